This design comes from an exercise in tuning for small area on the open sky130 flow, not from production work.
The RTL was checked by simulation tests, not by an equivalence proof against the original design.
Order is by start time. A run may have started before the one above it ended, and the first run may already hold edits.
Not every run is shown, and edits may drop behaviour that the tests do not exercise.
Power is estimated from default activity; no workload was simulated. The flow treats the clock pin as an ideal source, which a real chip does not have.

[flow/run.sh]
#!/bin/bash
# synth_recipe.tcl (not shown) runs the flow's synth.tcl, then flattens the netlist and writes it again
# the make line also repeats each setting of config.mk as NAME=value (left out here)
make -C /OpenROAD-flow-scripts/flow DESIGN_CONFIG=/design/flow/config.mk WORK_HOME=/design/flow/orfs CLKGATE_MAP_FILE= SYNTH_SCRIPT=/design/flow/synth_recipe.tcl finish
[flow/design.v]
module pu_sequencer #(
   parameter int WIDTH = 32,
   parameter int LEN   = 8,
   parameter int ROWS  = 4
) (
   input  logic                             clk,
   input  logic                             rst,
   input  logic                             wr_en,
   input  logic                             wr_sel,
   input  logic [$clog2(ROWS*LEN)-1:0]      wr_addr,
   input  logic [WIDTH-1:0]                 wr_data,
   input  logic                             start,
   output logic                             busy,
   output logic                             done,
   output logic                             pu_en,
   output logic [WIDTH-1:0]                 pu_x1, pu_x2, pu_x3, pu_x4,
   output logic [WIDTH-1:0]                 pu_w1, pu_w2, pu_w3, pu_w4,
   input  logic [WIDTH-1:0]                 pu_data,
   output logic                             out_valid,
   output logic [((ROWS > 1) ? $clog2(ROWS) : 1)-1:0] out_row,
   output logic [WIDTH-1:0]                 out_data
);
   localparam int CPR = LEN / 4;
   localparam int AW  = $clog2(ROWS * LEN);
   localparam int RW  = (ROWS > 1) ? $clog2(ROWS) : 1;
   localparam int CW  = (CPR > 1) ? $clog2(CPR) : 1;
   typedef enum logic [1:0] {IDLE, FEED, DRAIN, DONE} state_t;
   state_t           state, state_nx;
   logic [WIDTH-1:0] x_buf [LEN];
   logic [WIDTH-1:0] w_buf [ROWS*LEN];
   logic [WIDTH-1:0] x_nx  [LEN];
   logic [WIDTH-1:0] w_nx  [ROWS*LEN];
   logic [WIDTH-1:0] x_lane [4];
   logic [WIDTH-1:0] w_lane [4];
   logic [RW-1:0]    row_cnt, row_nx;
   logic [CW-1:0]    chk_cnt, chk_nx;
   logic             launch, advance;
   logic             cap_v, cap_first, cap_last;
   logic [RW-1:0]    cap_row;
   logic [WIDTH-1:0] acc, acc_nx, res;
   always_ff @(posedge clk) begin
      if (rst) state <= IDLE;
      else     state <= state_nx;
   end
   always_comb begin
      state_nx  = state;
      launch    = 1'b0;
      advance   = 1'b0;
      busy  = 1'b0;
      pu_en = 1'b0;
      done  = 1'b0;
      case (state)
         IDLE: begin
            if (start) begin
               state_nx = FEED;
               launch   = 1'b1;
            end
         end
         FEED: begin
            busy  = 1'b1;
            pu_en = 1'b1;
            if (row_cnt == RW'(ROWS - 1) && chk_cnt == CW'(CPR - 1)) state_nx = DRAIN;
            else                                                       advance  = 1'b1;
         end
         DRAIN: begin
            busy = 1'b1;
            if (out_valid && out_row == RW'(ROWS - 1)) state_nx = DONE;
         end
         DONE: begin
            done = 1'b1;
            if (start) begin
               state_nx = FEED;
               launch   = 1'b1;
            end else begin
               state_nx = IDLE;
            end
         end
         default: state_nx = IDLE;
      endcase
   end
   always_comb begin
      for (int unsigned k = 0; k < LEN; k++)        x_nx[k] = x_buf[k];
      for (int unsigned k = 0; k < ROWS * LEN; k++) w_nx[k] = w_buf[k];
      if (wr_en && !busy) begin
         if (!wr_sel) begin
            for (int unsigned k = 0; k < LEN; k++)
               if (wr_addr == AW'(k)) x_nx[k] = wr_data;
         end else begin
            for (int unsigned k = 0; k < ROWS * LEN; k++)
               if (wr_addr == AW'(k)) w_nx[k] = wr_data;
         end
      end
   end
   always_comb begin
      row_nx = row_cnt;
      chk_nx = chk_cnt;
      if (launch) begin
         row_nx = '0;
         chk_nx = '0;
      end else if (advance) begin
         if (chk_cnt == CW'(CPR - 1)) begin
            chk_nx = '0;
            row_nx = row_cnt + 1'b1;
         end else begin
            chk_nx = chk_cnt + 1'b1;
         end
      end
      for (int unsigned l = 0; l < 4; l++) begin
         x_lane[l] = '0;
         w_lane[l] = '0;
      end
      for (int unsigned k = 0; k < LEN; k++)
         if (CW'(k / 4) == chk_nx) x_lane[k % 4] = x_nx[k];
      for (int unsigned r = 0; r < ROWS; r++)
         for (int unsigned k = 0; k < LEN; k++)
            if (RW'(r) == row_nx && CW'(k / 4) == chk_nx) w_lane[k % 4] = w_nx[r * LEN + k];
   end
   always_comb begin
      acc_nx = cap_first ? pu_data : acc + pu_data;
      res = acc_nx;
   end
   always_ff @(posedge clk) begin
      if (rst) begin
         for (int unsigned k = 0; k < LEN; k++)        x_buf[k] <= '0;
         for (int unsigned k = 0; k < ROWS * LEN; k++) w_buf[k] <= '0;
         row_cnt       <= '0;
         chk_cnt       <= '0;
         pu_x1     <= '0;
         pu_x2     <= '0;
         pu_x3     <= '0;
         pu_x4     <= '0;
         pu_w1     <= '0;
         pu_w2     <= '0;
         pu_w3     <= '0;
         pu_w4     <= '0;
         cap_v         <= 1'b0;
         cap_first     <= 1'b0;
         cap_last      <= 1'b0;
         cap_row       <= '0;
         acc           <= '0;
         out_valid <= 1'b0;
         out_row   <= '0;
         out_data  <= '0;
      end else begin
         for (int unsigned k = 0; k < LEN; k++)        x_buf[k] <= x_nx[k];
         for (int unsigned k = 0; k < ROWS * LEN; k++) w_buf[k] <= w_nx[k];
         if (launch || advance) begin
            row_cnt   <= row_nx;
            chk_cnt   <= chk_nx;
            pu_x1 <= x_lane[0];
            pu_x2 <= x_lane[1];
            pu_x3 <= x_lane[2];
            pu_x4 <= x_lane[3];
            pu_w1 <= w_lane[0];
            pu_w2 <= w_lane[1];
            pu_w3 <= w_lane[2];
            pu_w4 <= w_lane[3];
         end
         cap_v         <= pu_en;
         cap_first     <= (chk_cnt == '0);
         cap_last      <= (chk_cnt == CW'(CPR - 1));
         cap_row       <= row_cnt;
         out_valid <= 1'b0;
         if (cap_v) begin
            acc <= acc_nx;
            if (cap_last) begin
               out_valid <= 1'b1;
               out_row   <= cap_row;
               out_data  <= res;
            end
         end
      end
   end
endmodule
[flow/config.mk]
export PLATFORM = sky130hd
export DESIGN_NAME = pu_sequencer
export DESIGN_NICKNAME = pu_sequencer
export VERILOG_FILES = /design/flow/design.v
export SDC_FILE = /design/flow/constraint.sdc
export NUM_CORES = 4
export LEC_CHECK = 0
export CAP_MARGIN = 20
export CORE_MARGIN = 2
export CORE_UTILIZATION = 40
export SLEW_MARGIN = 20
[flow/constraint.sdc]
create_clock -name core_clock -period 5.0 [get_ports {clk}]
set_input_delay 1.0000 -clock core_clock [delete_from_list [all_inputs] [get_ports {clk}]]
set_output_delay 1.0000 -clock core_clock [all_outputs]
set_load 0.01 [all_outputs]
==> run summary, run 1 <==
Worst hold path class: register to register
Routed WL per cell: 22.2 um
GPL Wtd Cong: 0.848
DR vias/cell: 5.55
Seq/Total Area, Yosys: 50.3%
Critical path data arrival time: 4.64 ns
Slew at the pin with the worst max-slew slack: 1.14 ns
Outcome: timing/DRC/antenna clean
Overall routing resource usage: 24.4%
Crit end category: register
Fin cells: 9243
DRT Pass-1 Iters: 6
Most frequent CP cell: nor3_1
Vias in the first global route: 49200
Die H: 405 um
Ys async rst share: 0%
Final wirelength: 205 mm
Hold Path Origin: x_buf[1][21]$_SDFF_PP0_
Buffers added on ports: 367
Worst Path Required: 5.67 ns
Final period util: 79.5%
Synth top area share: 50.3%
Fin. Hold Viols: 0
Reg-to-reg startpoint: state[0]$_SDFFE_PP0P_
CP peak stage delay: 0.59 ns
Worst Clk Skew: 0.0452 ns
Unrepaired setup endpoints after global routing: no
Area delta synth->final: 17.9%
Max clock buf depth: 3
Largest net degree at the start of global routing: 188
Placed Cells: 8925
Initial core utilization: 40.1%
CP Max Fanout: 20
Num ports: 368
Core area: 160000 um^2
CTS tree: built
Mapped Area: 64200 um^2
Via Count: 51300
Worst Hold End: x_buf[1][21]$_SDFF_PP0_
Post-CTS Setup Inserts: 0
Layout cell share with drive strength beyond 1: 7.91%
TritonCTS buffer count: 174
Grt ovf: 0
Worst r2r dst: pu_w2[15]$_SDFFE_PP0P_
Root buffer selected by CTS: clkbuf_16
Most frequent cell after synthesis: nor2_1
Count of state elements after synthesis: 1613
H-tree Lvls: 4
Die ar.: 164000 um^2
Detailed-route DRC error count: 0
Global-route wire length before repair: 310 mm
CTS Sinks: 1613
Mapped Cells: 6955
Synth cell types: 66
Max Cap Viol: 0
Fin Setup TNS: 0 ns
Worst reg2reg path depth: 10
Fmax: 251 MHz
Crit path kind: register to register
Dominant synthesized flop cell: dfxtp_1
Internal reg-to-reg setup slack: 1.02 ns
Row count: 147
Fin util: 47.3%
Hpwl dp: 126 mm
Dominant cell type by area after synthesis: dfxtp_1
Quantity of gates resized following cts: 0
CTS clk-pin slew, worst paths: 0.06 ns
Post-placement setup slack: 0.457 ns
DIE WIDTH: 405 um
Final setup fails: 0
Clock Latency Late Sink: 0.82 ns
Synth top area cells: dfxtp_1 50%, mux2i_1 18%, nor2_1 9.7%, nor3_1 2.9%, clkbuf_1 2.8%
Most instantiated cells after synthesis: 1663 x nor2_1, 1613 x dfxtp_1, 1184 x mux2i_1
Hold Crit Depth: 2
Slowest cell on crit path: nor3_1
Post-synth EDFFs: 0
Starting DRT DRC Count: 4177
Crit-path cells: inv_1 > ha_1 > nand2b_4 > nor3b_2 > and3b_1 > nand2b_2 > mux2i_1 > nor2_1 > nor3_1 > nor3_1
PD cells: 465 nW/um^2
Static leakage: 0.0314 uW
Yosys Warn Count: 7
Max Slew Vio Count: 0
Maximum VDD drop: 0.413 mV
Worst Setup Start Kind: register
Nets: 7128
Initial antenna violation count: 17
Fin worst setup slack: 1.02 ns
Min cycle time layout: 3.98 ns
Normalized max-slew margin: 23.7%
Hold_buf cts: 0
Synthesized area per cell: 9.23 um^2
ANT nets after route: 0
## how the worst max path moves through the flow
stage,start,endpoint,slack (ns),cells past startpoint
floorplan,pu_data[14],out_data[31]$_SDFFE_PP0P_,1.70,10
global placement,wr_en,pu_w1[22]$_SDFFE_PP0P_,0.49,10
detailed placement,wr_en,pu_w4[21]$_SDFFE_PP0P_,0.46,10
CTS,state[0]$_SDFFE_PP0P_,pu_w4[11]$_SDFFE_PP0P_,1.08,11
global route,state[1]$_SDFFE_PP0P_,pu_w4[8]$_SDFFE_PP0P_,0.79,12
finish,state[0]$_SDFFE_PP0P_,pu_w2[15]$_SDFFE_PP0P_,1.02,10
## flip-flops by register name (all words and copies together), names as in the netlist, 32 cells and up
name / cells
pu_w4: 32
pu_x2: 32
pu_x1: 32
acc: 32
out_data: 32
pu_x4: 32
x_buf: 256
pu_w2: 32
w_buf: 1024
pu_x3: 32
pu_w1: 32
pu_w3: 32
## cell families (layout without fill, tap and decap cells)
logic type / Yosys count / count (layout) / share of synthesized area (%)
XOR/XNOR: 21 / 21 / 0.287
buffers and inverters: 685 / 884 / 4.27
multiplexers: 1184 / 1184 / 18.5
AO/OA/AOI/OAI: 990 / 990 / 10.3
AND/OR/NAND/NOR: 2423 / 2423 / 15.6
flip-flops: 1613 / 1613 / 50.3
adder cells (fa/ha/maj): 39 / 39 / 0.772
other: 0 / 3 / 0
## worst max-delay path, delay by kind of cell, from the launching register on
| family | cells | cell delay, ns |
|---|---|---|
| DFF | 1 | 0.39 |
| adders and majority gates | 1 | 0.45 |
| and+or+nand+nor | 7 | 2.42 |
| buffers and inverters | 1 | 0.13 |
| muxes | 1 | 0.39 |
## report_power, final
group	internal, uW	switching (uW)	total, uW	leakage [uW]
Sequential	13500	621	14100	0.0130
Combinational	2750	5070	7820	0.0154
Clock	7700	5570	13300	0.00294
## layout make-up
cell class	instances	area (um^2)
Clock inverter	70	943
Sequential cell	1613	32300
Antenna cell	3	7.51
Timing Repair Buffer	555	5360
Tap cell	2086	2610
Fill cell	15200	84300
Multi-Input combinational cell	4657	29400
Inverter	14	52.6
Clock buffer	245	5020
## metal layers
metal	routed length (um)	vias up	global-route usage, %
met5	78	-	0
met4	5510	12	7.47
met3	11800	298	3.94
met2	95600	1477	40.1
met1	92400	25200	32.7
li1	-	24300	-
## stage by stage
step,hold WS (ns),instance area [um^2],total power (uW)
finish,0.461,75700,35200
global placement,0.445,69700,22200
detailed placement,0.451,69700,22200
global route,0.474,75700,36700
CTS,0.460,75700,35500
floorplan,0.417,64200,18400
## cells in the final DEF, fill, tap and decap left out, drive strengths merged, types with 44 or more instances in the layout
cell type / count
clkbuf: 245
clkinv: 44
a21oi: 185
mux2i: 1184
nor3: 368
o22ai: 274
clkdlybuf4s50: 334
a211oi: 54
a221o: 106
o21ai: 184
nand3: 126
nand2: 177
nor2: 1668
buf: 221
dfxtp: 1613
o221ai: 120
==> inputs of run 2 (changes only) <==
==> flow/design.v (replaced) <==
module pu_sequencer #(
   parameter int WIDTH = 32,
   parameter int LEN   = 8,
   parameter int ROWS  = 4
) (
   input  logic                             clk,
   input  logic                             rst,
   input  logic                             wr_en,
   input  logic                             wr_sel,
   input  logic [$clog2(ROWS*LEN)-1:0]      wr_addr,
   input  logic [WIDTH-1:0]                 wr_data,
   input  logic                             start,
   output logic                             busy,
   output logic                             done,
   output logic                             pu_en,
   output logic [WIDTH-1:0]                 pu_x1, pu_x2, pu_x3, pu_x4,
   output logic [WIDTH-1:0]                 pu_w1, pu_w2, pu_w3, pu_w4,
   input  logic [WIDTH-1:0]                 pu_data,
   output logic                             out_valid,
   output logic [((ROWS > 1) ? $clog2(ROWS) : 1)-1:0] out_row,
   output logic [WIDTH-1:0]                 out_data
);
   logic [3:0]       seq;
   logic [WIDTH-1:0] x_buf [8];
   logic [WIDTH-1:0] w_buf [32];
   logic [WIDTH-1:0] acc;
   logic             we;
   logic [7:0]       csel;
   assign busy      = (seq < 4'd10);
   assign pu_en     = ~seq[3];
   assign done      = (seq == 4'd10);
   assign out_valid = (seq == 4'd3) || (seq == 4'd5) || (seq == 4'd7) || (seq == 4'd9);
   assign out_row   = 2'(seq[3:1] - 3'd1);
   assign out_data  = acc;
   always_ff @(posedge clk) begin
      if (rst)                                         seq <= 4'd15;
      else if (seq == 4'd10 || seq > 4'd10)            seq <= start ? 4'd0 : 4'd15;
      else                                             seq <= seq + 4'd1;
   end
   assign we = wr_en && !busy && !rst;
   for (genvar k = 0; k < 8; k++) begin : g_x
      logic set;
      assign set = we && !wr_sel && wr_addr == 5'(k);
      pu_sequencer_word #(.W(WIDTH)) u_word (
         .clk(clk), .keep(!set), .set(set), .d(wr_data), .q(x_buf[k]));
   end
   for (genvar k = 0; k < 32; k++) begin : g_w
      logic set;
      assign set = we && wr_sel && wr_addr == 5'(k);
      pu_sequencer_word #(.W(WIDTH)) u_word (
         .clk(clk), .keep(!set), .set(set), .d(wr_data), .q(w_buf[k]));
   end
   for (genvar c = 0; c < 8; c++) begin : g_csel
      assign csel[c] = (seq[2:0] == 3'(c));
   end
   pu_sequencer_sel2 #(.W(WIDTH)) u_x1 (.s0(!seq[0]), .s1(seq[0]), .a0(x_buf[0]), .a1(x_buf[4]), .y(pu_x1));
   pu_sequencer_sel2 #(.W(WIDTH)) u_x2 (.s0(!seq[0]), .s1(seq[0]), .a0(x_buf[1]), .a1(x_buf[5]), .y(pu_x2));
   pu_sequencer_sel2 #(.W(WIDTH)) u_x3 (.s0(!seq[0]), .s1(seq[0]), .a0(x_buf[2]), .a1(x_buf[6]), .y(pu_x3));
   pu_sequencer_sel2 #(.W(WIDTH)) u_x4 (.s0(!seq[0]), .s1(seq[0]), .a0(x_buf[3]), .a1(x_buf[7]), .y(pu_x4));
   pu_sequencer_sel8 #(.W(WIDTH)) u_w1 (.s(csel),
      .a0(w_buf[0]), .a1(w_buf[4]), .a2(w_buf[8]),  .a3(w_buf[12]),
      .a4(w_buf[16]), .a5(w_buf[20]), .a6(w_buf[24]), .a7(w_buf[28]), .y(pu_w1));
   pu_sequencer_sel8 #(.W(WIDTH)) u_w2 (.s(csel),
      .a0(w_buf[1]), .a1(w_buf[5]), .a2(w_buf[9]),  .a3(w_buf[13]),
      .a4(w_buf[17]), .a5(w_buf[21]), .a6(w_buf[25]), .a7(w_buf[29]), .y(pu_w2));
   pu_sequencer_sel8 #(.W(WIDTH)) u_w3 (.s(csel),
      .a0(w_buf[2]), .a1(w_buf[6]), .a2(w_buf[10]), .a3(w_buf[14]),
      .a4(w_buf[18]), .a5(w_buf[22]), .a6(w_buf[26]), .a7(w_buf[30]), .y(pu_w3));
   pu_sequencer_sel8 #(.W(WIDTH)) u_w4 (.s(csel),
      .a0(w_buf[3]), .a1(w_buf[7]), .a2(w_buf[11]), .a3(w_buf[15]),
      .a4(w_buf[19]), .a5(w_buf[23]), .a6(w_buf[27]), .a7(w_buf[31]), .y(pu_w4));
   always_ff @(posedge clk)
      acc <= (seq[0] ? '0 : acc) + pu_data;
endmodule
module pu_sequencer_word #(
   parameter int W = 32
) (
   input  logic         clk,
   input  logic         keep,
   input  logic         set,
   input  logic [W-1:0] d,
   output logic [W-1:0] q
);
   always_ff @(posedge clk)
      q <= (q & {W{keep}}) | (d & {W{set}});
endmodule
module pu_sequencer_sel2 #(
   parameter int W = 32
) (
   input  logic         s0,
   input  logic         s1,
   input  logic [W-1:0] a0,
   input  logic [W-1:0] a1,
   output logic [W-1:0] y
);
   assign y = (a0 & {W{s0}}) | (a1 & {W{s1}});
endmodule
module pu_sequencer_sel8 #(
   parameter int W = 32
) (
   input  logic [7:0]   s,
   input  logic [W-1:0] a0, a1, a2, a3, a4, a5, a6, a7,
   output logic [W-1:0] y
);
   assign y = (a0 & {W{s[0]}}) | (a1 & {W{s[1]}}) | (a2 & {W{s[2]}}) | (a3 & {W{s[3]}})
            | (a4 & {W{s[4]}}) | (a5 & {W{s[5]}}) | (a6 & {W{s[6]}}) | (a7 & {W{s[7]}});
endmodule
--- a/flow/config.mk
+++ b/flow/config.mk
@@ -9,3 +9,4 @@
 export CORE_MARGIN = 2
 export CORE_UTILIZATION = 40
 export SLEW_MARGIN = 20
+export SYNTH_HIERARCHICAL = 1
==> run 2 against run 1 <==
Compared with the run above:
- still clean
- final cell count down 33%
- combinational power is 54% lower
- synthesized cell count is 40% lower
- core utilization fell by 0.11 points
- non-clock buffer count decreased by 24
- clock-buffer cell count fell by 46
- sequential power is 15% lower
- via count fell by 23%
- critical path type is now register to primary output
==> run summary, run 2 <==
DRT Pass-1 Iters: 22 (+16)
Nets: 4582 (-36%)
Area after DPL: 53300 um^2 (-23%)
Mapped Area: 49900 um^2 (-22%)
Most frequent cell after synthesis: a22o_1
Most frequent cells in the layout: 1320 x a22o_1, 1315 x dfxtp_1, 512 x a22oi_1
Synthesized area per cell: 12.0 um^2 (+30%)
Die ar.: 128000 um^2 (-22%)
Fmax: 213 MHz (-15%)
Fin util: 47.2% (-0.11 points)
Crit path kind: register to primary output
Fin. Hold Viols: 0 (unchanged)
Detailed-route DRC error count: 0 (unchanged)
Max clock buf depth: 3 (unchanged)
PD cells: 459 nW/um^2 (-1.4%)
H-tree Lvls: 4 (unchanged)
Vias in the first global route: 38400 (-22%)
Max Cap Viol: 0 (unchanged)
GPL Wtd Cong: 0.819 (-3.5%)
Post-CTS Setup Inserts: 5 (+5)
Normalized max-slew margin: 21.8% (-1.8 points)
Fin Hold WS: 0.483 ns (+0.0212 ns)
Static leakage: 0.0225 uW (-28%)
CP Max Fanout: 38 (+90%)
Largest net degree at the start of global routing: 78 (-59%)
Routed WL per cell: 28.9 um (+30%)
Fin worst setup slack: 0.300 ns (-0.724 ns)
ANT nets after route: 0 (unchanged)
Die H: 357 um (-12%)
Worst hold path class: register to register
Critical path data arrival time: 3.70 ns (-0.94 ns)
Worst Setup Start Kind: register
Seq/Total Area, Yosys: 52.8% (+2.5 points)
Row count: 129 (-12%)
Worst Path Required: 4.00 ns (-1.67 ns)
Hold Path Origin: g_w[30].u_word.q[24]$_DFF_P_
CTS clk-pin slew, worst paths: 0.06 ns (about the same)
Most instantiated cells after synthesis: 1320 x a22o_1, 1316 x dfxtp_1, 512 x a22oi_1
Post-synth EDFFs: 0 (unchanged)
Count of state elements after synthesis: 1316 (-18%)
Area delta synth->final: 17.0%
Max Slew Vio Count: 0 (unchanged)
Hold_buf cts: 0 (unchanged)
DR vias/cell: 6.36 (+15%)
Final wirelength: 180 mm (-13%)
Slew at the pin with the worst max-slew slack: 1.17 ns (+0.0277 ns)
Num ports: 368 (unchanged)
Setup crit start: seq[0]$_SDFF_PP1_
Fin Setup TNS: 0 ns (unchanged)
Root buffer selected by CTS: clkbuf_16
Final setup fails: 0 (unchanged)
Quantity of gates resized following cts: 0 (unchanged)
CTS Sinks: 1316 (-18%)
CTS tree: built
Most common cell after layout, fill and taps aside: a22o_1
Final instance area: 58400 um^2 (-23%)
Buffers added on ports: 367 (unchanged)
Grt ovf: 0 (unchanged)
Dominant synthesized flop cell: dfxtp_1
Starting DRT DRC Count: 4285 (+2.6%)
Core area: 124000 um^2 (-23%)
Maximum VDD drop: 0.327 mV (-21%)
Min cycle time layout: 4.70 ns (+0.724 ns)
Clock Latency Late Sink: 0.74 ns (-0.08 ns)
Initial core utilization: 40.3% (+0.21 points)
TritonCTS buffer count: 142 (-18%)
Final period util: 94.0% (+14 points)
Outcome: timing/DRC/antenna clean
Crit end category: primary output
DIE WIDTH: 357 um (-12%)
Reg-to-reg startpoint: seq[2]$_SDFF_PP1_
Post-placement setup slack: 0.727 ns (+0.270 ns)
Global-route wire length before repair: 263 mm (-15%)
Via Count: 39600 (-23%)
Dominant cell type by area after synthesis: dfxtp_1
Initial antenna violation count: 8 (-9)
Worst Clk Skew: 0.0203 ns (-0.0249 ns)
Flip-flop count of the largest register after layout: 1024 (unchanged)
Layout cell share with drive strength beyond 1: 12.4% (+4.5 points)
Overall routing resource usage: 27.2% (+2.8 points)
Unrepaired setup endpoints after global routing: no
Most flop-heavy register: g_w.u_word.q
Synth top area share: 52.8% (+2.5 points)
Mapped Cells: 4175 (-40%)
Fill cells: 11200 (-27%)
Regs by FF count: g_w.u_word.q x1024, g_x.u_word.q x256, acc x32
Yosys Warn Count: 10 (+3)
Synth top area cells: dfxtp_1 53%, a22o_1 23%, a22oi_1 7.7%, buf_6 6.5%, a22o_2 1.8%
Ys async rst share: 0% (unchanged)
Hpwl dp: 105 mm (-16%)
Synth cell types: 68 (+3.0%)
## run 2: cell types whose count changed after synthesis, moves of 171 or more
cell      change
clkbuf_1    -476
nor2_1     -1619
nor3_1      -358
a22o_1     +1320
dfxtp_1     -297
o22ai_1     -274
mux2i_1    -1184
a22oi_1     +512
buf_6       +290
o21ai_0     -171
## run 2: power breakdown
| group | total [uW] | switching [uW] | internal [uW] |
|---|---|---|---|
| logic | 3620 | 1860 | 1760 |
| registers | 12000 | 557 | 11400 |
| clock network | 11200 | 4430 | 6800 |
| total | 26800 | 6840 | 20000 |
## run 2: critical path, stage by stage (launching register included)
cell and delay, ns:
dfxtp_4 0.60, ha_1 0.35, ha_4 0.61, buf_4 0.50
a22oi_1 0.12, nand4_1 0.16, clkdlybuf4s50_1 0.56
## run 2: cell type report
| class | count | area (um^2) | share of cell area (%) |
|---|---|---|---|
| antenna | 2 | 5.00 | 0.00857 |
| clock buffer | 199 | 4200 | 7.18 |
| clock inverter | 60 | 810 | 1.39 |
| inverter | 34 | 130 | 0.223 |
| multi-input combinational | 2444 | 19900 | 34.0 |
| sequential | 1316 | 26300 | 45.1 |
| tap | 1637 | 2050 | 3.51 |
| timing repair buffer | 531 | 5030 | 8.61 |
## run 2: per-layer routing
| layer | up-vias | wire length (um) | global-route usage [%] |
|---|---|---|---|
| met4 | 8 | 6980 | 11.4 |
| met5 | - | 41 | 0 |
| met1 | 20200 | 77800 | 36.7 |
| met3 | 318 | 13400 | 5.45 |
| li1 | 17300 | - | - |
| met2 | 1735 | 81300 | 42.3 |
## run 2: worst paths after layout
path / endpoint / slack [ns] / depth (start not counted)
worst max-delay path: pu_w4[8] / 0.30 / 6
worst min-delay path: g_w[30].u_word.q[24]$_DFF_P_ / 0.48 / 1
worst max register to register: g_w[13].u_word.q[14]$_DFF_P_ / 1.45 / 8
worst min register to register: g_w[30].u_word.q[24]$_DFF_P_ / 0.48 / 1
## run 2: cells by family (layout without fill, tap and decap cells)
kind of cell | after synthesis | count (layout) | share of synthesized area (%)
flip-flops | 1316 | 1316 | 52.8
adder cells (fa/ha/maj) | 39 | 39 | 0.993
AO/OA/AOI/OAI | 2031 | 2031 | 34.2
buffers and inverters | 415 | 824 | 7.73
XOR/XNOR | 28 | 28 | 0.491
other | 0 | 2 | 0
AND/OR/NAND/NOR | 346 | 346 | 3.82
## run 2: per-stage QoR
stage	std cells	total power, uW
finish	6223	26800
global route	6221	27700
CTS	6220	26900
detailed placement	5956	15800
global placement	5955	15700
floorplan	4175	14100
==> inputs of run 3 (changes only) <==
--- a/flow/design.v
+++ b/flow/design.v
@@ -26,6 +26,9 @@
    logic [WIDTH-1:0] acc;
    logic             we;
    logic [7:0]       csel;
+   logic             ph;
+   logic [WIDTH-1:0] wr_data_ph;
+   logic [WIDTH-1:0] w_lane [4];
    assign busy      = (seq < 4'd10);
    assign pu_en     = ~seq[3];
    assign done      = (seq == 4'd10);
@@ -44,11 +47,16 @@
       pu_sequencer_word #(.W(WIDTH)) u_word (
          .clk(clk), .keep(!set), .set(set), .d(wr_data), .q(x_buf[k]));
    end
+   always_ff @(posedge clk) begin
+      if (rst) ph <= 1'b0;
+      else     ph <= !ph;
+   end
+   assign wr_data_ph = wr_data ^ {WIDTH{ph}};
    for (genvar k = 0; k < 32; k++) begin : g_w
       logic set;
       assign set = we && wr_sel && wr_addr == 5'(k);
-      pu_sequencer_word #(.W(WIDTH)) u_word (
-         .clk(clk), .keep(!set), .set(set), .d(wr_data), .q(w_buf[k]));
+      pu_sequencer_iword #(.W(WIDTH)) u_word (
+         .clk(clk), .keep(!set), .set(set), .dn(wr_data_ph), .q(w_buf[k]));
    end
    for (genvar c = 0; c < 8; c++) begin : g_csel
       assign csel[c] = (seq[2:0] == 3'(c));
@@ -59,16 +67,20 @@
    pu_sequencer_sel2 #(.W(WIDTH)) u_x4 (.s0(!seq[0]), .s1(seq[0]), .a0(x_buf[3]), .a1(x_buf[7]), .y(pu_x4));
    pu_sequencer_sel8 #(.W(WIDTH)) u_w1 (.s(csel),
       .a0(w_buf[0]), .a1(w_buf[4]), .a2(w_buf[8]),  .a3(w_buf[12]),
-      .a4(w_buf[16]), .a5(w_buf[20]), .a6(w_buf[24]), .a7(w_buf[28]), .y(pu_w1));
+      .a4(w_buf[16]), .a5(w_buf[20]), .a6(w_buf[24]), .a7(w_buf[28]), .y(w_lane[0]));
    pu_sequencer_sel8 #(.W(WIDTH)) u_w2 (.s(csel),
       .a0(w_buf[1]), .a1(w_buf[5]), .a2(w_buf[9]),  .a3(w_buf[13]),
-      .a4(w_buf[17]), .a5(w_buf[21]), .a6(w_buf[25]), .a7(w_buf[29]), .y(pu_w2));
+      .a4(w_buf[17]), .a5(w_buf[21]), .a6(w_buf[25]), .a7(w_buf[29]), .y(w_lane[1]));
    pu_sequencer_sel8 #(.W(WIDTH)) u_w3 (.s(csel),
       .a0(w_buf[2]), .a1(w_buf[6]), .a2(w_buf[10]), .a3(w_buf[14]),
-      .a4(w_buf[18]), .a5(w_buf[22]), .a6(w_buf[26]), .a7(w_buf[30]), .y(pu_w3));
+      .a4(w_buf[18]), .a5(w_buf[22]), .a6(w_buf[26]), .a7(w_buf[30]), .y(w_lane[2]));
    pu_sequencer_sel8 #(.W(WIDTH)) u_w4 (.s(csel),
       .a0(w_buf[3]), .a1(w_buf[7]), .a2(w_buf[11]), .a3(w_buf[15]),
-      .a4(w_buf[19]), .a5(w_buf[23]), .a6(w_buf[27]), .a7(w_buf[31]), .y(pu_w4));
+      .a4(w_buf[19]), .a5(w_buf[23]), .a6(w_buf[27]), .a7(w_buf[31]), .y(w_lane[3]));
+   assign pu_w1 = w_lane[0] ^ {WIDTH{ph}};
+   assign pu_w2 = w_lane[1] ^ {WIDTH{ph}};
+   assign pu_w3 = w_lane[2] ^ {WIDTH{ph}};
+   assign pu_w4 = w_lane[3] ^ {WIDTH{ph}};
    always_ff @(posedge clk)
       acc <= (seq[0] ? '0 : acc) + pu_data;
 endmodule
@@ -83,6 +95,18 @@
 );
    always_ff @(posedge clk)
       q <= (q & {W{keep}}) | (d & {W{set}});
+endmodule
+module pu_sequencer_iword #(
+   parameter int W = 32
+) (
+   input  logic         clk,
+   input  logic         keep,
+   input  logic         set,
+   input  logic [W-1:0] dn,
+   output logic [W-1:0] q
+);
+   always_ff @(posedge clk)
+      q <= ~((q | {W{set}}) & (dn | {W{keep}}));
 endmodule
 module pu_sequencer_sel2 #(
    parameter int W = 32
@@ -102,6 +126,27 @@
    input  logic [W-1:0] a0, a1, a2, a3, a4, a5, a6, a7,
    output logic [W-1:0] y
 );
-   assign y = (a0 & {W{s[0]}}) | (a1 & {W{s[1]}}) | (a2 & {W{s[2]}}) | (a3 & {W{s[3]}})
-            | (a4 & {W{s[4]}}) | (a5 & {W{s[5]}}) | (a6 & {W{s[6]}}) | (a7 & {W{s[7]}});
+   logic [W-1:0] n0, n1, n2;
+   pu_sequencer_aoi3 #(.W(W)) u_g0 (.s(s[2:0]), .a0(a0), .a1(a1), .a2(a2), .y(n0));
+   pu_sequencer_aoi3 #(.W(W)) u_g1 (.s(s[5:3]), .a0(a3), .a1(a4), .a2(a5), .y(n1));
+   pu_sequencer_aoi2 #(.W(W)) u_g2 (.s(s[7:6]), .a0(a6), .a1(a7), .y(n2));
+   assign y = ~(n0 & n1 & n2);
 endmodule
+module pu_sequencer_aoi3 #(
+   parameter int W = 32
+) (
+   input  logic [2:0]   s,
+   input  logic [W-1:0] a0, a1, a2,
+   output logic [W-1:0] y
+);
+   assign y = ~((a0 & {W{s[0]}}) | (a1 & {W{s[1]}}) | (a2 & {W{s[2]}}));
+endmodule
+module pu_sequencer_aoi2 #(
+   parameter int W = 32
+) (
+   input  logic [1:0]   s,
+   input  logic [W-1:0] a0, a1,
+   output logic [W-1:0] y
+);
+   assign y = ~((a0 & {W{s[0]}}) | (a1 & {W{s[1]}}));
+endmodule
--- a/flow/config.mk
+++ b/flow/config.mk
@@ -7,6 +7,7 @@
 export LEC_CHECK = 0
 export CAP_MARGIN = 20
 export CORE_MARGIN = 2
-export CORE_UTILIZATION = 40
+export CORE_UTILIZATION = 60
+export CTS_BUF_LIST = sky130_fd_sc_hd__clkbuf_4 sky130_fd_sc_hd__clkbuf_8
 export SLEW_MARGIN = 20
 export SYNTH_HIERARCHICAL = 1
==> run 3 against run 2 <==
Compared with the run above:
- first-iteration DRC count up 51%
- via count up 4.9%
- the layout now fails its checks (negative setup slack)
- combinational power up 28%
- flip-flop and latch count is 1 higher
- core utilization is 24 points higher
- non-clock buffer count increased by 3
- clock power shrank 13%
- largest cell class unchanged
- die area fell by 36%
- sequential share of layout area rose by 1.7 points
- global-route usage up 11 points
- wire length decreased by 7.4%
==> run summary, run 3 <==
Nets: 4682 (+2.2%)
Detailed-route DRC error count: 0 (unchanged)
DRT Pass-1 Iters: 12 (-45%)
Worst Setup Start Kind: register
CTS tree: built
Setup crit start: seq[1]$_SDFF_PP1_
Ys async rst share: 0% (unchanged)
Static leakage: 0.0219 uW (-2.6%)
Starting DRT DRC Count: 6456 (+51%)
Global-route wire length before repair: 245 mm (-6.9%)
Initial core utilization: 60.6% (+20 points)
Most frequent cells in the layout: 1314 x dfxtp_1, 1024 x o22ai_1, 367 x clkdlybuf4s50_1
Hold_buf cts: 0 (unchanged)
Most instantiated cells after synthesis: 1317 x dfxtp_1, 1024 x o22ai_1, 360 x a22o_1
Final instance area: 56300 um^2 (-3.6%)
Most frequent cell after synthesis: dfxtp_1
Hold Path Origin: g_w[20].u_word.q[23]$_DFF_P_
Max clock buf depth: 3 (unchanged)
Crit-path cells: inv_1 > ha_1 > nor2b_4 > buf_12 > buf_12 > a222oi_1 > nand3_1 > xor2_1 > clkdlybuf4s50_1
Most frequent CP cell: buf_12
Final setup fails: 1 (+1)
Hpwl dp: 97.8 mm (-7.3%)
DIE WIDTH: 287 um (-20%)
Layout cell share with drive strength beyond 1: 13.6% (+1.2 points)
Fin Hold WS: 0.443 ns (-0.0400 ns)
Dominant synthesized flop cell: dfxtp_1
GPL Wtd Cong: 0.886 (+8.2%)
Fmax: 199 MHz (-6.5%)
CTS clk-pin slew, worst paths: 0.06 ns (about the same)
Layout Check Fails: negative setup slack
Post-synth EDFFs: 0 (unchanged)
Row count: 103 (-20%)
DR vias/cell: 7.17 (+13%)
Yosys Warn Count: 12 (+2)
Maximum VDD drop: 0.355 mV (+8.4%)
PD cells: 476 nW/um^2 (+3.6%)
Worst r2r dst: acc[30]$_DFF_P_
Via Count: 41500 (+4.9%)
Area delta synth->final: 17.5%
Max Slew Vio Count: 0 (unchanged)
Area after DPL: 51500 um^2 (-3.4%)
Mapped Area: 47900 um^2 (-4.0%)
ANT nets after route: 0 (unchanged)
Critical path data arrival time: 4.03 ns (+0.33 ns)
Dominant cell type by area after synthesis: dfxtp_1
Worst setup endpoint: pu_w3[26]
Min cycle time layout: 5.03 ns (+0.326 ns)
Fin worst setup slack: -0.0264 ns (-0.326 ns)
Root buffer selected by CTS: clkbuf_8
Worst Path Required: 4.00 ns (about the same)
CP peak stage delay: 0.61 ns (about the same)
Normalized max-slew margin: 18.7% (-3.1 points)
H-tree Lvls: 4 (unchanged)
Clock Latency Late Sink: 0.88 ns (+0.14 ns)
Worst reg2reg path depth: 10 (+2)
Num ports: 368 (unchanged)
Most flop-heavy register: g_w.u_word.q
TritonCTS buffer count: 202 (+42%)
Buffers added on ports: 367 (unchanged)
Largest net degree at the start of global routing: 88 (+13%)
WP buf/inv: 4 (+2)
Core area: 79000 um^2 (-36%)
Crit path kind: register to primary output
Levels on crit path: 9 (+3)
Outcome: failed layout checks
CP Max Fanout: 22 (-42%)
Die H: 287 um (-20%)
Crit end category: primary output
Slew at the pin with the worst max-slew slack: 1.22 ns (+0.0451 ns)
Final period util: 101% (+6.5 points)
Regs by FF count: g_w.u_word.q x1024, g_x.u_word.q x256, acc x32
Unrepaired setup endpoints after global routing: yes
CTS Sinks: 1317 (+0.076%)
Die ar.: 82100 um^2 (-36%)
Synth top area cells: dfxtp_1 55%, o22ai_1 13%, a22o_1 6.6%, buf_6 5.4%, a222oi_1 5.3%
Most common cell after layout, fill and taps aside: dfxtp_1
Fin. Hold Viols: 0 (unchanged)
Grt ovf: 0 (unchanged)
Seq/Total Area, Yosys: 55.0% (+2.3 points)
Final wirelength: 166 mm (-7.4%)
Slowest cell on crit path: clkdlybuf4s50_1
Worst Clk Skew: 0.0453 ns (+0.0250 ns)
Reg-to-reg startpoint: seq[0]$_SDFF_PP1_
Synth cell types: 70 (+2.9%)
Count of state elements after synthesis: 1317 (+0.076%)
Flip-flop count of the largest register after layout: 1024 (unchanged)
Worst hold path class: register to register
Crit path max-delay family: buffers and inverters
Routed WL per cell: 28.8 um (-0.39%)
Internal reg-to-reg setup slack: 1.22 ns (-0.23 ns)
Fin util: 71.3% (+24 points)
Synthesized area per cell: 11.3 um^2 (-5.2%)
Synth top area share: 55.0% (+2.3 points)
Initial antenna violation count: 5 (-3)
Overall routing resource usage: 38.6% (+11 points)
Mapped Cells: 4227 (+1.2%)
Vias in the first global route: 39000 (+1.5%)
Max Cap Viol: 0 (unchanged)
run 3: worst min path at each step:
stage / endpoint / slack, ns / cells past startpoint
floorplan: g_w[16].u_word.q[0]$_DFF_P_ / 0.42 / 1
global route: g_w[25].u_word.q[30]$_DFF_P_ / 0.45 / 1
CTS: g_w[17].u_word.q[23]$_DFF_P_ / 0.44 / 1
global placement: g_w[5].u_word.q[23]$_DFF_P_ / 0.43 / 1
detailed placement: g_w[12].u_word.q[24]$_DFF_P_ / 0.44 / 1
finish: g_w[20].u_word.q[23]$_DFF_P_ / 0.44 / 1
run 3: cells by family after synthesis:
kind of cell,count (synthesis),share of synthesized area [%]
AO/OA/AOI/OAI,1903,29.4
flip-flops,1317,55.0
buffers and inverters,433,7.39
AND/OR/NAND/NOR,347,3.66
XOR/XNOR,188,3.44
adder cells (fa/ha/maj),39,1.03
run 3: layer usage:
| layer | vias up | routed length, um | global-route usage (%) |
|---|---|---|---|
| met1 | 20500 | 67100 | 53.5 |
| met3 | 419 | 19300 | 9.28 |
| met2 | 2798 | 73600 | 57.4 |
| met4 | 8 | 6400 | 16.6 |
| li1 | 17800 | - | - |
| met5 | - | 45 | 0 |
run 3: power breakdown:
part           internal [uW]  total [uW]  switching (uW)
clock network           5400        9740            4350
registers              11700       12400             667
logic                   2140        4650            2510
total                  19300       26800            7520
run 3: timing repair:
action	CTS	global route
setup buffers	0	4
cloned	0	3
pin swaps	0	2
resized for setup	1	2
setup endpoints to repair	6	25
run 3: final cells by class:
class                      instances  area [um^2]
antenna                            1         2.50
clock buffer                     330         4150
clock inverter                    41          380
fill                            5993        22700
inverter                          34          130
multi-input combinational       2480        18600
sequential                      1317        26400
tap                             1050         1310
timing repair buffer             534         5380
run 3: worst register-to-register path, stage by stage (launching register included):
cell and delay, ns:
dfxtp_4 0.38, buf_4 0.30, buf_4 0.82, nor2b_1 0.15, ha_1 0.47, inv_2 0.09
nor4_4 0.42, a221o_2 0.30, nor2_1 0.06, a311o_1 0.36, a2111oi_2 0.34
run 3: through the flow:
step / total power, uW / instances / TNS (ns) / setup WS (ns)
6_report: 26800 / 5787 / -0.0264 / -0.0264
5_1_grt: 27600 / 5787 / -0.00992 / -0.00992
4_1_cts: 26700 / 5773 / 0 / 0.00225
3_3_place_gp: 17000 / 5400 / 0 / 0.857
2_1_floorplan: 15000 / 4227 / 0 / 0.537
3_5_place_dp: 17100 / 5402 / 0 / 0.804
==> inputs of run 4 (changes only) <==
==> flow/flow/run.sh (new file) <==
#!/bin/bash
# The standard layout, with the port buffers made from the smallest plain
# buffer instead of the flow's default choice.
set -euo pipefail
export BUFFER_PORTS_ARGS="-buffer_cell sky130_fd_sc_hd__buf_1"
bash standard.sh > standard_flow.log 2>&1
==> flow/standard.sh (new file) <==
#!/bin/bash
# synth_recipe.tcl (not shown) runs the flow's synth.tcl, then flattens the netlist and writes it again
# the make line also repeats each setting of config.mk as NAME=value (left out here)
make -C /OpenROAD-flow-scripts/flow DESIGN_CONFIG=/design/flow/config.mk WORK_HOME=/design/flow/orfs CLKGATE_MAP_FILE= SYNTH_SCRIPT=/design/flow/synth_recipe.tcl "${@:-finish}"
removed: flow/run.sh
==> run 4 against run 3 <==
Compared with the run above:
- the run now finishes clean
- critical path depth shrank 2
- critical endpoint is now pu_w4[16]
- core utilization shrank 3.4 points
- wire length shrank 2.0%
- sequential share of layout area grew 2.3 points
- clock-buffer cell count shrank 16
- setup slack gained 0.26 ns
- non-clock buffer count shrank 13
- synthesized area is the same
- global-route usage shrank 0.30 points
- via count shrank 1.2%
- combinational power shrank 15%
- synthesized cell count is the same
==> run summary, run 4 <==
Worst Path Required: 4.00 ns (about the same)
CP Max Fanout: 61 (+180%)
Area occupied by multi-input gates: 18600 um^2 (+0.31%)
Hpwl dp: 97.6 mm (-0.16%)
Most instantiated cells after synthesis: 1317 x dfxtp_1, 1024 x o22ai_1, 360 x a22o_1
Normalized max-slew margin: 18.5% (-0.20 points)
GPL Wtd Cong: 0.881 (-0.60%)
Fin Setup TNS: 0 ns (+0.0264 ns)
Buffers added on ports: 367 (unchanged)
Hold_buf cts: 0 (unchanged)
Max Slew Vio Count: 0 (unchanged)
Dominant cell type by area after synthesis: dfxtp_1
Maximum VDD drop: 0.320 mV (-9.9%)
Row count: 103 (unchanged)
DIE WIDTH: 287 um (unchanged)
Ys async rst share: 0% (unchanged)
Worst Clk Skew: 0.0477 ns (+0.00244 ns)
Core area: 79000 um^2 (unchanged)
Slowest cell on crit path: dfxtp_1
M1 wire length: 66.5 mm (-0.94%)
Clock Latency Late Sink: 0.87 ns (about the same)
WP buf/inv: 3 (-1)
Starting DRT DRC Count: 5499 (-15%)
Overall routing resource usage: 38.3% (-0.30 points)
Static leakage: 0.0208 uW (-5.2%)
Detailed-route DRC error count: 0 (unchanged)
Max Cap Viol: 0 (unchanged)
Worst reg2reg path depth: 8 (-2)
DRT Pass-1 Iters: 11 (-1)
Synth top area cells: dfxtp_1 55%, o22ai_1 13%, a22o_1 6.6%, buf_6 5.4%, a222oi_1 5.3%
DR top layer: met5
DR vias/cell: 7.13 (-0.62%)
Yosys Warn Count: 12 (unchanged)
Dominant synthesized flop cell: dfxtp_1
Reg-to-reg startpoint: seq[2]$_SDFF_PP1_
Crit path kind: register to primary output
Worst setup endpoint: pu_w4[16]
H-tree Lvls: 4 (unchanged)
Min cycle time layout: 4.77 ns (-0.259 ns)
Most frequent cell after synthesis: dfxtp_1
Root buffer selected by CTS: clkbuf_8
Met3 WL post-DR: 16.0 mm (-17%)
Initial antenna violation count: 7 (+2)
Final setup fails: 0 (-1)
Outcome: timing/DRC/antenna clean
Synthesized area per cell: 11.3 um^2 (unchanged)
Routed WL per cell: 28.3 um (-1.4%)
CTS Sinks: 1317 (unchanged)
Mapped Cells: 4227 (unchanged)
Worst r2r dst: g_w[30].u_word.q[24]$_DFF_P_
PD cells: 479 nW/um^2 (+0.67%)
Fill cells: 6356 (+6.1%)
Initial core utilization: 60.6% (unchanged)
Via Count: 41000 (-1.2%)
CTS clk-pin slew, worst paths: 0.06 ns (about the same)
Quantity of gates resized following cts: 0 (-1)
Grt ovf: 0 (unchanged)
Unrepaired setup endpoints after global routing: no
Die ar.: 82100 um^2 (unchanged)
Area delta synth->final: 12.0%
Count of state elements after synthesis: 1317 (unchanged)
Max clock buf depth: 3 (unchanged)
Fin Hold WS: 0.395 ns (-0.0476 ns)
Register Area: 26400 um^2 (about the same)
Critical path data arrival time: 3.77 ns (-0.26 ns)
Flip-flop count of the largest register after layout: 1024 (unchanged)
ANT nets after route: 0 (unchanged)
Crit-path cells: inv_1 > ha_4 > buf_4 > a222oi_1 > nand3_1 > xor2_1 > buf_1
Post-synth EDFFs: 0 (unchanged)
CTS tree: built
Nets: 4665 (-0.36%)
Met2 wire length: 73.8 mm (+0.25%)
Global-route wire length before repair: 243 mm (-0.83%)
Slew at the pin with the worst max-slew slack: 1.22 ns (+0.00296 ns)
Crit end category: primary output
Setup crit start: seq[2]$_SDFF_PP1_
CP peak stage delay: 0.69 ns (+0.08 ns)
Crit path max-delay family: buffers and inverters
Worst Setup Start Kind: register
Die H: 287 um (unchanged)
Vias in the first global route: 38900 (-0.21%)
Layout cell share with drive strength beyond 1: 13.0% (-0.64 points)
Worst hold path class: input port to register
Fin. Hold Viols: 0 (unchanged)
Most frequent cells in the layout: 1315 x dfxtp_1, 1024 x o22ai_1, 367 x buf_1
Largest net degree at the start of global routing: 81 (-8.0%)
Num ports: 368 (unchanged)
Most common cell after layout, fill and taps aside: dfxtp_1
Most flop-heavy register: g_w.u_word.q
Post-CTS Setup Inserts: 0 (unchanged)
Fmax: 210 MHz (+5.4%)
Synth cell types: 70 (unchanged)
Mapped Area: 47900 um^2 (unchanged)
Synth top area share: 55.0% (unchanged)
Internal reg-to-reg setup slack: 1.26 ns (+0.04 ns)
Final wirelength: 163 mm (-2.0%)
Seq/Total Area, Yosys: 55.0% (unchanged)
Final period util: 95.3% (-5.2 points)
Regs by FF count: g_w.u_word.q x1024, g_x.u_word.q x256, acc x32
TritonCTS buffer count: 201 (-0.50%)
Levels on crit path: 7 (-2)
## run 4: cell types whose count changed in the layout (fill, tap and decap cells not counted), moves of 3 or more
cell	delta
xor2_2	-4
inv_12	-4
clkbuf_8	-22
xor2_4	+4
nor2_4	+8
buf_16	-3
clkdlybuf4s50_1	-367
clkbuf_4	+6
nor2_2	-8
buf_1	+367
buf_4	-11
## run 4: metrics by stage
step / std cells / cell area (um^2) / util (%) / worst slack [ns] / power [uW]
after floorplan: 4227 / 47900 / - / 0.537 / 15000
final: 5753 / 53600 / 67.9 / 0.233 / 25700
after global routing: 5752 / 53600 / 67.9 / 0.112 / 26600
after CTS: 5746 / 53500 / 67.7 / 0.249 / 25600
after detailed placement: 5394 / 49300 / 62.4 / 1.13 / 16400
after global placement: 5392 / 49200 / 62.3 / 1.13 / 16300
## run 4: cells by family after synthesis
family / synth area share [%]
compound gates: 29.4
fa+ha+maj: 1.03
xor+xnor: 3.44
flops: 55.0
simple gates: 3.66
buf+inv: 7.39
## run 4: cell type report
type,instances,share of cell area (%)
repair buffers,521,5.47
multi-input cells,2477,34.7
flip-flops and latches,1317,49.2
diodes,2,0.00933
inverters,34,0.243
well taps,1050,2.45
clock inverters,38,0.658
clock buffers,314,7.25
## run 4: routing by layer
layer	track usage (%)	vias to the layer above
met1	51.5	20500
met2	58.9	2334
met5	0	-
met4	18.0	8
li1	-	17700
met3	8.20	404
## run 4: worst min path at each step
stage                                             from                            to  depth (start not counted)
after floorplan            g_w[16].u_word.q[0]$_DFF_P_   g_w[16].u_word.q[0]$_DFF_P_                          1
after global placement    g_w[16].u_word.q[21]$_DFF_P_  g_w[16].u_word.q[21]$_DFF_P_                          1
after detailed placement   g_w[1].u_word.q[16]$_DFF_P_   g_w[1].u_word.q[16]$_DFF_P_                          1
after CTS                                   pu_data[0]                acc[0]$_DFF_P_                          2
after global routing                        pu_data[0]                acc[0]$_DFF_P_                          2
final                                       pu_data[0]                acc[0]$_DFF_P_                          2
## run 4: where the power goes
group,switching [uW],internal [uW]
logic,2450,1530
clock network,4190,5140
registers,659,11700
==> inputs of run 5 (changes only) <==
==> flow/flow/run.sh (replaced) <==
#!/bin/bash
# The standard layout, with the port buffers made from the smallest plain
# buffer, and a clock tree with larger sink clusters and no dummy loads.
set -euo pipefail
export BUFFER_PORTS_ARGS="-buffer_cell sky130_fd_sc_hd__buf_1"
export CTS_ARGS="-sink_clustering_enable -repair_clock_nets -dont_use_dummy_load -sink_clustering_size 24 -sink_clustering_max_diameter 80 -buf_list {sky130_fd_sc_hd__clkbuf_8 sky130_fd_sc_hd__clkbuf_16}"
bash standard.sh > standard_flow.log 2>&1
==> flow/config.mk (replaced) <==
export PLATFORM = sky130hd
export DESIGN_NAME = pu_sequencer
export DESIGN_NICKNAME = pu_sequencer
export VERILOG_FILES = /design/flow/design.v
export SDC_FILE = /design/flow/constraint.sdc
export NUM_CORES = 4
export LEC_CHECK = 0
export CAP_MARGIN = 10
export CORE_MARGIN = 2
export CORE_UTILIZATION = 70
export SLEW_MARGIN = 10
export SYNTH_HIERARCHICAL = 1
==> run 5 against run 4 <==
Compared with the run above:
- design area is 6.0% lower
- highest routed layer unchanged
- global-route usage is 3.6 points higher
- still clean
- register-to-register slack worse by 0.18 ns
==> run summary, run 5 <==
TritonCTS buffer count: 61 (-70%)
Crit path kind: register to primary output
Most frequent cells in the layout: 1315 x dfxtp_1, 1024 x o22ai_1, 367 x buf_1
Crit-path cells: buf_4 > ha_1 > nor2b_4 > buf_4 > a222oi_1 > nand3_1 > xor2_1 > buf_1
GPL Wtd Cong: 0.898 (+2.0%)
Flip-flop count of the largest register after layout: 1024 (unchanged)
Vias in the first global route: 37500 (-3.5%)
Fill cells: 4975 (-22%)
H-tree Lvls: 2 (-2)
Final instance area: 50400 um^2 (-6.0%)
Crit end category: primary output
Worst Setup Start Kind: register
Die H: 266 um (-7.3%)
CP peak stage delay: 0.78 ns (+0.09 ns)
DR vias/cell: 7.70 (+8.0%)
Final setup fails: 0 (unchanged)
Starting DRT DRC Count: 6798 (+24%)
Ys async rst share: 0% (unchanged)
Max Cap Viol: 0 (unchanged)
PD cells: 430 nW/um^2 (-10%)
Synth top area cells: dfxtp_1 55%, o22ai_1 13%, a22o_1 6.6%, buf_6 5.4%, a222oi_1 5.3%
Slew at the pin with the worst max-slew slack: 1.34 ns (+0.117 ns)
Hold_buf cts: 0 (unchanged)
Critical path data arrival time: 3.88 ns (+0.11 ns)
Buffers added on ports: 367 (unchanged)
Normalized max-slew margin: 10.7% (-7.8 points)
Hpwl dp: 93.2 mm (-4.5%)
Post-placement setup slack: 0.949 ns (-0.185 ns)
Synth top area share: 55.0% (unchanged)
Most flop-heavy register: g_w.u_word.q
Regs by FF count: g_w.u_word.q x1024, g_x.u_word.q x256, acc x32
Overall routing resource usage: 41.9% (+3.6 points)
DIE WIDTH: 266 um (-7.3%)
Final wirelength: 155 mm (-5.0%)
Area delta synth->final: 5.29%
Register Area: 26400 um^2 (unchanged)
Unrepaired setup endpoints after global routing: no
CTS Sinks: 1317 (unchanged)
Via Count: 40600 (-0.98%)
CP Max Fanout: 42 (-31%)
Mapped Area: 47900 um^2 (unchanged)
Worst hold path class: register to register
Routed WL per cell: 29.4 um (+3.6%)
Count of state elements after synthesis: 1317 (unchanged)
Static leakage: 0.0192 uW (-7.9%)
Fin. Hold Viols: 0 (unchanged)
Min cycle time layout: 4.88 ns (+0.110 ns)
Yosys Warn Count: 12 (unchanged)
Post-synth EDFFs: 0 (unchanged)
Maximum VDD drop: 0.349 mV (+9.1%)
Max Slew Vio Count: 0 (unchanged)
CTS clk-pin slew, worst paths: 0.09 ns (+0.03 ns)
Num ports: 368 (unchanged)
Area occupied by multi-input gates: 18700 um^2 (+0.28%)
Clock Latency Late Sink: 0.70 ns (-0.17 ns)
Max clock buf depth: 3 (unchanged)
Detailed-route DRC error count: 0 (unchanged)
Worst Path Required: 4.00 ns (about the same)
CTS tree: built
Layout cell share with drive strength beyond 1: 7.00% (-6.0 points)
Quantity of gates resized following cts: 0 (unchanged)
Row count: 95 (-7.8%)
Initial core utilization: 71.0% (+10 points)
Most frequent CP cell: buf_4
Dominant cell type by area after synthesis: dfxtp_1
Synthesized area per cell: 11.3 um^2 (unchanged)
Fmax: 205 MHz (-2.3%)
Slowest cell on crit path: nor2b_4
Worst Clk Skew: 0.0370 ns (-0.0107 ns)
Initial antenna violation count: 3 (-4)
Seq/Total Area, Yosys: 55.0% (unchanged)
Mapped Cells: 4227 (unchanged)
Most common cell after layout, fill and taps aside: dfxtp_1
Final period util: 97.6% (+2.2 points)
Post-CTS Setup Inserts: 0 (unchanged)
Area after DPL: 48900 um^2 (-0.75%)
Global-route wire length before repair: 231 mm (-4.8%)
Fin Setup TNS: 0 ns (unchanged)
Grt ovf: 0 (unchanged)
Outcome: timing/DRC/antenna clean
Die ar.: 70500 um^2 (-14%)
Dominant synthesized flop cell: dfxtp_1
Root buffer selected by CTS: clkbuf_16
Fin Hold WS: 0.447 ns (+0.0520 ns)
Fin worst setup slack: 0.122 ns (-0.110 ns)
Most frequent cell after synthesis: dfxtp_1
Most instantiated cells after synthesis: 1317 x dfxtp_1, 1024 x o22ai_1, 360 x a22o_1
Nets: 4513 (-3.3%)
Core area: 67500 um^2 (-15%)
DRT Pass-1 Iters: 13 (+2)
Synth cell types: 70 (unchanged)
Largest net degree at the start of global routing: 96 (+19%)
ANT nets after route: 0 (unchanged)
## run 5: cell counts after synthesis
No cell type changed its count.
## run 5: logic make-up (layout without fill, tap and decap cells)
group                    after synthesis  count (layout)  share of synthesized area (%)
buffers and inverters                433             604                           7.39
AND/OR/NAND/NOR                      347             347                           3.66
flip-flops                          1317            1317                           55.0
other                                  0               3                              0
adder cells (fa/ha/maj)               39              39                           1.03
AO/OA/AOI/OAI                       1903            1903                           29.4
XOR/XNOR                             188             188                           3.44
## run 5: path summary, 6_finish.rpt
kind / start / end / slack, ns / cells past startpoint
max reg2reg: seq[2]$_SDFF_PP1_ / g_w[23].u_word.q[8]$_DFF_P_ / 1.08 / 8
max: seq[0]$_SDFF_PP1_ / pu_w3[18] / 0.12 / 8
min reg2reg: g_w[31].u_word.q[22]$_DFF_P_ / g_w[31].u_word.q[22]$_DFF_P_ / 0.45 / 1
min: g_w[31].u_word.q[22]$_DFF_P_ / g_w[31].u_word.q[22]$_DFF_P_ / 0.45 / 1
## run 5: cell type report
| class | count | area share (%) |
|---|---|---|
| antenna | 3 | 0.0149 |
| clock buffer | 61 | 3.03 |
| inverter | 34 | 0.258 |
| multi-input combinational | 2477 | 37.1 |
| sequential | 1317 | 52.3 |
| tap | 873 | 2.17 |
| timing repair buffer | 509 | 5.20 |
## run 5: metal layers
layer | share of wire, % | GRT usage, % | wire, um | vias up
li1 | - | - | - | 17300
met1 | 39 | 58.1 | 60500 | 20100
met2 | 44 | 62.8 | 68200 | 2771
met3 | 12 | 9.74 | 19100 | 494
met4 | 4.5 | 18.3 | 7030 | 4
met5 | 0.016 | 0 | 25 | -
## run 5: metrics by stage
step | util (%) | cells | power (uW)
after CTS | 74.7 | 5270 | 21500
after global routing | 74.7 | 5271 | 22400
after floorplan | - | 4227 | 15000
after global placement | 72.4 | 5207 | 16300
final | 74.7 | 5274 | 21700
after detailed placement | 72.4 | 5209 | 16400
## run 5: critical path: cells and delay by family, from the launching register on
kind | cells | cell delay, ns
AND/OR/NAND/NOR | 2 | 1.11
buffers and inverters | 3 | 0.99
flip-flops | 1 | 0.46
adder cells (fa/ha/maj) | 1 | 0.30
AO/OA/AOI/OAI | 1 | 0.13
XOR/XNOR | 1 | 0.21
## run 5: power breakdown
part / internal (uW) / switching (uW) / leakage (uW)
logic: 1480 / 2450 / 0.00683
clock network: 2170 / 3190 / 0.000752
registers: 11700 / 671 / 0.0116
==> inputs of run 6 (changes only) <==
--- a/flow/design.v
+++ b/flow/design.v
@@ -81,8 +81,51 @@
    assign pu_w2 = w_lane[1] ^ {WIDTH{ph}};
    assign pu_w3 = w_lane[2] ^ {WIDTH{ph}};
    assign pu_w4 = w_lane[3] ^ {WIDTH{ph}};
+   logic [WIDTH-1:0] acc_sum;
+   pu_sequencer_add u_add (.a(acc & {WIDTH{!seq[0]}}), .b(pu_data), .s(acc_sum));
    always_ff @(posedge clk)
-      acc <= (seq[0] ? '0 : acc) + pu_data;
+      acc <= acc_sum;
+endmodule
+module pu_sequencer_add (
+   input  logic [31:0] a,
+   input  logic [31:0] b,
+   output logic [31:0] s
+);
+   logic [4:0] c;
+   assign c[0] = 1'b0;
+   pu_sequencer_rca8 u_b0 (.a(a[7:0]), .b(b[7:0]), .ci1(1'b0), .s(s[7:0]), .co(c[1]));
+   for (genvar k = 1; k < 4; k++) begin : g_blk
+      logic [7:0] s0, s1;
+      logic       co0, co1;
+      pu_sequencer_rca8 u_c0 (.a(a[8*k +: 8]), .b(b[8*k +: 8]), .ci1(1'b0), .s(s0), .co(co0));
+      pu_sequencer_rca8 u_c1 (.a(a[8*k +: 8]), .b(b[8*k +: 8]), .ci1(1'b1), .s(s1), .co(co1));
+      assign s[8*k +: 8] = c[k] ? s1 : s0;
+      assign c[k+1]      = c[k] ? co1 : co0;
+   end
+endmodule
+module pu_sequencer_rca8 (
+   input  logic [7:0] a,
+   input  logic [7:0] b,
+   input  logic       ci1,
+   output logic [7:0] s,
+   output logic       co
+);
+   logic [8:0] c;
+   assign c[0] = ci1;
+   for (genvar i = 0; i < 8; i++) begin : g_bit
+      pu_sequencer_fa u_fa (.a(a[i]), .b(b[i]), .ci(c[i]), .s(s[i]), .co(c[i+1]));
+   end
+   assign co = c[8];
+endmodule
+module pu_sequencer_fa (
+   input  logic a,
+   input  logic b,
+   input  logic ci,
+   output logic s,
+   output logic co
+);
+   assign s  = a ^ b ^ ci;
+   assign co = (a & b) | (ci & (a ^ b));
 endmodule
 module pu_sequencer_word #(
    parameter int W = 32
==> run 6 against run 5 <==
Compared with the run above:
- critical path depth increased by 1
- combinational power increased by 22%
- clock power about the same
- sequential power about the same
- core utilization increased by 0.29 points
- maximum frequency increased by 2.4%
- register-to-register slack got worse by 0.79 ns
- critical endpoint is now pu_w3[30]
- highest routed layer unchanged
==> run summary, run 6 <==
Max Cap Viol: 0 (unchanged)
Most frequent CP cell: buf_4
Most frequent cells in the layout: 1315 x dfxtp_1, 1024 x o22ai_1, 367 x buf_1
Clock Latency Late Sink: 0.67 ns (-0.03 ns)
Unrepaired setup endpoints after global routing: no
Slowest cell on crit path: nor2b_4
Vias in the first global route: 37300 (-0.56%)
Crit-path cells: buf_4 > inv_4 > ha_1 > nor2b_4 > buf_4 > a222oi_1 > nand3_1 > xor2_1 > buf_1
Starting DRT DRC Count: 6372 (-6.3%)
Initial core utilization: 70.9% (about the same)
Synth top area cells: dfxtp_1 55%, o22ai_1 13%, a22o_1 6.6%, buf_6 5.5%, a222oi_1 5.4%
Crit path kind: register to primary output
Fin Setup TNS: 0 ns (unchanged)
CTS tree: built
Dominant cell type by area after synthesis: dfxtp_1
Fin. Hold Viols: 0 (unchanged)
Final period util: 95.2% (-2.3 points)
Regs by FF count: g_w.u_word.q x1024, g_x.u_word.q x256, acc x32
Internal reg-to-reg setup slack: 0.29 ns (-0.79 ns)
Grt ovf: 0 (unchanged)
Outcome: timing/DRC/antenna clean
Min cycle time layout: 4.76 ns (-0.116 ns)
Final wirelength: 154 mm (-0.71%)
Setup crit start: seq[0]$_SDFF_PP1_
Ys async rst share: 0% (unchanged)
Core area: 67300 um^2 (-0.35%)
Post-CTS Setup Inserts: 0 (unchanged)
Synth top area share: 55.3% (+0.25 points)
CP Max Fanout: 33 (-21%)
Mapped Cells: 4065 (-3.8%)
Overall routing resource usage: 41.8% (-0.12 points)
TritonCTS buffer count: 61 (unchanged)
Most frequent cell after synthesis: dfxtp_1
CTS clk-pin slew, worst paths: 0.09 ns (about the same)
Crit end category: primary output
Fin cells: 5121 (-2.9%)
Met2 wire length: 69.0 mm (+1.1%)
Largest net degree at the start of global routing: 94 (-2.1%)
Nets: 4385 (-2.8%)
Dominant synthesized flop cell: dfxtp_1
Most instantiated cells after synthesis: 1317 x dfxtp_1, 1024 x o22ai_1, 360 x a22o_1
M1 wire length: 59.0 mm (-2.5%)
Synthesized area per cell: 11.7 um^2 (+3.5%)
ANT nets after route: 0 (unchanged)
Routed WL per cell: 30.0 um (+2.3%)
Fin Hold WS: 0.446 ns (-0.000789 ns)
Worst setup endpoint: pu_w3[30]
Die ar.: 70200 um^2 (-0.44%)
Yosys Warn Count: 12 (unchanged)
Count of state elements after synthesis: 1317 (unchanged)
CTS Sinks: 1317 (unchanged)
Worst r2r dst: acc[25]$_DFF_P_
Max clock buf depth: 3 (unchanged)
Most common cell after layout, fill and taps aside: dfxtp_1
Detailed-route DRC error count: 0 (unchanged)
Slew at the pin with the worst max-slew slack: 1.36 ns (+0.0186 ns)
Normalized max-slew margin: 9.48% (-1.2 points)
Met3 WL post-DR: 18.4 mm (-3.8%)
Flip-flop count of the largest register after layout: 1024 (unchanged)
Row count: 95 (unchanged)
Mapped Area: 47700 um^2 (-0.45%)
Fin util: 75.0% (+0.29 points)
Worst Path Required: 4.00 ns (about the same)
Post-synth EDFFs: 0 (unchanged)
Placed Cells: 5057 (-2.9%)
Worst reg2reg path depth: 13 (+5)
Root buffer selected by CTS: clkbuf_16
Static leakage: 0.0187 uW (-2.3%)
Layout cell share with drive strength beyond 1: 8.69% (+1.7 points)
Reg-to-reg startpoint: seq[0]$_SDFF_PP1_
Worst Clk Skew: 0.0367 ns (-0.000287 ns)
DIE WIDTH: 265 um (-0.22%)
Fmax: 210 MHz (+2.4%)
DRT Pass-1 Iters: 10 (-3)
Area delta synth->final: 5.80%
Fill cells: 4793 (-3.7%)
Hold_buf cts: 0 (unchanged)
Seq/Total Area, Yosys: 55.3% (+0.25 points)
Initial antenna violation count: 6 (+3)
Most flop-heavy register: g_w.u_word.q
Quantity of gates resized following cts: 0 (unchanged)
Num ports: 368 (unchanged)
DR vias/cell: 7.66 (-0.47%)
Critical path data arrival time: 3.76 ns (-0.12 ns)
Buffers added on ports: 367 (unchanged)
Synth cell types: 49 (-30%)
PD cells: 449 nW/um^2 (+4.6%)
Worst Setup Start Kind: register
Global-route wire length before repair: 228 mm (-1.3%)
Die H: 265 um (-0.22%)
CP peak stage delay: 0.55 ns (-0.23 ns)
Worst hold path class: register to register
Maximum VDD drop: 0.326 mV (-6.5%)
GPL Wtd Cong: 0.872 (-2.9%)
Via Count: 39200 (-3.4%)
Hpwl dp: 87.9 mm (-5.6%)
Final setup fails: 0 (unchanged)
Max Slew Vio Count: 0 (unchanged)
DR top layer: met5
H-tree Lvls: 2 (unchanged)
[run 6: cells by family after synthesis]
family / Yosys count / synth area share, %
simple gates: 292 / 3.26
other cells: 2 / 0.0157
buf+inv: 405 / 7.26
xor+xnor: 160 / 2.94
compound gates: 1800 / 28.0
fa+ha+maj: 63 / 2.53
mux: 26 / 0.661
flops: 1317 / 55.3
[run 6: worst min path at each step]
stage	startpoint	endpoint	slack, ns	depth (start not counted)
after floorplan	g_w[16].u_word.q[0]$_DFF_P_	g_w[16].u_word.q[0]$_DFF_P_	0.42	1
after global placement	g_w[16].u_word.q[24]$_DFF_P_	g_w[16].u_word.q[24]$_DFF_P_	0.43	1
after detailed placement	g_w[12].u_word.q[2]$_DFF_P_	g_w[12].u_word.q[2]$_DFF_P_	0.44	1
after CTS	g_w[4].u_word.q[18]$_DFF_P_	g_w[4].u_word.q[18]$_DFF_P_	0.45	1
after global routing	g_w[9].u_word.q[6]$_DFF_P_	g_w[9].u_word.q[6]$_DFF_P_	0.46	1
final	g_w[6].u_word.q[17]$_DFF_P_	g_w[6].u_word.q[17]$_DFF_P_	0.45	1
[run 6: power by group]
part           switching [uW]  internal [uW]  leakage (uW)
Combinational            3000           1790       0.00639
Clock                    3200           2170      0.000752
Sequential                717          11800        0.0116
[run 6: stage by stage]
step                      instance area (um^2)  power, uW  setup WS, ns
after detailed placement                 48900      17400        -0.206
after CTS                                50400      22500         0.277
after floorplan                          47800      15600       -0.0170
after global routing                     50500      23400         0.155
after global placement                   48900      17200        -0.172
final                                    50500      22700         0.238
[run 6: metal layers]
metal  global-route usage (%)  vias to the layer above
met5                        0                        -
met4                     20.1                        6
met3                     9.77                      425
met2                     65.1                     2570
met1                     55.2                    19600
li1                         -                    16700
[run 6: layout make-up]
type	instances	area, um^2	area share (%)
Sequential cell	1317	26400	52.3
Multi-Input combinational cell	2348	18800	37.2
Timing Repair Buffer	512	2660	5.27
Clock buffer	61	1530	3.03
Tap cell	873	1090	2.16
Inverter	8	32.5	0.0645
Antenna cell	2	5.00	0.00992
[run 6: per-module statistics from Yosys, one instance, submodules excluded, a selection]
| module | flops+latches | cell area (um^2) | cells inside |
|---|---|---|---|
| pu_sequencer | 37 | 3420 | 420 |
| pu_sequencer_add | 0 | 334 | 29 |
| pu_sequencer_fa | 0 | 20.0 | 1 |
[run 6: critical path: cells and delay by family, from the launching register on]
kind | cells | cell delay (ns)
xor gates and xnor gates | 1 | 0.51
AOI/OAI and AO/OA | 1 | 0.16
and+or+nand+nor | 2 | 0.71
adders and majority gates | 1 | 0.23
DFF | 1 | 0.42
buffers and inverters | 4 | 1.05
==> inputs of run 7 (changes only) <==
--- a/flow/design.v
+++ b/flow/design.v
@@ -81,51 +81,8 @@
    assign pu_w2 = w_lane[1] ^ {WIDTH{ph}};
    assign pu_w3 = w_lane[2] ^ {WIDTH{ph}};
    assign pu_w4 = w_lane[3] ^ {WIDTH{ph}};
-   logic [WIDTH-1:0] acc_sum;
-   pu_sequencer_add u_add (.a(acc & {WIDTH{!seq[0]}}), .b(pu_data), .s(acc_sum));
    always_ff @(posedge clk)
-      acc <= acc_sum;
-endmodule
-module pu_sequencer_add (
-   input  logic [31:0] a,
-   input  logic [31:0] b,
-   output logic [31:0] s
-);
-   logic [4:0] c;
-   assign c[0] = 1'b0;
-   pu_sequencer_rca8 u_b0 (.a(a[7:0]), .b(b[7:0]), .ci1(1'b0), .s(s[7:0]), .co(c[1]));
-   for (genvar k = 1; k < 4; k++) begin : g_blk
-      logic [7:0] s0, s1;
-      logic       co0, co1;
-      pu_sequencer_rca8 u_c0 (.a(a[8*k +: 8]), .b(b[8*k +: 8]), .ci1(1'b0), .s(s0), .co(co0));
-      pu_sequencer_rca8 u_c1 (.a(a[8*k +: 8]), .b(b[8*k +: 8]), .ci1(1'b1), .s(s1), .co(co1));
-      assign s[8*k +: 8] = c[k] ? s1 : s0;
-      assign c[k+1]      = c[k] ? co1 : co0;
-   end
-endmodule
-module pu_sequencer_rca8 (
-   input  logic [7:0] a,
-   input  logic [7:0] b,
-   input  logic       ci1,
-   output logic [7:0] s,
-   output logic       co
-);
-   logic [8:0] c;
-   assign c[0] = ci1;
-   for (genvar i = 0; i < 8; i++) begin : g_bit
-      pu_sequencer_fa u_fa (.a(a[i]), .b(b[i]), .ci(c[i]), .s(s[i]), .co(c[i+1]));
-   end
-   assign co = c[8];
-endmodule
-module pu_sequencer_fa (
-   input  logic a,
-   input  logic b,
-   input  logic ci,
-   output logic s,
-   output logic co
-);
-   assign s  = a ^ b ^ ci;
-   assign co = (a & b) | (ci & (a ^ b));
+      acc <= (seq[0] ? '0 : acc) + pu_data;
 endmodule
 module pu_sequencer_word #(
    parameter int W = 32
==> flow/flow/run.sh (replaced) <==
#!/bin/bash
# The standard layout, with the port buffers made from the smallest plain
# buffer, and a clock tree with larger sink clusters and no dummy loads.
set -euo pipefail
export BUFFER_PORTS_ARGS="-buffer_cell sky130_fd_sc_hd__buf_1"
export CTS_ARGS="-sink_clustering_enable -repair_clock_nets -dont_use_dummy_load -sink_clustering_size 32 -sink_clustering_max_diameter 70 -buf_list {sky130_fd_sc_hd__clkbuf_16}"
bash standard.sh > standard_flow.log 2>&1
==> run 7 against run 6 <==
Compared with the run above:
- still clean on timing, DRC and antenna
- synthesized area grew 0.45%
- design area decreased by 0.43%
- clock power shrank 5.8%
- maximum frequency is 2.3% lower
- flip-flop and latch count unchanged
- critical path depth shrank 1
- synthesized cell count grew 4.0%
- wire length is 0.34% higher
- clock skew up 0.019 ns
- combinational power decreased by 18%
- non-clock buffer count fell by 3
- critical path type unchanged
==> run summary, run 7 <==
Max Cap Viol: 0 (unchanged)
TritonCTS buffer count: 53 (-13%)
Global-route wire length before repair: 230 mm (+0.81%)
Crit path max-delay family: simple AND/OR/NAND/NOR gates
Crit path kind: register to primary output
Dominant synthesized flop cell: dfxtp_1
Initial antenna violation count: 3 (-3)
Fin. Hold Viols: 0 (unchanged)
Synth top area share: 55.0% (-0.25 points)
Fill cells: 4997 (+4.3%)
Post-CTS Setup Inserts: 0 (unchanged)
Initial core utilization: 71.0% (about the same)
Maximum VDD drop: 0.380 mV (+16%)
Fin cells: 5267 (+2.9%)
GPL Wtd Cong: 0.898 (+3.0%)
Mapped Area: 47900 um^2 (+0.45%)
Worst Path Required: 4.00 ns (about the same)
Fin util: 74.4% (-0.58 points)
Placed Cells: 5209 (+3.0%)
Static leakage: 0.0191 uW (+1.8%)
Slew at the pin with the worst max-slew slack: 1.33 ns (-0.0256 ns)
Grt ovf: 0 (unchanged)
Register Area: 26400 um^2 (unchanged)
Normalized max-slew margin: 11.2% (+1.7 points)
CTS clk-pin slew, worst paths: 0.12 ns (+0.03 ns)
DRT Pass-1 Iters: 10 (unchanged)
Slowest cell on crit path: nor2b_4
Final setup fails: 0 (unchanged)
Quantity of gates resized following cts: 0 (unchanged)
Most flop-heavy register: g_w.u_word.q
CP Max Fanout: 42 (+27%)
Synthesized area per cell: 11.3 um^2 (-3.4%)
Area delta synth->final: 4.87%
Die ar.: 70500 um^2 (+0.44%)
Area occupied by multi-input gates: 18700 um^2 (-0.42%)
Max Slew Vio Count: 0 (unchanged)
Overall routing resource usage: 41.6% (-0.15 points)
Most frequent cell after synthesis: dfxtp_1
Most common cell after layout, fill and taps aside: dfxtp_1
Worst Clk Skew: 0.0554 ns (+0.0187 ns)
Seq/Total Area, Yosys: 55.0% (-0.25 points)
CP peak stage delay: 0.76 ns (+0.21 ns)
Buffers added on ports: 367 (unchanged)
DR vias/cell: 7.68 (+0.23%)
Worst Setup Start Kind: register
Fin Setup TNS: 0 ns (unchanged)
Die H: 266 um (+0.22%)
Root buffer selected by CTS: clkbuf_16
Fin Hold WS: 0.447 ns (+0.000354 ns)
Most instantiated cells after synthesis: 1317 x dfxtp_1, 1024 x o22ai_1, 360 x a22o_1
Crit end category: primary output
Hpwl dp: 93.2 mm (+6.0%)
Yosys Warn Count: 12 (unchanged)
CTS tree: built
Min cycle time layout: 4.87 ns (+0.111 ns)
CTS Sinks: 1317 (unchanged)
Crit-path cells: buf_4 > ha_1 > nor2b_4 > buf_4 > a222oi_1 > nand3_1 > xor2_1 > buf_1
H-tree Lvls: 2 (unchanged)
Clock Latency Late Sink: 0.69 ns (+0.02 ns)
Via Count: 40500 (+3.1%)
Most frequent CP cell: buf_4
Regs by FF count: g_w.u_word.q x1024, g_x.u_word.q x256, acc x32
Final instance area: 50200 um^2 (-0.43%)
Vias in the first global route: 37400 (+0.26%)
Critical path data arrival time: 3.87 ns (+0.11 ns)
Dominant cell type by area after synthesis: dfxtp_1
Worst hold path class: register to register
Area after DPL: 48900 um^2 (about the same)
Num ports: 368 (unchanged)
Unrepaired setup endpoints after global routing: no
WP buf/inv: 3 (-1)
PD cells: 425 nW/um^2 (-5.4%)
Row count: 95 (unchanged)
Final wirelength: 154 mm (+0.34%)
ANT nets after route: 0 (unchanged)
Synth top area cells: dfxtp_1 55%, o22ai_1 13%, a22o_1 6.6%, buf_6 5.4%, a222oi_1 5.3%
Layout cell share with drive strength beyond 1: 6.83% (-1.9 points)
Outcome: timing/DRC/antenna clean
Count of state elements after synthesis: 1317 (unchanged)
Detailed-route DRC error count: 0 (unchanged)
Post-synth EDFFs: 0 (unchanged)
Most frequent cells in the layout: 1315 x dfxtp_1, 1024 x o22ai_1, 367 x buf_1
Final period util: 97.5% (+2.2 points)
Flip-flop count of the largest register after layout: 1024 (unchanged)
Ys async rst share: 0% (unchanged)
Largest net degree at the start of global routing: 96 (+2.1%)
DIE WIDTH: 266 um (+0.22%)
Routed WL per cell: 29.3 um (-2.4%)
Starting DRT DRC Count: 6767 (+6.2%)
Core area: 67500 um^2 (+0.35%)
Synth cell types: 70 (+43%)
Mapped Cells: 4227 (+4.0%)
Nets: 4505 (+2.7%)
Hold_buf cts: 0 (unchanged)
Fmax: 205 MHz (-2.3%)
Max clock buf depth: 3 (unchanged)
## run 7: cell types whose count changed after synthesis, sizes merged, moves of 15 or more
cell	change
a21o	+19
a21oi	+27
fa	-55
ha	+31
inv	+26
mux2	-24
nand2	+43
nor2	+15
o21ai	+19
xnor2	+20
## run 7: cell type report
cell class	instances	share of cell area [%]
clock buffer	53	2.64
multi-input combinational	2477	37.2
sequential	1317	52.5
timing repair buffer	509	5.22
tap	873	2.17
inverter	34	0.259
antenna	4	0.0199
## run 7: cells by family after synthesis
kind of cell | synth area share (%)
adder cells (fa/ha/maj) | 1.03
flip-flops | 55.0
buffers and inverters | 7.39
AO/OA/AOI/OAI | 29.4
AND/OR/NAND/NOR | 3.66
XOR/XNOR | 3.44
## run 7: per-stage QoR
step	total power, uW	worst slack [ns]
after floorplan	15000	0.537
after global placement	16300	0.977
after detailed placement	16400	0.949
after CTS	21200	0.228
after global routing	22000	0.0173
final	21400	0.127
## run 7: per-layer routing
layer	vias up	wire length (um)	global-route usage [%]
met1	20000	60400	57.5
met4	4	6460	17.2
li1	17300	-	-
met2	2733	68600	63.3
met5	-	25	0.0693
met3	442	18900	9.37
## run 7: power by group
| part | switching [uW] | internal, uW | total (uW) | leakage [uW] |
|---|---|---|---|---|
| Clock | 3150 | 1910 | 5060 | 0.000653 |
| Sequential | 668 | 11700 | 12400 | 0.0116 |
| Combinational | 2450 | 1480 | 3930 | 0.00683 |
| Total | 6270 | 15100 | 21400 | 0.0191 |
## run 7: worst register-to-register path: stages, from the launching register on
cell     delay [ns]
dfxtp_1        0.70
o21ai_1        0.27
or3b_1         0.55
inv_2          0.10
and3_1         0.44
nand2_1        0.41
inv_1          0.77
buf_4          0.35
o22ai_1        0.13
## run 7: final timing paths
check | start | end | slack (ns) | depth (start not counted)
setup / recovery | seq[0]$_SDFF_PP1_ | pu_w3[18] | 0.13 | 8
hold reg to reg | g_w[16].u_word.q[0]$_DFF_P_ | g_w[16].u_word.q[0]$_DFF_P_ | 0.45 | 1
hold / removal | g_w[16].u_word.q[0]$_DFF_P_ | g_w[16].u_word.q[0]$_DFF_P_ | 0.45 | 1
setup reg to reg | seq[2]$_SDFF_PP1_ | g_w[23].u_word.q[8]$_DFF_P_ | 1.12 | 8
==> inputs of run 8 (changes only) <==
==> flow/flow/run.sh (replaced) <==
#!/bin/bash
# The standard layout, with the port buffers made from the smallest plain
# buffer, and a clock tree with larger sink clusters and no dummy loads.
set -euo pipefail
export BUFFER_PORTS_ARGS="-buffer_cell sky130_fd_sc_hd__buf_1"
export CTS_ARGS="-sink_clustering_enable -repair_clock_nets -dont_use_dummy_load -sink_clustering_size 24 -sink_clustering_max_diameter 80 -buf_list {sky130_fd_sc_hd__clkbuf_8 sky130_fd_sc_hd__clkbuf_16}"
bash standard.sh > standard_flow.log 2>&1
--- a/flow/config.mk
+++ b/flow/config.mk
@@ -7,6 +7,6 @@
 export LEC_CHECK = 0
 export CAP_MARGIN = 10
 export CORE_MARGIN = 2
-export CORE_UTILIZATION = 70
-export SLEW_MARGIN = 10
+export CORE_UTILIZATION = 75
+export SLEW_MARGIN = 0
 export SYNTH_HIERARCHICAL = 1
==> run 8 against run 7 <==
Compared with the run above:
- flip-flop and latch count stayed put
- via count is 1.1% higher
- setup slack better by 0.19 ns
- sequential share of layout area is 0.14 points lower
- non-clock buffer count is 3 lower
- combinational power is 2% higher
- global-route usage is 3.0 points higher
- final cell count is 0.44% lower
- critical path type unchanged
- largest cell class unchanged
- highest routed layer is now met4
==> run summary, run 8 <==
DRT Pass-1 Iters: 12 (+2)
WP buf/inv: 3 (unchanged)
Root buffer selected by CTS: clkbuf_16
Fill cells: 4132 (-17%)
Area occupied by multi-input gates: 18700 um^2 (-0.13%)
Post-placement setup slack: 1.14 ns (+0.191 ns)
Detailed-route DRC error count: 0 (unchanged)
Worst setup endpoint: pu_w3[14]
Most flop-heavy register: g_w.u_word.q
Slowest cell on crit path: dfxtp_1
Mapped Area: 47900 um^2 (unchanged)
Post-synth EDFFs: 0 (unchanged)
Vias in the first global route: 38000 (+1.6%)
Maximum VDD drop: 0.413 mV (+8.6%)
Global-route wire length before repair: 231 mm (+0.52%)
Register Area: 26400 um^2 (unchanged)
Die ar.: 65900 um^2 (-6.6%)
Grt ovf: 0 (unchanged)
TritonCTS buffer count: 61 (+15%)
PD cells: 432 nW/um^2 (+1.6%)
Min cycle time layout: 4.68 ns (-0.190 ns)
Worst Clk Skew: 0.0436 ns (-0.0118 ns)
Nets: 4510 (+0.11%)
Final instance area: 50400 um^2 (+0.27%)
Crit end category: primary output
Dominant synthesized flop cell: dfxtp_1
Most frequent cells in the layout: 1315 x dfxtp_1, 1024 x o22ai_1, 367 x buf_1
GPL Wtd Cong: 0.945 (+5.3%)
Buffers added on ports: 367 (unchanged)
Worst Path Required: 4.00 ns (about the same)
Final wirelength: 155 mm (+0.26%)
Fmax: 214 MHz (+4.1%)
Routed WL per cell: 29.5 um (+0.70%)
Hpwl dp: 92.1 mm (-1.2%)
Initial antenna violation count: 1 (-2)
CP peak stage delay: 0.70 ns (-0.06 ns)
Regs by FF count: g_w.u_word.q x1024, g_x.u_word.q x256, acc x32
Final setup fails: 0 (unchanged)
Max Cap Viol: 0 (unchanged)
Static leakage: 0.0191 uW (+0.38%)
Clock Latency Late Sink: 0.67 ns (-0.02 ns)
Max clock buf depth: 3 (unchanged)
Post-CTS Setup Inserts: 0 (unchanged)
CTS clk-pin slew, worst paths: 0.10 ns (-0.02 ns)
Core area: 63100 um^2 (-6.6%)
Quantity of gates resized following cts: 0 (unchanged)
Area after DPL: 48800 um^2 (-0.16%)
Crit-path cells: inv_1 > ha_4 > buf_12 > a222oi_1 > nand3_1 > xor2_1 > buf_1
Starting DRT DRC Count: 7430 (+9.8%)
Crit path kind: register to primary output
Outcome: timing/DRC/antenna clean
Seq/Total Area, Yosys: 55.0% (unchanged)
Via Count: 40900 (+1.1%)
Ys async rst share: 0% (unchanged)
CP Max Fanout: 56 (+33%)
Slew at the pin with the worst max-slew slack: 1.33 ns (-0.000370 ns)
Die H: 257 um (-3.3%)
DR vias/cell: 7.80 (+1.6%)
Largest net degree at the start of global routing: 102 (+6.3%)
Num ports: 368 (unchanged)
CTS Sinks: 1317 (unchanged)
Reg-to-reg startpoint: seq[2]$_SDFF_PP1_
Normalized max-slew margin: 11.2% (+0.025 points)
Fin Hold WS: 0.448 ns (+0.000935 ns)
Worst hold path class: register to register
Synth top area cells: dfxtp_1 55%, o22ai_1 13%, a22o_1 6.6%, buf_6 5.4%, a222oi_1 5.3%
Row count: 92 (-3.2%)
Hold_buf cts: 0 (unchanged)
Mapped Cells: 4227 (unchanged)
Worst reg2reg path depth: 8 (unchanged)
ANT nets after route: 0 (unchanged)
Flip-flop count of the largest register after layout: 1024 (unchanged)
Most common cell after layout, fill and taps aside: dfxtp_1
Synth top area share: 55.0% (unchanged)
Worst Setup Start Kind: register
Fin Setup TNS: 0 ns (unchanged)
Most frequent cell after synthesis: dfxtp_1
Area delta synth->final: 5.15%
Internal reg-to-reg setup slack: 1.31 ns (+0.19 ns)
Levels on crit path: 7 (-1)
Synthesized area per cell: 11.3 um^2 (unchanged)
Initial core utilization: 75.9% (+5.0 points)
Layout cell share with drive strength beyond 1: 6.92% (+0.083 points)
H-tree Lvls: 2 (unchanged)
Overall routing resource usage: 44.6% (+3.0 points)
Fin worst setup slack: 0.317 ns (+0.190 ns)
DIE WIDTH: 257 um (-3.3%)
Final period util: 93.7% (-3.8 points)
Count of state elements after synthesis: 1317 (unchanged)
Critical path data arrival time: 3.68 ns (-0.19 ns)
Crit path max-delay family: flip-flops
Max Slew Vio Count: 0 (unchanged)
Hold Crit Depth: 1 (unchanged)
Yosys Warn Count: 12 (unchanged)
Most instantiated cells after synthesis: 1317 x dfxtp_1, 1024 x o22ai_1, 360 x a22o_1
Unrepaired setup endpoints after global routing: no
Fin. Hold Viols: 0 (unchanged)
Synth cell types: 70 (unchanged)
Worst r2r dst: g_w[30].u_word.q[20]$_DFF_P_
Setup crit start: seq[2]$_SDFF_PP1_
CTS tree: built
Dominant cell type by area after synthesis: dfxtp_1
==> run 8: final cells by class <==
class | count | area share (%)
inverters | 34 | 0.258
flip-flops and latches | 1317 | 52.4
diodes | 3 | 0.0149
clock buffers | 61 | 3.03
well taps | 846 | 2.10
repair buffers | 506 | 5.19
multi-input cells | 2477 | 37.0
==> run 8: kinds of logic after synthesis <==
group / Yosys count / share of synthesized area (%)
AND/OR/NAND/NOR: 347 / 3.66
AO/OA/AOI/OAI: 1903 / 29.4
flip-flops: 1317 / 55.0
XOR/XNOR: 188 / 3.44
buffers and inverters: 433 / 7.39
adder cells (fa/ha/maj): 39 / 1.03
==> run 8: how the worst min path moves through the flow <==
stage,slack [ns],start,end
CTS,0.45,g_w[11].u_word.q[22]$_DFF_P_,g_w[11].u_word.q[22]$_DFF_P_
floorplan,0.42,g_w[16].u_word.q[0]$_DFF_P_,g_w[16].u_word.q[0]$_DFF_P_
global route,0.46,g_w[19].u_word.q[2]$_DFF_P_,g_w[19].u_word.q[2]$_DFF_P_
global placement,0.43,g_w[7].u_word.q[22]$_DFF_P_,g_w[7].u_word.q[22]$_DFF_P_
finish,0.45,g_w[21].u_word.q[2]$_DFF_P_,g_w[21].u_word.q[2]$_DFF_P_
detailed placement,0.44,g_w[3].u_word.q[15]$_DFF_P_,g_w[3].u_word.q[15]$_DFF_P_
==> run 8: per-layer routing <==
metal,share of wire (%),track usage (%),up-vias
li1,-,-,17300
met2,44,67.0,3076
met4,5.5,22.8,0
met3,13,11.7,523
met1,38,59.6,20000
met5,0,0,-
==> run 8: where the power goes <==
group | leakage, uW | internal [uW] | switching, uW
Clock | 0.000752 | 2170 | 3200
Combinational | 0.00680 | 1490 | 2510
Sequential | 0.0116 | 11700 | 680
Total | 0.0191 | 15400 | 6390
==> run 8: stage by stage <==
stage	instances	util, %	total power, uW
after floorplan	4227	-	15000
after global placement	5178	77.4	16300
after detailed placement	5178	77.4	16400
after CTS	5239	79.8	21500
after global routing	5241	79.8	22400
final	5244	79.9	21800
==> inputs of run 9 (changes only) <==
==> flow/flow/run.sh (replaced) <==
#!/bin/bash
# The standard layout, with the port buffers made from the smallest plain
# buffer, and a clock tree with larger sink clusters and no dummy loads.
set -euo pipefail
export BUFFER_PORTS_ARGS="-buffer_cell sky130_fd_sc_hd__buf_1"
export CTS_ARGS="-sink_clustering_enable -repair_clock_nets -dont_use_dummy_load -sink_clustering_size 28 -sink_clustering_max_diameter 60 -buf_list {sky130_fd_sc_hd__clkbuf_16}"
bash standard.sh > standard_flow.log 2>&1
--- a/flow/config.mk
+++ b/flow/config.mk
@@ -7,6 +7,6 @@
 export LEC_CHECK = 0
 export CAP_MARGIN = 10
 export CORE_MARGIN = 2
-export CORE_UTILIZATION = 75
-export SLEW_MARGIN = 0
+export CORE_UTILIZATION = 70
+export SLEW_MARGIN = 10
 export SYNTH_HIERARCHICAL = 1
==> run 9 against run 8 <==
Compared with the run above:
- still clean on timing, DRC and antenna
- design area rose by 0.51%
- critical path depth grew 1
- via count fell by 1.1%
- clock power is 6.7% higher
- largest power group unchanged
- flip-flop and latch count did not move
- clock skew grew 0.0070 ns
- hold slack got worse by 0.0039 ns
- first-iteration DRC count decreased by 13%
- total power grew 1.3%
==> run summary, run 9 <==
Layout cell share with drive strength beyond 1: 7.17% (+0.26 points)
Max Cap Viol: 0 (unchanged)
Worst Path Required: 4.00 ns (about the same)
Most frequent cells in the layout: 1315 x dfxtp_1, 1024 x o22ai_1, 367 x buf_1
Final period util: 96.8% (+3.1 points)
Routed WL per cell: 29.3 um (-0.55%)
Synth top area cells: dfxtp_1 55%, o22ai_1 13%, a22o_1 6.6%, buf_6 5.4%, a222oi_1 5.3%
Synth top area share: 55.0% (unchanged)
H-tree Lvls: 3 (+1)
Worst Clk Skew: 0.0506 ns (+0.00704 ns)
Fin cells: 5279 (+0.67%)
Yosys Warn Count: 12 (unchanged)
Clock power share: 26.0% (+1.3 points)
CTS Sinks: 1317 (unchanged)
Reg-to-reg startpoint: seq[2]$_SDFF_PP1_
Initial antenna violation count: 5 (+4)
Synthesized area per cell: 11.3 um^2 (unchanged)
Maximum VDD drop: 0.332 mV (-20%)
Quantity of gates resized following cts: 0 (unchanged)
CTS tree: built
Max Slew Vio Count: 0 (unchanged)
Fin. Hold Viols: 0 (unchanged)
Seq/Total Area, Yosys: 55.0% (unchanged)
Dominant cell type by area after synthesis: dfxtp_1
Mapped Cells: 4227 (unchanged)
DIE WIDTH: 266 um (+3.5%)
Min cycle time layout: 4.84 ns (+0.156 ns)
Count of state elements after synthesis: 1317 (unchanged)
CTS clk-pin slew, worst paths: 0.07 ns (-0.03 ns)
Die ar.: 70500 um^2 (+7.0%)
Most common cell after layout, fill and taps aside: dfxtp_1
Flip-flop count of the largest register after layout: 1024 (unchanged)
Area delta synth->final: 5.69%
Nets: 4521 (+0.24%)
Grt ovf: 0 (unchanged)
Crit end category: primary output
Hold Crit Depth: 1 (unchanged)
Outcome: timing/DRC/antenna clean
Hold_buf cts: 0 (unchanged)
Overall routing resource usage: 42.0% (-2.6 points)
Detailed-route DRC error count: 0 (unchanged)
Post-CTS Setup Inserts: 0 (unchanged)
Switching power: 6380 uW (-0.23%)
Unrepaired setup endpoints after global routing: no
Row count: 95 (+3.3%)
Most flop-heavy register: g_w.u_word.q
Slew at the pin with the worst max-slew slack: 1.36 ns (+0.0346 ns)
Antenna Cells: 0 (-3)
ANT nets after route: 0 (unchanged)
Num ports: 368 (unchanged)
Global-route wire length before repair: 231 mm (+0.11%)
Worst r2r dst: g_w[23].u_word.q[8]$_DFF_P_
DRT Pass-1 Iters: 10 (-2)
Pint: 15700 uW (+1.9%)
Fmax: 207 MHz (-3.2%)
CP Max Fanout: 42 (-25%)
Normalized max-slew margin: 8.90% (-2.3 points)
Initial core utilization: 71.0% (-5.0 points)
TritonCTS buffer count: 69 (+13%)
Worst Hold End: g_w[5].u_word.q[5]$_DFF_P_
Die H: 266 um (+3.5%)
Vias in the first global route: 37600 (-0.92%)
GPL Wtd Cong: 0.898 (-5.0%)
Mapped Area: 47900 um^2 (unchanged)
Fill cells: 4939 (+20%)
Placed Cells: 5209 (+0.60%)
Hpwl dp: 93.2 mm (+1.2%)
Sequential fraction of design power: 56.2% (-0.7 points)
Most frequent cell after synthesis: dfxtp_1
Core area: 67500 um^2 (+7.0%)
Critical path data arrival time: 3.84 ns (+0.16 ns)
Internal reg-to-reg setup slack: 1.11 ns (-0.20 ns)
Worst reg2reg path depth: 8 (unchanged)
Regs by FF count: g_w.u_word.q x1024, g_x.u_word.q x256, acc x32
PD cells: 435 nW/um^2 (+0.78%)
Final setup fails: 0 (unchanged)
Combinational fraction of design power: 17.9% (-0.5 points)
Most instantiated cells after synthesis: 1317 x dfxtp_1, 1024 x o22ai_1, 360 x a22o_1
Starting DRT DRC Count: 6428 (-13%)
Switching portion of total power: 29.0% (-0.44 points)
Static leakage: 0.0193 uW (+0.65%)
Fin Setup TNS: 0 ns (unchanged)
Synth cell types: 70 (unchanged)
Buffers added on ports: 367 (unchanged)
Root buffer selected by CTS: clkbuf_16
Worst Setup Start Kind: register
Worst hold path class: register to register
Ys async rst share: 0% (unchanged)
Largest net degree at the start of global routing: 96 (-5.9%)
Via Count: 40500 (-1.1%)
Crit path kind: register to primary output
Post-synth EDFFs: 0 (unchanged)
Final wirelength: 155 mm (+0.11%)
Hold Path Origin: g_w[5].u_word.q[5]$_DFF_P_
Max clock buf depth: 3 (unchanged)
Dominant synthesized flop cell: dfxtp_1
DR vias/cell: 7.66 (-1.8%)
Clock Latency Late Sink: 0.66 ns (about the same)
-- run 9: changes by cell type in the layout (fill, tap and decap cells not counted) --
cell	change
xor2_2	-2
nand2_1	-1
clkbuf_16	+8
buf_12	-2
nand2_2	+1
diode_2	-3
buf_8	+1
xor2_4	+2
buf_4	+4
-- run 9: worst max path at each step --
stage	cells after the start	endpoint	startpoint	slack, ns
finish	8	pu_w3[18]	seq[0]$_SDFF_PP1_	0.16
global route	8	pu_w3[18]	seq[0]$_SDFF_PP1_	0.04
CTS	8	pu_w1[22]	seq[0]$_SDFF_PP1_	0.27
detailed placement	8	pu_w3[18]	seq[0]$_SDFF_PP1_	0.95
global placement	8	pu_w1[22]	seq[0]$_SDFF_PP1_	0.98
floorplan	8	pu_w1[30]	seq[0]$_SDFF_PP1_	0.54
-- run 9: kinds of logic after synthesis --
kind of cell | share of synthesized area [%]
compound gates | 29.4
xor+xnor | 3.44
fa+ha+maj | 1.03
buf+inv | 7.39
flops | 55.0
simple gates | 3.66
-- run 9: cell type report --
type	instances	area, um^2	area share, %
flip-flops and latches	1317	26400	52.1
multi-input cells	2477	18700	36.9
repair buffers	509	2620	5.18
clock buffers	69	1730	3.41
well taps	873	1090	2.16
inverters	34	130	0.257
-- run 9: power by group through the flow --
stage / combinational (uW) / clock (uW) / sequential [uW]
2_1_floorplan: 2570 / 0 / 12400
3_3_place_gp: 3740 / 0 / 12500
3_5_place_dp: 3820 / 0 / 12600
4_1_cts: 3830 / 5730 / 12300
5_1_grt: 4150 / 6070 / 12500
6_report: 3930 / 5730 / 12400
-- run 9: worst max-delay path: stages, from the launching register on --
cell	delay, ns
dfxtp_4	0.46
buf_4	0.46
ha_1	0.30
nor2b_4	0.75
buf_4	0.39
a222oi_1	0.13
nand3_1	0.32
xor2_1	0.22
buf_1	0.17
-- run 9: routing by layer --
metal	global-route usage [%]	share of wire (%)	wire, um
met4	17.2	4.2	6520
met1	57.7	39	60200
met3	9.91	13	19400
met2	64.0	44	68800
met5	0.554	0.039	60
-- run 9: stage by stage --
| stage | setup WS (ns) | total power [uW] | hold WS, ns | instance area, um^2 | utilization (%) |
|---|---|---|---|---|---|
| after global placement | 0.977 | 16300 | 0.429 | 48900 | 72.4 |
| final | 0.161 | 22000 | 0.444 | 50600 | 75.0 |
| after global routing | 0.0439 | 22700 | 0.455 | 50600 | 75.0 |
| after floorplan | 0.537 | 15000 | 0.421 | 47900 | - |
| after CTS | 0.272 | 21900 | 0.445 | 50600 | 75.0 |
| after detailed placement | 0.949 | 16400 | 0.436 | 48900 | 72.4 |
==> inputs of run 10 (changes only) <==
--- a/flow/design.v
+++ b/flow/design.v
@@ -27,7 +27,6 @@
    logic             we;
    logic [7:0]       csel;
    logic             ph;
-   logic [WIDTH-1:0] wr_data_ph;
    logic [WIDTH-1:0] w_lane [4];
    assign busy      = (seq < 4'd10);
    assign pu_en     = ~seq[3];
@@ -51,12 +50,15 @@
       if (rst) ph <= 1'b0;
       else     ph <= !ph;
    end
-   assign wr_data_ph = wr_data ^ {WIDTH{ph}};
+   logic [WIDTH-1:0] wr_data_ph2 [2];
+   for (genvar g = 0; g < 2; g++) begin : g_ph
+      pu_sequencer_flip #(.W(WIDTH)) u_flip (.p(ph), .d(wr_data), .y(wr_data_ph2[g]));
+   end
    for (genvar k = 0; k < 32; k++) begin : g_w
       logic set;
       assign set = we && wr_sel && wr_addr == 5'(k);
       pu_sequencer_iword #(.W(WIDTH)) u_word (
-         .clk(clk), .keep(!set), .set(set), .dn(wr_data_ph), .q(w_buf[k]));
+         .clk(clk), .keep(!set), .set(set), .dn(wr_data_ph2[k/16]), .q(w_buf[k]));
    end
    for (genvar c = 0; c < 8; c++) begin : g_csel
       assign csel[c] = (seq[2:0] == 3'(c));
@@ -108,6 +110,15 @@
    always_ff @(posedge clk)
       q <= ~((q | {W{set}}) & (dn | {W{keep}}));
 endmodule
+module pu_sequencer_flip #(
+   parameter int W = 32
+) (
+   input  logic         p,
+   input  logic [W-1:0] d,
+   output logic [W-1:0] y
+);
+   assign y = d ^ {W{p}};
+endmodule
 module pu_sequencer_sel2 #(
    parameter int W = 32
 ) (
==> run 10 against run 9 <==
Compared with the run above:
- still clean
- total power increased by 0.64%
- via count is 1.7% higher
- sequential share of layout area is 0.11 points lower
- critical path type unchanged
- critical endpoint is now pu_w4[16]
- largest cell class unchanged
- largest power group unchanged
==> run summary, run 10 <==
Hpwl dp: 96.4 mm (+3.4%)
Max Slew Vio Count: 0 (unchanged)
Final setup fails: 0 (unchanged)
Vias in the first global route: 38200 (+1.3%)
DIE WIDTH: 267 um (+0.44%)
Core area: 68500 um^2 (+1.4%)
Slew at the pin with the worst max-slew slack: 1.15 ns (-0.214 ns)
Most flop-heavy register: g_w.u_word.q
Reg-to-reg startpoint: seq[2]$_SDFF_PP1_
Static leakage: 0.0195 uW (+1.3%)
DRT Pass-1 Iters: 22 (+12)
Most instantiated cells after synthesis: 1317 x dfxtp_1, 1024 x o22ai_1, 360 x a22o_1
CP Max Fanout: 65 (+55%)
Dominant cell type by area after synthesis: dfxtp_1
Hold_buf cts: 0 (unchanged)
Post-placement setup slack: 0.964 ns (+0.0153 ns)
Routed WL per cell: 29.7 um (+1.2%)
Detailed-route DRC error count: 0 (unchanged)
Maximum VDD drop: 0.355 mV (+7.0%)
Adder-cell share of the synthesized area: 1.03% (-0.0091 points)
CP peak stage delay: 0.82 ns (+0.07 ns)
H-tree Lvls: 3 (unchanged)
Worst Clk Skew: 0.0583 ns (+0.00768 ns)
Fin. Hold Viols: 0 (unchanged)
Fin worst setup slack: 0.146 ns (-0.0152 ns)
Layout cell share with drive strength beyond 1: 7.17% (about the same)
Worst hold path class: register to register
DR vias/cell: 7.66 (about the same)
Yosys Warn Count: 13 (+1)
Synth cell types: 68 (-2.9%)
Compound-gate portion of the synthesized area: 29.2% (-0.27 points)
Mapped Cells: 4272 (+1.1%)
Mapped Area: 48300 um^2 (+0.89%)
Max clock buf depth: 3 (unchanged)
ANT nets after route: 0 (unchanged)
Outcome: timing/DRC/antenna clean
GPL Wtd Cong: 0.905 (+0.74%)
Initial antenna violation count: 5 (unchanged)
Worst Path Required: 4.00 ns (about the same)
Normalized max-slew margin: 23.2% (+14 points)
Dominant synthesized flop cell: dfxtp_1
Root buffer selected by CTS: clkbuf_16
Post-synthesis xor/xnor area fraction: 3.99% (+0.55 points)
Via Count: 41100 (+1.7%)
Regs by FF count: g_w.u_word.q x1024, g_x.u_word.q x256, acc x32
Buffers added on ports: 367 (unchanged)
Critical path data arrival time: 3.85 ns (about the same)
Most frequent cell after synthesis: dfxtp_1
Ys async rst share: 0% (unchanged)
Crit path max-delay family: buffers and inverters
Post-synth EDFFs: 0 (unchanged)
Final wirelength: 160 mm (+3.0%)
TritonCTS buffer count: 71 (+2.9%)
CTS tree: built
Count of state elements after synthesis: 1317 (unchanged)
Largest family of logic cells by synthesized area: compound AO/OA/AOI/OAI gates
Seq/Total Area, Yosys: 54.5% (-0.49 points)
Crit-path cells: inv_4 > ha_1 > and2_4 > buf_4 > a222oi_1 > nand3_1 > xor2_1 > buf_1
Simple-Gate Fraction of Synth Area: 3.61% (-0.050 points)
Starting DRT DRC Count: 8015 (+25%)
Max Cap Viol: 0 (unchanged)
Fmax: 206 MHz (-0.31%)
Synthesized area per cell: 11.3 um^2 (-0.17%)
PD cells: 437 nW/um^2 (+0.43%)
Final period util: 97.1% (+0.30 points)
Largest net degree at the start of global routing: 164 (+71%)
Min cycle time layout: 4.85 ns (+0.0152 ns)
Internal reg-to-reg setup slack: 1.34 ns (+0.23 ns)
Die ar.: 71200 um^2 (+0.88%)
Quantity of gates resized following cts: 0 (unchanged)
Overall routing resource usage: 42.9% (+0.89 points)
Post-CTS Setup Inserts: 0 (unchanged)
Area delta synth->final: 4.97%
Crit end category: primary output
Slowest cell on crit path: and2_4
Most common cell after layout, fill and taps aside: dfxtp_1
Worst r2r dst: g_w[7].u_word.q[23]$_DFF_P_
Area occupied by multi-input gates: 18400 um^2 (-1.5%)
Mux contribution to synthesized area: 0.0207% (+0.021 points)
Worst Setup Start Kind: register
CTS Sinks: 1317 (unchanged)
WP buf/inv: 3 (unchanged)
Most frequent cells in the layout: 1315 x dfxtp_1, 1024 x o22ai_1, 367 x buf_1
CTS clk-pin slew, worst paths: 0.08 ns (about the same)
Crit path kind: register to primary output
Nets: 4603 (+1.8%)
Initial core utilization: 70.6% (-0.36 points)
Hold Crit Depth: 1 (unchanged)
Global-route wire length before repair: 236 mm (+2.0%)
Flip-flop count of the largest register after layout: 1024 (unchanged)
Clock Latency Late Sink: 0.65 ns (about the same)
Worst reg2reg path depth: 8 (unchanged)
Die H: 267 um (+0.44%)
Synth top area share: 54.5% (-0.49 points)
Num ports: 368 (unchanged)
Register Area: 26400 um^2 (unchanged)
Unrepaired setup endpoints after global routing: no
Fin Hold WS: 0.444 ns (-0.000146 ns)
Row count: 96 (+1.1%)
Fin Setup TNS: 0 ns (unchanged)
Synth top area cells: dfxtp_1 55%, o22ai_1 13%, a22o_1 6.5%, buf_6 5.4%, a222oi_1 5.3%
Hold Path Origin: g_w[11].u_word.q[28]$_DFF_P_
Grt ovf: 0 (unchanged)
Fill cells: 4997 (+1.2%)
Worst Hold End: g_w[11].u_word.q[28]$_DFF_P_
run 10: cell count changes in the layout (fill, tap and decap cells not counted), sizes merged, moves of 4 or more:
cell,before,now
a21o,20,16
nand2,70,78
o21ai,19,23
a21oi,28,35
xor2,168,198
nor3,11,15
nor2,45,41
buf,509,548
run 10: worst max-delay path by stage:
| stage | end | cells past startpoint | slack, ns | from |
|---|---|---|---|---|
| after floorplan | pu_w1[30] | 8 | 0.54 | seq[0]$_SDFF_PP1_ |
| after global placement | pu_w4[16] | 8 | 0.98 | seq[0]$_SDFF_PP1_ |
| after detailed placement | pu_w1[7] | 8 | 0.96 | seq[0]$_SDFF_PP1_ |
| after CTS | pu_w1[7] | 8 | 0.27 | seq[0]$_SDFF_PP1_ |
| after global routing | pu_w4[16] | 8 | 0.07 | seq[0]$_SDFF_PP1_ |
| final | pu_w4[16] | 8 | 0.15 | seq[0]$_SDFF_PP1_ |
run 10: stage by stage:
step                instances  total power, uW  instance area, um^2  utilization [%]
global route             5370            22800                50700             74.1
CTS                      5370            22000                50700             74.1
detailed placement       5299            16400                49000             71.5
finish                   5373            22200                50700             74.1
global placement         5299            16300                49000             71.5
floorplan                4272            15000                48300                -
run 10: logic make-up (layout without fill, tap and decap cells):
family                   Yosys count  in the layout
other                              0              3
AO/OA/AOI/OAI                   1903           1903
flip-flops                      1317           1317
adder cells (fa/ha/maj)           39             39
XOR/XNOR                         220            220
multiplexers                       1              1
AND/OR/NAND/NOR                  353            353
buffers and inverters            439            655
run 10: layer usage:
metal | share of wire, % | GRT usage, % | vias to the layer above
li1 | - | - | 17500
met4 | 5.0 | 19.3 | 10
met1 | 38 | 57.2 | 20100
met3 | 13 | 12.7 | 546
met2 | 43 | 64.4 | 3030
met5 | 0.043 | 0 | -
run 10: report_power, final:
group / internal (uW) / switching (uW) / leakage [uW]
registers: 11700 / 682 / 0.0116
clock network: 2540 / 3300 / 0.000875
logic: 1510 / 2440 / 0.00705
total: 15800 / 6420 / 0.0195
run 10: area by class of cell:
cell class                      instances  area share (%)
Clock buffer                           71            3.50
Tap cell                              882            2.18
Inverter                               36           0.271
Multi-Input combinational cell       2516            36.3
Sequential cell                      1317            52.0
Antenna cell                            3          0.0148
Timing Repair Buffer                  548            5.79
==> inputs of run 11 (changes only) <==
--- a/flow/design.v
+++ b/flow/design.v
@@ -27,6 +27,7 @@
    logic             we;
    logic [7:0]       csel;
    logic             ph;
+   logic [WIDTH-1:0] wr_data_ph;
    logic [WIDTH-1:0] w_lane [4];
    assign busy      = (seq < 4'd10);
    assign pu_en     = ~seq[3];
@@ -50,15 +51,12 @@
       if (rst) ph <= 1'b0;
       else     ph <= !ph;
    end
-   logic [WIDTH-1:0] wr_data_ph2 [2];
-   for (genvar g = 0; g < 2; g++) begin : g_ph
-      pu_sequencer_flip #(.W(WIDTH)) u_flip (.p(ph), .d(wr_data), .y(wr_data_ph2[g]));
-   end
+   assign wr_data_ph = wr_data ^ {WIDTH{ph}};
    for (genvar k = 0; k < 32; k++) begin : g_w
       logic set;
       assign set = we && wr_sel && wr_addr == 5'(k);
       pu_sequencer_iword #(.W(WIDTH)) u_word (
-         .clk(clk), .keep(!set), .set(set), .dn(wr_data_ph2[k/16]), .q(w_buf[k]));
+         .clk(clk), .keep(!set), .set(set), .dn(wr_data_ph), .q(w_buf[k]));
    end
    for (genvar c = 0; c < 8; c++) begin : g_csel
       assign csel[c] = (seq[2:0] == 3'(c));
@@ -110,15 +108,6 @@
    always_ff @(posedge clk)
       q <= ~((q | {W{set}}) & (dn | {W{keep}}));
 endmodule
-module pu_sequencer_flip #(
-   parameter int W = 32
-) (
-   input  logic         p,
-   input  logic [W-1:0] d,
-   output logic [W-1:0] y
-);
-   assign y = d ^ {W{p}};
-endmodule
 module pu_sequencer_sel2 #(
    parameter int W = 32
 ) (
==> flow/flow/run.sh (replaced) <==
#!/bin/bash
# The standard layout, with the port buffers made from the smallest plain
# buffer, a clock tree with larger sink clusters and no dummy loads, and
# the slack-driven downsizing after global routing turned on.
set -euo pipefail
export BUFFER_PORTS_ARGS="-buffer_cell sky130_fd_sc_hd__buf_1"
export CTS_ARGS="-sink_clustering_enable -repair_clock_nets -dont_use_dummy_load -sink_clustering_size 28 -sink_clustering_max_diameter 60 -buf_list {sky130_fd_sc_hd__clkbuf_16}"
export RECOVER_POWER=100
bash standard.sh > standard_flow.log 2>&1
==> run 11 against run 10 <==
Compared with the run above:
- now fails the layout checks on max-capacitance violations, max-slew violations
- maximum frequency down 0.48%
- wire length down 2.8%
- setup slack worse by 0.024 ns
- sequential power about the same
- non-clock buffer count down 39
- combinational power down 2%
- via count down 1.9%
- total power down 0.89%
- clock power down 2%
- synthesized cell count down 1.1%
- final cell count down 1.7%
==> run summary, run 11 <==
DR vias/cell: 7.64 (-0.21%)
Vias in the first global route: 37600 (-1.3%)
Largest net degree at the start of global routing: 96 (-41%)
Most common cell after layout, fill and taps aside: dfxtp_1
Mapped Cells: 4227 (-1.1%)
Fmax: 205 MHz (-0.48%)
Most frequent cell after synthesis: dfxtp_1
CTS Sinks: 1317 (unchanged)
Routed WL per cell: 29.4 um (-1.1%)
Die H: 266 um (-0.43%)
Layout Check Fails: max-capacitance violations, max-slew violations
Buffers added on ports: 367 (unchanged)
Crit-path cells: buf_4 > ha_1 > nor2b_4 > clkbuf_2 > a222oi_1 > nand3_1 > xor2_1 > buf_1
Initial core utilization: 71.0% (+0.36 points)
Root buffer selected by CTS: clkbuf_16
Critical path data arrival time: 3.88 ns (+0.03 ns)
Mapped Area: 47900 um^2 (-0.88%)
WP buf/inv: 3 (unchanged)
Starting DRT DRC Count: 6326 (-21%)
Dominant cell type by area after synthesis: dfxtp_1
Quantity of gates resized following cts: 0 (unchanged)
Hold_buf cts: 0 (unchanged)
Global-route wire length before repair: 231 mm (-2.0%)
Area delta synth->final: 4.40%
Max Slew Vio Count: 1478 (+1478)
Crit path max-delay family: buffers and inverters
CP Max Fanout: 42 (-35%)
Grt ovf: 0 (unchanged)
DIE WIDTH: 266 um (-0.43%)
Fin util: 74.1% (about the same)
Num ports: 368 (unchanged)
ANT nets after route: 0 (unchanged)
Max clock buf depth: 3 (unchanged)
Layout cell share with drive strength beyond 1: 6.13% (-1.0 points)
Post-CTS Setup Inserts: 0 (unchanged)
Crit end category: primary output
CTS clk-pin slew, worst paths: 0.07 ns (about the same)
CP peak stage delay: 0.77 ns (-0.05 ns)
Maximum VDD drop: 0.333 mV (-6.3%)
CTS tree: built
Max Cap Viol: 45 (+45)
Slowest cell on crit path: nor2b_4
DRT Pass-1 Iters: 11 (-50%)
Dominant synthesized flop cell: dfxtp_1
Die ar.: 70500 um^2 (-0.87%)
Most frequent cells in the layout: 1316 x dfxtp_1, 1024 x o22ai_1, 365 x buf_1
H-tree Lvls: 3 (unchanged)
Min cycle time layout: 4.88 ns (+0.0236 ns)
Final period util: 97.6% (+0.47 points)
Initial antenna violation count: 5 (unchanged)
Via Count: 40300 (-1.9%)
Outcome: failed layout checks
Synth top area cells: dfxtp_1 55%, o22ai_1 13%, a22o_1 6.6%, buf_6 5.4%, a222oi_1 5.3%
Ys async rst share: 0% (unchanged)
Worst Setup Start Kind: register
Worst Path Required: 4.00 ns (about the same)
Final wirelength: 155 mm (-2.8%)
Overall routing resource usage: 42.0% (-0.89 points)
GPL Wtd Cong: 0.898 (-0.73%)
Static leakage: 0.0190 uW (-2.4%)
Flip-flop count of the largest register after layout: 1024 (unchanged)
Normalized max-slew margin: -51.9% (-75 points)
Crit path kind: register to primary output
Fin Setup TNS: 0 ns (unchanged)
Detailed-route DRC error count: 0 (unchanged)
Core area: 67500 um^2 (-1.4%)
Synth top area share: 55.0% (+0.49 points)
Row count: 95 (-1.0%)
Post-synth EDFFs: 0 (unchanged)
Worst Clk Skew: 0.0489 ns (-0.00943 ns)
Regs by FF count: g_w.u_word.q x1024, g_x.u_word.q x256, acc x32
Most flop-heavy register: g_w.u_word.q
Fin. Hold Viols: 0 (unchanged)
Unrepaired setup endpoints after global routing: no
Count of state elements after synthesis: 1317 (unchanged)
TritonCTS buffer count: 69 (-2.8%)
Clock Latency Late Sink: 0.66 ns (about the same)
Synth cell types: 70 (+2.9%)
PD cells: 439 nW/um^2 (+0.55%)
Most instantiated cells after synthesis: 1317 x dfxtp_1, 1024 x o22ai_1, 360 x a22o_1
Worst hold path class: register to register
Nets: 4521 (-1.8%)
Hpwl dp: 93.2 mm (-3.3%)
Slew at the pin with the worst max-slew slack: 2.28 ns (+1.12 ns)
Final setup fails: 0 (unchanged)
Yosys Warn Count: 12 (-1)
Seq/Total Area, Yosys: 55.0% (+0.49 points)
Synthesized area per cell: 11.3 um^2 (+0.17%)
run 11: logic make-up (layout without fill, tap and decap cells):
kind of cell,count (synthesis),in the layout,share of synthesized area (%)
fa+ha+maj,39,39,1.03
buf+inv,433,612,7.39
simple gates,347,347,3.66
xor+xnor,188,188,3.44
other cells,0,1,0
flops,1317,1317,55.0
compound gates,1903,1903,29.4
run 11: layout make-up:
type                    instances  area (um^2)
repair buffers                509         2390
multi-input cells            2477        18300
well taps                     873         1090
flip-flops and latches       1317        26400
fillers                      5064        17500
diodes                          1         2.50
inverters                      34          130
clock buffers                  69         1730
run 11: report_power, final:
part / switching, uW / internal, uW / total (uW)
Combinational: 2430 / 1450 / 3870
Sequential: 670 / 11700 / 12400
Clock: 3250 / 2480 / 5730
run 11: worst paths after layout:
kind | end | cells after the start | start | slack, ns
worst max register to register | g_w[8].u_word.q[6]$_DFF_P_ | 8 | seq[2]$_SDFF_PP1_ | 0.20
worst min-delay path | g_w[21].u_word.q[8]$_DFF_P_ | 1 | g_w[21].u_word.q[8]$_DFF_P_ | 0.44
worst max-delay path | pu_w4[17] | 8 | seq[0]$_SDFF_PP1_ | 0.12
worst min register to register | g_w[21].u_word.q[8]$_DFF_P_ | 1 | g_w[21].u_word.q[8]$_DFF_P_ | 0.44
run 11: metrics by stage:
stage / setup slack [ns] / power (uW) / hold slack, ns / area [um^2] / std cells
final: 0.122 / 22000 / 0.442 / 50000 / 5280
after detailed placement: 0.949 / 16400 / 0.436 / 48900 / 5209
after global placement: 0.977 / 16300 / 0.429 / 48900 / 5207
after CTS: 0.272 / 21900 / 0.445 / 50600 / 5278
after global routing: 0.0316 / 22600 / 0.455 / 50000 / 5279
after floorplan: 0.537 / 15000 / 0.421 / 47900 / 4227
run 11: worst reg2reg max path, stage by stage, from the launching register on:
cell      delay, ns
dfxtp_1        0.71
o21ai_0        0.36
or3b_1         0.57
nor2_1         0.17
and2_0         0.53
nand2_1        0.29
nor2_2         0.14
clkbuf_1       1.49
o22ai_1        0.32
run 11: per-layer routing:
layer / up-vias / routed length, um / global-route usage, %
li1: 17300 / - / -
met3: 458 / 19100 / 9.91
met5: - / 48 / 0.554
met4: 8 / 6930 / 17.2
met1: 19800 / 60300 / 57.7
met2: 2823 / 68800 / 64.0
==> inputs of run 12 (changes only) <==
==> flow/flow/run.sh (replaced) <==
#!/bin/bash
# The standard layout, with the port buffers made from the smallest plain
# buffer, and a clock tree with larger sink clusters and no dummy loads.
set -euo pipefail
export BUFFER_PORTS_ARGS="-buffer_cell sky130_fd_sc_hd__buf_1"
export CTS_ARGS="-sink_clustering_enable -repair_clock_nets -dont_use_dummy_load -sink_clustering_size 30 -sink_clustering_max_diameter 70 -buf_list {sky130_fd_sc_hd__clkbuf_16}"
bash standard.sh > standard_flow.log 2>&1
--- a/flow/config.mk
+++ b/flow/config.mk
@@ -8,5 +8,6 @@
 export CAP_MARGIN = 10
 export CORE_MARGIN = 2
 export CORE_UTILIZATION = 70
+export PLACE_DENSITY = 0.9
 export SLEW_MARGIN = 10
 export SYNTH_HIERARCHICAL = 1
==> run 12 against run 11 <==
Compared with the run above:
- the run now finishes clean
- sequential power hardly changed
- clock power down 11%
- via count is 3.5% higher
- design area about the same
- sequential share of layout area barely moved
- core utilization about the same
- non-clock buffer count down 8
- final cell count fell by 0.42%
- setup slack improved by 0.13 ns
- register-to-register slack improved by 0.91 ns
- highest routed layer unchanged
==> run summary, run 12 <==
Buffers added on ports: 367 (unchanged)
DRT Pass-1 Iters: 12 (+1)
Fmax: 210 MHz (+2.7%)
Nets: 4498 (-0.51%)
GPL Wtd Cong: 0.939 (+4.6%)
Root buffer selected by CTS: clkbuf_16
Die ar.: 70500 um^2 (unchanged)
Worst reg2reg path depth: 8 (unchanged)
Min cycle time layout: 4.75 ns (-0.126 ns)
Seq/Total Area, Yosys: 55.0% (unchanged)
Max Slew Vio Count: 0 (-100%)
Dominant synthesized flop cell: dfxtp_1
Most frequent cells in the layout: 1315 x dfxtp_1, 1024 x o22ai_1, 367 x buf_1
Hold Path Origin: g_w[29].u_word.q[21]$_DFF_P_
Synth top area cells: dfxtp_1 55%, o22ai_1 13%, a22o_1 6.6%, buf_6 5.4%, a222oi_1 5.3%
Global-route wire length before repair: 232 mm (+0.15%)
Max clock buf depth: 3 (unchanged)
Routed WL per cell: 29.5 um (+0.61%)
CTS clk-pin slew, worst paths: 0.09 ns (+0.02 ns)
Most flop-heavy register: g_w.u_word.q
Quantity of gates resized following cts: 0 (unchanged)
DR vias/cell: 7.94 (+4.0%)
Normalized max-slew margin: 8.16% (+60 points)
Worst hold path class: register to register
Most common cell after layout, fill and taps aside: dfxtp_1
Die H: 266 um (unchanged)
Num ports: 368 (unchanged)
Hold_buf cts: 0 (unchanged)
CP peak stage delay: 0.50 ns (-0.27 ns)
H-tree Lvls: 2 (-1)
Hold Crit Depth: 1 (unchanged)
Ys async rst share: 0% (unchanged)
Final period util: 95.0% (-2.5 points)
Area delta synth->final: 4.37% (about the same)
Mapped Area: 47900 um^2 (unchanged)
Max Cap Viol: 0 (-100%)
Via Count: 41800 (+3.5%)
Unrepaired setup endpoints after global routing: no
CTS tree: built
Clock power share: 23.7% (-2.4 points)
CP Max Fanout: 52 (+24%)
Mapped Cells: 4227 (unchanged)
Critical path data arrival time: 3.75 ns (-0.13 ns)
Static leakage: 0.0190 uW (-0.27%)
PD cells: 429 nW/um^2 (-2.3%)
Synthesized area per cell: 11.3 um^2 (unchanged)
Layout cell share with drive strength beyond 1: 6.75% (+0.63 points)
Most frequent CP cell: buf_4
DIE WIDTH: 266 um (unchanged)
TritonCTS buffer count: 54 (-22%)
Largest net degree at the start of global routing: 80 (-17%)
Count of state elements after synthesis: 1317 (unchanged)
Maximum VDD drop: 0.245 mV (-26%)
Fin. Hold Viols: 0 (unchanged)
Final setup fails: 0 (unchanged)
Crit end category: primary output
Most frequent cell after synthesis: dfxtp_1
Initial antenna violation count: 6 (+1)
Crit path kind: register to primary output
Reg-to-reg startpoint: seq[2]$_SDFF_PP1_
Regs by FF count: g_w.u_word.q x1024, g_x.u_word.q x256, acc x32
Worst Setup Start Kind: register
Sequential fraction of design power: 57.8% (+1.5 points)
Detailed-route DRC error count: 0 (unchanged)
Fin util: 74.1% (about the same)
Crit-path cells: inv_4 > buf_4 > ha_1 > and2_4 > buf_4 > a22oi_1 > nand3_1 > xor2_1 > buf_1
Most instantiated cells after synthesis: 1317 x dfxtp_1, 1024 x o22ai_1, 360 x a22o_1
Combinational fraction of design power: 18.5% (+0.9 points)
Synth top area share: 55.0% (unchanged)
Flip-flop count of the largest register after layout: 1024 (unchanged)
Worst Path Required: 4.00 ns (about the same)
Worst Clk Skew: 0.0792 ns (+0.0303 ns)
Dominant cell type by area after synthesis: dfxtp_1
Internal reg-to-reg setup slack: 1.11 ns (+0.91 ns)
Hpwl dp: 92.9 mm (-0.33%)
Final wirelength: 155 mm (+0.19%)
Switching power: 6350 uW (about the same)
Slowest cell on crit path: and2_4
Switching portion of total power: 29.6% (+0.67 points)
Starting DRT DRC Count: 8835 (+40%)
Post-synth EDFFs: 0 (unchanged)
Post-CTS Setup Inserts: 0 (unchanged)
Worst Hold End: g_w[29].u_word.q[21]$_DFF_P_
Overall routing resource usage: 41.5% (-0.47 points)
Slew at the pin with the worst max-slew slack: 1.38 ns (-0.900 ns)
Initial core utilization: 71.0% (unchanged)
ANT nets after route: 0 (unchanged)
Synth cell types: 70 (unchanged)
Fin Setup TNS: 0 ns (unchanged)
Outcome: timing/DRC/antenna clean
Worst r2r dst: g_w[18].u_word.q[18]$_DFF_P_
Clock Latency Late Sink: 0.69 ns (+0.03 ns)
CTS Sinks: 1317 (unchanged)
Yosys Warn Count: 12 (unchanged)
Pint: 15100 uW (-3.2%)
Row count: 95 (unchanged)
Core area: 67500 um^2 (unchanged)
Grt ovf: 0 (unchanged)
Vias in the first global route: 39500 (+4.9%)
==> run 12: cell counts after synthesis <==
No cell type changed its count.
==> run 12: layout make-up <==
cell class	count	area, um^2
sequential	1317	26400
multi-input combinational	2477	18500
fill	4453	17500
timing repair buffer	501	2570
clock buffer	54	1350
tap	873	1090
inverter	34	130
antenna	2	5.00
==> run 12: logic make-up after synthesis <==
group                      Yosys count  synth area share (%)
adders and majority gates           39                  1.03
xor gates and xnor gates           188                  3.44
buffers and inverters              433                  7.39
AOI/OAI and AO/OA                 1903                  29.4
and+or+nand+nor                    347                  3.66
DFF                               1317                  55.0
==> run 12: worst max path at each step <==
stage,endpoint,startpoint,slack (ns),cells after the start
CTS,pu_w2[17],seq[0]$_SDFF_PP1_,0.38,9
detailed placement,g_w[18].u_word.q[18]$_DFF_P_,rst,1.06,8
global placement,pu_w2[17],seq[0]$_SDFF_PP1_,1.13,9
floorplan,pu_w1[30],seq[0]$_SDFF_PP1_,0.54,8
global route,pu_w2[17],seq[0]$_SDFF_PP1_,0.20,9
finish,pu_w2[17],seq[0]$_SDFF_PP1_,0.25,9
==> run 12: power groups by stage <==
stage                     clock network, uW  registers, uW  logic [uW]
after global routing                   5380          12500        4160
after global placement                    0          12500        3710
after floorplan                           0          12400        2570
after detailed placement                  0          12600        3820
after CTS                              5030          12400        3840
final                                  5080          12400        3980
==> run 12: layer usage <==
metal | wire (um) | global-route usage (%) | up-vias
met3 | 23500 | 13.6 | 900
met4 | 10400 | 23.9 | 8
li1 | - | - | 17200
met1 | 55000 | 53.1 | 19900
met2 | 66400 | 61.7 | 3692
met5 | 100 | 0.554 | -
==> run 12: critical path: cells and delay by family (launching register included) <==
kind            cells  cell delay (ns)
fa+ha+maj           1             0.29
buf+inv             4             1.09
simple gates        2             0.80
xor+xnor            1             0.39
flops               1             0.38
compound gates      1             0.15
==> run 12: stage by stage <==
stage	instance area (um^2)	power, uW	cells	setup WS, ns	hold WS (ns)
detailed placement	48600	16400	5202	1.06	0.437
floorplan	47900	15000	4227	0.537	0.421
finish	50000	21500	5258	0.249	0.441
global route	50000	22000	5258	0.198	0.456
global placement	48600	16200	5201	1.13	0.429
CTS	50000	21200	5256	0.377	0.443
==> inputs of run 13 (changes only) <==
==> flow/flow/run.sh (replaced) <==
#!/bin/bash
# The standard layout, with the port buffers made from the smallest plain
# buffer, a clock tree with larger sink clusters and no dummy loads, and
# slack-driven downsizing after global routing (clock tree left alone),
# followed by another slew/capacitance and timing repair.
set -euo pipefail
here=$(pwd)
export BUFFER_PORTS_ARGS="-buffer_cell sky130_fd_sc_hd__buf_1"
export CTS_ARGS="-sink_clustering_enable -repair_clock_nets -dont_use_dummy_load -sink_clustering_size 30 -sink_clustering_max_diameter 70 -buf_list {sky130_fd_sc_hd__clkbuf_16}"
export RECOVER_POWER=100
export PRE_GLOBAL_ROUTE_TCL="$here/flow/pre_grt.tcl"
export POST_GLOBAL_ROUTE_TCL="$here/flow/post_grt.tcl"
bash standard.sh > standard_flow.log 2>&1
==> flow/flow/post_grt.tcl (new file) <==
# Power recovery may leave slew or capacitance violations: repair them, and
# timing, again on global-route parasitics, then refresh the route guides.
unset_dont_touch [get_cells clkbuf_*]
log_cmd global_route -start_incremental
log_cmd estimate_parasitics -global_routing
repair_design_helper
log_cmd detailed_placement
log_cmd global_route -end_incremental \
  -congestion_report_file $::env(REPORTS_DIR)/congestion_post_repair_design2.rpt
log_cmd estimate_parasitics -global_routing
log_cmd global_route -start_incremental
log_cmd repair_timing -setup_margin 0.08 -hold_margin 0.02 -repair_tns 100 -verbose
log_cmd detailed_placement
log_cmd global_route -end_incremental \
  -congestion_report_file $::env(REPORTS_DIR)/congestion_post_repair_timing2.rpt
log_cmd estimate_parasitics -global_routing
report_check_types -max_slew -max_capacitance -violators
write_guides $::env(RESULTS_DIR)/route.guide
==> flow/flow/pre_grt.tcl (new file) <==
# Keep the clock tree out of the power-recovery downsizing.
set clk_insts {}
foreach inst [get_cells clkbuf_*] {
  lappend clk_insts $inst
}
puts "pre_grt: dont_touch on [llength $clk_insts] clock tree cells"
set_dont_touch $clk_insts
==> run 13 against run 12 <==
Compared with the run above:
- maximum frequency is 2.0% lower
- via count is 0.12% lower
- design area is 0.27% lower
- hold slack hardly changed
- global-route usage stayed put
- synthesized cell count stayed put
- die area stayed put
- critical path depth stayed put
- wire length is 0.16% higher
==> run summary, run 13 <==
Synth top area share: 55.0% (unchanged)
Normalized max-slew margin: 7.97% (-0.19 points)
Largest net degree at the start of global routing: 80 (unchanged)
Worst Setup Start Kind: register
ANT nets after route: 0 (unchanged)
Initial core utilization: 71.0% (unchanged)
DRT Pass-1 Iters: 13 (+1)
Die ar.: 70500 um^2 (unchanged)
Via Count: 41700 (-0.12%)
Detailed-route DRC error count: 0 (unchanged)
CTS Sinks: 1317 (unchanged)
Combinational fraction of design power: 18.5% (about the same)
Most instantiated cells after synthesis: 1317 x dfxtp_1, 1024 x o22ai_1, 360 x a22o_1
Hold_buf cts: 0 (unchanged)
Area delta synth->final: 4.09%
Final wirelength: 156 mm (+0.16%)
Flip-flop count of the largest register after layout: 1024 (unchanged)
Hold Path Origin: g_w[29].u_word.q[21]$_DFF_P_
Maximum VDD drop: 0.246 mV (+0.32%)
DR vias/cell: 7.93 (-0.20%)
Synth cell types: 70 (unchanged)
Worst hold path class: register to register
Reg-to-reg startpoint: seq[2]$_SDFF_PP1_
CTS tree: built
Internal reg-to-reg setup slack: 0.15 ns (-0.96 ns)
Fin Setup TNS: 0 ns (unchanged)
Clock power share: 23.7% (about the same)
Crit end category: register
Hpwl dp: 92.9 mm (unchanged)
Fin. Hold Viols: 0 (unchanged)
PD cells: 430 nW/um^2 (+0.25%)
Synth top area cells: dfxtp_1 55%, o22ai_1 13%, a22o_1 6.6%, buf_6 5.4%, a222oi_1 5.3%
Static leakage: 0.0189 uW (-0.44%)
Final setup fails: 0 (unchanged)
Final instance area: 49900 um^2 (-0.27%)
Worst Path Required: 5.48 ns (+1.48 ns)
Row count: 95 (unchanged)
Most flop-heavy register: g_w.u_word.q
Sequential fraction of design power: 57.8% (about the same)
Most frequent cell after synthesis: dfxtp_1
Core area: 67500 um^2 (unchanged)
Die H: 266 um (unchanged)
Synthesized area per cell: 11.3 um^2 (unchanged)
Starting DRT DRC Count: 8649 (-2.1%)
Root buffer selected by CTS: clkbuf_16
Pint: 15100 uW (about the same)
Worst Clk Skew: 0.0766 ns (-0.00265 ns)
Ys async rst share: 0% (unchanged)
Area after DPL: 48600 um^2 (unchanged)
Outcome: timing/DRC/antenna clean
Switching portion of total power: 29.6% (about the same)
Most common cell after layout, fill and taps aside: dfxtp_1
Mapped Area: 47900 um^2 (unchanged)
CP Max Fanout: 33 (-37%)
GPL Wtd Cong: 0.939 (unchanged)
Layout cell share with drive strength beyond 1: 6.32% (-0.44 points)
Worst r2r dst: g_w[5].u_word.q[6]$_DFF_P_
Regs by FF count: g_w.u_word.q x1024, g_x.u_word.q x256, acc x32
Initial antenna violation count: 6 (unchanged)
Dominant cell type by area after synthesis: dfxtp_1
Fmax: 206 MHz (-2.0%)
Quantity of gates resized following cts: 0 (unchanged)
Nets: 4501 (+0.067%)
Grt ovf: 0 (unchanged)
H-tree Lvls: 2 (unchanged)
Count of state elements after synthesis: 1317 (unchanged)
Global-route wire length before repair: 232 mm (unchanged)
Dominant synthesized flop cell: dfxtp_1
Worst Hold End: g_w[29].u_word.q[21]$_DFF_P_
Final period util: 97.0% (+2.0 points)
Overall routing resource usage: 41.5% (unchanged)
Switching power: 6350 uW (about the same)
Mapped Cells: 4227 (unchanged)
Max Slew Vio Count: 0 (unchanged)
Max clock buf depth: 3 (unchanged)
TritonCTS buffer count: 54 (unchanged)
Vias in the first global route: 39500 (unchanged)
Hold Crit Depth: 1 (unchanged)
Post-synth EDFFs: 0 (unchanged)
Slew at the pin with the worst max-slew slack: 1.38 ns (+0.00290 ns)
Post-CTS Setup Inserts: 0 (unchanged)
Seq/Total Area, Yosys: 55.0% (unchanged)
Yosys Warn Count: 12 (unchanged)
Most frequent cells in the layout: 1315 x dfxtp_1, 1024 x o22ai_1, 366 x buf_1
Max Cap Viol: 0 (unchanged)
Worst reg2reg path depth: 9 (+1)
Crit path kind: register to register
Clock Latency Late Sink: 0.69 ns (about the same)
Buffers added on ports: 367 (unchanged)
CTS clk-pin slew, worst paths: 0.10 ns (about the same)
Min cycle time layout: 4.85 ns (+0.0991 ns)
Critical path data arrival time: 5.33 ns (+1.58 ns)
Routed WL per cell: 29.6 um (about the same)
Num ports: 368 (unchanged)
DIE WIDTH: 266 um (unchanged)
run 13: changes by cell type in the layout (fill, tap and decap cells not counted), sizes merged:
cell / previous run / this run
buf: 501 / 451
clkbuf: 54 / 107
clkinv: 1 / 2
clkinvlp: 0 / 1
diode: 2 / 3
inv: 33 / 31
run 13: final cells by class:
| cell class | count | area (um^2) |
|---|---|---|
| sequential | 1317 | 26400 |
| clock buffer | 54 | 1350 |
| tap | 873 | 1090 |
| inverter | 34 | 129 |
| timing repair buffer | 504 | 2470 |
| antenna | 3 | 7.51 |
| fill | 4486 | 17600 |
| multi-input combinational | 2477 | 18400 |
run 13: worst max path at each step:
stage	start	endpoint	slack, ns	depth (start not counted)
floorplan	seq[0]$_SDFF_PP1_	pu_w1[30]	0.54	8
global placement	seq[0]$_SDFF_PP1_	pu_w2[17]	1.13	9
detailed placement	rst	g_w[18].u_word.q[18]$_DFF_P_	1.06	8
CTS	seq[0]$_SDFF_PP1_	pu_w2[17]	0.38	9
finish	seq[2]$_SDFF_PP1_	g_w[5].u_word.q[6]$_DFF_P_	0.15	9
run 13: cell families after synthesis:
group	share of synthesized area (%)
flip-flops	55.0
XOR/XNOR	3.44
buffers and inverters	7.39
AND/OR/NAND/NOR	3.66
AO/OA/AOI/OAI	29.4
adder cells (fa/ha/maj)	1.03
run 13: per-stage QoR:
| step | worst slack, ns | hold WS [ns] | cells | utilization [%] | power, uW |
|---|---|---|---|---|---|
| after floorplan | 0.537 | 0.421 | 4227 | - | 15000 |
| after global placement | 1.13 | 0.429 | 5201 | 72.0 | 16200 |
| after detailed placement | 1.06 | 0.437 | 5202 | 72.0 | 16400 |
| after CTS | 0.377 | 0.443 | 5256 | 74.1 | 21200 |
| final | 0.150 | 0.442 | 5262 | 73.9 | 21500 |
run 13: worst max-delay path, stage by stage (launching register included):
cell and delay (ns):
dfxtp_1 0.65, o21ai_0 0.31, or3b_1 0.57, nor2_1 0.17
and2_0 0.58, nand2_1 0.13, clkbuf_2 0.65, inv_1 0.71
clkbuf_2 0.69, o22ai_1 0.20
run 13: metal layers:
layer	vias up	global-route usage (%)	part of all wire, %
met2	3653	61.7	43
met3	840	13.6	15
met4	8	23.9	6.3
li1	17200	-	-
met1	20000	53.1	35
met5	-	0.554	0.059
run 13: power by group through the flow:
stage / clock network [uW] / registers [uW] / logic, uW
after global placement: 0 / 12500 / 3710
final: 5090 / 12400 / 3960
after floorplan: 0 / 12400 / 2570
after detailed placement: 0 / 12600 / 3820
after CTS: 5030 / 12400 / 3840
==> inputs of run 14 (changes only) <==
==> flow/flow/run.sh (replaced) <==
#!/bin/bash
# The standard layout, with the port buffers made from the smallest plain
# buffer, and a clock tree with larger sink clusters and no dummy loads.
set -euo pipefail
export BUFFER_PORTS_ARGS="-buffer_cell sky130_fd_sc_hd__buf_1"
export CTS_ARGS="-sink_clustering_enable -repair_clock_nets -dont_use_dummy_load -sink_clustering_size 30 -sink_clustering_max_diameter 70 -buf_list {sky130_fd_sc_hd__clkbuf_16}"
bash standard.sh > standard_flow.log 2>&1
--- a/flow/config.mk
+++ b/flow/config.mk
@@ -8,6 +8,6 @@
 export CAP_MARGIN = 10
 export CORE_MARGIN = 2
 export CORE_UTILIZATION = 70
-export PLACE_DENSITY = 0.9
+export PLACE_DENSITY = 0.95
 export SLEW_MARGIN = 10
 export SYNTH_HIERARCHICAL = 1
removed: flow/flow/post_grt.tcl
removed: flow/flow/pre_grt.tcl
==> run 14 against run 13 <==
Compared with the run above:
- largest power group unchanged
- hold slack better by 0.0044 ns
- non-clock buffer count decreased by 21
- design area rose by 0.41%
- wire length is 0.83% lower
- sequential power barely moved
- clock-buffer cell count is 1 higher
- setup slack improved by 0.22 ns
- register-to-register slack improved by 1.1 ns
==> run summary, run 14 <==
CP Max Fanout: 56 (+70%)
Synth top area cells: dfxtp_1 55%, o22ai_1 13%, a22o_1 6.6%, buf_6 5.4%, a222oi_1 5.3%
Initial core utilization: 71.0% (unchanged)
Crit path kind: register to primary output
Die H: 266 um (unchanged)
Fin Setup TNS: 0 ns (unchanged)
Fin util: 74.2% (+0.30 points)
Seq/Total Area, Yosys: 55.0% (unchanged)
Most instantiated cells after synthesis: 1317 x dfxtp_1, 1024 x o22ai_1, 360 x a22o_1
Layout cell share with drive strength beyond 1: 6.41% (+0.098 points)
Most frequent cells in the layout: 1315 x dfxtp_1, 1024 x o22ai_1, 367 x buf_1
Final period util: 92.6% (-4.4 points)
Root buffer selected by CTS: clkbuf_16
Area delta synth->final: 4.51%
Global-route wire length before repair: 230 mm (-0.69%)
Starting DRT DRC Count: 9001 (+4.1%)
Synth cell types: 70 (unchanged)
Initial antenna violation count: 7 (+1)
Worst Clk Skew: 0.0726 ns (-0.00396 ns)
Unrepaired setup endpoints after global routing: no
Via Count: 41800 (+0.15%)
Crit end category: primary output
Worst hold path class: register to register
Synth top area share: 55.0% (unchanged)
Max clock buf depth: 3 (unchanged)
Row count: 95 (unchanged)
Slowest cell on crit path: a222oi_1
CTS Sinks: 1317 (unchanged)
Fin Hold WS: 0.446 ns (+0.00441 ns)
Overall routing resource usage: 41.1% (-0.41 points)
Dominant cell type by area after synthesis: dfxtp_1
Normalized max-slew margin: 10.9% (+2.9 points)
Final wirelength: 154 mm (-0.83%)
H-tree Lvls: 2 (unchanged)
Most flop-heavy register: g_w.u_word.q
Clock Latency Late Sink: 0.70 ns (about the same)
Mapped Area: 47900 um^2 (unchanged)
Largest net degree at the start of global routing: 92 (+15%)
Hold Crit Depth: 1 (unchanged)
ANT nets after route: 0 (unchanged)
DIE WIDTH: 266 um (unchanged)
CP peak stage delay: 0.63 ns (-0.08 ns)
Core area: 67500 um^2 (unchanged)
DRT Pass-1 Iters: 13 (unchanged)
Detailed-route DRC error count: 0 (unchanged)
Reg-to-reg startpoint: seq[2]$_SDFF_PP1_
Nets: 4481 (-0.44%)
Routed WL per cell: 29.4 um (-0.47%)
Hold_buf cts: 0 (unchanged)
CTS clk-pin slew, worst paths: 0.07 ns (-0.03 ns)
Max Cap Viol: 0 (unchanged)
Die ar.: 70500 um^2 (unchanged)
Post-CTS Setup Inserts: 0 (unchanged)
Mapped Cells: 4227 (unchanged)
Outcome: timing/DRC/antenna clean
Num ports: 368 (unchanged)
Yosys Warn Count: 12 (unchanged)
Most common cell after layout, fill and taps aside: dfxtp_1
Min cycle time layout: 4.63 ns (-0.221 ns)
Max Slew Vio Count: 0 (unchanged)
Internal reg-to-reg setup slack: 1.22 ns (+1.07 ns)
Dominant synthesized flop cell: dfxtp_1
Buffers added on ports: 367 (unchanged)
Maximum VDD drop: 0.312 mV (+27%)
Crit-path cells: inv_4 > ha_1 > and2_4 > buf_4 > a222oi_1 > nand3_1 > xor2_1 > buf_1
Ys async rst share: 0% (unchanged)
Quantity of gates resized following cts: 0 (unchanged)
Most frequent cell after synthesis: dfxtp_1
Regs by FF count: g_w.u_word.q x1024, g_x.u_word.q x256, acc x32
DR vias/cell: 7.97 (+0.51%)
Static leakage: 0.0190 uW (+0.24%)
Worst Setup Start Kind: register
Final setup fails: 0 (unchanged)
Slew at the pin with the worst max-slew slack: 1.33 ns (-0.0442 ns)
Synthesized area per cell: 11.3 um^2 (unchanged)
Worst Hold End: g_w[11].u_word.q[0]$_DFF_P_
Grt ovf: 0 (unchanged)
Critical path data arrival time: 3.63 ns (-1.70 ns)
TritonCTS buffer count: 55 (+1.9%)
Count of state elements after synthesis: 1317 (unchanged)
Hold Path Origin: g_w[11].u_word.q[0]$_DFF_P_
PD cells: 429 nW/um^2 (-0.31%)
Worst Path Required: 4.00 ns (-1.48 ns)
Vias in the first global route: 39800 (+0.90%)
Worst reg2reg path depth: 8 (-1)
Flip-flop count of the largest register after layout: 1024 (unchanged)
Fmax: 216 MHz (+4.8%)
CTS tree: built
Hpwl dp: 94.0 mm (+1.2%)
GPL Wtd Cong: 0.973 (+3.5%)
Worst r2r dst: g_w[6].u_word.q[10]$_DFF_P_
Fin. Hold Viols: 0 (unchanged)
Post-synth EDFFs: 0 (unchanged)
==> run 14: cell counts after synthesis <==
Identical to the previous run, type by type.
==> run 14: cell type report <==
type                    instances  area [um^2]
well taps                     873         1090
clock buffers                  55         1380
repair buffers                483         2410
inverters                      34          130
fillers                      4193        17400
flip-flops and latches       1317        26400
diodes                          4         10.0
multi-input cells            2477        18700
==> run 14: kinds of logic after synthesis <==
logic type | Yosys count | share of synthesized area [%]
AOI/OAI and AO/OA | 1903 | 29.4
xor gates and xnor gates | 188 | 3.44
adders and majority gates | 39 | 1.03
buffers and inverters | 433 | 7.39
DFF | 1317 | 55.0
and+or+nand+nor | 347 | 3.66
==> run 14: where the power goes <==
| group | internal [uW] | leakage (uW) | switching [uW] |
|---|---|---|---|
| logic | 1470 | 0.00669 | 2480 |
| clock network | 1970 | 0.000678 | 3140 |
| registers | 11700 | 0.0116 | 719 |
==> run 14: per-stage QoR <==
stage	setup slack [ns]	cell area, um^2	power (uW)	std cells
floorplan	0.537	47900	15000	4227
global placement	1.32	48700	16200	5184
detailed placement	1.24	48700	16400	5184
CTS	0.630	50100	21200	5239
global route	0.409	50100	22100	5239
finish	0.371	50100	21500	5243
==> run 14: worst max path at each step <==
| stage | start | endpoint | slack, ns | cells past startpoint |
|---|---|---|---|---|
| 2_1_floorplan | seq[0]$_SDFF_PP1_ | pu_w1[30] | 0.54 | 8 |
| 3_3_place_gp | rst | g_w[6].u_word.q[6]$_DFF_P_ | 1.32 | 8 |
| 3_5_place_dp | rst | g_w[6].u_word.q[10]$_DFF_P_ | 1.24 | 8 |
| 4_1_cts | seq[0]$_SDFF_PP1_ | pu_w3[14] | 0.63 | 8 |
| 5_1_grt | seq[0]$_SDFF_PP1_ | pu_w3[14] | 0.41 | 8 |
| 6_report | seq[0]$_SDFF_PP1_ | pu_w3[14] | 0.37 | 8 |
==> run 14: metal layers <==
layer,wire (um),GRT usage [%]
met1,54100,51.9
met2,66900,62.7
met3,23100,12.6
met4,10100,23.4
met5,46,0
==> run 14: critical path, delay by kind of cell, from the launching register on <==
kind            cells  cell delay (ns)
buf+inv             3             0.70
compound gates      1             0.63
flops               1             0.52
xor+xnor            1             0.21
fa+ha+maj           1             0.22
simple gates        2             0.68
==> inputs of run 15 (changes only) <==
--- a/flow/design.v
+++ b/flow/design.v
@@ -20,7 +20,7 @@
    output logic [((ROWS > 1) ? $clog2(ROWS) : 1)-1:0] out_row,
    output logic [WIDTH-1:0]                 out_data
 );
-   logic [3:0]       seq;
+   logic [3:0]       seq, seq_nx;
    logic [WIDTH-1:0] x_buf [8];
    logic [WIDTH-1:0] w_buf [32];
    logic [WIDTH-1:0] acc;
@@ -35,11 +35,13 @@
    assign out_valid = (seq == 4'd3) || (seq == 4'd5) || (seq == 4'd7) || (seq == 4'd9);
    assign out_row   = 2'(seq[3:1] - 3'd1);
    assign out_data  = acc;
-   always_ff @(posedge clk) begin
-      if (rst)                                         seq <= 4'd15;
-      else if (seq == 4'd10 || seq > 4'd10)            seq <= start ? 4'd0 : 4'd15;
-      else                                             seq <= seq + 4'd1;
-   end
+   always_comb begin
+      if (rst)                                         seq_nx = 4'd15;
+      else if (seq == 4'd10 || seq > 4'd10)            seq_nx = start ? 4'd0 : 4'd15;
+      else                                             seq_nx = seq + 4'd1;
+   end
+   always_ff @(posedge clk)
+      seq <= seq_nx;
    assign we = wr_en && !busy && !rst;
    for (genvar k = 0; k < 8; k++) begin : g_x
       logic set;
@@ -58,9 +60,9 @@
       pu_sequencer_iword #(.W(WIDTH)) u_word (
          .clk(clk), .keep(!set), .set(set), .dn(wr_data_ph), .q(w_buf[k]));
    end
-   for (genvar c = 0; c < 8; c++) begin : g_csel
-      assign csel[c] = (seq[2:0] == 3'(c));
-   end
+   always_ff @(posedge clk)
+      for (int c = 0; c < 8; c++)
+         csel[c] <= (seq_nx[2:0] == 3'(c));
    pu_sequencer_sel2 #(.W(WIDTH)) u_x1 (.s0(!seq[0]), .s1(seq[0]), .a0(x_buf[0]), .a1(x_buf[4]), .y(pu_x1));
    pu_sequencer_sel2 #(.W(WIDTH)) u_x2 (.s0(!seq[0]), .s1(seq[0]), .a0(x_buf[1]), .a1(x_buf[5]), .y(pu_x2));
    pu_sequencer_sel2 #(.W(WIDTH)) u_x3 (.s0(!seq[0]), .s1(seq[0]), .a0(x_buf[2]), .a1(x_buf[6]), .y(pu_x3));
@@ -81,8 +83,71 @@
    assign pu_w2 = w_lane[1] ^ {WIDTH{ph}};
    assign pu_w3 = w_lane[2] ^ {WIDTH{ph}};
    assign pu_w4 = w_lane[3] ^ {WIDTH{ph}};
-   always_ff @(posedge clk)
-      acc <= (seq[0] ? '0 : acc) + pu_data;
+   logic [WIDTH-1:0] acc_sum;
+   pu_sequencer_add u_add (.a(acc & {WIDTH{!seq[0]}}), .b(pu_data), .s(acc_sum));
+   always_ff @(posedge clk)
+      acc <= acc_sum;
+endmodule
+module pu_sequencer_add (
+   input  logic [31:0] a,
+   input  logic [31:0] b,
+   output logic [31:0] s
+);
+   logic [3:0] c;
+   pu_sequencer_rca8 u_b0 (.a(a[7:0]), .b(b[7:0]), .s(s[7:0]), .co(c[0]));
+   for (genvar k = 1; k < 4; k++) begin : g_blk
+      logic [7:0] s0;
+      logic       co0;
+      pu_sequencer_rca8 u_rca (.a(a[8*k +: 8]), .b(b[8*k +: 8]), .s(s0), .co(co0));
+      pu_sequencer_inc8 u_inc (.s0(s0), .co0(co0), .ci(c[k-1]), .s(s[8*k +: 8]), .co(c[k]));
+   end
+endmodule
+module pu_sequencer_rca8 (
+   input  logic [7:0] a,
+   input  logic [7:0] b,
+   output logic [7:0] s,
+   output logic       co
+);
+   logic [8:0] c;
+   pu_sequencer_ha u_ha (.a(a[0]), .b(b[0]), .s(s[0]), .co(c[1]));
+   for (genvar i = 1; i < 8; i++) begin : g_bit
+      pu_sequencer_fa u_fa (.a(a[i]), .b(b[i]), .ci(c[i]), .s(s[i]), .co(c[i+1]));
+   end
+   assign co = c[8];
+endmodule
+module pu_sequencer_inc8 (
+   input  logic [7:0] s0,
+   input  logic       co0,
+   input  logic       ci,
+   output logic [7:0] s,
+   output logic       co
+);
+   logic [8:0] ones;    
+   assign ones[0] = 1'b1;
+   for (genvar i = 0; i < 8; i++) begin : g_bit
+      assign ones[i+1] = ones[i] & s0[i];
+      assign s[i]      = s0[i] ^ (ci & ones[i]);
+   end
+   assign co = co0 | (ci & ones[8]);
+endmodule
+module pu_sequencer_ha (
+   input  logic a,
+   input  logic b,
+   output logic s,
+   output logic co
+);
+   assign s  = a ^ b;
+   assign co = a & b;
+endmodule
+module pu_sequencer_fa (
+   input  logic a,
+   input  logic b,
+   input  logic ci,
+   output logic s,
+   output logic co
+);
+   assign s  = a ^ b ^ ci;
+   assign co = (a & b) | (ci & (a ^ b));
 endmodule
 module pu_sequencer_word #(
    parameter int W = 32
==> flow/flow/run.sh (replaced) <==
#!/bin/bash
# The standard layout, with the port buffers made from the smallest plain
# buffer, a clock tree with larger sink clusters and no dummy loads, and
# slack-driven downsizing after global routing (clock tree left alone),
# followed by another slew/capacitance and timing repair.
set -euo pipefail
here=$(pwd)
export BUFFER_PORTS_ARGS="-buffer_cell sky130_fd_sc_hd__buf_1"
export CTS_ARGS="-sink_clustering_enable -repair_clock_nets -dont_use_dummy_load -sink_clustering_size 30 -sink_clustering_max_diameter 70 -buf_list {sky130_fd_sc_hd__clkbuf_16}"
export RECOVER_POWER=100
export PRE_GLOBAL_ROUTE_TCL="$here/flow/pre_grt.tcl"
export POST_GLOBAL_ROUTE_TCL="$here/flow/post_grt.tcl"
bash standard.sh > standard_flow.log 2>&1
==> flow/flow/post_grt.tcl (new file) <==
# Power recovery may leave slew or capacitance violations: repair them, and
# timing, again on global-route parasitics, then refresh the route guides.
unset_dont_touch [get_cells clkbuf_*]
log_cmd global_route -start_incremental
log_cmd estimate_parasitics -global_routing
repair_design_helper
log_cmd detailed_placement
log_cmd global_route -end_incremental \
  -congestion_report_file $::env(REPORTS_DIR)/congestion_post_repair_design2.rpt
log_cmd estimate_parasitics -global_routing
log_cmd global_route -start_incremental
log_cmd repair_timing -setup_margin 0.08 -hold_margin 0.02 -repair_tns 100 -verbose
log_cmd detailed_placement
log_cmd global_route -end_incremental \
  -congestion_report_file $::env(REPORTS_DIR)/congestion_post_repair_timing2.rpt
log_cmd estimate_parasitics -global_routing
report_check_types -max_slew -max_capacitance -violators
write_guides $::env(RESULTS_DIR)/route.guide
==> flow/flow/pre_grt.tcl (new file) <==
# Keep the clock tree out of the power-recovery downsizing.
set clk_insts {}
foreach inst [get_cells clkbuf_*] {
  lappend clk_insts $inst
}
puts "pre_grt: dont_touch on [llength $clk_insts] clock tree cells"
set_dont_touch $clk_insts
--- a/flow/config.mk
+++ b/flow/config.mk
@@ -8,6 +8,6 @@
 export CAP_MARGIN = 10
 export CORE_MARGIN = 2
 export CORE_UTILIZATION = 70
-export PLACE_DENSITY = 0.95
+export PLACE_DENSITY = 0.9
 export SLEW_MARGIN = 10
 export SYNTH_HIERARCHICAL = 1
==> run 15 against run 14 <==
Compared with the run above:
- core utilization up 0.34 points
- largest cell class unchanged
- first-iteration DRC count increased by 1.8%
- total power decreased by 3.3%
- sequential share of layout area up 0.42 points
- synthesized cell count is 3.1% lower
- highest routed layer is now met4
- non-clock buffer count increased by 63
- flip-flop and latch count is 8 higher
- still clean on timing, DRC and antenna
- combinational power shrank 16%
==> run summary, run 15 <==
Outcome: timing/DRC/antenna clean
CP Max Fanout: 7 (-88%)
Core area: 67200 um^2 (-0.53%)
Max Slew Vio Count: 0 (unchanged)
Initial core utilization: 70.7% (-0.30 points)
Hold Path Origin: g_w[28].u_word.q[6]$_DFF_P_
Static leakage: 0.0187 uW (-1.6%)
Fill cells: 4241 (+1.1%)
Yosys Warn Count: 12 (unchanged)
Most frequent cells in the layout: 1315 x dfxtp_1, 1025 x o22ai_1, 362 x buf_1
Detailed-route DRC error count: 0 (unchanged)
Final period util: 94.0% (+1.4 points)
Reg-to-reg startpoint: seq[0]$_DFF_P_
Worst Path Required: 5.55 ns (+1.55 ns)
Most common cell after layout, fill and taps aside: dfxtp_1
Quantity of gates resized following cts: 0 (unchanged)
Fmax: 213 MHz (-1.5%)
Buffers added on ports: 367 (unchanged)
Hpwl dp: 87.7 mm (-6.6%)
Initial antenna violation count: 1 (-6)
TritonCTS buffer count: 53 (-3.6%)
Hold_buf cts: 0 (unchanged)
CTS tree: built
Most flop-heavy register: g_w.u_word.q
Synthesized area per cell: 11.6 um^2 (+2.2%)
Crit path kind: register to register
Via Count: 41200 (-1.3%)
Fin Setup TNS: 0 ns (unchanged)
Max Cap Viol: 0 (unchanged)
Worst setup endpoint: acc[25]$_DFF_P_
Mapped Cells: 4096 (-3.1%)
Vias in the first global route: 38900 (-2.3%)
DIE WIDTH: 264 um (-0.47%)
Clock Latency Late Sink: 0.66 ns (-0.04 ns)
Min cycle time layout: 4.70 ns (+0.0711 ns)
Fin. Hold Viols: 0 (unchanged)
Slowest cell on crit path: dfxtp_4
Routed WL per cell: 29.9 um (+1.7%)
CP peak stage delay: 0.42 ns (-0.21 ns)
Flip-flop count of the largest register after layout: 1024 (unchanged)
CTS clk-pin slew, worst paths: 0.10 ns (+0.03 ns)
Row count: 95 (unchanged)
Num ports: 368 (unchanged)
WP buf/inv: 0 (-3)
Regs by FF count: g_w.u_word.q x1024, g_x.u_word.q x256, acc x32
Fin worst setup slack: 0.300 ns (-0.0711 ns)
Area delta synth->final: 5.43%
Internal reg-to-reg setup slack: 0.30 ns (-0.92 ns)
Root buffer selected by CTS: clkbuf_16
Worst r2r dst: acc[25]$_DFF_P_
DR vias/cell: 7.96 (-0.10%)
Worst Setup Start Kind: register
Slew at the pin with the worst max-slew slack: 1.33 ns (-0.00496 ns)
Mapped Area: 47500 um^2 (-0.95%)
Nets: 4413 (-1.5%)
Max clock buf depth: 3 (unchanged)
H-tree Lvls: 2 (unchanged)
Worst reg2reg path depth: 17 (+9)
Crit path max-delay family: adder cells
Crit end category: register
Die ar.: 69900 um^2 (-0.93%)
Die H: 264 um (-0.47%)
Worst hold path class: register to register
DRT Pass-1 Iters: 12 (-1)
Critical path data arrival time: 5.25 ns (+1.62 ns)
Final wirelength: 155 mm (+0.48%)
Crit-path cells: nor2b_1 > ha_1 > fa_1 > fa_1 > fa_2 > fa_1 > fa_1 > fa_1 > fa_2 > nand4_1 > nor2_1 > a31o_4 > nand4_4 > nor2_4 > a31o_4 > ha_1 > xor2_1
PD cells: 415 nW/um^2 (-3.2%)
GPL Wtd Cong: 0.962 (-1.1%)
Global-route wire length before repair: 227 mm (-1.2%)
CTS Sinks: 1325 (+0.61%)
Post-placement setup slack: -0.311 ns (-1.55 ns)
Maximum VDD drop: 0.285 mV (-8.4%)
Largest net degree at the start of global routing: 82 (-11%)
Setup crit start: seq[0]$_DFF_P_
Final setup fails: 0 (unchanged)
Starting DRT DRC Count: 9161 (+1.8%)
Grt ovf: 0 (unchanged)
Post-CTS Setup Inserts: 0 (unchanged)
Overall routing resource usage: 41.3% (+0.20 points)
Most frequent CP cell: fa_1
ANT nets after route: 0 (unchanged)
Worst Clk Skew: 0.0585 ns (-0.0141 ns)
Normalized max-slew margin: 11.1% (+0.14 points)
Tot Pwr: 20800 uW (-3.3%)
Layout cell share with drive strength beyond 1: 7.52% (+1.1 points)
Levels on crit path: 17 (+9)
run 15: power by group:
group,internal [uW],switching (uW)
logic,1320,1980
clock network,1910,3130
registers,11700,736
run 15: worst min path at each step:
stage / endpoint / cells after the start / slack (ns)
6_report: g_w[28].u_word.q[6]$_DFF_P_ / 1 / 0.45
3_5_place_dp: g_w[0].u_word.q[7]$_DFF_P_ / 1 / 0.44
2_1_floorplan: g_w[16].u_word.q[0]$_DFF_P_ / 1 / 0.42
3_3_place_gp: g_w[19].u_word.q[25]$_DFF_P_ / 1 / 0.43
4_1_cts: g_w[28].u_word.q[6]$_DFF_P_ / 1 / 0.45
run 15: cell type report:
type | instances | area [um^2] | area share [%]
Sequential cell | 1325 | 26600 | 53.1
Inverter | 14 | 55.1 | 0.110
Tap cell | 873 | 1090 | 2.18
Multi-Input combinational cell | 2360 | 17900 | 35.8
Timing Repair Buffer | 546 | 3070 | 6.14
Clock buffer | 53 | 1330 | 2.65
Antenna cell | 7 | 17.5 | 0.0350
run 15: per-layer routing:
| metal | track usage (%) | share of wire (%) | up-vias |
|---|---|---|---|
| li1 | - | - | 16800 |
| met1 | 52.1 | 34 | 19700 |
| met4 | 27.0 | 7.2 | 0 |
| met5 | 0 | 0 | - |
| met3 | 12.2 | 15 | 845 |
| met2 | 62.0 | 43 | 3900 |
run 15: worst register-to-register path: cells and delay by family, from the launching register on:
kind                       cells  cell delay [ns]
and+or+nand+nor                5             0.39
xor gates and xnor gates       1             0.14
DFF                            1             0.42
adders and majority gates      9             3.12
AOI/OAI and AO/OA              2             0.52
run 15: metrics by stage:
stage	instance area, um^2	hold slack (ns)	std cells	util, %
after floorplan	47500	0.421	4096	-
after global placement	48400	0.428	5089	72.1
after detailed placement	48400	0.436	5089	72.1
after CTS	49700	0.445	5142	74.0
final	50000	0.446	5178	74.5
==> inputs of run 16 (changes only) <==
==> flow/flow/run.sh (replaced) <==
#!/bin/bash
# The standard layout, with the port buffers made from the smallest plain
# buffer, and a clock tree with larger sink clusters and no dummy loads.
set -euo pipefail
export BUFFER_PORTS_ARGS="-buffer_cell sky130_fd_sc_hd__buf_1"
export CTS_ARGS="-sink_clustering_enable -repair_clock_nets -dont_use_dummy_load -sink_clustering_size 30 -sink_clustering_max_diameter 70 -buf_list {sky130_fd_sc_hd__clkbuf_16}"
bash standard.sh > standard_flow.log 2>&1
removed: flow/flow/post_grt.tcl
removed: flow/flow/pre_grt.tcl
==> run 16 against run 15 <==
Compared with the run above:
- still clean on timing, DRC and antenna
- final cell count is 0.52% lower
- combinational power decreased by 2%
- clock power is essentially flat
- global-route usage did not move
- synthesized cell count unchanged
- clock skew down 0.0010 ns
- core utilization fell by 0.29 points
- setup slack worse by 0.0072 ns
- first-iteration DRC count decreased by 9.1%
- sequential power barely moved
==> run summary, run 16 <==
Outcome: timing/DRC/antenna clean
Worst Setup Start Kind: register
Most frequent CP cell: fa_1
Worst Clk Skew: 0.0575 ns (-0.00102 ns)
Quantity of gates resized following cts: 0 (unchanged)
Synthesized area per cell: 11.6 um^2 (unchanged)
Slowest cell on crit path: fa_1
DIE WIDTH: 264 um (unchanged)
DR vias/cell: 7.91 (-0.60%)
Maximum VDD drop: 0.286 mV (about the same)
Most frequent cells in the layout: 1315 x dfxtp_1, 1025 x o22ai_1, 367 x buf_1
PD cells: 416 nW/um^2 (+0.12%)
Vias in the first global route: 38900 (unchanged)
Fmax: 212 MHz (-0.15%)
Via Count: 40800 (-1.1%)
Global-route wire length before repair: 227 mm (unchanged)
Starting DRT DRC Count: 8325 (-9.1%)
Grt ovf: 0 (unchanged)
Clock Latency Late Sink: 0.66 ns (about the same)
Worst Path Required: 5.58 ns (+0.03 ns)
Max clock buf depth: 3 (unchanged)
Buffers added on ports: 367 (unchanged)
CTS Sinks: 1325 (unchanged)
Final setup fails: 0 (unchanged)
Row count: 95 (unchanged)
Post-CTS Setup Inserts: 0 (unchanged)
TritonCTS buffer count: 53 (unchanged)
Fin. Hold Viols: 0 (unchanged)
Root buffer selected by CTS: clkbuf_16
Normalized max-slew margin: 12.8% (+1.8 points)
Area occupied by multi-input gates: 18000 um^2 (+0.67%)
CTS tree: built
CTS clk-pin slew, worst paths: 0.10 ns (about the same)
GPL Wtd Cong: 0.962 (unchanged)
Fill cells: 4319 (+1.8%)
DRT Pass-1 Iters: 13 (+1)
Placed Cells: 5089 (unchanged)
Die ar.: 69900 um^2 (unchanged)
Fin util: 74.2% (-0.29 points)
Worst hold path class: register to register
Min cycle time layout: 4.71 ns (+0.00721 ns)
Area delta synth->final: 5.02%
Hold Crit Depth: 1 (unchanged)
Crit-path cells: nor2b_1 > ha_1 > fa_1 > fa_1 > fa_1 > fa_1 > fa_1 > fa_2 > fa_1 > a31o_4 > nand4_4 > nor2_4 > a31o_4 > nand4_4 > nor3_2 > xor2_1
Fin cells: 5151 (-0.52%)
Register Area: 26600 um^2 (unchanged)
Most flop-heavy register: g_w.u_word.q
CP Max Fanout: 9 (+2)
H-tree Lvls: 2 (unchanged)
Hpwl dp: 87.7 mm (unchanged)
Largest net degree at the start of global routing: 82 (unchanged)
Layout cell share with drive strength beyond 1: 7.82% (+0.30 points)
Max Slew Vio Count: 0 (unchanged)
Crit path kind: register to register
ANT nets after route: 0 (unchanged)
Regs by FF count: g_w.u_word.q x1024, g_x.u_word.q x256, acc x32
Core area: 67200 um^2 (unchanged)
Worst reg2reg path depth: 16 (-1)
Critical path data arrival time: 5.29 ns (+0.04 ns)
Levels on crit path: 16 (-1)
Flip-flop count of the largest register after layout: 1024 (unchanged)
Final period util: 94.2% (+0.14 points)
Max Cap Viol: 0 (unchanged)
WP buf/inv: 0 (unchanged)
Yosys Warn Count: 12 (unchanged)
Slew at the pin with the worst max-slew slack: 1.31 ns (-0.0237 ns)
Crit end category: register
Detailed-route DRC error count: 0 (unchanged)
Hold_buf cts: 0 (unchanged)
Num ports: 368 (unchanged)
Die H: 264 um (unchanged)
CP peak stage delay: 0.55 ns (+0.13 ns)
Overall routing resource usage: 41.3% (unchanged)
Unrepaired setup endpoints after global routing: no
Initial core utilization: 70.7% (unchanged)
Routed WL per cell: 29.7 um (-0.90%)
Nets: 4388 (-0.57%)
Static leakage: 0.0185 uW (-0.68%)
Most common cell after layout, fill and taps aside: dfxtp_1
Mapped Area: 47500 um^2 (unchanged)
Fin Hold WS: 0.444 ns (-0.00118 ns)
Crit path max-delay family: adder cells
Initial antenna violation count: 1 (unchanged)
Mapped Cells: 4096 (unchanged)
Tot Pwr: 20700 uW (-0.27%)
Final wirelength: 153 mm (-1.4%)
## run 16: routing by layer
layer  part of all wire, %  global-route usage (%)
met5                0.0085                       0
met4                   7.3                    27.0
met3                    15                    12.2
met2                    43                    62.0
met1                    35                    52.1
## run 16: per-stage QoR
stage | setup slack [ns] | cell area [um^2] | TNS, ns
floorplan | -0.00328 | 47500 | -0.00328
global placement | -0.140 | 48400 | -0.744
detailed placement | -0.311 | 48400 | -1.82
CTS | 0.288 | 49700 | 0
global route | 0.0623 | 49800 | 0
finish | 0.292 | 49800 | 0
## run 16: cell type report
cell class | count | area share, %
flip-flops and latches | 1325 | 53.3
repair buffers | 521 | 5.54
clock buffers | 53 | 2.66
multi-input cells | 2360 | 36.2
inverters | 14 | 0.110
well taps | 873 | 2.19
diodes | 5 | 0.0251
## run 16: power by group
part / switching [uW] / internal, uW
combinational: 1960 / 1280
clock: 3130 / 1910
sequential: 726 / 11700
## run 16: worst paths after layout
| kind | from | to | slack, ns |
|---|---|---|---|
| max | seq[0]$_DFF_P_ | acc[31]$_DFF_P_ | 0.29 |
| min | g_w[28].u_word.q[6]$_DFF_P_ | g_w[28].u_word.q[6]$_DFF_P_ | 0.44 |
| max reg2reg | seq[0]$_DFF_P_ | acc[31]$_DFF_P_ | 0.29 |
| min reg2reg | g_w[28].u_word.q[6]$_DFF_P_ | g_w[28].u_word.q[6]$_DFF_P_ | 0.44 |
==> inputs of run 17 (changes only) <==
==> flow/flow/run.sh (replaced) <==
#!/bin/bash
# The standard layout, with the port buffers made from the smallest plain
# buffer, and a clock tree with larger sink clusters and no dummy loads.
set -euo pipefail
export BUFFER_PORTS_ARGS="-buffer_cell sky130_fd_sc_hd__buf_1"
export CTS_ARGS="-sink_clustering_enable -repair_clock_nets -dont_use_dummy_load -sink_clustering_size 16 -sink_clustering_max_diameter 50 -buf_list {sky130_fd_sc_hd__clkbuf_8}"
bash standard.sh > standard_flow.log 2>&1
==> run 17 against run 16 <==
Compared with the run above:
- first-iteration DRC count up 3.0%
- global-route usage is 0.35 points higher
- sequential power is essentially flat
- clock-buffer cell count rose by 51
- largest cell class unchanged
- critical path type unchanged
- critical path depth did not move
- still clean on timing, DRC and antenna
- non-clock buffer count unchanged
- die area unchanged
- sequential share of layout area fell by 0.11 points
- critical endpoint is now acc[28]$_DFF_P_
- synthesized area did not move
- hold slack improved by 0.0010 ns
- maximum frequency is 0.88% lower
==> run summary, run 17 <==
Worst reg2reg path depth: 16 (unchanged)
Final period util: 95.0% (+0.83 points)
Detailed-route DRC error count: 0 (unchanged)
Pint: 14800 uW (-0.36%)
Maximum VDD drop: 0.239 mV (-16%)
Synthesized area per cell: 11.6 um^2 (unchanged)
CP Max Fanout: 9 (unchanged)
Die ar.: 69900 um^2 (unchanged)
Global-route wire length before repair: 229 mm (+0.73%)
Max Slew Vio Count: 0 (unchanged)
Crit path kind: register to register
Final instance area: 49900 um^2 (+0.20%)
Worst hold path class: register to register
Die H: 264 um (unchanged)
Static leakage: 0.0186 uW (+0.49%)
Unrepaired setup endpoints after global routing: no
CTS Sinks: 1325 (unchanged)
Core area: 67200 um^2 (unchanged)
Row count: 95 (unchanged)
Slowest cell on crit path: fa_1
ANT nets after route: 0 (unchanged)
PD cells: 417 nW/um^2 (+0.14%)
CP peak stage delay: 0.55 ns (about the same)
Via Count: 41200 (+1.1%)
Combinational fraction of design power: 15.6% (about the same)
Starting DRT DRC Count: 8578 (+3.0%)
Regs by FF count: g_w.u_word.q x1024, g_x.u_word.q x256, acc x32
Routed WL per cell: 29.6 um (-0.30%)
Layout cell share with drive strength beyond 1: 8.90% (+1.1 points)
Placed Cells: 5089 (unchanged)
Flip-flop count of the largest register after layout: 1024 (unchanged)
Worst Clk Skew: 0.0704 ns (+0.0129 ns)
Num ports: 368 (unchanged)
DR vias/cell: 7.92 (about the same)
DRT Pass-1 Iters: 16 (+3)
Area after DPL: 48400 um^2 (unchanged)
Area delta synth->final: 5.23%
Switching power: 5950 uW (+2.1%)
Most flop-heavy register: g_w.u_word.q
CTS tree: built
Clock Latency Late Sink: 0.78 ns (+0.12 ns)
Hold Crit Depth: 1 (unchanged)
Normalized max-slew margin: 6.05% (-6.8 points)
Crit-path cells: nor2b_1 > ha_1 > fa_1 > fa_1 > fa_1 > fa_1 > fa_1 > fa_2 > fa_1 > a31o_4 > nand4_4 > nor2_4 > a31o_4 > nand4_4 > nor2_1 > xor2_1
Nets: 4439 (+1.2%)
TritonCTS buffer count: 104 (+96%)
Largest net degree at the start of global routing: 82 (unchanged)
Critical path data arrival time: 5.39 ns (+0.10 ns)
Clock power share: 24.6% (+0.3 points)
Hold_buf cts: 0 (unchanged)
Buffers added on ports: 367 (unchanged)
Switching portion of total power: 28.6% (+0.51 points)
Root buffer selected by CTS: clkbuf_8
Fin cells: 5203 (+1.0%)
Fmax: 211 MHz (-0.88%)
Vias in the first global route: 39400 (+1.2%)
Slew at the pin with the worst max-slew slack: 1.41 ns (+0.101 ns)
Most frequent CP cell: fa_1
GPL Wtd Cong: 0.962 (unchanged)
Hpwl dp: 87.7 mm (unchanged)
Min cycle time layout: 4.75 ns (+0.0416 ns)
Most common cell after layout, fill and taps aside: dfxtp_1
Final setup fails: 0 (unchanged)
Yosys Warn Count: 12 (unchanged)
H-tree Lvls: 3 (+1)
Sequential fraction of design power: 59.8% (-0.2 points)
Most frequent cells in the layout: 1315 x dfxtp_1, 1025 x o22ai_1, 367 x buf_1
Tot Pwr: 20800 uW (+0.34%)
Final wirelength: 154 mm (+0.70%)
Worst Setup Start Kind: register
Initial core utilization: 70.7% (unchanged)
Mapped Area: 47500 um^2 (unchanged)
DIE WIDTH: 264 um (unchanged)
Max clock buf depth: 3 (unchanged)
Post-CTS Setup Inserts: 0 (unchanged)
Overall routing resource usage: 41.7% (+0.35 points)
Worst Path Required: 5.64 ns (+0.06 ns)
Fin Hold WS: 0.445 ns (+0.00101 ns)
Crit end category: register
Grt ovf: 0 (unchanged)
Quantity of gates resized following cts: 0 (unchanged)
Outcome: timing/DRC/antenna clean
CTS clk-pin slew, worst paths: 0.08 ns (-0.02 ns)
Initial antenna violation count: 4 (+3)
Mapped Cells: 4096 (unchanged)
Fin. Hold Viols: 0 (unchanged)
Max Cap Viol: 0 (unchanged)
Fin Setup TNS: 0 ns (unchanged)
run 17: power by group through the flow:
stage / Sequential, uW / Clock (uW) / Combinational (uW)
after global routing: 12500 / 5390 / 3420
after detailed placement: 12600 / 0 / 3120
final: 12400 / 5110 / 3250
after floorplan: 12400 / 0 / 2080
after global placement: 12500 / 0 / 3010
after CTS: 12400 / 5030 / 3140
run 17: per-layer routing:
layer	up-vias	wire [um]	global-route usage (%)
met3	917	23300	12.7
met1	19700	52900	52.2
li1	16900	-	-
met4	0	11300	26.5
met5	-	0	0
met2	3749	66600	62.8
run 17: stage by stage:
step                worst slack (ns)  utilization, %
finish                         0.251            74.4
global route                  0.0228            74.3
CTS                            0.235            74.2
detailed placement            -0.311            72.1
global placement              -0.140            72.1
floorplan                   -0.00328               -
run 17: final timing paths:
check / start / to / slack (ns)
worst max-delay path: seq[0]$_DFF_P_ / acc[28]$_DFF_P_ / 0.25
worst min-delay path: g_w[29].u_word.q[24]$_DFF_P_ / g_w[29].u_word.q[24]$_DFF_P_ / 0.45
worst max register to register: seq[0]$_DFF_P_ / acc[28]$_DFF_P_ / 0.25
worst min register to register: g_w[29].u_word.q[24]$_DFF_P_ / g_w[29].u_word.q[24]$_DFF_P_ / 0.45
run 17: area by class of cell:
class                   instances  area [um^2]
diodes                          6         15.0
clock buffers                 104         1430
fillers                      4299        17200
inverters                      14         55.1
multi-input cells            2360        18000
flip-flops and latches       1325        26600
well taps                     873         1090
repair buffers                521         2750
run 17: worst max-delay path: cells and delay by family, from the launching register on:
family	cells	cell delay, ns
AOI/OAI and AO/OA	2	0.36
xor gates and xnor gates	1	0.20
adders and majority gates	8	3.08
and+or+nand+nor	5	0.60
DFF	1	0.42
==> inputs of run 18 (changes only) <==
--- a/flow/design.v
+++ b/flow/design.v
@@ -27,7 +27,6 @@
    logic             we;
    logic [7:0]       csel;
    logic             ph;
-   logic [WIDTH-1:0] wr_data_ph;
    logic [WIDTH-1:0] w_lane [4];
    assign busy      = (seq < 4'd10);
    assign pu_en     = ~seq[3];
@@ -53,12 +52,15 @@
       if (rst) ph <= 1'b0;
       else     ph <= !ph;
    end
-   assign wr_data_ph = wr_data ^ {WIDTH{ph}};
+   logic [WIDTH-1:0] wr_data_ph2 [2];
+   for (genvar g = 0; g < 2; g++) begin : g_ph
+      pu_sequencer_flip #(.W(WIDTH)) u_flip (.p(ph), .d(wr_data), .y(wr_data_ph2[g]));
+   end
    for (genvar k = 0; k < 32; k++) begin : g_w
       logic set;
       assign set = we && wr_sel && wr_addr == 5'(k);
       pu_sequencer_iword #(.W(WIDTH)) u_word (
-         .clk(clk), .keep(!set), .set(set), .dn(wr_data_ph), .q(w_buf[k]));
+         .clk(clk), .keep(!set), .set(set), .dn(wr_data_ph2[k/16]), .q(w_buf[k]));
    end
    always_ff @(posedge clk)
       for (int c = 0; c < 8; c++)
@@ -173,6 +175,15 @@
    always_ff @(posedge clk)
       q <= ~((q | {W{set}}) & (dn | {W{keep}}));
 endmodule
+module pu_sequencer_flip #(
+   parameter int W = 32
+) (
+   input  logic         p,
+   input  logic [W-1:0] d,
+   output logic [W-1:0] y
+);
+   assign y = d ^ {W{p}};
+endmodule
 module pu_sequencer_sel2 #(
    parameter int W = 32
 ) (
==> flow/flow/run.sh (replaced) <==
#!/bin/bash
# The standard layout, with the port buffers made from the smallest plain
# buffer, and a clock tree with larger sink clusters and no dummy loads.
set -euo pipefail
export BUFFER_PORTS_ARGS="-buffer_cell sky130_fd_sc_hd__buf_1"
export CTS_ARGS="-sink_clustering_enable -repair_clock_nets -dont_use_dummy_load -sink_clustering_size 30 -sink_clustering_max_diameter 70 -buf_list {sky130_fd_sc_hd__clkbuf_16}"
bash standard.sh > standard_flow.log 2>&1
==> run 18 against run 17 <==
Compared with the run above:
- still clean
- design area hardly changed
- via count up 1.8%
- clock power decreased by 2%
- global-route usage rose by 2.0 points
- synthesized area rose by 0.86%
==> run summary, run 18 <==
Crit path kind: register to register
Max Slew Vio Count: 0 (unchanged)
GPL Wtd Cong: 0.914 (-5.0%)
Worst reg2reg path depth: 16 (unchanged)
Hold Crit Depth: 1 (unchanged)
Fin. Hold Viols: 0 (unchanged)
TritonCTS buffer count: 52 (-50%)
Largest net degree at the start of global routing: 98 (+20%)
CTS Sinks: 1325 (unchanged)
Post-placement setup slack: -0.318 ns (-0.00700 ns)
Global-route wire length before repair: 238 mm (+4.2%)
Initial core utilization: 71.0% (+0.36 points)
Area delta synth->final: 4.37%
Slew at the pin with the worst max-slew slack: 1.42 ns (+0.00893 ns)
Min cycle time layout: 4.82 ns (+0.0701 ns)
Mapped Area: 47900 um^2 (+0.86%)
Fin worst setup slack: 0.181 ns (-0.0701 ns)
Worst Hold End: g_w[28].u_word.q[1]$_DFF_P_
Layout cell share with drive strength beyond 1: 7.92% (-0.98 points)
Final setup fails: 0 (unchanged)
Worst Path Required: 5.59 ns (-0.05 ns)
Synthesized area per cell: 11.6 um^2 (about the same)
Final wirelength: 162 mm (+4.9%)
Most common cell after layout, fill and taps aside: dfxtp_1
Overall routing resource usage: 43.6% (+2.0 points)
Num ports: 368 (unchanged)
Hold_buf cts: 0 (unchanged)
Max clock buf depth: 3 (unchanged)
Maximum VDD drop: 0.301 mV (+26%)
Most frequent cells in the layout: 1315 x dfxtp_1, 1025 x o22ai_1, 367 x buf_1
CP Max Fanout: 9 (unchanged)
Unrepaired setup endpoints after global routing: no
Root buffer selected by CTS: clkbuf_16
Buffers added on ports: 367 (unchanged)
PD cells: 415 nW/um^2 (-0.43%)
Hold Path Origin: g_w[28].u_word.q[1]$_DFF_P_
Grt ovf: 0 (unchanged)
Flip-flop count of the largest register after layout: 1024 (unchanged)
Vias in the first global route: 40200 (+2.1%)
Area after DPL: 48600 um^2 (+0.45%)
DRT Pass-1 Iters: 15 (-1)
Via Count: 41900 (+1.8%)
Worst hold path class: register to register
Worst Setup Start Kind: register
Routed WL per cell: 30.9 um (+4.5%)
Reg-to-reg startpoint: seq[0]$_DFF_P_
DIE WIDTH: 265 um (+0.42%)
CTS clk-pin slew, worst paths: 0.09 ns (about the same)
Worst r2r dst: acc[29]$_DFF_P_
Most flop-heavy register: g_w.u_word.q
Fin Hold WS: 0.450 ns (+0.00456 ns)
ANT nets after route: 0 (unchanged)
Mapped Cells: 4133 (+0.90%)
Setup crit start: seq[0]$_DFF_P_
Normalized max-slew margin: 5.38% (-0.67 points)
Tot Pwr: 20700 uW (-0.40%)
Internal reg-to-reg setup slack: 0.18 ns (-0.07 ns)
Final instance area: 50000 um^2 (about the same)
Final period util: 96.4% (+1.4 points)
Initial antenna violation count: 6 (+2)
Die H: 265 um (+0.42%)
Fin util: 74.1% (-0.24 points)
Core area: 67400 um^2 (+0.35%)
Quantity of gates resized following cts: 0 (unchanged)
Nets: 4459 (+0.45%)
DR vias/cell: 8.03 (+1.4%)
Detailed-route DRC error count: 0 (unchanged)
Critical path data arrival time: 5.41 ns (+0.02 ns)
Row count: 95 (unchanged)
Worst Clk Skew: 0.0313 ns (-0.0391 ns)
H-tree Lvls: 2 (-1)
Die ar.: 70500 um^2 (+0.85%)
Static leakage: 0.0188 uW (+0.85%)
Max Cap Viol: 0 (unchanged)
CTS tree: built
Regs by FF count: g_w.u_word.q x1024, g_x.u_word.q x256, acc x32
Fmax: 207 MHz (-1.5%)
Outcome: timing/DRC/antenna clean
Starting DRT DRC Count: 9139 (+6.5%)
Hpwl dp: 94.3 mm (+7.4%)
Yosys Warn Count: 13 (+1)
Post-CTS Setup Inserts: 0 (unchanged)
Clock Latency Late Sink: 0.69 ns (-0.09 ns)
Crit end category: register
[run 18: changes by cell type in the layout (fill, tap and decap cells not counted), moves of 4 or more]
cell,previous run,this run
clkbuf_16,0,52
buf_12,16,12
xor2_2,17,3
nor2_2,28,24
buf_4,137,182
xor2_1,140,201
nor2_4,1,5
clkbuf_8,104,0
xor2_4,15,0
[run 18: per-stage QoR]
| step | std cells | setup TNS, ns |
|---|---|---|
| 4_1_cts | 5217 | 0 |
| 2_1_floorplan | 4133 | -0.00328 |
| 3_5_place_dp | 5165 | -1.89 |
| 6_report | 5224 | 0 |
| 3_3_place_gp | 5165 | -0.734 |
| 5_1_grt | 5221 | 0 |
[run 18: power breakdown]
group          switching, uW  internal [uW]  total, uW  leakage [uW]
sequential               757          11700      12500        0.0117
combinational           1920           1310       3240       0.00648
clock                   3140           1870       5010      0.000641
total                   5820          14900      20700        0.0188
[run 18: worst max-delay path by stage]
stage                            to  depth (start not counted)
floorplan           acc[31]$_DFF_P_                         15
global route        acc[29]$_DFF_P_                         16
detailed placement  acc[29]$_DFF_P_                         16
global placement    acc[31]$_DFF_P_                         16
CTS                 acc[29]$_DFF_P_                         16
finish              acc[29]$_DFF_P_                         16
[run 18: cell type report]
| type | instances | area [um^2] |
|---|---|---|
| antenna | 7 | 17.5 |
| inverter | 14 | 55.1 |
| tap | 873 | 1090 |
| clock buffer | 52 | 1300 |
| sequential | 1325 | 26600 |
| multi-input combinational | 2392 | 17900 |
| fill | 4409 | 17400 |
| timing repair buffer | 561 | 2980 |
[run 18: routing by layer]
| layer | GRT usage, % | up-vias | wire, um | part of all wire [%] |
|---|---|---|---|---|
| met5 | 0.277 | - | 13 | 0.0080 |
| li1 | - | 16900 | - | - |
| met4 | 30.1 | 2 | 13500 | 8.4 |
| met1 | 53.9 | 19900 | 55000 | 34 |
| met3 | 15.6 | 1055 | 25400 | 16 |
| met2 | 63.8 | 3993 | 67600 | 42 |
[run 18: critical path, cell delays in order (launching register included)]
cell	delay, ns
dfxtp_4	0.42
nor2b_1	0.08
ha_1	0.23
fa_1	0.41
fa_1	0.43
fa_1	0.41
fa_1	0.40
fa_1	0.41
fa_2	0.36
fa_1	0.55
a31o_4	0.17
nand4_4	0.09
nor2_4	0.13
a31o_4	0.19
nand4_4	0.12
nor2_2	0.17
xor2_1	0.18
==> inputs of run 19 (changes only) <==
--- a/flow/design.v
+++ b/flow/design.v
@@ -27,6 +27,7 @@
    logic             we;
    logic [7:0]       csel;
    logic             ph;
+   logic [WIDTH-1:0] wr_data_ph;
    logic [WIDTH-1:0] w_lane [4];
    assign busy      = (seq < 4'd10);
    assign pu_en     = ~seq[3];
@@ -52,15 +53,12 @@
       if (rst) ph <= 1'b0;
       else     ph <= !ph;
    end
-   logic [WIDTH-1:0] wr_data_ph2 [2];
-   for (genvar g = 0; g < 2; g++) begin : g_ph
-      pu_sequencer_flip #(.W(WIDTH)) u_flip (.p(ph), .d(wr_data), .y(wr_data_ph2[g]));
-   end
+   assign wr_data_ph = wr_data ^ {WIDTH{ph}};
    for (genvar k = 0; k < 32; k++) begin : g_w
       logic set;
       assign set = we && wr_sel && wr_addr == 5'(k);
       pu_sequencer_iword #(.W(WIDTH)) u_word (
-         .clk(clk), .keep(!set), .set(set), .dn(wr_data_ph2[k/16]), .q(w_buf[k]));
+         .clk(clk), .keep(!set), .set(set), .dn(wr_data_ph), .q(w_buf[k]));
    end
    always_ff @(posedge clk)
       for (int c = 0; c < 8; c++)
@@ -175,15 +173,6 @@
    always_ff @(posedge clk)
       q <= ~((q | {W{set}}) & (dn | {W{keep}}));
 endmodule
-module pu_sequencer_flip #(
-   parameter int W = 32
-) (
-   input  logic         p,
-   input  logic [W-1:0] d,
-   output logic [W-1:0] y
-);
-   assign y = d ^ {W{p}};
-endmodule
 module pu_sequencer_sel2 #(
    parameter int W = 32
 ) (
--- a/flow/config.mk
+++ b/flow/config.mk
@@ -8,6 +8,6 @@
 export CAP_MARGIN = 10
 export CORE_MARGIN = 2
 export CORE_UTILIZATION = 70
-export PLACE_DENSITY = 0.9
+export PLACE_DENSITY = 0.85
 export SLEW_MARGIN = 10
 export SYNTH_HIERARCHICAL = 1
==> run 19 against run 18 <==
Compared with the run above:
- still clean
- combinational power barely moved
- synthesized cell count is 0.90% lower
- first-iteration DRC count decreased by 14%
- global-route usage down 1.7 points
- setup slack improved by 0.097 ns
- critical path type unchanged
- largest power group unchanged
- highest routed layer unchanged
==> run summary, run 19 <==
Final wirelength: 154 mm (-4.7%)
Detailed-route DRC error count: 0 (unchanged)
CP Max Fanout: 20 (+11)
Initial antenna violation count: 4 (-2)
Root buffer selected by CTS: clkbuf_16
Mapped Area: 47500 um^2 (-0.85%)
Buffers added on ports: 367 (unchanged)
DRT Pass-1 Iters: 17 (+2)
CP peak stage delay: 0.56 ns (about the same)
Max Cap Viol: 0 (unchanged)
Hpwl dp: 88.5 mm (-6.1%)
Overall routing resource usage: 41.9% (-1.7 points)
GPL Wtd Cong: 0.950 (+3.9%)
Layout cell share with drive strength beyond 1: 7.67% (-0.25 points)
Slew at the pin with the worst max-slew slack: 1.42 ns (+0.00461 ns)
Num ports: 368 (unchanged)
Clock power share: 24.5% (+0.3 points)
Fin Hold WS: 0.448 ns (-0.00238 ns)
Starting DRT DRC Count: 7862 (-14%)
Most common cell after layout, fill and taps aside: dfxtp_1
Flip-flop count of the largest register after layout: 1024 (unchanged)
Outcome: timing/DRC/antenna clean
Final period util: 94.5% (-1.9 points)
Final setup fails: 0 (unchanged)
Sequential fraction of design power: 59.9% (-0.3 points)
WP buf/inv: 1 (+1)
Quantity of gates resized following cts: 0 (unchanged)
Regs by FF count: g_w.u_word.q x1024, g_x.u_word.q x256, acc x32
Die ar.: 69900 um^2 (-0.84%)
Unrepaired setup endpoints after global routing: no
Area after DPL: 48400 um^2 (-0.54%)
Most flop-heavy register: g_w.u_word.q
Area delta synth->final: 4.81%
Static leakage: 0.0185 uW (-1.6%)
Worst Setup Start Kind: register
Worst Path Required: 5.56 ns (-0.03 ns)
Most frequent cells in the layout: 1315 x dfxtp_1, 1025 x o22ai_1, 367 x buf_1
Crit end category: register
Min cycle time layout: 4.72 ns (-0.0967 ns)
Switching power: 5850 uW (+0.51%)
Row count: 95 (unchanged)
PD cells: 417 nW/um^2 (+0.67%)
Routed WL per cell: 29.9 um (-3.2%)
Initial core utilization: 70.7% (-0.36 points)
Crit-path cells: buf_4 > nor2b_1 > ha_1 > fa_1 > fa_1 > fa_1 > fa_1 > fa_1 > fa_1 > fa_1 > a31o_4 > nand4_4 > nor2_1 > xor2_1
Mapped Cells: 4096 (-0.90%)
Maximum VDD drop: 0.389 mV (+29%)
Worst hold path class: register to register
Grt ovf: 0 (unchanged)
Largest net degree at the start of global routing: 83 (-15%)
Switching portion of total power: 28.2% (+0.078 points)
Crit path kind: register to register
Max clock buf depth: 3 (unchanged)
Final instance area: 49700 um^2 (-0.43%)
Fmax: 212 MHz (+2.0%)
Fin. Hold Viols: 0 (unchanged)
Slowest cell on crit path: fa_1
Critical path data arrival time: 5.28 ns (-0.13 ns)
ANT nets after route: 0 (unchanged)
Global-route wire length before repair: 229 mm (-3.9%)
TritonCTS buffer count: 54 (+3.8%)
CTS Sinks: 1325 (unchanged)
Max Slew Vio Count: 0 (unchanged)
Worst Clk Skew: 0.0590 ns (+0.0277 ns)
Synthesized area per cell: 11.6 um^2 (about the same)
Yosys Warn Count: 12 (-1)
Vias in the first global route: 38500 (-4.2%)
Fin Setup TNS: 0 ns (unchanged)
Most frequent CP cell: fa_1
Post-CTS Setup Inserts: 0 (unchanged)
Pint: 14900 uW (+0.13%)
Die H: 264 um (-0.42%)
DIE WIDTH: 264 um (-0.42%)
CTS clk-pin slew, worst paths: 0.10 ns (about the same)
H-tree Lvls: 2 (unchanged)
Crit path max-delay family: adder cells
Hold_buf cts: 0 (unchanged)
Clock Latency Late Sink: 0.67 ns (-0.02 ns)
Combinational fraction of design power: 15.6% (about the same)
DR vias/cell: 7.89 (-1.7%)
Normalized max-slew margin: 5.22% (-0.16 points)
Nets: 4381 (-1.7%)
Via Count: 40600 (-3.2%)
CTS tree: built
Core area: 67200 um^2 (-0.35%)
-- run 19: power groups by stage --
stage	Sequential [uW]	Combinational, uW	Clock (uW)
after floorplan	12400	2080	0
after global routing	12500	3410	5400
final	12400	3240	5080
after detailed placement	12600	3130	0
after global placement	12600	3030	0
after CTS	12400	3150	5060
-- run 19: worst reg2reg max path, cell delays in order, from the launching register on --
cell     delay [ns]
dfxtp_4        0.49
buf_4          0.25
nor2b_1        0.07
ha_1           0.21
fa_1           0.38
fa_1           0.43
fa_1           0.40
fa_1           0.39
fa_1           0.43
fa_1           0.42
fa_1           0.56
a31o_4         0.20
nand4_4        0.12
nor2_1         0.15
xor2_1         0.15
-- run 19: path summary, 6_finish.rpt --
kind / startpoint / to / slack (ns) / cells after the start
max: seq[0]$_DFF_P_ / acc[28]$_DFF_P_ / 0.28 / 14
min: g_w[9].u_word.q[27]$_DFF_P_ / g_w[9].u_word.q[27]$_DFF_P_ / 0.45 / 1
min reg2reg: g_w[9].u_word.q[27]$_DFF_P_ / g_w[9].u_word.q[27]$_DFF_P_ / 0.45 / 1
max reg2reg: seq[0]$_DFF_P_ / acc[28]$_DFF_P_ / 0.28 / 14
-- run 19: metal layers --
layer | vias to the layer above | track usage (%) | wire length, um
met2 | 3362 | 62.2 | 66300
li1 | 16800 | - | -
met4 | 6 | 27.6 | 10700
met3 | 746 | 12.7 | 22100
met5 | - | 0 | 45
met1 | 19700 | 53.0 | 54800
-- run 19: through the flow --
stage / instances / util, % / setup slack, ns / total power [uW]
final: 5143 / 74.1 / 0.277 / 20800
after global routing: 5139 / 74.0 / 0.0737 / 21400
after CTS: 5138 / 74.0 / 0.273 / 20600
after detailed placement: 5084 / 72.0 / -0.201 / 15800
after global placement: 5084 / 72.0 / -0.144 / 15600
after floorplan: 4096 / - / -0.00328 / 14500
-- run 19: cell type report --
cell class	count	area, um^2
repair buffers	513	2570
fillers	4538	17400
diodes	4	10.0
clock buffers	54	1350
multi-input cells	2360	18100
flip-flops and latches	1325	26600
inverters	14	55.1
well taps	873	1090
==> inputs of run 20 (changes only) <==
--- a/flow/config.mk
+++ b/flow/config.mk
@@ -7,7 +7,7 @@
 export LEC_CHECK = 0
 export CAP_MARGIN = 10
 export CORE_MARGIN = 2
-export CORE_UTILIZATION = 70
-export PLACE_DENSITY = 0.85
+export CORE_UTILIZATION = 60
+export PLACE_DENSITY = 0.9
 export SLEW_MARGIN = 10
 export SYNTH_HIERARCHICAL = 1
==> run 20 against run 19 <==
Compared with the run above:
- still clean
- critical path depth up 2
- flip-flop and latch count unchanged
- clock power barely moved
- first-iteration DRC count is 2.4% lower
- via count shrank 0.42%
- synthesized cell count unchanged
- register-to-register slack worse by 0.05 ns
- maximum frequency is 1.1% lower
- hold slack gained 0.0022 ns
- wire length is 0.63% lower
- combinational power down 2%
- critical path type unchanged
- largest power group unchanged
==> run summary, run 20 <==
Normalized max-slew margin: 10.7% (+5.5 points)
Num ports: 368 (unchanged)
Unrepaired setup endpoints after global routing: no
Most flop-heavy register: g_w.u_word.q
Critical path data arrival time: 5.33 ns (+0.05 ns)
Pint: 14900 uW (about the same)
Nets: 4372 (-0.21%)
Area delta synth->final: 5.01%
DIE WIDTH: 285 um (+7.9%)
Switching portion of total power: 27.9% (-0.23 points)
Fin cells: 5312 (+3.3%)
Flip-flop count of the largest register after layout: 1024 (unchanged)
Combinational fraction of design power: 15.3% (-0.3 points)
CTS clk-pin slew, worst paths: 0.11 ns (about the same)
Max clock buf depth: 3 (unchanged)
Final period util: 95.5% (+1.1 points)
H-tree Lvls: 2 (unchanged)
DRT Pass-1 Iters: 10 (-7)
Worst hold path class: register to register
Global-route wire length before repair: 229 mm (-0.27%)
Fin worst setup slack: 0.223 ns (-0.0544 ns)
Final instance area: 49800 um^2 (+0.18%)
Post-CTS Setup Inserts: 0 (unchanged)
Min cycle time layout: 4.78 ns (+0.0544 ns)
Grt ovf: 0 (unchanged)
Final setup fails: 0 (unchanged)
Crit path kind: register to register
Area after DPL: 48500 um^2 (+0.23%)
Fin Setup TNS: 0 ns (unchanged)
Most common cell after layout, fill and taps aside: dfxtp_1
Worst Path Required: 5.55 ns (about the same)
Die ar.: 81400 um^2 (+16%)
Fmax: 209 MHz (-1.1%)
Register Area: 26600 um^2 (unchanged)
Final wirelength: 153 mm (-0.63%)
Fin. Hold Viols: 0 (unchanged)
Static leakage: 0.0184 uW (-0.32%)
Placed Cells: 5253 (+3.3%)
Switching power: 5780 uW (-1.2%)
Detailed-route DRC error count: 0 (unchanged)
Max Slew Vio Count: 0 (unchanged)
PD cells: 415 nW/um^2 (-0.53%)
Fin util: 63.4% (-11 points)
TritonCTS buffer count: 54 (unchanged)
Initial core utilization: 60.4% (-10 points)
Post-placement setup slack: -0.332 ns (-0.131 ns)
Yosys Warn Count: 12 (unchanged)
Sequential fraction of design power: 60.2% (+0.3 points)
Largest net degree at the start of global routing: 98 (+18%)
Clock Latency Late Sink: 0.71 ns (+0.04 ns)
Hold_buf cts: 0 (unchanged)
Crit end category: register
Buffers added on ports: 367 (unchanged)
Initial antenna violation count: 8 (+4)
Maximum VDD drop: 0.309 mV (-21%)
Starting DRT DRC Count: 7676 (-2.4%)
Die H: 285 um (+7.9%)
Mapped Area: 47500 um^2 (unchanged)
Area occupied by multi-input gates: 18000 um^2 (-0.43%)
DR vias/cell: 7.61 (-3.6%)
Quantity of gates resized following cts: 0 (unchanged)
Mapped Cells: 4096 (unchanged)
Hpwl dp: 90.4 mm (+2.1%)
CP Max Fanout: 14 (-30%)
CTS tree: built
CTS Sinks: 1325 (unchanged)
Row count: 103 (+8.4%)
Layout cell share with drive strength beyond 1: 7.61% (-0.054 points)
Worst Clk Skew: 0.112 ns (+0.0529 ns)
Slew at the pin with the worst max-slew slack: 1.34 ns (-0.0813 ns)
Root buffer selected by CTS: clkbuf_16
Most frequent cells in the layout: 1315 x dfxtp_1, 1025 x o22ai_1, 367 x buf_1
ANT nets after route: 0 (unchanged)
Outcome: timing/DRC/antenna clean
Synthesized area per cell: 11.6 um^2 (unchanged)
Clock power share: 24.5% (about the same)
Vias in the first global route: 39400 (+2.1%)
Fill cells: 5895 (+30%)
GPL Wtd Cong: 0.913 (-3.9%)
Regs by FF count: g_w.u_word.q x1024, g_x.u_word.q x256, acc x32
Overall routing resource usage: 35.5% (-6.4 points)
Core area: 78600 um^2 (+17%)
Routed WL per cell: 28.8 um (-3.8%)
Worst Setup Start Kind: register
Max Cap Viol: 0 (unchanged)
Via Count: 40400 (-0.42%)
run 20: final timing paths:
kind	startpoint	end	slack (ns)	cells after the start
setup / recovery	seq[0]$_DFF_P_	acc[31]$_DFF_P_	0.22	16
setup reg to reg	seq[0]$_DFF_P_	acc[31]$_DFF_P_	0.22	16
hold / removal	g_w[30].u_word.q[18]$_DFF_P_	g_w[30].u_word.q[18]$_DFF_P_	0.45	1
hold reg to reg	g_w[30].u_word.q[18]$_DFF_P_	g_w[30].u_word.q[18]$_DFF_P_	0.45	1
run 20: power groups by stage:
stage | combinational, uW | sequential (uW) | clock, uW
finish | 3160 | 12500 | 5070
global route | 3350 | 12600 | 5390
CTS | 3100 | 12400 | 5040
detailed placement | 3080 | 12600 | 0
global placement | 2960 | 12600 | 0
floorplan | 2080 | 12400 | 0
run 20: cell type report:
class                      instances  area share, %
tap                             1050           2.64
sequential                      1325           53.3
timing repair buffer             504           5.05
multi-input combinational       2360           36.2
antenna                            5         0.0251
clock buffer                      54           2.71
inverter                          14          0.110
run 20: layer usage:
layer	GRT usage, %	routed length, um	up-vias
met2	54.7	66900	3494
li1	-	-	16700
met3	8.75	21200	797
met4	23.3	10800	4
met5	0	21	-
met1	44.4	54200	19400
run 20: through the flow:
stage | hold slack, ns | power [uW]
final | 0.450 | 20700
after global placement | 0.428 | 15500
after CTS | 0.450 | 20500
after detailed placement | 0.436 | 15700
after global routing | 0.458 | 21300
after floorplan | 0.421 | 14500
run 20: worst max-delay path, cell delays in order (launching register included):
cell     delay (ns)
dfxtp_4        0.44
nor2b_1        0.07
ha_1           0.21
fa_1           0.41
fa_1           0.41
fa_1           0.41
fa_1           0.42
fa_1           0.41
fa_2           0.36
fa_1           0.56
a31o_4         0.18
nand4_4        0.09
nor2_4         0.12
a31o_4         0.19
nand4_4        0.12
nor3_2         0.15
xor2_1         0.18
==> inputs of run 21 (changes only) <==
--- a/flow/config.mk
+++ b/flow/config.mk
@@ -7,7 +7,7 @@
 export LEC_CHECK = 0
 export CAP_MARGIN = 10
 export CORE_MARGIN = 2
-export CORE_UTILIZATION = 60
+export CORE_UTILIZATION = 50
 export PLACE_DENSITY = 0.9
 export SLEW_MARGIN = 10
 export SYNTH_HIERARCHICAL = 1
==> run 21 against run 20 <==
Compared with the run above:
- total power up 0.59%
- die area increased by 20%
- hold slack worse by 0.0032 ns
- still clean
- clock power grew 1%
- first-iteration DRC count increased by 3.2%
- critical path depth is the same
- combinational power grew 2%
==> run summary, run 21 <==
Maximum VDD drop: 0.292 mV (-5.4%)
Fmax: 212 MHz (+1.1%)
Hpwl dp: 93.7 mm (+3.6%)
Tot Pwr: 20800 uW (+0.59%)
Die H: 312 um (+9.4%)
Routed WL per cell: 28.5 um (-1.1%)
Switching power: 5870 uW (+1.5%)
Crit path kind: register to register
Via Count: 40700 (+0.79%)
Layout cell share with drive strength beyond 1: 7.60% (about the same)
GPL Wtd Cong: 0.948 (+3.8%)
Switching portion of total power: 28.2% (+0.25 points)
Quantity of gates resized following cts: 0 (unchanged)
Most common cell after layout, fill and taps aside: dfxtp_1
Num ports: 368 (unchanged)
Largest net degree at the start of global routing: 84 (-14%)
Regs by FF count: g_w.u_word.q x1024, g_x.u_word.q x256, acc x32
Grt ovf: 0 (unchanged)
Overall routing resource usage: 30.2% (-5.3 points)
Sequential fraction of design power: 59.9% (-0.3 points)
Worst Setup Start Kind: register
Final setup fails: 0 (unchanged)
Static leakage: 0.0185 uW (+0.29%)
Unrepaired setup endpoints after global routing: no
Initial antenna violation count: 3 (-5)
DR vias/cell: 7.38 (-3.0%)
Nets: 4376 (+0.091%)
Fin Setup TNS: 0 ns (unchanged)
Area delta synth->final: 5.91%
Mapped Cells: 4096 (unchanged)
TritonCTS buffer count: 55 (+1.9%)
Pint: 14900 uW (+0.24%)
Clock power share: 24.7% (+0.2 points)
Detailed-route DRC error count: 0 (unchanged)
Row count: 112 (+8.7%)
Flip-flop count of the largest register after layout: 1024 (unchanged)
Combinational fraction of design power: 15.4% (about the same)
Mapped Area: 47500 um^2 (unchanged)
Max Slew Vio Count: 0 (unchanged)
Hold_buf cts: 0 (unchanged)
Final period util: 94.5% (-1.0 points)
Critical path data arrival time: 5.30 ns (-0.03 ns)
Final wirelength: 157 mm (+2.7%)
Starting DRT DRC Count: 7922 (+3.2%)
Min cycle time layout: 4.73 ns (-0.0498 ns)
DRT Pass-1 Iters: 15 (+5)
Outcome: timing/DRC/antenna clean
Max clock buf depth: 3 (unchanged)
Area after DPL: 48900 um^2 (+0.84%)
Slew at the pin with the worst max-slew slack: 1.35 ns (+0.00759 ns)
PD cells: 414 nW/um^2 (-0.27%)
Die ar.: 97400 um^2 (+20%)
CTS clk-pin slew, worst paths: 0.08 ns (-0.03 ns)
Global-route wire length before repair: 234 mm (+2.2%)
Core area: 93700 um^2 (+19%)
H-tree Lvls: 2 (unchanged)
Worst Path Required: 5.58 ns (+0.03 ns)
Fin. Hold Viols: 0 (unchanged)
Synthesized area per cell: 11.6 um^2 (unchanged)
Max Cap Viol: 0 (unchanged)
Yosys Warn Count: 12 (unchanged)
Buffers added on ports: 367 (unchanged)
Worst Clk Skew: 0.0843 ns (-0.0276 ns)
Crit end category: register
CP Max Fanout: 16 (+2)
Fill cells: 7709 (+31%)
Post-CTS Setup Inserts: 0 (unchanged)
Most flop-heavy register: g_w.u_word.q
Most frequent cells in the layout: 1315 x dfxtp_1, 1025 x o22ai_1, 367 x buf_1
DIE WIDTH: 312 um (+9.4%)
Initial core utilization: 50.6% (-9.7 points)
Root buffer selected by CTS: clkbuf_16
Normalized max-slew margin: 10.1% (-0.65 points)
Clock Latency Late Sink: 0.65 ns (-0.06 ns)
ANT nets after route: 0 (unchanged)
CTS Sinks: 1325 (unchanged)
Worst hold path class: register to register
CTS tree: built
Vias in the first global route: 39500 (+0.34%)
Final instance area: 50300 um^2 (+0.86%)
==> run 21: cell count changes in the layout (fill, tap and decap cells not counted), sizes merged <==
cell | previous run | this run
buf | 504 | 507
diode | 5 | 3
clkbuf | 54 | 55
==> run 21: power groups by stage <==
stage / sequential, uW / clock [uW] / combinational [uW]
finish: 12500 / 5140 / 3220
global route: 12600 / 5460 / 3410
CTS: 12400 / 5100 / 3160
detailed placement: 12600 / 0 / 3140
global placement: 12600 / 0 / 3020
floorplan: 12400 / 0 / 2080
==> run 21: layer usage <==
metal / vias up / wire (um) / track usage (%)
met5: - / 25 / 0.193
met4: 2 / 9410 / 16.7
met3: 766 / 23000 / 9.54
met2: 3461 / 68700 / 46.8
met1: 19800 / 55900 / 37.3
li1: 16700 / - / -
==> run 21: area by class of cell <==
class,instances,area (um^2),share of cell area [%]
timing repair buffer,507,2580,5.13
multi-input combinational,2360,18100,36.0
tap,1254,1570,3.12
sequential,1325,26600,52.9
inverter,14,55.1,0.110
clock buffer,55,1380,2.74
antenna,3,7.51,0.0149
==> run 21: final timing paths <==
path | from | endpoint | slack [ns] | cells after the start
worst max-delay path | seq[0]$_DFF_P_ | acc[31]$_DFF_P_ | 0.27 | 16
worst min-delay path | g_w[10].u_word.q[8]$_DFF_P_ | g_w[10].u_word.q[8]$_DFF_P_ | 0.45 | 1
worst max register to register | seq[0]$_DFF_P_ | acc[31]$_DFF_P_ | 0.27 | 16
worst min register to register | g_w[10].u_word.q[8]$_DFF_P_ | g_w[10].u_word.q[8]$_DFF_P_ | 0.45 | 1
==> run 21: worst max-delay path, stage by stage (launching register included) <==
cell,delay [ns]
dfxtp_4,0.45
nor2b_1,0.07
ha_1,0.21
fa_1,0.37
fa_1,0.39
fa_1,0.39
fa_1,0.38
fa_1,0.39
fa_2,0.36
fa_1,0.57
a31o_4,0.18
nand4_4,0.09
nor2_4,0.12
a31o_4,0.19
nand4_4,0.12
nor3_2,0.17
xor2_1,0.17
==> run 21: per-stage QoR <==
step                setup WS [ns]  util (%)  hold WS (ns)  instances
floorplan                -0.00328         -         0.421       4096
global placement           -0.126      52.1         0.429       5460
detailed placement         -0.240      52.1         0.437       5460
CTS                         0.263      53.6         0.447       5515
global route               0.0819      53.6         0.456       5516
finish                      0.273      53.6         0.447       5518
==> inputs of run 22 (changes only) <==
--- a/flow/config.mk
+++ b/flow/config.mk
@@ -7,7 +7,7 @@
 export LEC_CHECK = 0
 export CAP_MARGIN = 10
 export CORE_MARGIN = 2
-export CORE_UTILIZATION = 50
+export CORE_UTILIZATION = 55
 export PLACE_DENSITY = 0.9
 export SLEW_MARGIN = 10
 export SYNTH_HIERARCHICAL = 1
==> run 22 against run 21 <==
Compared with the run above:
- highest routed layer unchanged
- via count is 0.58% lower
- core utilization up 5.1 points
- global-route usage is 2.9 points higher
- final cell count down 2.0%
==> run summary, run 22 <==
Maximum VDD drop: 0.323 mV (+11%)
Internal reg-to-reg setup slack: 0.27 ns (about the same)
Switching power: 5830 uW (-0.62%)
Fin. Hold Viols: 0 (unchanged)
Hold Crit Depth: 1 (unchanged)
Worst Setup Start Kind: register
Die ar.: 88600 um^2 (-9.0%)
Pint: 14900 uW (about the same)
Worst Path Required: 5.56 ns (-0.02 ns)
Worst reg2reg path depth: 16 (unchanged)
Most frequent cells in the layout: 1315 x dfxtp_1, 1025 x o22ai_1, 367 x buf_1
Most flop-heavy register: g_w.u_word.q
Static leakage: 0.0185 uW (-0.10%)
Largest net degree at the start of global routing: 81 (-3.6%)
Fill cells: 6674 (-13%)
Tot Pwr: 20800 uW (-0.20%)
TritonCTS buffer count: 55 (unchanged)
Flip-flop count of the largest register after layout: 1024 (unchanged)
Slew at the pin with the worst max-slew slack: 1.34 ns (-0.0103 ns)
Combinational fraction of design power: 15.4% (about the same)
Mapped Area: 47500 um^2 (unchanged)
Initial antenna violation count: 5 (+2)
ANT nets after route: 0 (unchanged)
H-tree Lvls: 2 (unchanged)
Detailed-route DRC error count: 0 (unchanged)
Die H: 298 um (-4.6%)
Outcome: timing/DRC/antenna clean
Hold_buf cts: 0 (unchanged)
Max Slew Vio Count: 0 (unchanged)
Starting DRT DRC Count: 7917 (-0.063%)
Fin cells: 5405 (-2.0%)
Quantity of gates resized following cts: 0 (unchanged)
Mapped Cells: 4096 (unchanged)
PD cells: 415 nW/um^2 (+0.12%)
Critical path data arrival time: 5.28 ns (-0.02 ns)
Max clock buf depth: 3 (unchanged)
GPL Wtd Cong: 0.918 (-3.2%)
Root buffer selected by CTS: clkbuf_16
DR vias/cell: 7.49 (+1.5%)
DR top layer: met5
Met3 WL post-DR: 23.2 mm (+0.65%)
Overall routing resource usage: 33.1% (+2.9 points)
Min cycle time layout: 4.73 ns (-0.000414 ns)
Worst hold path class: register to register
CTS tree: built
Sequential fraction of design power: 59.9% (about the same)
Area occupied by multi-input gates: 18100 um^2 (+0.12%)
Global-route wire length before repair: 232 mm (-0.48%)
Worst Hold End: g_w[8].u_word.q[24]$_DFF_P_
Most common cell after layout, fill and taps aside: dfxtp_1
Post-placement setup slack: -0.219 ns (+0.0211 ns)
Yosys Warn Count: 12 (unchanged)
Worst Clk Skew: 0.0773 ns (-0.00702 ns)
Clock power share: 24.7% (about the same)
Final period util: 94.5% (about the same)
Crit end category: register
Num ports: 368 (unchanged)
Final instance area: 50100 um^2 (-0.32%)
Grt ovf: 0 (unchanged)
Core area: 85300 um^2 (-9.0%)
Reg-to-reg startpoint: seq[0]$_DFF_P_
Area after DPL: 48700 um^2 (-0.33%)
M1 wire length: 55.0 mm (-1.6%)
Crit path kind: register to register
CP Max Fanout: 17 (+1)
Placed Cells: 5347 (-2.1%)
Max Cap Viol: 0 (unchanged)
Register Area: 26600 um^2 (unchanged)
Layout cell share with drive strength beyond 1: 7.54% (-0.065 points)
Normalized max-slew margin: 10.8% (+0.69 points)
Routed WL per cell: 28.7 um (+0.79%)
Final wirelength: 155 mm (-1.3%)
Hpwl dp: 91.5 mm (-2.4%)
CTS clk-pin slew, worst paths: 0.08 ns (about the same)
CTS Sinks: 1325 (unchanged)
DRT Pass-1 Iters: 11 (-4)
Clock Latency Late Sink: 0.71 ns (+0.06 ns)
Vias in the first global route: 39300 (-0.54%)
Fin worst setup slack: 0.273 ns (+0.000414 ns)
Switching portion of total power: 28.1% (-0.12 points)
Regs by FF count: g_w.u_word.q x1024, g_x.u_word.q x256, acc x32
Fmax: 212 MHz (about the same)
Area delta synth->final: 5.57%
Unrepaired setup endpoints after global routing: no
Nets: 4373 (-0.069%)
Row count: 107 (-4.5%)
DIE WIDTH: 298 um (-4.6%)
Worst r2r dst: acc[28]$_DFF_P_
Initial core utilization: 55.6% (+5.0 points)
Met2 wire length: 67.4 mm (-2.0%)
Hold Path Origin: g_w[8].u_word.q[24]$_DFF_P_
Via Count: 40500 (-0.58%)
Buffers added on ports: 367 (unchanged)
Final setup fails: 0 (unchanged)
Synthesized area per cell: 11.6 um^2 (unchanged)
Post-CTS Setup Inserts: 0 (unchanged)
==> run 22: changes by cell type in the layout (fill, tap and decap cells not counted) <==
cell    before  now
buf_12      12   10
xor2_2      10    8
xor2_4      22   24
buf_4      128  127
==> run 22: worst max-delay path by stage <==
stage,from,to,slack [ns]
3_3_place_gp,pu_data[8],acc[28]$_DFF_P_,-0.13
3_5_place_dp,pu_data[8],acc[28]$_DFF_P_,-0.22
5_1_grt,seq[0]$_DFF_P_,acc[28]$_DFF_P_,0.1
6_report,seq[0]$_DFF_P_,acc[28]$_DFF_P_,0.27
4_1_cts,seq[0]$_DFF_P_,acc[25]$_DFF_P_,0.30
2_1_floorplan,pu_data[8],acc[31]$_DFF_P_,-0.003
==> run 22: metal layers <==
layer,global-route usage (%),vias up
met1,41.6,19500
met5,0,-
met2,50.5,3556
li1,-,16700
met4,18.4,6
met3,10.1,739
==> run 22: worst max-delay path, cell delays in order (launching register included) <==
cell,delay (ns)
dfxtp_4,0.47
nor2b_1,0.08
ha_1,0.21
fa_1,0.39
fa_1,0.40
fa_1,0.39
fa_1,0.38
fa_1,0.40
fa_2,0.35
fa_1,0.55
a31o_4,0.17
nand4_4,0.09
nor2_4,0.12
a31o_4,0.18
nand4_4,0.12
nor2_1,0.17
xor2_1,0.17
==> run 22: area by class of cell <==
type	instances	area share, %
flip-flops and latches	1325	53.0
multi-input cells	2360	36.2
repair buffers	504	5.05
well taps	1144	2.86
clock buffers	55	2.75
inverters	14	0.110
diodes	3	0.0150
==> run 22: power by group through the flow <==
stage | Combinational [uW] | Clock [uW] | Sequential (uW)
finish | 3200 | 5120 | 12400
CTS | 3130 | 5080 | 12400
global route | 3390 | 5470 | 12500
global placement | 3000 | 0 | 12600
detailed placement | 3110 | 0 | 12600
floorplan | 2080 | 0 | 12400
==> run 22: per-stage QoR <==
| stage | utilization [%] | hold WS [ns] | TNS (ns) |
|---|---|---|---|
| global placement | 57.1 | 0.428 | -0.619 |
| CTS | 58.7 | 0.444 | 0 |
| global route | 58.7 | 0.451 | 0 |
| finish | 58.7 | 0.443 | 0 |
| floorplan | - | 0.421 | -0.00328 |
| detailed placement | 57.1 | 0.436 | -1.21 |

what the ideal ports hide:
The flow's constraints put no driver on any port. The routed layouts listed below were extracted and timed again, unchanged, in two steps.
Step 1: set_driving_cell puts a clkbuf_16 on clk and a buf_2 on each other input, an assumption about the parent block.
Step 2 adds t to the input delays and takes it off the output delays; t is the mean of the earliest and latest rising clock arrival at the registers after step 1. Input paths then give back, and output paths get back, about the clock's delay inside the block.
Slacks: no drivers / after step 1 / after step 2; pairs: no drivers / after step 1.
run	t (ns)	setup WS [ns]	worst setup path at the end
run 1	0.887	1.023 / 1.024 / 0.226	input to register
run 2	0.820	0.300 / 0.218 / 0.909	input to register
run 3	0.910	-0.026 / -0.093 / 0.800	input to register
run 4	0.913	0.233 / 0.163 / 1.014	input to register
run 5	0.732	0.122 / 0.054 / 0.787	register to output
run 6	0.726	0.238 / 0.169 / -0.201	input to register
run 7	0.719	0.127 / 0.058 / 0.777	register to output
run 8	0.728	0.317 / 0.249 / 0.978	register to output
run 9	0.693	0.161 / 0.092 / 0.785	register to output
run 10	0.694	0.146 / 0.077 / 0.771	register to output
run 11	0.692	0.122 / 0.053 / 0.110	input to register
run 12	0.721	0.249 / 0.180 / 0.871	input to register
run 13	0.723	0.150 / 0.101 / -0.059	input to register
run 14	0.717	0.371 / 0.301 / 0.961	input to register
run 15	0.716	0.300 / 0.300 / -0.289	input to register
run 16	0.709	0.292 / 0.292 / -0.282	input to register
run 17	0.787	0.251 / 0.251 / -0.349	input to register
run 18	0.740	0.181 / 0.181 / -0.405	input to register
run 19	0.706	0.277 / 0.277 / -0.211	input to register
run 20	0.715	0.223 / 0.223 / -0.388	input to register
run 21	0.705	0.273 / 0.273 / -0.275	input to register
run 22	0.724	0.273 / 0.273 / -0.265	input to register
With both steps, setup timing fails in 10 of these runs, where it was met with ideal ports. The setup slack of run 1, which loses most, moves by +0.001 ns with the drivers and by -0.797 ns with both steps.
